This design comes from an exercise in tuning for a short achievable clock period and few clock cycles on the open sky130 flow, not from production work. At most, simulation tests tie the RTL to the original design; equivalence was not proved. The runs stand in the order in which they began. Some may have run side by side, so a run need not build on the results above it, and the first need not be the original design. The series may have gaps, and a smaller design here may also do less where the tests do not look. The RTL of runs 2 and 3 was laid out without a check of its function. No activity file was given, so power comes from the tool's default toggle rates.

==> flow/config.mk <==
export PLATFORM = sky130hd
export DESIGN_NAME = rsc_core
export DESIGN_NICKNAME = rsc_core
export VERILOG_FILES = /design/flow/design.v
export SDC_FILE = /design/flow/constraint.sdc
export NUM_CORES = 4
export LEC_CHECK = 0
export CAP_MARGIN = 20
export CORE_MARGIN = 2
export CORE_UTILIZATION = 40
export SLEW_MARGIN = 20
==> flow/constraint.sdc <==
create_clock -name core_clock -period 6.5 [get_ports {i_clk}]
set_input_delay 1.3000 -clock core_clock [delete_from_list [all_inputs] [get_ports {i_clk}]]
set_output_delay 1.3000 -clock core_clock [all_outputs]
set_load 0.01 [all_outputs]
==> flow/design.v <==
`default_nettype none
package rsc_pkg;
    typedef logic [16-1:0]    word_t;
    typedef logic [3-1:0] reg_idx_t;
    typedef enum logic [3-1:0] {
        OP_ADD  = 3'd0,
        OP_ADDI = 3'd1,
        OP_NAND = 3'd2,
        OP_LUI  = 3'd3,
        OP_SW   = 3'd4,
        OP_LW   = 3'd5,
        OP_BEQ  = 3'd6,
        OP_JALR = 3'd7
    } opcode_e;
    typedef struct packed {
        logic  valid;
        word_t pc;
        word_t inst;
    } if_id_t;
    typedef struct packed {
        logic     valid;
        word_t    pc;
        opcode_e  opcode;
        reg_idx_t tgt;
        reg_idx_t src1;
        reg_idx_t src2;
        word_t    opnd1;      
        word_t    opnd2;
        word_t    imm;
    } id_ex_t;
    typedef struct packed {
        logic     valid;
        word_t    pc;
        opcode_e  opcode;
        reg_idx_t tgt;
        word_t    alu_result;
        word_t    st_data;
        logic     eq;
        word_t    imm;
    } ex_mem_t;
    typedef struct packed {
        logic     valid;
        reg_idx_t tgt;
        word_t    result;
    } mem_wb_t;
endpackage
`default_nettype wire
`timescale 1ns/1ps
`default_nettype none
module rsc_fetch (
    input  wire logic             i_clk,
    input  wire logic             i_rst,
    input  wire rsc_pkg::word_t   i_inst,
    input  wire logic             i_hold,
    input  wire logic             i_bubble,
    input  wire rsc_pkg::ex_mem_t i_ex_mem,
    input  wire rsc_pkg::id_ex_t  i_id_ex,
    input  wire rsc_pkg::word_t   i_jalr_target,
    output rsc_pkg::word_t        o_pc,
    output rsc_pkg::if_id_t       o_if_id
);
    rsc_pkg::word_t r_pc;           
    rsc_pkg::word_t w_pc_curr;      
    rsc_pkg::word_t w_br_target;
    assign w_br_target = i_ex_mem.pc + 1'b1 + (i_ex_mem.eq ? i_ex_mem.imm : '0);
    always_comb begin
        w_pc_curr = r_pc;
        if (i_ex_mem.valid && i_ex_mem.opcode == rsc_pkg::OP_BEQ) begin
            w_pc_curr = w_br_target;
        end else if (i_id_ex.valid && i_id_ex.opcode == rsc_pkg::OP_JALR) begin
            w_pc_curr = i_jalr_target;   
        end
    end
    assign o_pc = w_pc_curr;
    always_ff @(posedge i_clk) begin
        if (i_rst) begin
            r_pc          <= 16'h0000;
            o_if_id.valid <= 1'b0;
        end else if (!i_hold) begin
            if (i_bubble) begin
                o_if_id.valid <= 1'b0;   
            end else begin
                r_pc    <= w_pc_curr + 1'b1;
                o_if_id.valid <= 1'b1;
                o_if_id.pc    <= w_pc_curr;
                o_if_id.inst  <= i_inst;
            end
        end
    end
endmodule
`default_nettype wire
`timescale 1ns/1ps
`default_nettype none
module rsc_regfile (
    input  wire logic              i_clk,
    input  wire rsc_pkg::reg_idx_t i_rd_idx1,
    input  wire rsc_pkg::reg_idx_t i_rd_idx2,
    output rsc_pkg::word_t         o_rd_data1,
    output rsc_pkg::word_t         o_rd_data2,
    input  wire logic              i_wr_en,
    input  wire rsc_pkg::reg_idx_t i_wr_idx,
    input  wire rsc_pkg::word_t    i_wr_data
);
    rsc_pkg::word_t r_regs [8];
    always_ff @(posedge i_clk) begin
        if (i_wr_en && i_wr_idx != '0) begin
            r_regs[i_wr_idx] <= i_wr_data;
        end
    end
    assign o_rd_data1 = (i_rd_idx1 == '0) ? '0 : r_regs[i_rd_idx1];
    assign o_rd_data2 = (i_rd_idx2 == '0) ? '0 : r_regs[i_rd_idx2];
endmodule
`default_nettype wire
`timescale 1ns/1ps
`default_nettype none
module rsc_decode (
    input  wire logic             i_clk,
    input  wire logic             i_rst,
    input  wire rsc_pkg::if_id_t  i_if_id,
    input  wire logic             i_hold,
    input  wire logic             i_bubble,
    input  wire rsc_pkg::mem_wb_t i_wb,
    output rsc_pkg::reg_idx_t     o_rd_idx1,
    output rsc_pkg::reg_idx_t     o_rd_idx2,
    input  wire rsc_pkg::word_t   i_rd_data1,
    input  wire rsc_pkg::word_t   i_rd_data2,
    output rsc_pkg::id_ex_t       o_id_ex
);
    rsc_pkg::opcode_e  w_opcode;
    rsc_pkg::reg_idx_t w_ra;
    rsc_pkg::reg_idx_t w_rb;
    rsc_pkg::reg_idx_t w_rc;
    rsc_pkg::word_t    w_simm_ext;
    rsc_pkg::word_t    w_limm_ext;
    rsc_pkg::reg_idx_t w_tgt;
    rsc_pkg::reg_idx_t w_src1;
    rsc_pkg::reg_idx_t w_src2;
    rsc_pkg::word_t    w_imm;
    assign w_opcode = rsc_pkg::opcode_e'(i_if_id.inst[13 +: 3]);
    assign w_ra     = i_if_id.inst[10 +: 3];
    assign w_rb     = i_if_id.inst[7 +: 3];
    assign w_rc     = i_if_id.inst[0 +: 3];
    assign w_simm_ext = {{(16 - 7){i_if_id.inst[7-1]}},
                         i_if_id.inst[7-1:0]};
    assign w_limm_ext = {i_if_id.inst[10-1:0], {(16 - 10){1'b0}}};
    always_comb begin
        w_tgt  = '0;
        w_src1 = '0;
        w_src2 = '0;
        w_imm  = '0;
        case (w_opcode)
            rsc_pkg::OP_ADD, rsc_pkg::OP_NAND: begin
                w_tgt  = w_ra;
                w_src1 = w_rb;
                w_src2 = w_rc;
            end
            rsc_pkg::OP_ADDI, rsc_pkg::OP_LW: begin
                w_tgt  = w_ra;
                w_src1 = w_rb;        
                w_imm  = w_simm_ext;
            end
            rsc_pkg::OP_LUI: begin
                w_tgt = w_ra;
                w_imm = w_limm_ext;
            end
            rsc_pkg::OP_SW, rsc_pkg::OP_BEQ: begin
                w_src1 = w_rb;
                w_src2 = w_ra;        
                w_imm  = w_simm_ext;
            end
            rsc_pkg::OP_JALR: begin
                w_tgt  = w_ra;        
                w_src1 = w_rb;
            end
            default: ;
        endcase
    end
    assign o_rd_idx1 = w_src1;
    assign o_rd_idx2 = w_src2;
    always_ff @(posedge i_clk) begin
        if (i_rst) begin
            o_id_ex.valid <= 1'b0;
        end else if (i_hold) begin
            if (i_wb.valid && i_wb.tgt != '0 && i_wb.tgt == o_id_ex.src1)
                o_id_ex.opnd1 <= i_wb.result;
            if (i_wb.valid && i_wb.tgt != '0 && i_wb.tgt == o_id_ex.src2)
                o_id_ex.opnd2 <= i_wb.result;
        end else if (i_bubble) begin
            o_id_ex <= '0;
        end else begin
            o_id_ex.valid  <= i_if_id.valid;
            o_id_ex.pc     <= i_if_id.pc;
            o_id_ex.opcode <= w_opcode;
            o_id_ex.tgt    <= w_tgt;
            o_id_ex.src1   <= w_src1;
            o_id_ex.src2   <= w_src2;
            o_id_ex.opnd1  <= i_rd_data1;
            o_id_ex.opnd2  <= i_rd_data2;
            o_id_ex.imm    <= w_imm;
        end
    end
endmodule
`default_nettype wire
`timescale 1ns/1ps
`default_nettype none
module rsc_execute (
    input  wire logic              i_clk,
    input  wire logic              i_rst,
    input  wire rsc_pkg::id_ex_t   i_id_ex,
    input  wire logic              i_bubble,
    input  wire rsc_pkg::word_t    i_mem_result,
    input  wire rsc_pkg::reg_idx_t i_mem_tgt,       
    input  wire rsc_pkg::mem_wb_t  i_wb,
    output rsc_pkg::word_t         o_jalr_target,
    output rsc_pkg::ex_mem_t       o_ex_mem
);
    rsc_pkg::word_t w_opnd1;
    rsc_pkg::word_t w_opnd2;
    rsc_pkg::word_t w_alu_a;
    rsc_pkg::word_t w_alu_b;
    rsc_pkg::word_t w_alu_out;
    logic           w_alu_nand;
    logic           w_alu_eq;
    function automatic rsc_pkg::word_t fwd_operand(input rsc_pkg::reg_idx_t src,
                                                   input rsc_pkg::word_t    rd_val);
        if (src == 3'd0)
            fwd_operand = 16'h0000;
        else if (o_ex_mem.valid && o_ex_mem.tgt == src)
            fwd_operand = o_ex_mem.alu_result;
        else if (i_mem_tgt == src)
            fwd_operand = i_mem_result;
        else if (i_wb.valid && i_wb.tgt == src)
            fwd_operand = i_wb.result;
        else
            fwd_operand = rd_val;
    endfunction
    always_comb begin
        w_opnd1 = fwd_operand(i_id_ex.src1, i_id_ex.opnd1);
        w_opnd2 = fwd_operand(i_id_ex.src2, i_id_ex.opnd2);
    end
    assign o_jalr_target = w_opnd1;
    always_comb begin
        w_alu_nand = 1'b0;
        w_alu_a    = w_opnd1;
        w_alu_b    = w_opnd2;               
        case (i_id_ex.opcode)
            rsc_pkg::OP_ADDI, rsc_pkg::OP_LUI,
            rsc_pkg::OP_SW, rsc_pkg::OP_LW: w_alu_b = i_id_ex.imm;
            rsc_pkg::OP_NAND: w_alu_nand = 1'b1;
            rsc_pkg::OP_JALR: begin
                w_alu_a = i_id_ex.pc + 1'b1;   
                w_alu_b = '0;
            end
            default: ;
        endcase
    end
    assign w_alu_out = w_alu_nand ? ~(w_alu_a & w_alu_b) : (w_alu_a + w_alu_b);
    assign w_alu_eq  = (w_alu_a == w_alu_b);
    always_ff @(posedge i_clk) begin
        if (i_rst) begin
            o_ex_mem.valid <= 1'b0;
        end else if (i_bubble) begin
            o_ex_mem <= '0;
        end else begin
            o_ex_mem.valid      <= i_id_ex.valid;
            o_ex_mem.pc         <= i_id_ex.pc;
            o_ex_mem.opcode     <= i_id_ex.opcode;
            o_ex_mem.tgt        <= i_id_ex.tgt;
            o_ex_mem.alu_result <= w_alu_out;
            o_ex_mem.st_data    <= w_opnd2;
            o_ex_mem.eq         <= w_alu_eq;
            o_ex_mem.imm        <= i_id_ex.imm;
        end
    end
endmodule
`default_nettype wire
`timescale 1ns/1ps
`default_nettype none
module rsc_mem_wb (
    input  wire logic             i_clk,
    input  wire logic             i_rst,
    input  wire rsc_pkg::ex_mem_t i_ex_mem,
    input  wire rsc_pkg::word_t   i_mem_rd_data,
    output rsc_pkg::word_t        o_mem_addr,
    output rsc_pkg::word_t        o_mem_wr_data,
    output logic                  o_mem_wr_en,
    output rsc_pkg::word_t        o_mem_result,
    output rsc_pkg::reg_idx_t     o_mem_tgt,
    output logic                  o_reg_wr_en,
    output rsc_pkg::mem_wb_t      o_wb
);
    rsc_pkg::mem_wb_t r_mem;        
    logic             r_mem_load;
    assign o_mem_addr    = i_ex_mem.alu_result;
    assign o_mem_wr_data = i_ex_mem.st_data;
    assign o_mem_wr_en   = i_ex_mem.valid && i_ex_mem.opcode == rsc_pkg::OP_SW;
    always_ff @(posedge i_clk) begin
        if (i_rst) begin
            r_mem.valid <= 1'b0;
            r_mem_load  <= 1'b0;
            o_wb.valid  <= 1'b0;
        end else begin
            r_mem.valid  <= i_ex_mem.valid;
            r_mem.tgt    <= i_ex_mem.tgt;
            r_mem.result <= i_ex_mem.alu_result;
            r_mem_load <= i_ex_mem.valid && i_ex_mem.opcode == rsc_pkg::OP_LW;
            o_wb.valid  <= r_mem.valid;
            o_wb.tgt    <= r_mem.tgt;
            o_wb.result <= o_mem_result;
        end
    end
    assign o_mem_result = r_mem_load ? i_mem_rd_data : r_mem.result;
    assign o_mem_tgt    = r_mem.valid ? r_mem.tgt : '0;
    assign o_reg_wr_en  = r_mem.valid && r_mem.tgt != '0;
endmodule
`default_nettype wire
`timescale 1ns/1ps
`default_nettype none
module rsc_hazard_ctrl (
    input  wire logic             i_clk,
    input  wire logic             i_rst,
    input  wire rsc_pkg::if_id_t  i_if_id,
    input  wire rsc_pkg::id_ex_t  i_id_ex,
    input  wire rsc_pkg::ex_mem_t i_ex_mem,
    output logic                  o_hold_fetch,
    output logic                  o_bubble_fetch,
    output logic                  o_hold_decode,
    output logic                  o_bubble_decode,
    output logic                  o_bubble_exec
);
    rsc_pkg::opcode_e w_if_opcode;
    logic             w_stall_fetch;
    logic             w_stall_decode;
    logic             w_stall_exec;
    assign w_if_opcode = rsc_pkg::opcode_e'(i_if_id.inst[13 +: 3]);
    assign w_stall_fetch  = i_if_id.valid && (w_if_opcode == rsc_pkg::OP_BEQ ||
                                              w_if_opcode == rsc_pkg::OP_JALR);
    assign w_stall_decode = i_id_ex.valid && i_id_ex.opcode == rsc_pkg::OP_BEQ;
    assign w_stall_exec = i_ex_mem.valid && i_id_ex.valid &&
                          i_ex_mem.opcode == rsc_pkg::OP_LW && i_ex_mem.tgt != '0 &&
                          (i_ex_mem.tgt == i_id_ex.src1 || i_ex_mem.tgt == i_id_ex.src2);
    assign o_bubble_exec   = w_stall_exec;
    assign o_hold_decode   = w_stall_exec;
    assign o_bubble_decode = w_stall_decode;
    assign o_hold_fetch    = w_stall_decode || w_stall_exec;
    assign o_bubble_fetch  = w_stall_fetch;
endmodule
`default_nettype wire
`timescale 1ns/1ps
`default_nettype none
module rsc_core (
    input  wire logic           i_clk,
    input  wire logic           i_rst,
    input  wire rsc_pkg::word_t i_inst,
    output rsc_pkg::word_t      o_pc,
    input  wire rsc_pkg::word_t i_mem_rd_data,
    output rsc_pkg::word_t      o_mem_addr,
    output rsc_pkg::word_t      o_mem_wr_data,
    output logic                o_mem_wr_en
);
    rsc_pkg::if_id_t   w_if_id;
    rsc_pkg::id_ex_t   w_id_ex;
    rsc_pkg::ex_mem_t  w_ex_mem;
    rsc_pkg::mem_wb_t  w_wb;
    rsc_pkg::reg_idx_t w_rd_idx1;
    rsc_pkg::reg_idx_t w_rd_idx2;
    rsc_pkg::word_t    w_rd_data1;
    rsc_pkg::word_t    w_rd_data2;
    logic              w_reg_wr_en;
    rsc_pkg::word_t    w_mem_result;
    rsc_pkg::reg_idx_t w_mem_tgt;
    rsc_pkg::word_t    w_jalr_target;
    logic              w_hold_fetch;
    logic              w_bubble_fetch;
    logic              w_hold_decode;
    logic              w_bubble_decode;
    logic              w_bubble_exec;
    rsc_fetch u_fetch (
        .i_clk         (i_clk),
        .i_rst         (i_rst),
        .i_inst        (i_inst),
        .i_hold        (w_hold_fetch),
        .i_bubble      (w_bubble_fetch),
        .i_ex_mem      (w_ex_mem),
        .i_id_ex       (w_id_ex),
        .i_jalr_target (w_jalr_target),
        .o_pc          (o_pc),
        .o_if_id       (w_if_id)
    );
    rsc_decode u_decode (
        .i_clk      (i_clk),
        .i_rst      (i_rst),
        .i_if_id    (w_if_id),
        .i_hold     (w_hold_decode),
        .i_bubble   (w_bubble_decode),
        .i_wb       (w_wb),
        .o_rd_idx1  (w_rd_idx1),
        .o_rd_idx2  (w_rd_idx2),
        .i_rd_data1 (w_rd_data1),
        .i_rd_data2 (w_rd_data2),
        .o_id_ex    (w_id_ex)
    );
    rsc_regfile u_regfile (
        .i_clk      (i_clk),
        .i_rd_idx1  (w_rd_idx1),
        .i_rd_idx2  (w_rd_idx2),
        .o_rd_data1 (w_rd_data1),
        .o_rd_data2 (w_rd_data2),
        .i_wr_en    (w_reg_wr_en),
        .i_wr_idx   (w_mem_tgt),
        .i_wr_data  (w_mem_result)
    );
    rsc_execute u_execute (
        .i_clk         (i_clk),
        .i_rst         (i_rst),
        .i_id_ex       (w_id_ex),
        .i_bubble      (w_bubble_exec),
        .i_mem_result  (w_mem_result),
        .i_mem_tgt     (w_mem_tgt),
        .i_wb          (w_wb),
        .o_jalr_target (w_jalr_target),
        .o_ex_mem      (w_ex_mem)
    );
    rsc_mem_wb u_mem_wb (
        .i_clk         (i_clk),
        .i_rst         (i_rst),
        .i_ex_mem      (w_ex_mem),
        .i_mem_rd_data (i_mem_rd_data),
        .o_mem_addr    (o_mem_addr),
        .o_mem_wr_data (o_mem_wr_data),
        .o_mem_wr_en   (o_mem_wr_en),
        .o_mem_result  (w_mem_result),
        .o_mem_tgt     (w_mem_tgt),
        .o_reg_wr_en   (w_reg_wr_en),
        .o_wb          (w_wb)
    );
    rsc_hazard_ctrl u_hazard_ctrl (
        .i_clk           (i_clk),
        .i_rst           (i_rst),
        .i_if_id         (w_if_id),
        .i_id_ex         (w_id_ex),
        .i_ex_mem        (w_ex_mem),
        .o_hold_fetch    (w_hold_fetch),
        .o_bubble_fetch  (w_bubble_fetch),
        .o_hold_decode   (w_hold_decode),
        .o_bubble_decode (w_bubble_decode),
        .o_bubble_exec   (w_bubble_exec)
    );
endmodule
`default_nettype wire
==> flow/run.sh <==
#!/bin/bash
# synth_recipe.tcl (not shown) runs the flow's synth.tcl, then flattens the netlist and writes it again
# the make line also repeats each setting of config.mk as NAME=value (left out here)
make -C /OpenROAD-flow-scripts/flow DESIGN_CONFIG=/design/flow/config.mk WORK_HOME=/design/flow/orfs CLKGATE_MAP_FILE= SYNTH_SCRIPT=/design/flow/synth_recipe.tcl finish
==> results.toml, run 1 <==
[layout]
syn2layout_area_growth_pct = 13.9
utilization_after_layout_pct = 46.2
num-fill-cells = 4103
layout.nets = 1702
drive_above_1_share_pct = 10.8
fin_area_mm2 = 0.0210
final-instance-count-excl-fill = 2262
regArea_mm2 = 0.0103
num_antenna_cells = 0
multi_input_comb_area_mm2 = 0.00741

[setup_path]
r2r_cells = 15
crit_required_ns = 5.20
reg2reg_slack_ns = 1.46
timing.critical_path.cells = "nand2_1, inv_1, ha_1, nor2b_1, o31ai_1, a211oi_1, or3_1, a31o_2, a21oi_1, xnor2_1, a21oi_1, clkdlybuf4s50_1"
worst_ep_arrival_time_ns = 4.60
setup.worst_path.start_class = "flop"
critical_path_peak_fanout = 16
timing.rr.start = "u_mem_wb.r_mem[17]"
crit_top_cell = "a21oi_1"
worst_path_largest_cell_delay_ns = 0.70
critical-path-slowest-cell = "edfxtp_1"
path_class = "flop to primary output"
r2r-end = "u_execute.o_ex_mem[48]"
worst_setup_path_end_kind = "primary output"

[route]
antenna_left = 0
drt_first_pass_iters = 5
via_total_after_detailed_routing = 12900
route.detailed.drc = 0
post_drt_via_cell_ratio = 5.72
initialDrtViolationCount = 1279
avgRoutedWirePerCell_um = 24.2
drt-total-wl_um = 54800

[clocking]
cts.htree.levels = 2
clkSlewWorstSetupHoldPaths_ns = 0.06
postcts_setup_bufs = 0
numClockSinks = 351
insertion_delay_ns = 0.58
cts_hold_buf = 0
cts_inserted_buffers = 40
ctsResizeCount = 0
tritoncts = "built"
ctsLongestPathBuffers = 3
clockRootBuffer = "clkbuf_16"

[synthesis]
dominantRegCellSynth = "edfxtp_1"
synthesis.instances = 1598
synth_enable_flop_cells = 329
post-synth-top-count-cell = "edfxtp_1"
synth.avg_cell_area_um2 = 11.5
synthesis.yosys.warnings = 5
synth-async-reset-ratio_pct = 0
register_area_share_after_synthesis_pct = 56.0
most_common_library_cells_after_synthesis = "edfxtp_1, nand2_1, a21oi_1"
leading_post_synthesis_cells_by_cell_area = "edfxtp_1, mux2i_1, a21oi_1"
synth-seq-cells = 351
synth_area_mm2 = 0.0184
ys_types = 81
synth.top_cell.area_share_pct = 53.7
yosys.area.top_type = "edfxtp_1"

[global_routing]
first_pass_grt_wire_length_um = 80700
gr_ovfl_total = 0
all_layer_gr_usage_pct = 23.0
grt_start_max_net_pins = 67
initial_antenna_violation_count = 0
first_global_vias = 12600

[floorplanning]
rows = 78
die_boundary_height_um = 219
io_pins = 83
initial_utilization_pct = 40.6
design.core.area_mm2 = 0.0454
die_w_um = 219
die_footprint_mm2 = 0.0478

[timing]
timing_max_transition_violations_final = 0
setup_viol = 0
fmaxAchievable_ghz = 0.170
grt_setup_unrepaired = "no"
post-route-period-util_pct = 90.7
worst_pin_slew_ns = 1.05
min_period_ns = 5.90
setup_total_negative_slack_ns = 0
fin_worst_skew_ns = 0.0234
slew-limit-headroom_pct = 29.2
number_of_hold_violations_in_the_final_report = 0

[placed_design]
place.port_buffers = 82
placed_area_mm2 = 0.0197
place_congestion = 0.945
post-place-cells = 2191
hpwl_um = 38100

[worst_hold_path]
startpoint_of_the_worst_hold_path = "u_fetch.r_pc[3]"
worstHoldPathCells = 2
min_delay_worst_endpoint = "u_fetch.r_pc[3]"
min-delay-path-class = "flop to flop"

[power_and_ir_drop]
powerDensity_mw_per_mm2 = 292
irDropWorstVdd_uv = 206
leakage_power_nw = 7.74
power.total_mw = 6.12

[job]
max_cap_violations = 0

[run_status]
status = "timing/DRC/antenna clean"
metrics by stage:
stage	hold slack (ns)	worst slack [ns]
after global placement	0.481	1.13
after global routing	0.524	0.360
after floorplan	0.421	1.00
after detailed placement	0.493	0.999
after CTS	0.501	0.649
final	0.500	0.604
critical path: cells and delay by family (launching register included):
kind | cells | cell delay, ns
adder cells (fa/ha/maj) | 1 | 0.22
XOR/XNOR | 1 | 0.08
AND/OR/NAND/NOR | 3 | 0.77
buffers and inverters | 2 | 0.71
AO/OA/AOI/OAI | 5 | 1.51
flip-flops | 1 | 0.70
metal layers:
metal	share of wire [%]	track usage, %	up-vias
met1	42	29.6	6350
met2	49	38.4	505
met5	0	0	-
li1	-	-	5985
met4	3.8	10.2	0
met3	6.2	3.22	109
layout make-up:
cell class,instances,share of cell area [%]
sequential,351,49.2
clock inverter,22,1.22
multi-input combinational,1088,35.3
timing repair buffer,113,5.02
inverter,39,0.710
clock buffer,49,4.93
tap,600,3.58
flip-flops by register name (all words and copies together) (netlist names):
register and flops:
u_execute.o_ex_mem 72, u_mem_wb.r_mem 20, u_decode.o_id_ex 77, u_regfile.r_regs 112, u_mem_wb.r_mem_load 1, u_fetch.r_pc 16, u_mem_wb.o_wb 20, u_fetch.o_if_id 33
cells by family after synthesis:
kind of cell / Yosys count / share of synthesized area [%]
AOI/OAI and AO/OA: 381 / 13.4
and+or+nand+nor: 488 / 13.1
muxes: 118 / 7.79
DFF: 351 / 56.0
xor gates and xnor gates: 66 / 3.14
buffers and inverters: 159 / 4.06
adders and majority gates: 35 / 2.42
report_power, final:
part	switching [mW]	internal, mW
combinational	0.592	0.410
clock	0.930	1.33
sequential	0.157	2.70
total	1.68	4.44
worst max-delay path by stage:
stage                           startpoint  depth (start not counted)                     end
global route        u_execute.o_ex_mem[16]                         12                o_pc[15]
floorplan                            i_rst                          3    u_decode.o_id_ex[16]
finish              u_execute.o_ex_mem[16]                         12                o_pc[15]
global placement         i_mem_rd_data[13]                          9                o_pc[13]
CTS                 u_execute.o_ex_mem[16]                         12                o_pc[15]
detailed placement        i_mem_rd_data[1]                         17  u_execute.o_ex_mem[48]
layout by cell type, fill, tap and decap left out, types with 6 or more instances in the layout:
cell	count
and3_1	12
clkdlybuf4s50_1	82
xnor2_1	45
mux4_2	17
edfxtp_1	329
a211oi_1	14
clkbuf_16	40
dfxtp_1	22
buf_4	31
inv_1	37
xor2_1	21
nor3_1	12
o211ai_1	28
a22oi_1	17
nand2_1	166
a22o_1	21
clkinv_1	11
nand4_1	7
nor2b_1	63
a21oi_1	125
o31ai_1	6
o21a_1	9
clkbuf_1	9
nand2b_1	6
a21o_1	6
mux2_2	33
o21ai_0	72
or2_2	6
a221oi_1	15
nand3_1	21
o22a_1	7
o22ai_1	18
mux2i_1	68
and2_1	39
ha_1	34
nor2_1	108
nor4_1	6
Testbench counts, summed over its fixed seeds: cycles 70,234.
==> inputs of run 2 (changes only) <==
==> flow/design.v (replaced) <==
`default_nettype none
package rsc_pkg;
    typedef logic [16-1:0]    word_t;
    typedef logic [3-1:0] reg_idx_t;
    typedef enum logic [3-1:0] {
        OP_ADD  = 3'd0,
        OP_ADDI = 3'd1,
        OP_NAND = 3'd2,
        OP_LUI  = 3'd3,
        OP_SW   = 3'd4,
        OP_LW   = 3'd5,
        OP_BEQ  = 3'd6,
        OP_JALR = 3'd7
    } opcode_e;
    typedef struct packed {
        logic  valid;
        word_t pc;
        word_t inst;
    } if_id_t;
    typedef struct packed {
        logic     valid;
        word_t    pc;
        opcode_e  opcode;
        reg_idx_t tgt;
        reg_idx_t src1;
        reg_idx_t src2;
        word_t    opnd1;      
        word_t    opnd2;
        word_t    imm;
    } id_ex_t;
    typedef struct packed {
        logic     valid;
        word_t    pc;
        opcode_e  opcode;
        reg_idx_t tgt;
        word_t    alu_result;
        word_t    st_data;
        logic     eq;
        word_t    imm;
    } ex_mem_t;
    typedef struct packed {
        logic     valid;
        reg_idx_t tgt;
        word_t    result;
    } mem_wb_t;
endpackage
`default_nettype wire
`timescale 1ns/1ps
`default_nettype none
module rsc_core (
    input  wire logic           i_clk,
    input  wire logic           i_rst,
    input  wire rsc_pkg::word_t i_inst,
    output rsc_pkg::word_t      o_pc,
    input  wire rsc_pkg::word_t i_mem_rd_data,
    output rsc_pkg::word_t      o_mem_addr,
    output rsc_pkg::word_t      o_mem_wr_data,
    output logic                o_mem_wr_en
);
    localparam int BTB_N = 16;
    logic [15:0] r_pc;
    logic        r_ras_v;
    logic [15:0] r_ras;
    logic        r_btb_v   [BTB_N];
    logic [11:0] r_btb_tag [BTB_N];
    logic [15:0] r_btb_tgt [BTB_N];
    logic        d_v;
    logic [15:0] d_pc;
    logic [15:0] d_inst;
    logic        d_ptaken;      
    logic [15:0] d_btgt;        
    logic        d_jpv;         
    logic [15:0] d_jtgt;
    logic        e_v;
    logic [15:0] e_pc;
    logic        e_wr;
    logic [2:0]  e_dst;
    logic        e_ld;
    logic        e_st;
    logic        e_beq;
    logic        e_jalr;
    logic        e_nand;
    logic        e_useimm;
    logic        e_zeroa;
    logic        e_sela;        
    logic        e_selb;
    logic [15:0] e_opa;
    logic [15:0] e_opb;
    logic [15:0] e_imm;
    logic        e_ptaken;
    logic [15:0] e_alt;         
    logic        e_jpv;
    logic [15:0] e_jtgt;
    logic        x1_wr;
    logic [2:0]  x1_dst;
    logic        x1_ld;
    logic        x1_st;
    logic [15:0] x1_res;
    logic [15:0] x1_sd;
    logic        x2_wr;
    logic [2:0]  x2_dst;
    logic        x2_ld;
    logic [15:0] x2_res;
    logic        x3_wr;
    logic [2:0]  x3_dst;
    logic [15:0] x3_val;
    logic [15:0] r_rf [1:7];
    logic [2:0]  f_op;
    logic        f_beq;
    logic        f_jalr;
    logic        f_ptaken;
    logic [15:0] f_inc;
    logic [15:0] f_btgt;
    logic [3:0]  f_idx;
    logic        f_btb_hit;
    logic        f_use_ras;
    logic        f_jpv;
    logic [15:0] f_jtgt;
    logic [15:0] f_pred;
    assign o_pc = r_pc;
    assign f_op     = i_inst[15:13];
    assign f_beq    = f_op == 3'd6;
    assign f_jalr   = f_op == 3'd7;
    assign f_ptaken = f_beq && (i_inst[12:10] == i_inst[9:7] || i_inst[6]);
    assign f_inc    = r_pc + 16'd1;
    assign f_btgt   = f_inc + {{9{i_inst[6]}}, i_inst[6:0]};
    assign f_idx     = r_pc[3:0];
    assign f_btb_hit = r_btb_v[f_idx] && r_btb_tag[f_idx] == r_pc[15:4];
    assign f_use_ras = r_ras_v && i_inst[12:10] == 3'd0;
    assign f_jpv     = f_jalr && (f_use_ras || f_btb_hit);
    assign f_jtgt    = f_use_ras ? r_ras : r_btb_tgt[f_idx];
    always_comb begin
        if (f_ptaken)
            f_pred = f_btgt;
        else if (f_jpv)
            f_pred = f_jtgt;
        else
            f_pred = f_inc;
    end
    logic [2:0]  d_op;
    logic [2:0]  d_ra;
    logic [2:0]  d_rb;
    logic [2:0]  d_rc;
    logic        d_add, d_addi, d_nand, d_lui, d_sw, d_lw, d_beq, d_jalr;
    logic [2:0]  d_srca;
    logic [2:0]  d_srcb;
    logic        d_wr;
    logic [15:0] d_imm;
    logic [15:0] d_link;
    assign d_op   = d_inst[15:13];
    assign d_ra   = d_inst[12:10];
    assign d_rb   = d_inst[9:7];
    assign d_rc   = d_inst[2:0];
    assign d_add  = d_op == 3'd0;
    assign d_addi = d_op == 3'd1;
    assign d_nand = d_op == 3'd2;
    assign d_lui  = d_op == 3'd3;
    assign d_sw   = d_op == 3'd4;
    assign d_lw   = d_op == 3'd5;
    assign d_beq  = d_op == 3'd6;
    assign d_jalr = d_op == 3'd7;
    assign d_srca = d_lui ? 3'd0 : d_rb;
    assign d_srcb = (d_add || d_nand) ? d_rc : ((d_sw || d_beq) ? d_ra : 3'd0);
    assign d_wr   = !(d_sw || d_beq) && d_ra != 3'd0;
    assign d_link = d_pc + 16'd1;
    always_comb begin
        if (d_lui)
            d_imm = {d_inst[9:0], 6'd0};
        else if (d_jalr)
            d_imm = d_link;
        else
            d_imm = {{9{d_inst[6]}}, d_inst[6:0]};
    end
    logic        a_e, a_1, a_2, a_3;
    logic        b_e, b_1, b_2, b_3;
    logic        a_stall, b_stall;
    logic        a_ready;            
    logic [15:0] a_reg, b_reg;       
    logic [15:0] a_val, b_val;       
    logic        a_ldin, b_ldin;
    assign a_e = e_wr && e_dst == d_srca;
    assign a_1 = x1_wr && x1_dst == d_srca;
    assign a_2 = x2_wr && x2_dst == d_srca;
    assign a_3 = x3_wr && x3_dst == d_srca;
    assign b_e = e_wr && e_dst == d_srcb;
    assign b_1 = x1_wr && x1_dst == d_srcb;
    assign b_2 = x2_wr && x2_dst == d_srcb;
    assign b_3 = x3_wr && x3_dst == d_srcb;
    assign a_stall = a_e ? e_ld : (a_1 && x1_ld);
    assign b_stall = b_e ? e_ld : (b_1 && x1_ld);
    assign a_ldin  = !a_e && !a_1 && a_2 && x2_ld;
    assign b_ldin  = !b_e && !b_1 && b_2 && x2_ld;
    assign a_ready = !a_e && !(a_1 && x1_ld) && !a_ldin;
    always_comb begin
        if (a_1)
            a_reg = x1_res;
        else if (a_2)
            a_reg = x2_res;
        else if (a_3)
            a_reg = x3_val;
        else if (d_srca == 3'd0)
            a_reg = 16'd0;
        else
            a_reg = r_rf[d_srca];
        if (b_1)
            b_reg = x1_res;
        else if (b_2)
            b_reg = x2_res;
        else if (b_3)
            b_reg = x3_val;
        else if (d_srcb == 3'd0)
            b_reg = 16'd0;
        else
            b_reg = r_rf[d_srcb];
    end
    assign a_val = a_ldin ? i_mem_rd_data : a_reg;
    assign b_val = b_ldin ? i_mem_rd_data : b_reg;
    logic        stall;
    logic        redir_d;
    logic        redir_e;
    logic [15:0] tgt_e;
    assign stall   = d_v && (a_stall || b_stall);
    assign redir_d = d_v && d_jalr && a_ready && !(d_jpv && d_jtgt == a_reg);
    logic [15:0] x_fa, x_fb;
    logic [15:0] x_a, x_b;
    logic [15:0] x_res;
    logic        x_eq;
    logic        x_jok;
    assign x_fa  = e_sela ? x1_res : e_opa;
    assign x_fb  = e_selb ? x1_res : e_opb;
    assign x_a   = e_zeroa ? 16'd0 : x_fa;
    assign x_b   = e_useimm ? e_imm : x_fb;
    assign x_res = e_nand ? ~(x_a & x_b) : (x_a + x_b);
    assign x_eq  = x_fa == x_fb;
    assign x_jok = e_jpv && x_fa == e_jtgt;
    assign redir_e = e_v && ((e_beq && (x_eq != e_ptaken)) || (e_jalr && !x_jok));
    assign tgt_e   = e_jalr ? x_fa : e_alt;
    assign o_mem_addr    = x1_res;
    assign o_mem_wr_data = x1_sd;
    assign o_mem_wr_en   = x1_st;
    always_ff @(posedge i_clk) begin
        if (i_rst)
            r_pc <= 16'd0;
        else if (redir_e)
            r_pc <= tgt_e;
        else if (redir_d)
            r_pc <= a_reg;
        else if (!stall)
            r_pc <= f_pred;
        if (i_rst || redir_e) begin
            d_v <= 1'b0;
        end else if (!stall) begin
            d_v      <= !redir_d;
            d_pc     <= r_pc;
            d_inst   <= i_inst;
            d_ptaken <= f_ptaken;
            d_btgt   <= f_btgt;
            d_jpv    <= f_jpv;
            d_jtgt   <= f_jtgt;
        end
        if (i_rst || redir_e || stall || !d_v) begin
            e_v    <= 1'b0;
            e_wr   <= 1'b0;
            e_ld   <= 1'b0;
            e_st   <= 1'b0;
            e_beq  <= 1'b0;
            e_jalr <= 1'b0;
        end else begin
            e_v    <= 1'b1;
            e_wr   <= d_wr;
            e_ld   <= d_lw;
            e_st   <= d_sw;
            e_beq  <= d_beq;
            e_jalr <= d_jalr;
        end
        e_pc     <= d_pc;
        e_dst    <= d_ra;
        e_nand   <= d_nand;
        e_useimm <= !(d_add || d_nand);
        e_zeroa  <= d_jalr;
        e_sela   <= a_e;
        e_selb   <= b_e;
        e_opa    <= a_val;
        e_opb    <= b_val;
        e_imm    <= d_imm;
        e_ptaken <= d_ptaken;
        e_alt    <= d_ptaken ? d_link : d_btgt;
        e_jpv    <= d_jpv || redir_d;
        e_jtgt   <= redir_d ? a_reg : d_jtgt;
        if (i_rst) begin
            x1_wr <= 1'b0;
            x1_ld <= 1'b0;
            x1_st <= 1'b0;
        end else begin
            x1_wr <= e_wr;
            x1_ld <= e_ld;
            x1_st <= e_st;
        end
        x1_dst <= e_dst;
        x1_res <= x_res;
        x1_sd  <= x_fb;
        if (i_rst) begin
            x2_wr <= 1'b0;
            x2_ld <= 1'b0;
        end else begin
            x2_wr <= x1_wr;
            x2_ld <= x1_ld;
        end
        x2_dst <= x1_dst;
        x2_res <= x1_res;
        if (i_rst)
            x3_wr <= 1'b0;
        else
            x3_wr <= x2_wr;
        x3_dst <= x2_dst;
        x3_val <= x2_ld ? i_mem_rd_data : x2_res;
        for (int i = 1; i < 8; i++)
            if (x3_wr && x3_dst == 3'(i))
                r_rf[i] <= x3_val;
        if (i_rst)
            r_ras_v <= 1'b0;
        else if (d_v && d_jalr && d_ra != 3'd0 && !stall && !redir_e) begin
            r_ras_v <= 1'b1;
            r_ras   <= d_link;
        end
        for (int i = 0; i < BTB_N; i++) begin
            if (i_rst)
                r_btb_v[i] <= 1'b0;
            else if (e_v && e_jalr && e_pc[3:0] == 4'(i)) begin
                r_btb_v[i]   <= 1'b1;
                r_btb_tag[i] <= e_pc[15:4];
                r_btb_tgt[i] <= x_fa;
            end
        end
    end
endmodule
`default_nettype wire
==> run 2 against run 1 <==
  * Still clean
  * Total power is 130% higher
  * Critical path depth is 6 higher
  * Count of clock-buffer cells in the layout is 70 higher
  * Routed wire length is 130% higher
  * Global-route usage is 3.3 points higher
  * Flip-flop and latch count is 516 higher
  * Worst hold slack worse by 0.098 ns
  * Register-to-register slack worse by 0.47 ns
  * Synthesized cell count is 84% higher
  * Fmax is 7.0% higher
  * Via count is 100% higher
  * Non-clock buffer count is 72 higher
  * Critical path type is now flop to flop
  * Largest power group unchanged
  * Highest routed layer is now met5
==> results.toml, run 2 <==
[run_status]
status = "timing/DRC/antenna clean"

[power_and_ir_drop]
powerDensity_mw_per_mm2 = 332
seq_power_share_pct = 48.8
irDropWorstVdd_uv = 211
comb_power_share_pct = 13.6
power.total_mw = 14.1
power_share_of_the_clock_group_pct = 37.6
internal-power_mw = 10.1
switching_power_mw = 3.98
leakage_power_nw = 14.7
sw_frac_of_total_pct = 28.2

[clocking]
cts_inserted_buffers = 94
ctsResizeCount = 0
numClockSinks = 867
tritoncts = "built"
clkSlewWorstSetupHoldPaths_ns = 0.07
cts.htree.levels = 3
insertion_delay_ns = 0.69
ctsLongestPathBuffers = 3
cts_hold_buf = 0
postcts_setup_bufs = 0
clockRootBuffer = "clkbuf_16"

[layout]
registers.top_by_ff_count = "r_btb_tgt"
layout_common_cells = "edfxtp_1, nand2_1, dfxtp_1, nor2_1, a21oi_1"
layout.nets = 3118
largest_reg_flops = 256
utilization_after_layout_pct = 46.5
syn2layout_area_growth_pct = 15.1
drive_above_1_share_pct = 12.9
largest_registers = "r_btb_tgt: 256 flops, r_btb_tag: 192 flops, r_rf: 112 flops"
most_common_library_cell_in_the_layout_ignoring_fill_and_taps = "edfxtp_1"

[timing]
slew-limit-headroom_pct = 10.1
timing_max_transition_violations_final = 0
fin_worst_skew_ns = 0.0314
setup_total_negative_slack_ns = 0
worst_pin_slew_ns = 1.33
post-route-period-util_pct = 84.8
number_of_hold_violations_in_the_final_report = 0
min_period_ns = 5.51
setup_viol = 0
grt_setup_unrepaired = "no"
fmaxAchievable_ghz = 0.182
setup_slack_ns = 0.991

[synthesis]
synth_area_mm2 = 0.0369
synth.avg_cell_area_um2 = 12.5
most_common_library_cells_after_synthesis = "edfxtp_1, nand2_1, dfxtp_1"
post-synth-top-count-cell = "edfxtp_1"
synth_enable_flop_cells = 642
yosys.area.top_type = "edfxtp_1"
ys_types = 101
synthesis.instances = 2945
synth-async-reset-ratio_pct = 0
synth-seq-cells = 867
register_area_share_after_synthesis_pct = 64.4
dominantRegCellSynth = "edfxtp_1"
synth.top_cell.area_share_pct = 52.2
synthesis.yosys.warnings = 21
leading_post_synthesis_cells_by_cell_area = "edfxtp_1, dfxtp_1, a22oi_1"

[floorplanning]
die_w_um = 308
initial_utilization_pct = 40.3
design.core.area_mm2 = 0.0915
die_boundary_height_um = 308
rows = 111
die_footprint_mm2 = 0.0947
io_pins = 83

[setup_path]
critical_path_peak_fanout = 42
worst_ep_arrival_time_ns = 6.06
setup.worst_path.start_class = "flop"
crit_required_ns = 7.06
worst_setup_path_end_kind = "flop"
path_class = "flop to flop"

[placed_design]
place.port_buffers = 82
place_congestion = 0.974
dpl_ws_ns = 1.10
hpwl_um = 83200

[route]
initialDrtViolationCount = 3186
drt-total-wl_um = 126000
route.detailed.drc = 0
drt_first_pass_iters = 6
avgRoutedWirePerCell_um = 29.1
via_total_after_detailed_routing = 26400
antenna_left = 0
post_drt_via_cell_ratio = 6.13

[global_routing]
grt_start_max_net_pins = 45
all_layer_gr_usage_pct = 26.3
gr_ovfl_total = 0
first_global_vias = 25500
initial_antenna_violation_count = 3
first_pass_grt_wire_length_um = 181000

[job]
max_cap_violations = 0

[worst_hold_path]
min-delay-path-class = "flop to flop"
run 2: changes by cell type after synthesis, sizes merged, moves of 35 or more:
cell / before / now
a21oi: 128 / 163
a22oi: 18 / 130
clkbuf: 69 / 127
dfxtp: 22 / 225
edfxtp: 329 / 642
inv: 38 / 81
mux2: 33 / 79
nand2: 167 / 227
nand3: 24 / 69
nand4: 8 / 49
nor2: 113 / 226
nor2b: 63 / 12
o21ai: 76 / 123
run 2: worst max-delay path: stages, from the launching register on:
cell,delay [ns]
dfxtp_1,0.63
ha_2,0.29
buf_4,0.47
and3_1,0.26
nand3_1,0.12
nor2_1,0.30
nand2_1,0.12
xnor2_1,0.19
ha_1,0.27
or2_2,0.33
o311ai_0,0.72
a21o_1,0.24
a21boi_0,0.14
nor3_1,0.28
o21bai_1,0.13
a21oi_1,0.20
xnor2_1,0.19
a211oi_1,0.13
a2111oi_1,0.38
run 2: cells by family after synthesis:
logic type / Yosys count / share of synthesized area [%]
adders and majority gates: 38 / 1.33
xor gates and xnor gates: 115 / 2.73
DFF: 867 / 64.4
and+or+nand+nor: 749 / 9.69
AOI/OAI and AO/OA: 773 / 14.7
buffers and inverters: 261 / 2.84
muxes: 142 / 4.35
run 2: stage by stage:
| stage | cell area [µm²] | hold WS (ns) | instances |
|---|---|---|---|
| floorplan | 36900 | 0.362 | 2945 |
| global placement | 39500 | 0.389 | 4136 |
| detailed placement | 39500 | 0.389 | 4136 |
| CTS | 42500 | 0.405 | 4312 |
| global route | 42500 | 0.417 | 4312 |
| finish | 42500 | 0.402 | 4313 |
run 2: power groups by stage:
stage | clock (mW) | combinational (mW) | sequential, mW
after floorplan | 0 | 1.11 | 6.71
after global placement | 0 | 1.87 | 6.98
after detailed placement | 0 | 1.89 | 6.98
after CTS | 5.36 | 1.90 | 6.86
after global routing | 5.57 | 2.05 | 6.90
final | 5.30 | 1.92 | 6.88
run 2: layout make-up:
cell class / instances / area [µm²]
Fill cell: 8107 / 49000
Sequential cell: 867 / 23800
Multi-Input combinational cell: 1817 / 12300
Clock buffer: 119 / 2540
Timing Repair Buffer: 185 / 1610
Tap cell: 1186 / 1480
Clock inverter: 57 / 509
Inverter: 81 / 304
Antenna cell: 1 / 2.50
run 2: worst paths after layout:
kind,startpoint,end,slack (ns),cells past startpoint
max,r_pc[1],r_pc[15],0.99,18
min,d_inst[10],e_dst[0],0.40,0
max reg2reg,r_pc[1],r_pc[15],0.99,18
min reg2reg,d_inst[10],e_dst[0],0.40,0
run 2: routing by layer:
| layer | up-vias | track usage [%] | share of wire, % |
|---|---|---|---|
| met5 | - | 0 | 0.013 |
| met1 | 13200 | 35.2 | 40 |
| li1 | 11500 | - | - |
| met2 | 1502 | 42.1 | 47 |
| met3 | 285 | 4.82 | 9.1 |
| met4 | 2 | 11.0 | 4.3 |
==> inputs of run 3 (changes only) <==
--- a/flow/config.mk
+++ b/flow/config.mk
@@ -10,2 +10,3 @@
 export CORE_UTILIZATION = 40
+export SETUP_SLACK_MARGIN = 3
 export SLEW_MARGIN = 20
==> run 3 against run 2 <==
  * Still clean
  * Flip-flop and latch count stayed put
  * Core utilization increased by 4.2 points
  * Cell count is 4.7% higher
  * Clock power up 2%
  * Worst hold slack got worse by 0.0026 ns
  * Cell area rose by 9.1%
  * Routed wire length grew 7.5%
  * Area after synthesis did not move
  * Setup slack improved by 1.4 ns
  * Clock skew grew 0.015 ns
  * First-iteration DRC count grew 24%
==> results.toml, run 3 <==
[clocking]
cts_inserted_buffers = 92
clkSlewWorstSetupHoldPaths_ns = 0.06
tritoncts = "built"
insertion_delay_ns = 0.71
clockRootBuffer = "clkbuf_16"
numClockSinks = 867
cts.htree.levels = 3
ctsLongestPathBuffers = 3
cts_hold_buf = 0

[setup_path]
r2r_cells = 16
worst_path_buffer_plus_inverter_count = 4
worst_path_largest_cell_delay_ns = 0.44
critical_path.top_delay_family = "compound AO/OA/AOI/OAI gates"
worst_setup_path_end_kind = "flop"
setup.worst_path.start_class = "flop"
timing.critical_path.cells = "and3b_4, buf_6, nor3_4, buf_2, a22oi_2, nand4_1, a221o_1, nand2_2, o2111ai_2, a2111oi_4, nand3_2, o21ai_4, buf_12, buf_6, mux2i_1, o21ai_1"
critical-path-slowest-cell = "a221o_1"
path_class = "flop to flop"
reg2reg_slack_ns = 2.42
timing.rr.start = "d_inst[15]"
crit_required_ns = 7.10
worst_ep_arrival_time_ns = 4.68
crit_top_cell = "buf_6"
r2r-end = "r_pc[9]"
critical_path_peak_fanout = 7

[route]
drt_first_pass_iters = 6
wl_met2_um = 62300
initialDrtViolationCount = 3959
detailroute.wirelength.met3_um = 12500
antenna_left = 0
drt-total-wl_um = 135000
route.detailed.drc = 0
avgRoutedWirePerCell_um = 29.9
drt-met1-wl_um = 53200
post_drt_via_cell_ratio = 6.19
highest-signal-layer = "met4"
via_total_after_detailed_routing = 28000

[layout]
num-fill-cells = 7724
utilization_after_layout_pct = 50.7
largest_reg_flops = 256
syn2layout_area_growth_pct = 25.7
layout.nets = 3322
layout_common_cells = "edfxtp_1, buf_4, nand2_1, dfxtp_1, nor2_1"
multi_input_comb_area_mm2 = 0.0138
drive_above_1_share_pct = 24.2
registers.top_by_ff_count = "r_btb_tgt"
most_common_library_cell_in_the_layout_ignoring_fill_and_taps = "edfxtp_1"
regArea_mm2 = 0.0238
largest_registers = "r_btb_tgt: 256 flops, r_btb_tag: 192 flops, r_rf: 112 flops"

[synthesis]
yosys.area.top_type = "edfxtp_1"
synth_enable_flop_cells = 642
synth.avg_cell_area_um2 = 12.5
synth-seq-cells = 867
post-synth-top-count-cell = "edfxtp_1"
synth_mux_area_share_pct = 4.35
dominantRegCellSynth = "edfxtp_1"
synth_area_mm2 = 0.0369
synth.top_cell.area_share_pct = 52.2
register_area_share_after_synthesis_pct = 64.4
yosys.area_share.simple_pct = 9.69
synthesis.instances = 2945
synth_comb_area_leader = "compound AO/OA/AOI/OAI gates"
synth_compound_area_share_pct = 14.7
leading_post_synthesis_cells_by_cell_area = "edfxtp_1, dfxtp_1, a22oi_1"
most_common_library_cells_after_synthesis = "edfxtp_1, nand2_1, dfxtp_1"
ys_types = 101
synth-async-reset-ratio_pct = 0
synth_xor_xnor_area_share_pct = 2.73
fraction_of_the_mapped_netlist_area_in_adder_cells_pct = 1.33
synthesis.yosys.warnings = 21

[power_and_ir_drop]
leakage_power_nw = 16.3
power_share_of_the_clock_group_pct = 36.9
power.total_mw = 14.7
internal-power_mw = 10.5
powerDensity_mw_per_mm2 = 317
seq_power_share_pct = 46.9
switching_power_mw = 4.22
comb_power_share_pct = 16.2
irDropWorstVdd_uv = 217
sw_frac_of_total_pct = 28.7

[worst_hold_path]
startpoint_of_the_worst_hold_path = "d_inst[12]"
min-delay-path-class = "flop to flop"
worstHoldPathCells = 0
min_delay_worst_endpoint = "e_dst[2]"

[global_routing]
grt_start_max_net_pins = 38
gr_ovfl_total = 0
first_pass_grt_wire_length_um = 191000
all_layer_gr_usage_pct = 27.8
initial_antenna_violation_count = 2
first_global_vias = 26600

[floorplanning]
design.core.area_mm2 = 0.0915
initial_utilization_pct = 40.3
rows = 111
die_boundary_height_um = 308
io_pins = 83
die_footprint_mm2 = 0.0947
die_w_um = 308

[timing]
worst_pin_slew_ns = 1.14
setup_viol = 0
post-route-period-util_pct = 62.7
setup_slack_ns = 2.42
setup_total_negative_slack_ns = 0
min_period_ns = 4.08
grt_setup_unrepaired = "yes"
fin_worst_skew_ns = 0.0461
number_of_hold_violations_in_the_final_report = 0
timing_max_transition_violations_final = 0
slew-limit-headroom_pct = 24.1
fmaxAchievable_ghz = 0.245

[job]
max_cap_violations = 0

[placed_design]
hpwl_um = 85200
place.port_buffers = 82
place_congestion = 0.964
dpl_ws_ns = 1.70

[run_status]
status = "timing/DRC/antenna clean"
==> run 3: worst max-delay path by stage <==
stage | from | endpoint | slack (ns) | cells past startpoint
floorplan | d_inst[15] | r_pc[3] | 2.82 | 16
global placement | r_pc[1] | r_pc[4] | 1.66 | 15
detailed placement | i_inst[6] | r_pc[15] | 1.70 | 14
CTS | d_inst[15] | e_jtgt[2] | 2.50 | 15
global route | d_inst[15] | r_pc[4] | 2.28 | 15
finish | d_inst[15] | r_pc[9] | 2.42 | 16
==> run 3: worst register-to-register path, stage by stage, from the launching register on <==
cell and delay (ns):
edfxtp_1 0.43, and3b_4 0.43, buf_6 0.13, nor3_4 0.05, buf_2 0.21, a22oi_2 0.24
nand4_1 0.25, a221o_1 0.44, nand2_2 0.10, o2111ai_2 0.16, a2111oi_4 0.43, nand3_2 0.17
o21ai_4 0.32, buf_12 0.18, buf_6 0.11, mux2i_1 0.27, o21ai_1 0.08
==> run 3: layout make-up <==
type / count / area share [%]
tap: 1186 / 3.20
sequential: 867 / 51.4
inverter: 81 / 0.701
timing repair buffer: 385 / 8.29
clock buffer: 119 / 5.38
multi-input combinational: 1823 / 29.7
clock inverter: 50 / 1.34
antenna: 3 / 0.0162
==> run 3: layer usage <==
metal  global-route usage (%)  up-vias
li1                         -    11900
met1                     37.3    14000
met2                     43.9     1705
met3                     5.15      353
met4                     12.2        0
met5                        0        -
==> run 3: kinds of logic after synthesis <==
| group | after synthesis |
|---|---|
| AO/OA/AOI/OAI | 773 |
| buffers and inverters | 261 |
| multiplexers | 142 |
| AND/OR/NAND/NOR | 749 |
| XOR/XNOR | 115 |
| flip-flops | 867 |
| adder cells (fa/ha/maj) | 38 |
==> run 3: timing repair <==
action                                 CTS  global route
setup endpoints to repair              400           373
pin swaps                               69            65
endpoints found under the hold margin    0             0
gates resized for setup                211           156
cloned                                  12             6
setup buffers                          117            83
==> run 3: power groups by stage <==
stage | Combinational (mW) | Clock, mW | Sequential, mW
6_report | 2.38 | 5.43 | 6.90
5_1_grt | 2.50 | 5.69 | 6.91
4_1_cts | 2.21 | 5.48 | 6.87
3_5_place_dp | 1.93 | 0 | 6.98
3_3_place_gp | 1.92 | 0 | 6.98
2_1_floorplan | 1.15 | 0 | 6.72
==> run 3: per-stage QoR <==
stage	instances	hold slack (ns)	cell area, µm²
floorplan	2945	0.362	37400
global placement	4123	0.388	39600
detailed placement	4124	0.384	39700
CTS	4422	0.401	44900
global route	4512	0.410	46400
finish	4514	0.399	46400
==> inputs of run 4 (changes only) <==
--- a/flow/design.v
+++ b/flow/design.v
@@ -124,4 +124,20 @@
     assign f_ptaken = f_beq && (i_inst[12:10] == i_inst[9:7] || i_inst[6]);
-    assign f_inc    = r_pc + 16'd1;
-    assign f_btgt   = f_inc + {{9{i_inst[6]}}, i_inst[6:0]};
+    logic [6:0]  f_lo;
+    logic        f_lo_co;
+    logic [8:0]  f_hi_inc;
+    logic [8:0]  f_hi_dec;
+    rsc_inc #(.W(16)) u_f_inc (.i_a(r_pc), .i_dec(1'b0), .o_s(f_inc));
+    rsc_inc #(.W(9)) u_f_hi_inc (.i_a(r_pc[15:7]), .i_dec(1'b0), .o_s(f_hi_inc));
+    rsc_inc #(.W(9)) u_f_hi_dec (.i_a(r_pc[15:7]), .i_dec(1'b1), .o_s(f_hi_dec));
+    rsc_add #(.W(7)) u_f_lo (.i_a(r_pc[6:0]), .i_b(i_inst[6:0]), .i_ci(1'b1),
+                             .o_s(f_lo), .o_co(f_lo_co));
+    always_comb begin
+        f_btgt[6:0] = f_lo;
+        if (i_inst[6] == f_lo_co)
+            f_btgt[15:7] = r_pc[15:7];
+        else if (f_lo_co)
+            f_btgt[15:7] = f_hi_inc;
+        else
+            f_btgt[15:7] = f_hi_dec;
+    end
     assign f_idx     = r_pc[3:0];
@@ -139,10 +155,19 @@
     end
+    logic [2:0]  f_srca;
+    logic [2:0]  f_srcb;
+    logic        f_wr;
+    logic [3:0]  f_ha;               
+    logic [3:0]  f_hb;
+    assign f_srca = (f_op == 3'd3) ? 3'd0 : i_inst[9:7];
+    assign f_srcb = (f_op == 3'd0 || f_op == 3'd2) ? i_inst[2:0] :
+                    ((f_op == 3'd4 || f_op == 3'd6) ? i_inst[12:10] : 3'd0);
+    assign f_wr   = !(f_op == 3'd4 || f_op == 3'd6) && i_inst[12:10] != 3'd0;
     logic [2:0]  d_op;
     logic [2:0]  d_ra;
-    logic [2:0]  d_rb;
-    logic [2:0]  d_rc;
-    logic        d_add, d_addi, d_nand, d_lui, d_sw, d_lw, d_beq, d_jalr;
-    logic [2:0]  d_srca;
+    logic        d_add, d_nand, d_lui, d_sw, d_lw, d_beq, d_jalr;
+    logic [2:0]  d_srca;             
     logic [2:0]  d_srcb;
     logic        d_wr;
+    logic [3:0]  d_ha;               
+    logic [3:0]  d_hb;
     logic [15:0] d_imm;
@@ -151,6 +176,3 @@
     assign d_ra   = d_inst[12:10];
-    assign d_rb   = d_inst[9:7];
-    assign d_rc   = d_inst[2:0];
     assign d_add  = d_op == 3'd0;
-    assign d_addi = d_op == 3'd1;
     assign d_nand = d_op == 3'd2;
@@ -161,6 +183,3 @@
     assign d_jalr = d_op == 3'd7;
-    assign d_srca = d_lui ? 3'd0 : d_rb;
-    assign d_srcb = (d_add || d_nand) ? d_rc : ((d_sw || d_beq) ? d_ra : 3'd0);
-    assign d_wr   = !(d_sw || d_beq) && d_ra != 3'd0;
-    assign d_link = d_pc + 16'd1;
+    rsc_inc #(.W(16)) u_d_link (.i_a(d_pc), .i_dec(1'b0), .o_s(d_link));
     always_comb begin
@@ -173,2 +192,6 @@
     end
+    assign f_ha = {d_v && d_wr && d_ra == f_srca, e_wr && e_dst == f_srca,
+                   x1_wr && x1_dst == f_srca, x2_wr && x2_dst == f_srca};
+    assign f_hb = {d_v && d_wr && d_ra == f_srcb, e_wr && e_dst == f_srcb,
+                   x1_wr && x1_dst == f_srcb, x2_wr && x2_dst == f_srcb};
     logic        a_e, a_1, a_2, a_3;
@@ -180,10 +203,5 @@
     logic        a_ldin, b_ldin;
-    assign a_e = e_wr && e_dst == d_srca;
-    assign a_1 = x1_wr && x1_dst == d_srca;
-    assign a_2 = x2_wr && x2_dst == d_srca;
-    assign a_3 = x3_wr && x3_dst == d_srca;
-    assign b_e = e_wr && e_dst == d_srcb;
-    assign b_1 = x1_wr && x1_dst == d_srcb;
-    assign b_2 = x2_wr && x2_dst == d_srcb;
-    assign b_3 = x3_wr && x3_dst == d_srcb;
+    logic [15:0] a_rf, b_rf;
+    assign {a_e, a_1, a_2, a_3} = d_ha;
+    assign {b_e, b_1, b_2, b_3} = d_hb;
     assign a_stall = a_e ? e_ld : (a_1 && x1_ld);
@@ -193,2 +211,4 @@
     assign a_ready = !a_e && !(a_1 && x1_ld) && !a_ldin;
+    assign a_rf = (d_srca == 3'd0) ? 16'd0 : r_rf[d_srca];
+    assign b_rf = (d_srcb == 3'd0) ? 16'd0 : r_rf[d_srcb];
     always_comb begin
@@ -200,6 +220,4 @@
             a_reg = x3_val;
-        else if (d_srca == 3'd0)
-            a_reg = 16'd0;
         else
-            a_reg = r_rf[d_srca];
+            a_reg = a_rf;
         if (b_1)
@@ -210,6 +228,4 @@
             b_reg = x3_val;
-        else if (d_srcb == 3'd0)
-            b_reg = 16'd0;
         else
-            b_reg = r_rf[d_srcb];
+            b_reg = b_rf;
     end
@@ -222,3 +238,3 @@
     assign stall   = d_v && (a_stall || b_stall);
-    assign redir_d = d_v && d_jalr && a_ready && !(d_jpv && d_jtgt == a_reg);
+    assign redir_d = d_v && d_jalr && !d_jpv && a_ready;
     logic [15:0] x_fa, x_fb;
@@ -232,3 +248,6 @@
     assign x_b   = e_useimm ? e_imm : x_fb;
-    assign x_res = e_nand ? ~(x_a & x_b) : (x_a + x_b);
+    logic [15:0] x_sum;
+    logic        x_co;
+    rsc_add #(.W(16)) u_x_add (.i_a(x_a), .i_b(x_b), .i_ci(1'b0), .o_s(x_sum), .o_co(x_co));
+    assign x_res = e_nand ? ~(x_a & x_b) : x_sum;
     assign x_eq  = x_fa == x_fb;
@@ -249,6 +268,7 @@
             r_pc <= f_pred;
-        if (i_rst || redir_e) begin
+        if (i_rst || redir_e)
             d_v <= 1'b0;
-        end else if (!stall) begin
-            d_v      <= !redir_d;
+        else if (!stall)
+            d_v <= !redir_d;
+        if (!stall) begin
             d_pc     <= r_pc;
@@ -259,2 +279,10 @@
             d_jtgt   <= f_jtgt;
+            d_srca   <= f_srca;
+            d_srcb   <= f_srcb;
+            d_wr     <= f_wr;
+            d_ha     <= f_ha;
+            d_hb     <= f_hb;
+        end else begin
+            d_ha     <= {1'b0, d_ha[3:1]};
+            d_hb     <= {1'b0, d_hb[3:1]};
         end
@@ -287,4 +315,4 @@
         e_alt    <= d_ptaken ? d_link : d_btgt;
-        e_jpv    <= d_jpv || redir_d;
-        e_jtgt   <= redir_d ? a_reg : d_jtgt;
+        e_jpv    <= d_jpv || a_ready;
+        e_jtgt   <= d_jpv ? d_jtgt : a_reg;
         if (i_rst) begin
@@ -321,6 +349,6 @@
             r_ras_v <= 1'b0;
-        else if (d_v && d_jalr && d_ra != 3'd0 && !stall && !redir_e) begin
+        else if (d_v && d_jalr && d_ra != 3'd0 && !stall && !redir_e)
             r_ras_v <= 1'b1;
-            r_ras   <= d_link;
-        end
+        if (d_jalr && d_ra != 3'd0 && !stall)
+            r_ras <= d_link;
         for (int i = 0; i < BTB_N; i++) begin
@@ -328,4 +356,5 @@
                 r_btb_v[i] <= 1'b0;
-            else if (e_v && e_jalr && e_pc[3:0] == 4'(i)) begin
-                r_btb_v[i]   <= 1'b1;
+            else if (e_v && e_jalr && e_pc[3:0] == 4'(i))
+                r_btb_v[i] <= 1'b1;
+            if (e_jalr && e_pc[3:0] == 4'(i)) begin
                 r_btb_tag[i] <= e_pc[15:4];
@@ -335,2 +364,40 @@
     end
+endmodule
+module rsc_add #(parameter int W = 16) (
+    input  wire logic [W-1:0] i_a,
+    input  wire logic [W-1:0] i_b,
+    input  wire logic         i_ci,
+    output logic [W-1:0]      o_s,
+    output logic              o_co
+);
+    logic [W-1:0] p, g, pp, gg;
+    always_comb begin
+        p  = i_a ^ i_b;
+        g  = i_a & i_b;
+        gg = g;
+        pp = p;
+        gg[0] = g[0] | (p[0] & i_ci);
+        for (int d = 1; d < W; d = d * 2)
+            for (int i = W - 1; i >= d; i--) begin
+                gg[i] = gg[i] | (pp[i] & gg[i-d]);
+                pp[i] = pp[i] & pp[i-d];
+            end
+        o_s  = p ^ {gg[W-2:0], i_ci};
+        o_co = gg[W-1];
+    end
+endmodule
+module rsc_inc #(parameter int W = 16) (
+    input  wire logic [W-1:0] i_a,
+    input  wire logic         i_dec,
+    output logic [W-1:0]      o_s
+);
+    logic [W-1:0] t, c;
+    always_comb begin
+        t = i_dec ? ~i_a : i_a;
+        c = t;
+        for (int d = 1; d < W; d = d * 2)
+            for (int i = W - 1; i >= d; i--)
+                c[i] = c[i] & c[i-d];
+        o_s = i_a ^ {c[W-2:0], 1'b1};
+    end
 endmodule
==> run 4 against run 3 <==
  * Count of clock-buffer cells in the layout is 9 higher
  * Largest power group unchanged
  * Still clean
  * Worst hold slack lost 0.0067 ns
  * First-iteration DRC count down 21%
  * Sequential power grew 3.3%
  * Largest cell class unchanged
==> results.toml, run 4 <==
[run_status]
status = "timing/DRC/antenna clean"

[power_and_ir_drop]
powerDensity_mw_per_mm2 = 338
seq_power_share_pct = 47.8
comb_power_share_pct = 15.9
irDropWorstVdd_uv = 218
leakage_power_nw = 15.3
power.total_mw = 14.9
sw_frac_of_total_pct = 27.9
power_share_of_the_clock_group_pct = 36.3
internal-power_mw = 10.8
switching_power_mw = 4.17

[layout]
drive_above_1_share_pct = 17.9
multi_input_comb_area_mm2 = 0.0125
fin_area_mm2 = 0.0442
registers.top_by_ff_count = "r_btb_tgt"
largest_reg_flops = 256
utilization_after_layout_pct = 48.2
layout.nets = 3119
largest_registers = "r_btb_tgt: 256 flops, r_btb_tag: 192 flops, r_rf: 112 flops"
num-fill-cells = 7925
most_common_library_cell_in_the_layout_ignoring_fill_and_taps = "edfxtp_1"
final-instance-count-excl-fill = 4320
layout_common_cells = "edfxtp_1, dfxtp_1, nor2_1, a21oi_1, nand2_1"
syn2layout_area_growth_pct = 19.3
regArea_mm2 = 0.0242

[global_routing]
all_layer_gr_usage_pct = 25.5
first_pass_grt_wire_length_um = 177000
grt_start_max_net_pins = 48
initial_antenna_violation_count = 8
gr_ovfl_total = 0
first_global_vias = 25600

[timing]
fin_worst_skew_ns = 0.0404
worst_pin_slew_ns = 1.11
final_hold_slack_ns = 0.392
grt_setup_unrepaired = "yes"
number_of_hold_violations_in_the_final_report = 0
slew-limit-headroom_pct = 26.1
post-route-period-util_pct = 55.5
fmaxAchievable_ghz = 0.277
setup_slack_ns = 2.89
timing_max_transition_violations_final = 0
setup_total_negative_slack_ns = 0
min_period_ns = 3.61
setup_viol = 0

[clocking]
clockRootBuffer = "clkbuf_16"
tritoncts = "built"
numClockSinks = 882
ctsLongestPathBuffers = 3
cts.htree.levels = 3
clkSlewWorstSetupHoldPaths_ns = 0.06
insertion_delay_ns = 0.68
cts_inserted_buffers = 92

[worst_hold_path]
min-delay-path-class = "flop to flop"

[synthesis]
synthesis.yosys.warnings = 25
most_common_library_cells_after_synthesis = "edfxtp_1, dfxtp_1, nor2_1"
synth_xor_xnor_area_share_pct = 2.93
fraction_of_the_mapped_netlist_area_in_adder_cells_pct = 1.05
synth_mux_area_share_pct = 6.18
dominantRegCellSynth = "edfxtp_1"
leading_post_synthesis_cells_by_cell_area = "edfxtp_1, dfxtp_1, mux2_2"
synth_comb_area_leader = "compound AO/OA/AOI/OAI gates"
synth-async-reset-ratio_pct = 0
yosys.area.top_type = "edfxtp_1"
synth_compound_area_share_pct = 12.6
post-synth-top-count-cell = "edfxtp_1"
ys_types = 85
synth_enable_flop_cells = 649
synth-seq-cells = 882
synth.avg_cell_area_um2 = 12.9
synthesis.instances = 2874
yosys.area_share.simple_pct = 9.18
register_area_share_after_synthesis_pct = 65.2
synth_area_mm2 = 0.0370
synth.top_cell.area_share_pct = 52.6

[route]
via_total_after_detailed_routing = 26200
post_drt_via_cell_ratio = 6.07
route.detailed.drc = 0
drt-total-wl_um = 123000
antenna_left = 0
drt_first_pass_iters = 5
avgRoutedWirePerCell_um = 28.5
initialDrtViolationCount = 3127

[floorplanning]
die_footprint_mm2 = 0.0950
io_pins = 83
initial_utilization_pct = 40.4
design.core.area_mm2 = 0.0917
die_w_um = 308
die_boundary_height_um = 308
rows = 111

[setup_path]
critical_path_peak_fanout = 10
worst_path_largest_cell_delay_ns = 0.65
timing.critical_path.cells = "xor2_1, nor4_1, nand3_1, a31oi_1, nand4_1, or3b_4, nor2_2, nand2_1, o21ai_0, a2111oi_2"
crit_required_ns = 7.06
critical-path-slowest-cell = "dfxtp_1"
path_class = "flop to flop"
worst_path_buffer_plus_inverter_count = 0
critical_path.top_delay_family = "simple AND/OR/NAND/NOR gates"
setup.worst_path.start_class = "flop"
worst_setup_path_end_kind = "flop"
worst_ep_arrival_time_ns = 4.16

[placed_design]
placed_area_mm2 = 0.0394
hpwl_um = 75800
place.port_buffers = 82
dpl_ws_ns = 1.67
place_congestion = 0.915
post-place-cells = 4054

[job]
max_cap_violations = 0
[run 4: changes by cell type after synthesis, sizes merged, moves of 17 or more]
cell,previous run,this run
nand2,227,164
a21o,30,4
nor3,34,53
mux2i,56,74
a21oi,163,180
nor2b,12,51
mux2,79,102
[run 4: power by group through the flow]
| stage | Clock, mW | Combinational, mW | Sequential [mW] |
|---|---|---|---|
| floorplan | 0 | 1.21 | 6.98 |
| global placement | 0 | 1.98 | 7.21 |
| detailed placement | 0 | 2.01 | 7.23 |
| CTS | 5.47 | 2.28 | 7.12 |
| global route | 5.70 | 2.50 | 7.16 |
| finish | 5.42 | 2.37 | 7.13 |
[run 4: worst reg2reg max path, cell delays in order, from the launching register on]
cell and delay [ns]:
dfxtp_1 0.65, xor2_1 0.15, nor4_1 0.36, nand3_1 0.14, a31oi_1 0.40, nand4_1 0.30, or3b_4 0.45, nor2_2 0.09
nand2_1 0.28, o21ai_0 0.26, a2111oi_2 0.44
[run 4: worst paths after layout]
path	from	end	slack (ns)	cells past startpoint
max reg2reg	x1_res[15]	r_pc[11]	2.89	10
max	x1_res[15]	r_pc[11]	2.89	10
min reg2reg	x2_dst[1]	x3_dst[1]	0.39	0
min	x2_dst[1]	x3_dst[1]	0.39	0
[run 4: routing by layer]
| layer | up-vias | part of all wire [%] | global-route usage, % | routed length, µm |
|---|---|---|---|---|
| li1 | 11300 | - | - | - |
| met1 | 13300 | 42 | 35.0 | 51200 |
| met2 | 1363 | 46 | 40.3 | 56500 |
| met3 | 286 | 8.4 | 4.41 | 10400 |
| met4 | 10 | 4.2 | 10.4 | 5120 |
| met5 | - | 0.056 | 0 | 69 |
[run 4: cell families (layout without fill, tap and decap cells)]
| family | after synthesis | after routing |
|---|---|---|
| DFF | 882 | 882 |
| and+or+nand+nor | 703 | 706 |
| AOI/OAI and AO/OA | 695 | 695 |
| buffers and inverters | 249 | 504 |
| muxes | 191 | 191 |
| xor gates and xnor gates | 124 | 124 |
| adders and majority gates | 30 | 30 |
| other | 0 | 2 |
[run 4: area by class of cell]
type / count / share of cell area (%)
inverter: 76 / 0.702
clock buffer: 128 / 5.96
multi-input combinational: 1746 / 28.3
antenna: 2 / 0.0113
sequential: 882 / 54.7
timing repair buffer: 257 / 5.81
tap: 1186 / 3.36
clock inverter: 43 / 1.14
[run 4: what timing repair did]
action | CTS | global route
setup endpoints to repair | 62 | 25
gates resized for setup | 129 | 38
cloned | 10 | 1
setup buffers | 66 | 15
pin swaps | 24 | 19
hold buffers | 0 | 0
Testbench counts for the RTL of run 4, summed over its fixed seeds: cycles 50,922.
==> inputs of run 5 (changes only) <==
--- a/flow/design.v
+++ b/flow/design.v
@@ -82,4 +82,2 @@
     logic        e_nand;
-    logic        e_useimm;
-    logic        e_zeroa;
     logic        e_sela;        
@@ -88,3 +86,6 @@
     logic [15:0] e_opb;
-    logic [15:0] e_imm;
+    logic        e_asel;        
+    logic        e_bsel;
+    logic [15:0] e_aop;
+    logic [15:0] e_bop;
     logic        e_ptaken;
@@ -143,3 +144,7 @@
     assign f_idx     = r_pc[3:0];
-    assign f_btb_hit = r_btb_v[f_idx] && r_btb_tag[f_idx] == r_pc[15:4];
+    logic [BTB_N-1:0] f_btb_hits;
+    always_comb
+        for (int i = 0; i < BTB_N; i++)
+            f_btb_hits[i] = r_btb_v[i] && r_btb_tag[i] == r_pc[15:4];
+    assign f_btb_hit = f_btb_hits[f_idx];
     assign f_use_ras = r_ras_v && i_inst[12:10] == 3'd0;
@@ -246,4 +251,4 @@
     assign x_fb  = e_selb ? x1_res : e_opb;
-    assign x_a   = e_zeroa ? 16'd0 : x_fa;
-    assign x_b   = e_useimm ? e_imm : x_fb;
+    assign x_a   = e_asel ? x1_res : e_aop;
+    assign x_b   = e_bsel ? x1_res : e_bop;
     logic [15:0] x_sum;
@@ -306,4 +311,2 @@
         e_nand   <= d_nand;
-        e_useimm <= !(d_add || d_nand);
-        e_zeroa  <= d_jalr;
         e_sela   <= a_e;
@@ -312,3 +315,6 @@
         e_opb    <= b_val;
-        e_imm    <= d_imm;
+        e_asel   <= a_e && !d_jalr;
+        e_bsel   <= b_e && (d_add || d_nand);
+        e_aop    <= d_jalr ? 16'd0 : a_val;
+        e_bop    <= (d_add || d_nand) ? b_val : d_imm;
         e_ptaken <= d_ptaken;
--- a/flow/config.mk
+++ b/flow/config.mk
@@ -10,3 +10,3 @@
 export CORE_UTILIZATION = 40
-export SETUP_SLACK_MARGIN = 3
+export SETUP_SLACK_MARGIN = 5
 export SLEW_MARGIN = 20
==> run 5 against run 4 <==
  * Flip-flop and latch count up 16
  * Largest cell class unchanged
  * Count of clock-buffer cells in the layout down 9
  * Still clean
  * Worst hold slack better by 0.0093 ns
  * Largest power group unchanged
==> results.toml, run 5 <==
[run_status]
status = "timing/DRC/antenna clean"

[floorplanning]
die_footprint_mm2 = 0.0995
initial_utilization_pct = 40.2
rows = 114
die_boundary_height_um = 315
design.core.area_mm2 = 0.0964
io_pins = 83
die_w_um = 315

[setup_path]
timing.rr.start = "r_pc[13]"
worst_setup_path_end_kind = "flop"
critical-path-slowest-cell = "dfxtp_4"
worst_ep_arrival_time_ns = 3.75
reg2reg_slack_ns = 3.31
r2r-end = "r_pc[7]"
crit_required_ns = 7.06
worst_path_largest_cell_delay_ns = 0.42
crit_top_cell = "buf_6"
timing.critical_path.cells = "buf_12, buf_4, xor2_1, nor4_1, nand4_1, o21ai_2, a221oi_4, a31oi_4, buf_6, buf_6, a221o_1, o221ai_1, a311oi_1"
critical_path_peak_fanout = 6
setup.worst_path.start_class = "flop"
r2r_cells = 13
path_class = "flop to flop"

[global_routing]
all_layer_gr_usage_pct = 30.1
gr_ovfl_total = 0
first_pass_grt_wire_length_um = 215000
grt_start_max_net_pins = 39
initial_antenna_violation_count = 4
first_global_vias = 30000

[route]
avgRoutedWirePerCell_um = 30.8
initialDrtViolationCount = 4508
drt-total-wl_um = 158000
detailroute.wirelength.met3_um = 16400
highest-signal-layer = "met5"
route.detailed.drc = 0
drt-met1-wl_um = 57200
drt_first_pass_iters = 5
antenna_left = 0
post_drt_via_cell_ratio = 6.09
wl_met2_um = 71800
via_total_after_detailed_routing = 31100

[timing]
min_period_ns = 3.19
timing_max_transition_violations_final = 0
final_hold_slack_ns = 0.402
number_of_hold_violations_in_the_final_report = 0
slew-limit-headroom_pct = 19.6
setup_viol = 0
setup_total_negative_slack_ns = 0
post-route-period-util_pct = 49.0
worst_pin_slew_ns = 1.20
fin_worst_skew_ns = 0.0546
grt_setup_unrepaired = "yes"
fmaxAchievable_ghz = 0.314

[synthesis]
leading_post_synthesis_cells_by_cell_area = "edfxtp_1, dfxtp_1, xnor2_1"
yosys.area.top_type = "edfxtp_1"
register_area_share_after_synthesis_pct = 63.1
synthesis.instances = 3039
synth-async-reset-ratio_pct = 0
most_common_library_cells_after_synthesis = "edfxtp_1, dfxtp_1, nor2_1"
dominantRegCellSynth = "edfxtp_1"
synth.top_cell.area_share_pct = 50.2
synth_enable_flop_cells = 649
synth-seq-cells = 898
synth.avg_cell_area_um2 = 12.8
synthesis.yosys.warnings = 25
ys_types = 88
post-synth-top-count-cell = "edfxtp_1"
synth_area_mm2 = 0.0388

[power_and_ir_drop]
power.total_mw = 16.7
power_share_of_the_clock_group_pct = 32.5
leakage_power_nw = 20.7
sw_frac_of_total_pct = 30.1
powerDensity_mw_per_mm2 = 292
comb_power_share_pct = 24.0
irDropWorstVdd_uv = 256
internal-power_mw = 11.7
seq_power_share_pct = 43.5
switching_power_mw = 5.02

[clocking]
clockRootBuffer = "clkbuf_16"
cts_hold_buf = 0
insertion_delay_ns = 0.72
clkSlewWorstSetupHoldPaths_ns = 0.07
numClockSinks = 898
tritoncts = "built"
cts.htree.levels = 3
cts_inserted_buffers = 95
ctsLongestPathBuffers = 3

[placed_design]
place_congestion = 0.918
place.port_buffers = 82
post-place-cells = 4254
hpwl_um = 81300

[layout]
most_common_library_cell_in_the_layout_ignoring_fill_and_taps = "edfxtp_1"
layout_common_cells = "edfxtp_1, buf_4, buf_6, dfxtp_1, nor2_1"
largest_reg_flops = 256
layout.nets = 3817
final-instance-count-excl-fill = 5113
largest_registers = "r_btb_tgt: 256 flops, r_btb_tag: 192 flops, r_rf: 112 flops"
drive_above_1_share_pct = 44.3
syn2layout_area_growth_pct = 47.4
registers.top_by_ff_count = "r_btb_tgt"

[worst_hold_path]
min-delay-path-class = "flop to flop"
startpoint_of_the_worst_hold_path = "d_hb[3]"
worstHoldPathCells = 0
min_delay_worst_endpoint = "e_selb"

[job]
max_cap_violations = 0
-- run 5: cell count changes after synthesis, moves of 16 or more --
cell     change
xor2_1     +102
xnor2_1     +91
a22oi_1     -68
o21ai_0     -28
a21oi_1     -23
nand2_1     -19
nor2b_1     -19
nor4_1      +18
and2_1      +17
inv_1       +17
dfxtp_1     +16
-- run 5: timing repair --
item	4_1_cts	5_1_grt
cloned	57	10
pin swaps	243	201
setup buffers	508	103
endpoints found under the setup margin	1154	989
gates resized for setup	1159	290
-- run 5: area by class of cell --
cell class / count / area [µm²]
diodes: 3 / 7.51
clock buffers: 119 / 2560
clock inverters: 59 / 539
fillers: 6995 / 39300
inverters: 91 / 529
multi-input cells: 1865 / 17500
flip-flops and latches: 898 / 24700
well taps: 1276 / 1600
repair buffers: 791 / 9640
repair inverters: 11 / 164
-- run 5: worst max-delay path by stage --
stage                     from        to  slack (ns)  depth (start not counted)
floorplan            i_inst[1]  r_pc[12]        3.05                         12
global placement    i_inst[12]   r_pc[0]        1.84                          9
detailed placement  i_inst[12]   r_pc[0]        1.89                          9
CTS                   r_pc[14]   r_pc[7]        3.44                         14
global route          r_pc[13]   r_pc[7]        3.30                         13
finish                r_pc[13]   r_pc[7]        3.31                         13
-- run 5: power by group through the flow --
| stage | logic [mW] | clock network (mW) | registers, mW |
|---|---|---|---|
| 2_1_floorplan | 1.47 | 0 | 7.16 |
| 5_1_grt | 4.13 | 5.66 | 7.29 |
| 3_3_place_gp | 2.09 | 0 | 7.56 |
| 6_report | 4.02 | 5.43 | 7.27 |
| 3_5_place_dp | 2.11 | 0 | 7.58 |
| 4_1_cts | 3.62 | 5.43 | 7.24 |
-- run 5: critical path, delay by kind of cell (launching register included) --
kind | cells | cell delay, ns
xor gates and xnor gates | 1 | 0.15
and+or+nand+nor | 2 | 0.61
AOI/OAI and AO/OA | 6 | 1.21
buffers and inverters | 4 | 0.61
DFF | 1 | 0.42
-- run 5: kinds of logic (layout without fill, tap and decap cells) --
kind of cell | Yosys count | after routing | share of synthesized area [%]
fa+ha+maj | 30 | 30 | 1.01
simple gates | 694 | 704 | 8.68
flops | 898 | 898 | 63.1
compound gates | 610 | 612 | 10.8
buf+inv | 288 | 1071 | 3.34
xor+xnor | 318 | 318 | 7.20
mux | 201 | 201 | 5.90
other cells | 0 | 3 | 0
-- run 5: stage by stage --
step           utilization [%]  setup WS [ns]  area (µm²)
2_1_floorplan                -           3.05       40500
3_3_place_gp              43.3           1.84       41700
3_5_place_dp              43.4           1.89       41800
4_1_cts                   56.7           3.44       54700
5_1_grt                   59.3           3.30       57200
6_report                  59.3           3.31       57200
-- run 5: routing by layer --
layer	global-route usage [%]	up-vias
met5	0	-
met4	18.3	4
met3	7.06	641
met2	47.7	2170
met1	37.6	15500
li1	-	12800
Testbench counts for the RTL of run 5, summed over its fixed seeds: cycles 50,922.
==> inputs of run 6 (changes only) <==
--- a/flow/design.v
+++ b/flow/design.v
@@ -64,3 +64,3 @@
     logic        r_btb_v   [BTB_N];
-    logic [11:0] r_btb_tag [BTB_N];
+    logic [3:0]  r_btb_tag [BTB_N];     
     logic [15:0] r_btb_tgt [BTB_N];
@@ -97,2 +97,5 @@
     logic        x1_ld;
+    logic        x1_eld;        
+    logic        e_eld;
+    logic [15:0] r_maddr;
     logic        x1_st;
@@ -147,3 +150,3 @@
         for (int i = 0; i < BTB_N; i++)
-            f_btb_hits[i] = r_btb_v[i] && r_btb_tag[i] == r_pc[15:4];
+            f_btb_hits[i] = r_btb_v[i] && r_btb_tag[i] == r_pc[7:4];
     assign f_btb_hit = f_btb_hits[f_idx];
@@ -211,6 +214,6 @@
     assign {b_e, b_1, b_2, b_3} = d_hb;
-    assign a_stall = a_e ? e_ld : (a_1 && x1_ld);
-    assign b_stall = b_e ? e_ld : (b_1 && x1_ld);
-    assign a_ldin  = !a_e && !a_1 && a_2 && x2_ld;
-    assign b_ldin  = !b_e && !b_1 && b_2 && x2_ld;
+    assign a_stall = a_e ? e_ld : (a_1 && x1_ld && !x1_eld);
+    assign b_stall = b_e ? e_ld : (b_1 && x1_ld && !x1_eld);
+    assign a_ldin  = !a_e && (a_1 ? x1_eld : (a_2 && x2_ld));
+    assign b_ldin  = !b_e && (b_1 ? x1_eld : (b_2 && x2_ld));
     assign a_ready = !a_e && !(a_1 && x1_ld) && !a_ldin;
@@ -244,2 +247,4 @@
     assign redir_d = d_v && d_jalr && !d_jpv && a_ready;
+    logic        d_eld;
+    assign d_eld = d_v && d_lw && d_inst[9:7] == 3'd0 && !e_ld && !e_st;
     logic [15:0] x_fa, x_fb;
@@ -261,3 +266,3 @@
     assign tgt_e   = e_jalr ? x_fa : e_alt;
-    assign o_mem_addr    = x1_res;
+    assign o_mem_addr    = r_maddr;
     assign o_mem_wr_data = x1_sd;
@@ -322,2 +327,7 @@
         e_jpv    <= d_jpv || a_ready;
+        if (i_rst || redir_e || stall || !d_v)
+            e_eld <= 1'b0;
+        else
+            e_eld <= d_eld;
+        r_maddr  <= d_eld ? {{9{d_inst[6]}}, d_inst[6:0]} : x_res;
         e_jtgt   <= d_jpv ? d_jtgt : a_reg;
@@ -326,2 +336,3 @@
             x1_ld <= 1'b0;
+            x1_eld <= 1'b0;
             x1_st <= 1'b0;
@@ -330,2 +341,3 @@
             x1_ld <= e_ld;
+            x1_eld <= e_eld;
             x1_st <= e_st;
@@ -340,6 +352,6 @@
             x2_wr <= x1_wr;
-            x2_ld <= x1_ld;
+            x2_ld <= x1_ld && !x1_eld;
         end
         x2_dst <= x1_dst;
-        x2_res <= x1_res;
+        x2_res <= x1_eld ? i_mem_rd_data : x1_res;
         if (i_rst)
@@ -365,3 +377,3 @@
             if (e_jalr && e_pc[3:0] == 4'(i)) begin
-                r_btb_tag[i] <= e_pc[15:4];
+                r_btb_tag[i] <= e_pc[7:4];
                 r_btb_tgt[i] <= x_fa;
==> run 6 against run 5 <==
  * Still clean
  * Core utilization rose by 1.3 points
  * Critical path depth did not move
  * Sequential share of layout area fell by 2.4 points
  * Sequential power fell by 9.6%
  * Routed wire length fell by 7.4%
  * Die area fell by 11%
  * Combinational power fell by 11%
  * First-iteration DRC count fell by 19%
  * Clock power barely moved
  * Fmax rose by 5.6%
  * Register-to-register slack improved by 0.17 ns
  * Clock skew fell by 0.0053 ns
  * Highest routed layer is now met4
==> results.toml, run 6 <==
[placed_design]
hpwl_um = 76900
place_congestion = 0.938
place.port_buffers = 82

[route]
initialDrtViolationCount = 3630
avgRoutedWirePerCell_um = 31.0
via_total_after_detailed_routing = 29000
route.detailed.drc = 0
post_drt_via_cell_ratio = 6.15
drt_first_pass_iters = 6
antenna_left = 0
drt-total-wl_um = 146000

[timing]
slew-limit-headroom_pct = 16.8
worst_pin_slew_ns = 1.25
fmaxAchievable_ghz = 0.331
setup_viol = 0
number_of_hold_violations_in_the_final_report = 0
post-route-period-util_pct = 46.4
setup_total_negative_slack_ns = 0
grt_setup_unrepaired = "yes"
min_period_ns = 3.02
fin_worst_skew_ns = 0.0493
timing_max_transition_violations_final = 0

[floorplanning]
die_boundary_height_um = 297
design.core.area_mm2 = 0.0851
io_pins = 83
die_w_um = 297
rows = 107
die_footprint_mm2 = 0.0883
initial_utilization_pct = 40.4

[synthesis]
leading_post_synthesis_cells_by_cell_area = "edfxtp_1, dfxtp_1, mux2_2"
synth-seq-cells = 780
most_common_library_cells_after_synthesis = "edfxtp_1, dfxtp_1, a21oi_1"
register_area_share_after_synthesis_pct = 60.6
synthesis.yosys.warnings = 25
dominantRegCellSynth = "edfxtp_1"
post-synth-top-count-cell = "edfxtp_1"
synth.top_cell.area_share_pct = 45.5
ys_types = 86
synthesis.instances = 2867
synth-async-reset-ratio_pct = 0
synth_enable_flop_cells = 521
yosys.area.top_type = "edfxtp_1"
synth.avg_cell_area_um2 = 12.0
synth_area_mm2 = 0.0344

[layout]
syn2layout_area_growth_pct = 50.0
drive_above_1_share_pct = 46.8
utilization_after_layout_pct = 60.6
largest_reg_flops = 256
largest_registers = "r_btb_tgt: 256 flops, r_rf: 112 flops, r_btb_tag: 64 flops"
layout.nets = 3561
layout_common_cells = "edfxtp_1, buf_4, buf_6, dfxtp_1, nor2_1"
registers.top_by_ff_count = "r_btb_tgt"
most_common_library_cell_in_the_layout_ignoring_fill_and_taps = "edfxtp_1"

[run_status]
status = "timing/DRC/antenna clean"

[global_routing]
gr_ovfl_total = 0
all_layer_gr_usage_pct = 30.9
first_pass_grt_wire_length_um = 199000
initial_antenna_violation_count = 2
grt_start_max_net_pins = 46
first_global_vias = 27900

[clocking]
cts.htree.levels = 3
tritoncts = "built"
clockRootBuffer = "clkbuf_16"
cts_inserted_buffers = 87
insertion_delay_ns = 0.68
clkSlewWorstSetupHoldPaths_ns = 0.06
numClockSinks = 780
ctsLongestPathBuffers = 3

[power_and_ir_drop]
leakage_power_nw = 19.1
irDropWorstVdd_uv = 318
powerDensity_mw_per_mm2 = 302

[setup_path]
critical_path_peak_fanout = 5
worst_setup_path_end_kind = "flop"
crit_required_ns = 7.04
setup.worst_path.start_class = "flop"
worst_ep_arrival_time_ns = 3.56
path_class = "flop to flop"

[worst_hold_path]
min-delay-path-class = "flop to flop"

[job]
max_cap_violations = 0
==> run 6: changes by cell type in the layout (fill, tap and decap cells not counted), sizes merged, moves of 31 or more <==
cell	before	now
edfxtp	649	521
buf	757	673
xor2	146	80
xnor2	172	109
o21ai	87	124
a21oi	157	189
nand2	144	175
==> run 6: cells by family (layout without fill, tap and decap cells) <==
logic type	after synthesis	count (layout)	synth area share, %
xor gates and xnor gates	189	189	4.81
muxes	235	235	7.61
AOI/OAI and AO/OA	652	655	12.6
and+or+nand+nor	686	704	9.67
DFF	780	780	60.6
adders and majority gates	30	30	1.14
buffers and inverters	295	976	3.56
other	0	3	0
==> run 6: per-layer routing <==
metal / share of wire [%] / wire length, µm / GRT usage (%)
met1: 37 / 54200 / 39.8
met2: 46 / 66900 / 49.6
met3: 10 / 15200 / 6.43
met4: 6.6 / 9700 / 15.4
met5: 0 / 0 / 0
==> run 6: per-stage QoR <==
| step | area [µm²] | setup slack, ns | hold WS, ns | instances | power [mW] |
|---|---|---|---|---|---|
| CTS | 49100 | 3.61 | 0.391 | 4586 | 15.2 |
| floorplan | 36000 | 3.31 | 0.366 | 2867 | 7.81 |
| global route | 51600 | 3.43 | 0.396 | 4714 | 15.9 |
| finish | 51600 | 3.48 | 0.386 | 4716 | 15.6 |
| global placement | 37200 | 2.25 | 0.380 | 3942 | 8.79 |
| detailed placement | 37200 | 2.15 | 0.384 | 3944 | 8.81 |
==> run 6: where the power goes <==
part | total, mW | switching, mW | internal (mW)
sequential | 6.57 | 0.648 | 5.93
combinational | 3.57 | 1.84 | 1.73
clock | 5.43 | 2.18 | 3.25
==> run 6: final timing paths <==
kind                  from         to  slack [ns]  depth (start not counted)
setup reg to reg   r_pc[1]   r_pc[13]        3.48                         13
hold reg to reg   e_dst[2]  x1_dst[2]        0.39                          0
hold / removal    e_dst[2]  x1_dst[2]        0.39                          0
setup / recovery   r_pc[1]   r_pc[13]        3.48                         13
==> run 6: what timing repair did <==
action | in CTS | in global routing
pin swaps | 264 | 186
hold buffers | 0 | 0
setup endpoints to repair | 1038 | 835
resized for setup | 1175 | 257
setup buffers | 421 | 113
cloned | 60 | 14
==> run 6: cell type report <==
cell class	count	area, µm²
Timing Repair inverter	3	47.5
Clock inverter	59	823
Multi-Input combinational cell	1813	16600
Sequential cell	780	21000
Timing Repair Buffer	710	8800
Fill cell	6328	33600
Clock buffer	102	2310
Inverter	102	515
Antenna cell	3	7.51
Tap cell	1144	1430
==> run 6: critical path, cell delays in order, from the launching register on <==
cell and delay, ns:
dfxtp_4 0.44, clkinvlp_4 0.20, ha_4 0.23, buf_12 0.14, buf_4 0.13, nand3_1 0.07
o21ai_0 0.08, a222oi_1 0.42, nand4_1 0.26, o22ai_4 0.33, a21oi_4 0.12, o221a_2 0.28
o221ai_1 0.07, a311oi_1 0.11
Testbench counts for the RTL of run 6, summed over its fixed seeds: cycles 49,978.
==> inputs of run 7 (changes only) <==
--- a/flow/design.v
+++ b/flow/design.v
@@ -94,2 +94,4 @@
     logic [15:0] e_jtgt;
+    logic        e_eqd;         
+    logic        e_jokd;        
     logic        x1_wr;
@@ -246,3 +248,3 @@
     assign stall   = d_v && (a_stall || b_stall);
-    assign redir_d = d_v && d_jalr && !d_jpv && a_ready;
+    assign redir_d = d_v && d_jalr && !d_jpv && (a_ready || a_ldin);
     logic        d_eld;
@@ -262,4 +264,13 @@
     assign x_res = e_nand ? ~(x_a & x_b) : x_sum;
-    assign x_eq  = x_fa == x_fb;
-    assign x_jok = e_jpv && x_fa == e_jtgt;
+    always_comb begin
+        if (e_sela && e_selb)
+            x_eq = 1'b1;
+        else if (e_sela)
+            x_eq = x1_res == e_opb;
+        else if (e_selb)
+            x_eq = x1_res == e_opa;
+        else
+            x_eq = e_eqd;
+    end
+    assign x_jok = e_sela ? (e_jpv && x1_res == e_jtgt) : e_jokd;
     assign redir_e = e_v && ((e_beq && (x_eq != e_ptaken)) || (e_jalr && !x_jok));
@@ -275,3 +286,3 @@
         else if (redir_d)
-            r_pc <= a_reg;
+            r_pc <= a_val;
         else if (!stall)
@@ -326,3 +337,5 @@
         e_alt    <= d_ptaken ? d_link : d_btgt;
-        e_jpv    <= d_jpv || a_ready;
+        e_jpv    <= d_jpv || a_ready || a_ldin;
+        e_eqd    <= a_val == b_val;
+        e_jokd   <= d_jpv ? (a_val == d_jtgt) : (a_ready || a_ldin);
         if (i_rst || redir_e || stall || !d_v)
@@ -332,3 +345,3 @@
         r_maddr  <= d_eld ? {{9{d_inst[6]}}, d_inst[6:0]} : x_res;
-        e_jtgt   <= d_jpv ? d_jtgt : a_reg;
+        e_jtgt   <= d_jpv ? d_jtgt : a_val;
         if (i_rst) begin
--- a/flow/config.mk
+++ b/flow/config.mk
@@ -12 +12,3 @@
 export SLEW_MARGIN = 20
+export SYNTH_HIERARCHICAL = 1
+export SYNTH_MINIMUM_KEEP_SIZE = 0
==> run 7 against run 6 <==
  * Non-clock buffer count grew 39
  * Fmax grew 4.0%
  * Total power grew 7.9%
  * Combinational power grew 44%
  * Sequential share of layout area shrank 1.0 points
  * Critical path depth grew 1
  * Area after synthesis grew 4.4%
  * Routed wire length grew 2.3%
  * Die area grew 4.3%
  * Core utilization shrank 0.79 points
  * Sequential power grew 2%
  * Critical endpoint is now r_maddr[14]
  * Clock skew shrank 0.0081 ns
==> results.toml, run 7 <==
[floorplanning]
design.core.area_mm2 = 0.0886
io_pins = 83
die_boundary_height_um = 304
die_footprint_mm2 = 0.0921
die_w_um = 304
initial_utilization_pct = 40.5
rows = 109

[job]
max_cap_violations = 0

[clocking]
cts.htree.levels = 3
tritoncts = "built"
cts_inserted_buffers = 85
insertion_delay_ns = 0.67
clkSlewWorstSetupHoldPaths_ns = 0.06
numClockSinks = 782
clockRootBuffer = "clkbuf_16"
ctsLongestPathBuffers = 3
cts_hold_buf = 0

[placed_design]
post-place-cells = 4103
hpwl_um = 77600
place_congestion = 0.967
place.port_buffers = 82
dpl_ws_ns = 1.99

[route]
post_drt_via_cell_ratio = 6.25
avgRoutedWirePerCell_um = 30.6
drt_first_pass_iters = 9
drt-total-wl_um = 149000
initialDrtViolationCount = 4269
route.detailed.drc = 0
via_total_after_detailed_routing = 30500
antenna_left = 0

[layout]
largest_reg_flops = 256
syn2layout_area_growth_pct = 47.7
final-instance-count-excl-fill = 4876
drive_above_1_share_pct = 45.7
layout.nets = 3702
layout_common_cells = "edfxtp_1, buf_4, buf_6, dfxtp_1, nand2_1"
registers.top_by_ff_count = "r_btb_tgt"
most_common_library_cell_in_the_layout_ignoring_fill_and_taps = "edfxtp_1"
largest_registers = "r_btb_tgt: 256 flops, r_rf: 112 flops, r_btb_tag: 64 flops"

[power_and_ir_drop]
power.total_mw = 16.8
leakage_power_nw = 19.7
powerDensity_mw_per_mm2 = 317
irDropWorstVdd_uv = 297

[timing]
grt_setup_unrepaired = "yes"
worst_pin_slew_ns = 0.737
fmaxAchievable_ghz = 0.345
post-route-period-util_pct = 44.7
setup_viol = 0
fin_worst_skew_ns = 0.0413
setup_slack_ns = 3.60
min_period_ns = 2.90
number_of_hold_violations_in_the_final_report = 0
timing_max_transition_violations_final = 0
slew-limit-headroom_pct = 50.6
setup_total_negative_slack_ns = 0

[synthesis]
synth.avg_cell_area_um2 = 12.1
synth_area_mm2 = 0.0359
synthesis.yosys.warnings = 31
synthesis.instances = 2966

[setup_path]
worst_setup_path_end_kind = "flop"
r2r_cells = 14
worst_ep_arrival_time_ns = 3.49
setup.worst_path.start_class = "flop"
path_class = "flop to flop"
critical_path_peak_fanout = 3
crit_required_ns = 7.09

[global_routing]
gr_ovfl_total = 0
first_pass_grt_wire_length_um = 207000
grt_start_max_net_pins = 44
first_global_vias = 29300
all_layer_gr_usage_pct = 30.9
initial_antenna_violation_count = 7

[worst_hold_path]
min-delay-path-class = "flop to flop"
worstHoldPathCells = 0

[run_status]
status = "timing/DRC/antenna clean"
run 7: area by class of cell:
type / count / area (µm²)
Clock buffer: 107 / 2390
Inverter: 76 / 383
Timing Repair Buffer: 749 / 9100
Sequential cell: 782 / 21100
Fill cell: 6508 / 35700
Multi-Input combinational cell: 1949 / 18200
Antenna cell: 1 / 2.50
Clock inverter: 47 / 428
Tap cell: 1165 / 1460
run 7: final timing paths:
path             from     endpoint  slack (ns)
max            e_asel  r_maddr[14]        3.60
max reg2reg    e_asel  r_maddr[14]        3.60
min reg2reg  e_dst[1]    x1_dst[1]        0.39
min          e_dst[1]    x1_dst[1]        0.39
run 7: metal layers:
metal  GRT usage [%]  wire length [µm]  vias up
li1                -                 -    12600
met1            39.1             54400    15100
met2            49.1             67600     2154
met3            7.16             16200      643
met4            16.9             11200       10
met5               0                62        -
run 7: power breakdown:
group,internal (mW),switching (mW),total [mW]
clock,2.88,2.09,4.97
sequential,6.06,0.660,6.72
combinational,2.42,2.71,5.13
run 7: through the flow:
stage / cell area [µm²] / util, % / hold slack, ns
finish: 53000 / 59.8 / 0.394
detailed placement: 39300 / 44.4 / 0.390
CTS: 50700 / 57.2 / 0.398
floorplan: 37900 / - / 0.346
global placement: 39300 / 44.4 / 0.388
global route: 53000 / 59.8 / 0.408
run 7: worst max-delay path, cell delays in order, from the launching register on:
cell and delay [ns]:
dfxtp_4 0.37, mux2_4 0.32, fa_2 0.45, inv_2 0.08, fa_2 0.23, nor2b_4 0.06, o2111ai_4 0.25, a21oi_4 0.11
a31oi_4 0.21, o21ai_2 0.07, xnor2_1 0.21, nor2_1 0.09, a31oi_1 0.23, nand2_1 0.08, nand2_1 0.07
run 7: repair_timing:
action | CTS | global route
cloned | 54 | 5
setup buffers | 428 | 131
pin swaps | 264 | 218
endpoints found under the setup margin | 1007 | 677
resized for setup | 1095 | 246
Testbench counts for the RTL of run 7, summed over its fixed seeds: cycles 49,746.
==> inputs of run 8 (changes only) <==
--- a/flow/design.v
+++ b/flow/design.v
@@ -101,2 +101,4 @@
     logic        e_eld;
+    logic        e_fld;         
+    logic        d_fld;
     logic [15:0] r_maddr;
@@ -216,6 +218,6 @@
     assign {b_e, b_1, b_2, b_3} = d_hb;
-    assign a_stall = a_e ? e_ld : (a_1 && x1_ld && !x1_eld);
-    assign b_stall = b_e ? e_ld : (b_1 && x1_ld && !x1_eld);
-    assign a_ldin  = !a_e && (a_1 ? x1_eld : (a_2 && x2_ld));
-    assign b_ldin  = !b_e && (b_1 ? x1_eld : (b_2 && x2_ld));
+    assign a_stall = a_e ? (e_ld && !e_fld) : (a_1 && x1_ld && !x1_eld);
+    assign b_stall = b_e ? (e_ld && !e_fld) : (b_1 && x1_ld && !x1_eld);
+    assign a_ldin  = a_e ? e_fld : (a_1 ? x1_eld : (a_2 && x2_ld));
+    assign b_ldin  = b_e ? e_fld : (b_1 ? x1_eld : (b_2 && x2_ld));
     assign a_ready = !a_e && !(a_1 && x1_ld) && !a_ldin;
@@ -250,3 +252,8 @@
     logic        d_eld;
-    assign d_eld = d_v && d_lw && d_inst[9:7] == 3'd0 && !e_ld && !e_st;
+    logic        e_port;         
+    assign e_port = e_st || (e_ld && !e_eld && !e_fld);
+    assign d_eld = d_v && d_lw && d_inst[9:7] == 3'd0 && !d_fld && !e_port;
+    logic        f_issue;
+    assign f_issue = f_op == 3'd5 && i_inst[9:7] == 3'd0 && !stall && !d_eld &&
+                     !e_port && !e_st && !(d_v && d_sw);
     logic [15:0] x_fa, x_fb;
@@ -263,3 +270,7 @@
     rsc_add #(.W(16)) u_x_add (.i_a(x_a), .i_b(x_b), .i_ci(1'b0), .o_s(x_sum), .o_co(x_co));
-    assign x_res = e_nand ? ~(x_a & x_b) : x_sum;
+    logic [15:0] x_alu;
+    assign x_alu = e_nand ? ~(x_a & x_b) : x_sum;
+    assign x_res = e_fld ? i_mem_rd_data : x_alu;
+    logic [15:0] m_early;
+    assign m_early = f_issue ? {{9{i_inst[6]}}, i_inst[6:0]} : {{9{d_inst[6]}}, d_inst[6:0]};
     always_comb begin
@@ -300,2 +311,3 @@
             d_jtgt   <= f_jtgt;
+            d_fld    <= f_issue;
             d_srca   <= f_srca;
@@ -327,8 +339,8 @@
         e_nand   <= d_nand;
-        e_sela   <= a_e;
-        e_selb   <= b_e;
+        e_sela   <= a_e && !e_fld;
+        e_selb   <= b_e && !e_fld;
         e_opa    <= a_val;
         e_opb    <= b_val;
-        e_asel   <= a_e && !d_jalr;
-        e_bsel   <= b_e && (d_add || d_nand);
+        e_asel   <= a_e && !e_fld && !d_jalr;
+        e_bsel   <= b_e && !e_fld && (d_add || d_nand);
         e_aop    <= d_jalr ? 16'd0 : a_val;
@@ -344,3 +356,7 @@
             e_eld <= d_eld;
-        r_maddr  <= d_eld ? {{9{d_inst[6]}}, d_inst[6:0]} : x_res;
+        if (i_rst || redir_e || stall || !d_v)
+            e_fld <= 1'b0;
+        else
+            e_fld <= d_fld;
+        r_maddr  <= (f_issue || d_eld) ? m_early : x_alu;
         e_jtgt   <= d_jpv ? d_jtgt : a_val;
@@ -353,3 +369,3 @@
             x1_wr <= e_wr;
-            x1_ld <= e_ld;
+            x1_ld <= e_ld && !e_fld;
             x1_eld <= e_eld;
==> run 8 against run 7 <==
  * Core utilization about the same
  * Register-to-register slack worse by 0.05 ns
  * First-iteration DRC count shrank 14%
  * Largest power group unchanged
  * Sequential power about the same
==> results.toml, run 8 <==
[placed_design]
place.port_buffers = 82
placed_area_mm2 = 0.0391
place_congestion = 0.944
dpl_ws_ns = 1.95
hpwl_um = 81000

[timing]
setup_viol = 0
min_period_ns = 3.02
grt_setup_unrepaired = "yes"
slew-limit-headroom_pct = 40.6
setup_slack_ns = 3.48
fmaxAchievable_ghz = 0.331
number_of_hold_violations_in_the_final_report = 0
timing_max_transition_violations_final = 0
fin_worst_skew_ns = 0.0449
post-route-period-util_pct = 46.4
worst_pin_slew_ns = 0.886
setup_total_negative_slack_ns = 0

[power_and_ir_drop]
irDropWorstVdd_uv = 213
seq_power_share_pct = 39.5
power_share_of_the_clock_group_pct = 28.3
leakage_power_nw = 19.6
power.total_mw = 17.1
comb_power_share_pct = 32.2
switching_power_mw = 5.58
sw_frac_of_total_pct = 32.7
powerDensity_mw_per_mm2 = 318
internal-power_mw = 11.5

[synthesis]
synth_area_mm2 = 0.0361
synthesis.instances = 2992
synth.avg_cell_area_um2 = 12.1
synthesis.yosys.warnings = 31

[clocking]
cts_inserted_buffers = 83
ctsLongestPathBuffers = 3
numClockSinks = 784
clkSlewWorstSetupHoldPaths_ns = 0.06
cts.htree.levels = 3
tritoncts = "built"
insertion_delay_ns = 0.67
clockRootBuffer = "clkbuf_16"

[global_routing]
first_pass_grt_wire_length_um = 202000
first_global_vias = 28900
all_layer_gr_usage_pct = 29.7
grt_start_max_net_pins = 44
gr_ovfl_total = 0
initial_antenna_violation_count = 9

[floorplanning]
rows = 110
design.core.area_mm2 = 0.0897
die_boundary_height_um = 304
die_footprint_mm2 = 0.0926
io_pins = 83
initial_utilization_pct = 40.2
die_w_um = 304

[layout]
layout.nets = 3757
largest_reg_flops = 256
layout_common_cells = "edfxtp_1, buf_4, buf_6, dfxtp_1, nand2_1"
registers.top_by_ff_count = "r_btb_tgt"
drive_above_1_share_pct = 48.1
fin_area_mm2 = 0.0537
utilization_after_layout_pct = 59.8
num-fill-cells = 6671
most_common_library_cell_in_the_layout_ignoring_fill_and_taps = "edfxtp_1"
syn2layout_area_growth_pct = 48.8
largest_registers = "r_btb_tgt: 256 flops, r_rf: 112 flops, r_btb_tag: 64 flops"

[setup_path]
worst_ep_arrival_time_ns = 3.55
crit_required_ns = 7.04
reg2reg_slack_ns = 3.55
path_class = "primary input to flop"
critical_path_peak_fanout = 5
worst_setup_path_end_kind = "flop"
setup.worst_path.start_class = "primary input"

[job]
max_cap_violations = 0

[run_status]
status = "timing/DRC/antenna clean"

[route]
drt-total-wl_um = 146000
drt_first_pass_iters = 6
detailroute.wirelength.met3_um = 15500
antenna_left = 0
wl_met2_um = 65800
highest-signal-layer = "met5"
post_drt_via_cell_ratio = 6.10
avgRoutedWirePerCell_um = 29.6
via_total_after_detailed_routing = 30200
drt-met1-wl_um = 58200
route.detailed.drc = 0
initialDrtViolationCount = 3671

[worst_hold_path]
min-delay-path-class = "flop to flop"
## run 8: cell type report
type                            instances  area (µm²)  area share [%]
Antenna cell                            4        10.0          0.0186
Clock buffer                          113        2310            4.31
Clock inverter                         40         408           0.760
Inverter                               72         334           0.622
Multi-Input combinational cell       1984       19000            35.4
Sequential cell                       784       21100            39.3
Tap cell                             1176        1470            2.74
Timing Repair Buffer                  772        9040            16.8
Timing Repair inverter                  1        5.00         0.00932
## run 8: worst max-delay path, stage by stage
cell,delay [ns]
clkdlybuf4s15_2,0.30
ha_1,0.28
a21o_1,0.20
a31o_4,0.24
nand2b_4,0.21
buf_4,0.17
o22ai_4,0.16
nor3_2,0.08
a221oi_2,0.25
o21ai_1,0.11
o31a_1,0.25
## run 8: worst paths after layout
| kind | start | to | depth (start not counted) |
|---|---|---|---|
| setup / recovery | i_inst[5] | r_pc[14] | 11 |
| hold / removal | x2_dst[2] | x3_dst[2] | 0 |
| setup reg to reg | e_asel | x1_res[14] | 13 |
| hold reg to reg | x2_dst[2] | x3_dst[2] | 0 |
## run 8: timing repair
action                                  CTS  global route
hold buffers                              0             0
pin swaps                               305           230
setup buffers                           426           171
endpoints found under the hold margin     0             0
setup endpoints to repair              1021           721
gates resized for setup                1185           340
cloned                                   37            13
## run 8: metal layers
metal	track usage (%)	up-vias
met1	41.0	15200
met2	45.8	1920
met4	11.8	8
met3	6.16	410
li1	-	12700
met5	0	-
## run 8: stage by stage
| step | hold WS, ns | std cells |
|---|---|---|
| 3_5_place_dp | 0.386 | 4142 |
| 6_report | 0.393 | 4946 |
| 4_1_cts | 0.394 | 4758 |
| 2_1_floorplan | 0.346 | 3012 |
| 3_3_place_gp | 0.380 | 4141 |
| 5_1_grt | 0.406 | 4944 |
## run 8: power by group through the flow
stage / Combinational [mW] / Sequential, mW / Clock [mW]
floorplan: 2.34 / 6.53 / 0
global placement: 3.18 / 6.97 / 0
detailed placement: 3.21 / 7.00 / 0
CTS: 4.75 / 6.73 / 4.84
global route: 5.66 / 6.77 / 5.06
finish: 5.48 / 6.74 / 4.83
Testbench counts for the RTL of run 8, summed over its fixed seeds: cycles 49,544.
==> inputs of run 9 (changes only) <==
--- a/flow/design.v
+++ b/flow/design.v
@@ -136,2 +136,3 @@
     logic [8:0]  f_hi_dec;
+    logic [8:0]  f_hi;
     rsc_inc #(.W(16)) u_f_inc (.i_a(r_pc), .i_dec(1'b0), .o_s(f_inc));
@@ -139,30 +140,31 @@
     rsc_inc #(.W(9)) u_f_hi_dec (.i_a(r_pc[15:7]), .i_dec(1'b1), .o_s(f_hi_dec));
-    rsc_add #(.W(7)) u_f_lo (.i_a(r_pc[6:0]), .i_b(i_inst[6:0]), .i_ci(1'b1),
-                             .o_s(f_lo), .o_co(f_lo_co));
+    rsc_ksa #(.W(7), .CI(1'b1)) u_f_lo (.i_a(r_pc[6:0]), .i_b(i_inst[6:0]), .o_s(f_lo),
+                                        .o_co(f_lo_co));
     always_comb begin
         f_btgt[6:0] = f_lo;
-        if (i_inst[6] == f_lo_co)
-            f_btgt[15:7] = r_pc[15:7];
-        else if (f_lo_co)
-            f_btgt[15:7] = f_hi_inc;
-        else
-            f_btgt[15:7] = f_hi_dec;
+        f_btgt[15:7] = f_hi;
     end
-    assign f_idx     = r_pc[3:0];
-    logic [BTB_N-1:0] f_btb_hits;
-    always_comb
-        for (int i = 0; i < BTB_N; i++)
-            f_btb_hits[i] = r_btb_v[i] && r_btb_tag[i] == r_pc[7:4];
-    assign f_btb_hit = f_btb_hits[f_idx];
+    logic        r_bq_v;
+    logic        r_bq_hit;
+    logic [15:0] r_bq_tgt;
+    logic        q_hit;
+    logic [15:0] q_tgt;
+    assign f_idx     = f_inc[3:0];
+    assign q_hit     = r_btb_v[f_idx] && r_btb_tag[f_idx] == f_inc[7:4];
+    assign q_tgt     = r_btb_tgt[f_idx];
+    assign f_btb_hit = r_bq_v && r_bq_hit;
     assign f_use_ras = r_ras_v && i_inst[12:10] == 3'd0;
     assign f_jpv     = f_jalr && (f_use_ras || f_btb_hit);
-    assign f_jtgt    = f_use_ras ? r_ras : r_btb_tgt[f_idx];
-    always_comb begin
-        if (f_ptaken)
-            f_pred = f_btgt;
-        else if (f_jpv)
-            f_pred = f_jtgt;
-        else
-            f_pred = f_inc;
+    assign f_jtgt    = f_use_ras ? r_ras : r_bq_tgt;
+    logic        f_hs_same, f_hs_inc, f_hs_dec;
+    assign f_hs_same = i_inst[6] == f_lo_co;
+    assign f_hs_inc  = f_lo_co && !i_inst[6];
+    assign f_hs_dec  = !f_lo_co && i_inst[6];
+    for (genvar i = 0; i < 9; i++) begin : g_fhi
+        rsc_g_ao222 u_m (.i_s0(f_hs_same), .i_d0(r_pc[7+i]), .i_s1(f_hs_inc), .i_d1(f_hi_inc[i]),
+                         .i_s2(f_hs_dec), .i_d2(f_hi_dec[i]), .o_y(f_hi[i]));
     end
+    logic [15:0] f_nonbr;
+    assign f_nonbr = f_jpv ? f_jtgt : f_inc;
+    assign f_pred  = f_ptaken ? f_btgt : f_nonbr;
     logic [2:0]  f_srca;
@@ -268,4 +270,3 @@
     logic [15:0] x_sum;
-    logic        x_co;
-    rsc_add #(.W(16)) u_x_add (.i_a(x_a), .i_b(x_b), .i_ci(1'b0), .o_s(x_sum), .o_co(x_co));
+    rsc_ksa #(.W(16), .CI(1'b0)) u_x_add (.i_a(x_a), .i_b(x_b), .o_s(x_sum), .o_co());
     logic [15:0] x_alu;
@@ -288,2 +289,15 @@
     assign tgt_e   = e_jalr ? x_fa : e_alt;
+    logic [15:0] pc_other;
+    logic [15:0] pc_next;
+    logic        pc_sel_f;
+    logic        pc_s_bt, pc_s_nb, pc_s_o;
+    assign pc_other = redir_e ? tgt_e : (redir_d ? a_val : r_pc);
+    assign pc_sel_f = !(redir_e || redir_d || stall);
+    assign pc_s_bt  = !i_rst && pc_sel_f && f_ptaken;
+    assign pc_s_nb  = !i_rst && pc_sel_f && !f_ptaken;
+    assign pc_s_o   = !i_rst && !pc_sel_f;
+    for (genvar i = 0; i < 16; i++) begin : g_pcn
+        rsc_g_ao222 u_m (.i_s0(pc_s_bt), .i_d0(f_btgt[i]), .i_s1(pc_s_nb), .i_d1(f_nonbr[i]),
+                         .i_s2(pc_s_o), .i_d2(pc_other[i]), .o_y(pc_next[i]));
+    end
     assign o_mem_addr    = r_maddr;
@@ -292,10 +306,8 @@
     always_ff @(posedge i_clk) begin
-        if (i_rst)
-            r_pc <= 16'd0;
-        else if (redir_e)
-            r_pc <= tgt_e;
-        else if (redir_d)
-            r_pc <= a_val;
-        else if (!stall)
-            r_pc <= f_pred;
+        r_pc <= pc_next;
+        r_bq_v <= (pc_s_nb && !f_jpv) || (r_bq_v && pc_s_o && !redir_e && !redir_d);
+        if (!stall) begin
+            r_bq_hit <= q_hit;
+            r_bq_tgt <= q_tgt;
+        end
         if (i_rst || redir_e)
@@ -450,2 +462,77 @@
 endmodule
+module rsc_ksa #(parameter int W = 16, parameter bit CI = 1'b0) (
+    input  wire logic [W-1:0] i_a,
+    input  wire logic [W-1:0] i_b,
+    output logic [W-1:0]      o_s,
+    output logic              o_co
+);
+    localparam int L = (W > 8) ? 4 : ((W > 4) ? 3 : ((W > 2) ? 2 : 1));
+    logic [W-1:0]       p0;
+    logic [(L+1)*W-1:0] gv;
+    logic [(L+1)*W-1:0] pv;
+    for (genvar i = 0; i < W; i++) begin : g_pg
+        logic gi;
+        rsc_g_pg u_pg (.i_a(i_a[i]), .i_b(i_b[i]), .o_p(p0[i]), .o_g(gi));
+        if (i == 0 && CI) begin : g_ci
+            rsc_g_or2 u_or (.i_a(i_a[i]), .i_b(i_b[i]), .o_y(gv[i]));
+        end else begin : g_nci
+            assign gv[i] = gi;
+        end
+        assign pv[i] = p0[i];
+    end
+    for (genvar k = 1; k <= L; k++) begin : g_lvl
+        for (genvar i = 0; i < W; i++) begin : g_bit
+            if (i >= (1 << (k-1))) begin : g_op
+                rsc_g_ao21 u_g (.i_a(gv[(k-1)*W+i]), .i_b(pv[(k-1)*W+i]),
+                                .i_c(gv[(k-1)*W+i-(1<<(k-1))]), .o_y(gv[k*W+i]));
+                if (i >= (1 << k)) begin : g_p
+                    rsc_g_and2 u_p (.i_a(pv[(k-1)*W+i]), .i_b(pv[(k-1)*W+i-(1<<(k-1))]),
+                                    .o_y(pv[k*W+i]));
+                end else begin : g_np
+                    assign pv[k*W+i] = 1'b0;
+                end
+            end else begin : g_pass
+                assign gv[k*W+i] = gv[(k-1)*W+i];
+                assign pv[k*W+i] = 1'b0;
+            end
+        end
+    end
+    for (genvar i = 0; i < W; i++) begin : g_sum
+        if (i == 0) begin : g_s0
+            if (CI) begin : g_inv
+                rsc_g_xnor2 u_s (.i_a(i_a[0]), .i_b(i_b[0]), .o_y(o_s[0]));
+            end else begin : g_pass
+                assign o_s[0] = p0[0];
+            end
+        end else begin : g_si
+            rsc_g_xor2 u_s (.i_a(p0[i]), .i_b(gv[L*W+i-1]), .o_y(o_s[i]));
+        end
+    end
+    assign o_co = gv[L*W+W-1];
+endmodule
+module rsc_g_ao222 (input wire logic i_s0, input wire logic i_d0, input wire logic i_s1,
+                    input wire logic i_d1, input wire logic i_s2, input wire logic i_d2,
+                    output logic o_y);
+    assign o_y = (i_s0 & i_d0) | (i_s1 & i_d1) | (i_s2 & i_d2);
+endmodule
+module rsc_g_pg (input wire logic i_a, input wire logic i_b, output logic o_p, output logic o_g);
+    assign o_p = i_a ^ i_b;
+    assign o_g = i_a & i_b;
+endmodule
+module rsc_g_ao21 (input wire logic i_a, input wire logic i_b, input wire logic i_c,
+                   output logic o_y);
+    assign o_y = i_a | (i_b & i_c);
+endmodule
+module rsc_g_and2 (input wire logic i_a, input wire logic i_b, output logic o_y);
+    assign o_y = i_a & i_b;
+endmodule
+module rsc_g_or2 (input wire logic i_a, input wire logic i_b, output logic o_y);
+    assign o_y = i_a | i_b;
+endmodule
+module rsc_g_xor2 (input wire logic i_a, input wire logic i_b, output logic o_y);
+    assign o_y = i_a ^ i_b;
+endmodule
+module rsc_g_xnor2 (input wire logic i_a, input wire logic i_b, output logic o_y);
+    assign o_y = ~(i_a ^ i_b);
+endmodule
 `default_nettype wire
==> run 9 against run 8 <==
  * Clock skew fell by 0.019 ns
  * Critical path type is now flop to flop
  * Routed wire length rose by 1.5%
  * Fmax fell by 0.28%
  * Critical endpoint is now r_bq_tgt[13]
  * Highest routed layer unchanged
  * Area after synthesis rose by 0.22%
  * Flip-flop and latch count rose by 18
  * Cell area fell by 1.7%
  * Die area rose by 0.22%
  * Total power rose by 4.1%
  * Register-to-register slack got worse by 0.08 ns
  * Global-route usage rose by 0.32 points
  * Core utilization fell by 1.0 points
==> results.toml, run 9 <==
[route]
route.detailed.drc = 0
post_drt_via_cell_ratio = 6.18
avgRoutedWirePerCell_um = 30.8
drt-total-wl_um = 149000
via_total_after_detailed_routing = 29800
initialDrtViolationCount = 4150
antenna_left = 0
drt_first_pass_iters = 11

[layout]
layout_common_cells = "edfxtp_1, buf_4, buf_6, dfxtp_1, nand2_1"
largest_registers = "r_btb_tgt: 256 flops, r_rf: 112 flops, r_btb_tag: 64 flops"
largest_reg_flops = 256
utilization_after_layout_pct = 58.8
most_common_library_cell_in_the_layout_ignoring_fill_and_taps = "edfxtp_1"
syn2layout_area_growth_pct = 46.0
num-fill-cells = 6747
layout.nets = 3632
fin_area_mm2 = 0.0528
registers.top_by_ff_count = "r_btb_tgt"
drive_above_1_share_pct = 44.8

[clocking]
cts_hold_buf = 0
tritoncts = "built"
numClockSinks = 802
ctsLongestPathBuffers = 3
cts.htree.levels = 3
clkSlewWorstSetupHoldPaths_ns = 0.07
cts_inserted_buffers = 86
insertion_delay_ns = 0.66
clockRootBuffer = "clkbuf_16"

[setup_path]
path_class = "flop to flop"
critical_path_peak_fanout = 7
worst_setup_path_end_kind = "flop"
crit_required_ns = 6.88
setup.worst_path.start_class = "flop"
worst_ep_arrival_time_ns = 3.41

[timing]
slew-limit-headroom_pct = 54.0
post-route-period-util_pct = 46.5
fin_worst_skew_ns = 0.0257
fmaxAchievable_ghz = 0.331
number_of_hold_violations_in_the_final_report = 0
setup_total_negative_slack_ns = 0
grt_setup_unrepaired = "yes"
timing_max_transition_violations_final = 0
min_period_ns = 3.03
setup_viol = 0
worst_pin_slew_ns = 0.689
final_hold_slack_ns = 0.395

[synthesis]
synth_area_mm2 = 0.0362
synthesis.instances = 2919
synth.avg_cell_area_um2 = 12.4
synthesis.yosys.warnings = 29

[worst_hold_path]
min-delay-path-class = "flop to flop"

[global_routing]
grt_start_max_net_pins = 49
gr_ovfl_total = 0
first_pass_grt_wire_length_um = 204000
initial_antenna_violation_count = 6
all_layer_gr_usage_pct = 30.0
first_global_vias = 28800

[floorplanning]
rows = 110
die_boundary_height_um = 305
die_footprint_mm2 = 0.0928
initial_utilization_pct = 40.3
io_pins = 83
die_w_um = 305
design.core.area_mm2 = 0.0897

[power_and_ir_drop]
leakage_power_nw = 19.9
powerDensity_mw_per_mm2 = 336
power.total_mw = 17.7
irDropWorstVdd_uv = 231

[placed_design]
placed_area_mm2 = 0.0398
hpwl_um = 80500
place_congestion = 0.914
place.port_buffers = 82

[run_status]
status = "timing/DRC/antenna clean"

[job]
max_cap_violations = 0
## run 9: cell type report
cell class | count | area (µm²) | area share (%)
repair inverters | 1 | 7.51 | 0.0142
multi-input cells | 1885 | 17800 | 33.6
repair buffers | 709 | 8690 | 16.5
inverters | 89 | 403 | 0.763
clock buffers | 117 | 2390 | 4.53
diodes | 3 | 7.51 | 0.0142
well taps | 1176 | 1470 | 2.79
flip-flops and latches | 802 | 21600 | 41.0
clock inverters | 43 | 424 | 0.803
## run 9: layer usage
metal / track usage (%) / routed length (µm) / share of wire [%]
met2: 48.9 / 68300 / 46
met5: 0 / 118 / 0.079
met1: 37.5 / 54500 / 37
met3: 6.44 / 15500 / 10
met4: 15.9 / 10200 / 6.9
## run 9: per-stage QoR
| step | setup slack, ns | instances |
|---|---|---|
| after floorplan | 3.24 | 2937 |
| after global placement | 2.18 | 4091 |
| after detailed placement | 2.13 | 4091 |
| after CTS | 3.66 | 4676 |
| after global routing | 3.47 | 4823 |
| final | 3.47 | 4825 |
## run 9: worst paths after layout
path | start | end | slack (ns) | cells after the start
min | x1_dst[0] | x2_dst[0] | 0.39 | 0
min reg2reg | x1_dst[0] | x2_dst[0] | 0.39 | 0
max | r_pc[0] | r_bq_tgt[13] | 3.47 | 13
max reg2reg | r_pc[0] | r_bq_tgt[13] | 3.47 | 13
## run 9: critical path: stages, from the launching register on
cell,delay [ns]
dfxtp_4,0.39
nand4b_1,0.20
nand2_2,0.19
xor2_4,0.22
buf_6,0.18
nand2b_4,0.21
buf_6,0.12
nor2_4,0.04
buf_12,0.17
buf_12,0.13
a22o_1,0.24
a221oi_2,0.24
nand3_1,0.15
o22a_1,0.25
## run 9: repair_timing
| item | in CTS | in global routing |
|---|---|---|
| pin swaps | 235 | 206 |
| resized for setup | 1077 | 284 |
| setup buffers | 368 | 136 |
| setup endpoints to repair | 1117 | 649 |
| cloned | 57 | 10 |
## run 9: power by group
part	internal (mW)	switching, mW
Clock	2.83	2.13
Combinational	2.72	3.04
Sequential	6.31	0.707
Testbench counts for the RTL of run 9, summed over its fixed seeds: cycles 49,544.
==> inputs of run 10 (changes only) <==
--- a/flow/design.v
+++ b/flow/design.v
@@ -93,5 +93,5 @@
     logic        e_jpv;
+    logic        e_mb_ab_n, e_mb_ab_t, e_mb_1b_n, e_mb_1b_t, e_mb_1a_n, e_mb_1a_t, e_mb_11_n;
+    logic        e_mj_1, e_mj_a, e_mj_np;
     logic [15:0] e_jtgt;
-    logic        e_eqd;         
-    logic        e_jokd;        
     logic        x1_wr;
@@ -151,4 +151,4 @@
     logic [15:0] q_tgt;
-    assign f_idx     = f_inc[3:0];
-    assign q_hit     = r_btb_v[f_idx] && r_btb_tag[f_idx] == f_inc[7:4];
+    assign f_idx     = r_pc[3:0];
+    assign q_hit     = r_btb_v[f_idx] && r_btb_tag[f_idx] == r_pc[7:4];
     assign q_tgt     = r_btb_tgt[f_idx];
@@ -206,5 +206,5 @@
     end
-    assign f_ha = {d_v && d_wr && d_ra == f_srca, e_wr && e_dst == f_srca,
+    assign f_ha = {d_v && d_wr && d_ra == f_srca, e_v && e_wr && e_dst == f_srca,
                    x1_wr && x1_dst == f_srca, x2_wr && x2_dst == f_srca};
-    assign f_hb = {d_v && d_wr && d_ra == f_srcb, e_wr && e_dst == f_srcb,
+    assign f_hb = {d_v && d_wr && d_ra == f_srcb, e_v && e_wr && e_dst == f_srcb,
                    x1_wr && x1_dst == f_srcb, x2_wr && x2_dst == f_srcb};
@@ -247,2 +247,6 @@
     assign b_val = b_ldin ? i_mem_rd_data : b_reg;
+    logic        d_sa, d_sb, d_jpvn;
+    assign d_sa   = a_e && !e_fld;
+    assign d_sb   = b_e && !e_fld;
+    assign d_jpvn = d_jpv || a_ready || a_ldin;
     logic        stall;
@@ -255,3 +259,3 @@
     logic        e_port;         
-    assign e_port = e_st || (e_ld && !e_eld && !e_fld);
+    assign e_port = e_v && (e_st || (e_ld && !e_eld && !e_fld));
     assign d_eld = d_v && d_lw && d_inst[9:7] == 3'd0 && !d_fld && !e_port;
@@ -259,3 +263,3 @@
     assign f_issue = f_op == 3'd5 && i_inst[9:7] == 3'd0 && !stall && !d_eld &&
-                     !e_port && !e_st && !(d_v && d_sw);
+                     !e_port && !(d_v && d_sw);
     logic [15:0] x_fa, x_fb;
@@ -276,2 +280,8 @@
     assign m_early = f_issue ? {{9{i_inst[6]}}, i_inst[6:0]} : {{9{d_inst[6]}}, d_inst[6:0]};
+    logic        x_eq_1b, x_eq_1a, x_eq_ab, x_jk_1, x_jk_a;
+    rsc_eq u_eq_1b (.i_a(x1_res), .i_b(e_opb), .o_eq(x_eq_1b));
+    rsc_eq u_eq_1a (.i_a(x1_res), .i_b(e_opa), .o_eq(x_eq_1a));
+    rsc_eq u_eq_ab (.i_a(e_opa), .i_b(e_opb), .o_eq(x_eq_ab));
+    rsc_eq u_jk_1 (.i_a(x1_res), .i_b(e_jtgt), .o_eq(x_jk_1));
+    rsc_eq u_jk_a (.i_a(e_opa), .i_b(e_jtgt), .o_eq(x_jk_a));
     always_comb begin
@@ -280,16 +290,22 @@
         else if (e_sela)
-            x_eq = x1_res == e_opb;
+            x_eq = x_eq_1b;
         else if (e_selb)
-            x_eq = x1_res == e_opa;
+            x_eq = x_eq_1a;
         else
-            x_eq = e_eqd;
+            x_eq = x_eq_ab;
     end
-    assign x_jok = e_sela ? (e_jpv && x1_res == e_jtgt) : e_jokd;
-    assign redir_e = e_v && ((e_beq && (x_eq != e_ptaken)) || (e_jalr && !x_jok));
+    logic [7:0]  e_key;
+    rsc_inc #(.W(8)) u_e_key (.i_a(e_pc[7:0]), .i_dec(1'b1), .o_s(e_key));
+    assign x_jok = e_jpv && (e_sela ? x_jk_1 : x_jk_a);
+    rsc_redir u_redir (
+        .i_t ({e_mb_ab_n, e_mb_ab_t, e_mb_1b_n, e_mb_1b_t, e_mb_1a_n, e_mb_1a_t, e_mj_1, e_mj_a}),
+        .i_c ({x_eq_ab, !x_eq_ab, x_eq_1b, !x_eq_1b, x_eq_1a, !x_eq_1a, !x_jk_1, !x_jk_a}),
+        .i_k ({e_mb_11_n, e_mj_np}),
+        .i_v (e_v),
+        .o_y (redir_e)
+    );
     assign tgt_e   = e_jalr ? x_fa : e_alt;
-    logic [15:0] pc_other;
     logic [15:0] pc_next;
     logic        pc_sel_f;
-    logic        pc_s_bt, pc_s_nb, pc_s_o;
-    assign pc_other = redir_e ? tgt_e : (redir_d ? a_val : r_pc);
+    logic        pc_s_bt, pc_s_nb, pc_s_o, pc_s_e, pc_s_d, pc_s_h;
     assign pc_sel_f = !(redir_e || redir_d || stall);
@@ -298,5 +314,9 @@
     assign pc_s_o   = !i_rst && !pc_sel_f;
+    assign pc_s_e   = !i_rst && redir_e;
+    assign pc_s_d   = !i_rst && !redir_e && redir_d;
+    assign pc_s_h   = !i_rst && !redir_e && !redir_d && stall;
     for (genvar i = 0; i < 16; i++) begin : g_pcn
-        rsc_g_ao222 u_m (.i_s0(pc_s_bt), .i_d0(f_btgt[i]), .i_s1(pc_s_nb), .i_d1(f_nonbr[i]),
-                         .i_s2(pc_s_o), .i_d2(pc_other[i]), .o_y(pc_next[i]));
+        rsc_g_ao5 u_m (.i_s0(pc_s_bt), .i_d0(f_btgt[i]), .i_s1(pc_s_nb), .i_d1(f_nonbr[i]),
+                       .i_s2(pc_s_e), .i_d2(tgt_e[i]), .i_s3(pc_s_d), .i_d3(a_val[i]),
+                       .i_s4(pc_s_h), .i_d4(r_pc[i]), .o_y(pc_next[i]));
     end
@@ -333,4 +353,7 @@
         end
-        if (i_rst || redir_e || stall || !d_v) begin
-            e_v    <= 1'b0;
+        if (i_rst || redir_e || stall || !d_v)
+            e_v <= 1'b0;
+        else
+            e_v <= 1'b1;
+        if (i_rst || stall || !d_v) begin
             e_wr   <= 1'b0;
@@ -340,4 +363,13 @@
             e_jalr <= 1'b0;
+            e_mb_ab_n <= 1'b0;
+            e_mb_ab_t <= 1'b0;
+            e_mb_1b_n <= 1'b0;
+            e_mb_1b_t <= 1'b0;
+            e_mb_1a_n <= 1'b0;
+            e_mb_1a_t <= 1'b0;
+            e_mb_11_n <= 1'b0;
+            e_mj_1    <= 1'b0;
+            e_mj_a    <= 1'b0;
+            e_mj_np   <= 1'b0;
         end else begin
-            e_v    <= 1'b1;
             e_wr   <= d_wr;
@@ -347,2 +379,12 @@
             e_jalr <= d_jalr;
+            e_mb_ab_n <= d_beq && !d_sa && !d_sb && !d_ptaken;
+            e_mb_ab_t <= d_beq && !d_sa && !d_sb && d_ptaken;
+            e_mb_1b_n <= d_beq && d_sa && !d_sb && !d_ptaken;
+            e_mb_1b_t <= d_beq && d_sa && !d_sb && d_ptaken;
+            e_mb_1a_n <= d_beq && !d_sa && d_sb && !d_ptaken;
+            e_mb_1a_t <= d_beq && !d_sa && d_sb && d_ptaken;
+            e_mb_11_n <= d_beq && d_sa && d_sb && !d_ptaken;
+            e_mj_1    <= d_jalr && d_sa && d_jpvn;
+            e_mj_a    <= d_jalr && !d_sa && d_jpvn;
+            e_mj_np   <= d_jalr && !d_jpvn;
         end
@@ -351,3 +393,3 @@
         e_nand   <= d_nand;
-        e_sela   <= a_e && !e_fld;
+        e_sela   <= d_sa;
         e_selb   <= b_e && !e_fld;
@@ -361,6 +403,4 @@
         e_alt    <= d_ptaken ? d_link : d_btgt;
-        e_jpv    <= d_jpv || a_ready || a_ldin;
-        e_eqd    <= a_val == b_val;
-        e_jokd   <= d_jpv ? (a_val == d_jtgt) : (a_ready || a_ldin);
-        if (i_rst || redir_e || stall || !d_v)
+        e_jpv    <= d_jpvn;
+        if (i_rst || stall || !d_v)
             e_eld <= 1'b0;
@@ -368,3 +408,3 @@
             e_eld <= d_eld;
-        if (i_rst || redir_e || stall || !d_v)
+        if (i_rst || stall || !d_v)
             e_fld <= 1'b0;
@@ -380,6 +420,6 @@
         end else begin
-            x1_wr <= e_wr;
-            x1_ld <= e_ld && !e_fld;
-            x1_eld <= e_eld;
-            x1_st <= e_st;
+            x1_wr <= e_v && e_wr;
+            x1_ld <= e_v && e_ld && !e_fld;
+            x1_eld <= e_v && e_eld;
+            x1_st <= e_v && e_st;
         end
@@ -415,6 +455,6 @@
                 r_btb_v[i] <= 1'b0;
-            else if (e_v && e_jalr && e_pc[3:0] == 4'(i))
+            else if (e_v && e_jalr && e_key[3:0] == 4'(i))
                 r_btb_v[i] <= 1'b1;
-            if (e_jalr && e_pc[3:0] == 4'(i)) begin
-                r_btb_tag[i] <= e_pc[7:4];
+            if (e_jalr && e_key[3:0] == 4'(i)) begin
+                r_btb_tag[i] <= e_key[7:4];
                 r_btb_tgt[i] <= x_fa;
@@ -517,2 +557,24 @@
 endmodule
+module rsc_eq (
+    input  wire logic [15:0] i_a,
+    input  wire logic [15:0] i_b,
+    output logic             o_eq
+);
+    assign o_eq = i_a == i_b;
+endmodule
+module rsc_g_ao5 (input wire logic i_s0, input wire logic i_d0, input wire logic i_s1,
+                  input wire logic i_d1, input wire logic i_s2, input wire logic i_d2,
+                  input wire logic i_s3, input wire logic i_d3, input wire logic i_s4,
+                  input wire logic i_d4, output logic o_y);
+    assign o_y = (i_s0 & i_d0) | (i_s1 & i_d1) | (i_s2 & i_d2) | (i_s3 & i_d3) | (i_s4 & i_d4);
+endmodule
+module rsc_redir (
+    input  wire logic [7:0] i_t,
+    input  wire logic [7:0] i_c,
+    input  wire logic [1:0] i_k,
+    input  wire logic       i_v,
+    output logic            o_y
+);
+    assign o_y = i_v & (|(i_t & i_c) | |i_k);
+endmodule
 module rsc_g_pg (input wire logic i_a, input wire logic i_b, output logic o_p, output logic o_g);
==> run 10 against run 9 <==
  * Global-route usage increased by 0.38 points
  * Worst hold slack got worse by 0.0034 ns
  * Clock skew is 0.0026 ns higher
  * Critical endpoint is now r_pc[11]
==> results.toml, run 10 <==
[run_status]
status = "timing/DRC/antenna clean"

[power_and_ir_drop]
comb_power_share_pct = 31.5
internal-power_mw = 12.2
powerDensity_mw_per_mm2 = 328
switching_power_mw = 5.78
irDropWorstVdd_uv = 231
power.total_mw = 18.0
power_share_of_the_clock_group_pct = 29.2
leakage_power_nw = 20.6
sw_frac_of_total_pct = 32.1
seq_power_share_pct = 39.2

[setup_path]
worst_setup_path_end_kind = "flop"
crit_required_ns = 7.06
r2r_cells = 13
r2r-end = "r_pc[1]"
critical-path-slowest-cell = "a222oi_1"
worst_path_buffer_plus_inverter_count = 3
critical_path_peak_fanout = 6
reg2reg_slack_ns = 3.48
path_class = "primary input to flop"
timing.rr.start = "x1_res[3]"
worst_ep_arrival_time_ns = 3.60
timing.critical_path.cells = "buf_4, ha_4, a21o_1, a21o_1, a21o_4, ha_4, buf_6, a222oi_1, inv_1, a222oi_1, nand2_1"
setup.worst_path.start_class = "primary input"
worst_path_largest_cell_delay_ns = 0.37
critical_path.top_delay_family = "compound AO/OA/AOI/OAI gates"

[route]
avgRoutedWirePerCell_um = 30.8
route.detailed.drc = 0
drt-total-wl_um = 151000
post_drt_via_cell_ratio = 6.21
initialDrtViolationCount = 3935
via_total_after_detailed_routing = 30500
antenna_left = 0
drt_first_pass_iters = 12

[global_routing]
groute.layer.met3.usage_pct = 5.84
initial_antenna_violation_count = 4
first_pass_grt_wire_length_um = 207000
all_layer_gr_usage_pct = 30.4
grt-busiest-layer = "met2"
gr_ovfl_total = 0
first_global_vias = 29700
gr-usage-met1_pct = 37.6
gr-usage-met2_pct = 50.0
grt_start_max_net_pins = 40

[floorplanning]
die_w_um = 306
rows = 110
io_pins = 83
die_footprint_mm2 = 0.0935
initial_utilization_pct = 40.4
die_boundary_height_um = 306
design.core.area_mm2 = 0.0901

[synthesis]
synthesis.instances = 2913
synth.avg_cell_area_um2 = 12.5
synth_area_mm2 = 0.0364
synthesis.yosys.warnings = 30

[clocking]
insertion_delay_ns = 0.68
clockRootBuffer = "clkbuf_16"
cts.htree.levels = 3
numClockSinks = 807
ctsLongestPathBuffers = 3
clkSlewWorstSetupHoldPaths_ns = 0.07
tritoncts = "built"
cts_inserted_buffers = 89

[job]
max_cap_violations = 0

[timing]
grt_setup_unrepaired = "yes"
number_of_hold_violations_in_the_final_report = 0
fmaxAchievable_ghz = 0.328
worst_pin_slew_ns = 0.936
post-route-period-util_pct = 46.8
min_period_ns = 3.05
timing_max_transition_violations_final = 0
slew-limit-headroom_pct = 37.0
fin_worst_skew_ns = 0.0283
final_hold_slack_ns = 0.392
setup_total_negative_slack_ns = 0
setup_viol = 0

[layout]
largest_registers = "r_btb_tgt: 256 flops, r_rf: 112 flops, r_btb_tag: 64 flops"
drive_above_1_share_pct = 48.2
layout_common_cells = "edfxtp_1, buf_4, buf_6, dfxtp_1"
utilization_after_layout_pct = 60.8
final-instance-count-excl-fill = 4901
most_common_library_cell_in_the_layout_ignoring_fill_and_taps = "edfxtp_1"
layout.nets = 3707
largest_reg_flops = 256
syn2layout_area_growth_pct = 50.6
registers.top_by_ff_count = "r_btb_tgt"

[placed_design]
post-place-cells = 4091
place.port_buffers = 82
hpwl_um = 80200
place_congestion = 0.906

[worst_hold_path]
worstHoldPathCells = 0
min-delay-path-class = "flop to flop"
startpoint_of_the_worst_hold_path = "e_dst[0]"
min_delay_worst_endpoint = "x1_dst[0]"
==> run 10: area by class of cell <==
| cell class | instances | area, µm² |
|---|---|---|
| antenna | 1 | 2.50 |
| clock buffer | 116 | 2460 |
| clock inverter | 50 | 539 |
| fill | 6511 | 35300 |
| inverter | 77 | 355 |
| multi-input combinational | 1914 | 18700 |
| sequential | 807 | 21800 |
| tap | 1176 | 1470 |
| timing repair buffer | 759 | 9480 |
| timing repair inverter | 1 | 7.51 |
==> run 10: per-layer routing <==
metal / routed length [µm] / vias up
li1: - / 12600
met1: 54800 / 15200
met2: 70600 / 2033
met3: 14500 / 588
met4: 11000 / 2
met5: 13 / -
==> run 10: repair_timing <==
item / CTS / global route
pin swaps: 314 / 235
endpoints found under the hold margin: 0 / 0
gates resized for setup: 1160 / 311
hold buffers: 0 / 0
setup buffers: 427 / 150
cloned: 52 / 14
setup endpoints to repair: 1140 / 906
==> run 10: power by group through the flow <==
stage | Combinational, mW | Sequential, mW | Clock [mW]
2_1_floorplan | 2.38 | 6.90 | 0
3_3_place_gp | 3.34 | 7.24 | 0
3_5_place_dp | 3.37 | 7.28 | 0
4_1_cts | 5.01 | 7.03 | 5.25
5_1_grt | 5.84 | 7.09 | 5.48
6_report | 5.67 | 7.05 | 5.26
==> run 10: through the flow <==
step                instance area, µm²  worst slack (ns)
CTS                              51900              3.58
finish                           54800              3.45
global route                     54800              3.34
global placement                 40200              2.09
detailed placement               40200              2.04
floorplan                        38700              3.31
==> run 10: worst max-delay path by stage <==
stage                          end  depth (start not counted)        from  slack [ns]
after detailed placement  r_pc[15]                          7  i_inst[11]        2.04
after global routing       r_pc[1]                         14   x1_res[8]        3.34
after global placement     r_pc[1]                          7  i_inst[11]        2.09
after floorplan           r_pc[10]                          9   i_inst[2]        3.31
after CTS                 r_pc[11]                         12   i_inst[6]        3.58
final                     r_pc[11]                         11   i_inst[4]        3.45
==> run 10: worst reg2reg max path: stages (launching register included) <==
cell and delay, ns:
dfxtp_4 0.42, xnor2_1 0.14, nand4_1 0.20, nor4_4 0.41, inv_1 0.09, a222oi_1 0.41, a31oi_2 0.22, nor2_2 0.20
nand2_4 0.11, nor3b_4 0.28, buf_12 0.15, buf_12 0.13, a222oi_1 0.10, nand2_1 0.10
Testbench counts for the RTL of run 10, summed over its fixed seeds: cycles 49,544.
==> inputs of run 11 (changes only) <==
--- a/flow/design.v
+++ b/flow/design.v
@@ -70,3 +70,2 @@
     logic        d_ptaken;      
-    logic [15:0] d_btgt;        
     logic        d_jpv;         
@@ -158,9 +157,7 @@
     assign f_jtgt    = f_use_ras ? r_ras : r_bq_tgt;
-    logic        f_hs_same, f_hs_inc, f_hs_dec;
-    assign f_hs_same = i_inst[6] == f_lo_co;
-    assign f_hs_inc  = f_lo_co && !i_inst[6];
-    assign f_hs_dec  = !f_lo_co && i_inst[6];
+    logic [8:0]  f_hi_c1, f_hi_c0;
+    assign f_hi_c1 = i_inst[6] ? r_pc[15:7] : f_hi_inc;
+    assign f_hi_c0 = i_inst[6] ? f_hi_dec : r_pc[15:7];
     for (genvar i = 0; i < 9; i++) begin : g_fhi
-        rsc_g_ao222 u_m (.i_s0(f_hs_same), .i_d0(r_pc[7+i]), .i_s1(f_hs_inc), .i_d1(f_hi_inc[i]),
-                         .i_s2(f_hs_dec), .i_d2(f_hi_dec[i]), .o_y(f_hi[i]));
+        rsc_g_mux2 u_m (.i_s(f_lo_co), .i_d1(f_hi_c1[i]), .i_d0(f_hi_c0[i]), .o_y(f_hi[i]));
     end
@@ -198,2 +195,5 @@
     rsc_inc #(.W(16)) u_d_link (.i_a(d_pc), .i_dec(1'b0), .o_s(d_link));
+    logic [15:0] d_btgt;
+    rsc_ksa #(.W(16), .CI(1'b1)) u_d_btgt (.i_a(d_pc), .i_b({{9{d_inst[6]}}, d_inst[6:0]}),
+                                           .o_s(d_btgt), .o_co());
     always_comb begin
@@ -251,2 +251,6 @@
     assign d_jpvn = d_jpv || a_ready || a_ldin;
+    logic [15:0] d_nimm;
+    logic        d_zero;
+    rsc_inc #(.W(16)) u_d_nimm (.i_a(~{{9{d_inst[6]}}, d_inst[6:0]}), .i_dec(1'b0), .o_s(d_nimm));
+    assign d_zero = d_v && d_op == 3'd1 && d_wr && a_ready && a_reg == d_nimm;
     logic        stall;
@@ -256,3 +260,14 @@
     assign stall   = d_v && (a_stall || b_stall);
-    assign redir_d = d_v && d_jalr && !d_jpv && (a_ready || a_ldin);
+    logic        redir_dj;
+    logic        redir_dz;
+    logic [15:0] tgt_d;
+    assign redir_dj = d_v && d_jalr && !d_jpv && (a_ready || a_ldin);
+    logic        r_zv;
+    logic [2:0]  r_zr;
+    assign redir_dz = d_v && d_beq && !d_ptaken && r_zv && !stall &&
+                      ((d_ra == r_zr && d_inst[9:7] == 3'd0) || (d_inst[9:7] == r_zr && d_ra == 3'd0));
+    assign redir_d  = redir_dj || redir_dz;
+    logic        d_pt;               
+    assign d_pt     = d_ptaken || redir_dz;
+    assign tgt_d    = d_jalr ? a_val : d_btgt;
     logic        d_eld;
@@ -309,14 +324,15 @@
     logic        pc_sel_f;
-    logic        pc_s_bt, pc_s_nb, pc_s_o, pc_s_e, pc_s_d, pc_s_h;
-    assign pc_sel_f = !(redir_e || redir_d || stall);
+    logic        pc_s_bt, pc_s_nb, pc_s_e, pc_s_d, pc_s_h;
+    logic [15:0] pc_rest;
+    assign pc_sel_f = !(redir_d || stall);
     assign pc_s_bt  = !i_rst && pc_sel_f && f_ptaken;
     assign pc_s_nb  = !i_rst && pc_sel_f && !f_ptaken;
-    assign pc_s_o   = !i_rst && !pc_sel_f;
     assign pc_s_e   = !i_rst && redir_e;
-    assign pc_s_d   = !i_rst && !redir_e && redir_d;
-    assign pc_s_h   = !i_rst && !redir_e && !redir_d && stall;
+    assign pc_s_d   = !i_rst && redir_d;
+    assign pc_s_h   = !i_rst && !redir_d && stall;
     for (genvar i = 0; i < 16; i++) begin : g_pcn
         rsc_g_ao5 u_m (.i_s0(pc_s_bt), .i_d0(f_btgt[i]), .i_s1(pc_s_nb), .i_d1(f_nonbr[i]),
-                       .i_s2(pc_s_e), .i_d2(tgt_e[i]), .i_s3(pc_s_d), .i_d3(a_val[i]),
-                       .i_s4(pc_s_h), .i_d4(r_pc[i]), .o_y(pc_next[i]));
+                       .i_s2(1'b0), .i_d2(1'b0), .i_s3(pc_s_d), .i_d3(tgt_d[i]),
+                       .i_s4(pc_s_h), .i_d4(r_pc[i]), .o_y(pc_rest[i]));
+        rsc_g_mux2 u_e (.i_s(pc_s_e), .i_d1(tgt_e[i]), .i_d0(pc_rest[i]), .o_y(pc_next[i]));
     end
@@ -327,3 +343,5 @@
         r_pc <= pc_next;
-        r_bq_v <= (pc_s_nb && !f_jpv) || (r_bq_v && pc_s_o && !redir_e && !redir_d);
+        r_zv <= d_zero && !stall && !i_rst;
+        r_zr <= d_ra;
+        r_bq_v <= !redir_e && ((pc_s_nb && !f_jpv) || (r_bq_v && pc_s_h));
         if (!stall) begin
@@ -340,3 +358,2 @@
             d_ptaken <= f_ptaken;
-            d_btgt   <= f_btgt;
             d_jpv    <= f_jpv;
@@ -379,9 +396,9 @@
             e_jalr <= d_jalr;
-            e_mb_ab_n <= d_beq && !d_sa && !d_sb && !d_ptaken;
-            e_mb_ab_t <= d_beq && !d_sa && !d_sb && d_ptaken;
-            e_mb_1b_n <= d_beq && d_sa && !d_sb && !d_ptaken;
-            e_mb_1b_t <= d_beq && d_sa && !d_sb && d_ptaken;
-            e_mb_1a_n <= d_beq && !d_sa && d_sb && !d_ptaken;
-            e_mb_1a_t <= d_beq && !d_sa && d_sb && d_ptaken;
-            e_mb_11_n <= d_beq && d_sa && d_sb && !d_ptaken;
+            e_mb_ab_n <= d_beq && !d_sa && !d_sb && !d_pt;
+            e_mb_ab_t <= d_beq && !d_sa && !d_sb && d_pt;
+            e_mb_1b_n <= d_beq && d_sa && !d_sb && !d_pt;
+            e_mb_1b_t <= d_beq && d_sa && !d_sb && d_pt;
+            e_mb_1a_n <= d_beq && !d_sa && d_sb && !d_pt;
+            e_mb_1a_t <= d_beq && !d_sa && d_sb && d_pt;
+            e_mb_11_n <= d_beq && d_sa && d_sb && !d_pt;
             e_mj_1    <= d_jalr && d_sa && d_jpvn;
@@ -401,4 +418,4 @@
         e_bop    <= (d_add || d_nand) ? b_val : d_imm;
-        e_ptaken <= d_ptaken;
-        e_alt    <= d_ptaken ? d_link : d_btgt;
+        e_ptaken <= d_pt;
+        e_alt    <= d_pt ? d_link : d_btgt;
         e_jpv    <= d_jpvn;
@@ -579,2 +596,6 @@
 endmodule
+module rsc_g_mux2 (input wire logic i_s, input wire logic i_d1, input wire logic i_d0,
+                   output logic o_y);
+    assign o_y = i_s ? i_d1 : i_d0;
+endmodule
 module rsc_g_pg (input wire logic i_a, input wire logic i_b, output logic o_p, output logic o_g);
==> run 11 against run 10 <==
  * Total power decreased by 3.6%
  * Core utilization down 0.36 points
  * Cell area rose by 4.5%
  * Non-clock buffer count increased by 67
  * Clock power down 4%
  * Flip-flop and latch count down 15
  * Area after synthesis increased by 4.8%
==> results.toml, run 11 <==
[floorplanning]
die_w_um = 313
rows = 113
io_pins = 83
initial_utilization_pct = 40.3
die_boundary_height_um = 313
die_footprint_mm2 = 0.0979
design.core.area_mm2 = 0.0947

[route]
post_drt_via_cell_ratio = 6.04
drt_first_pass_iters = 9
via_total_after_detailed_routing = 32100
initialDrtViolationCount = 4023
route.detailed.drc = 0
drt-total-wl_um = 158000
avgRoutedWirePerCell_um = 29.7
antenna_left = 0

[clocking]
tritoncts = "built"
cts.htree.levels = 3
cts_inserted_buffers = 88
clkSlewWorstSetupHoldPaths_ns = 0.05
numClockSinks = 792
cts_hold_buf = 0
ctsLongestPathBuffers = 3
insertion_delay_ns = 0.69
clockRootBuffer = "clkbuf_16"

[timing]
post-route-period-util_pct = 45.8
number_of_hold_violations_in_the_final_report = 0
worst_pin_slew_ns = 0.830
fmaxAchievable_ghz = 0.336
setup_slack_ns = 3.52
fin_worst_skew_ns = 0.0411
grt_setup_unrepaired = "yes"
timing_max_transition_violations_final = 0
setup_total_negative_slack_ns = 0
setup_viol = 0
slew-limit-headroom_pct = 44.5
min_period_ns = 2.98

[placed_design]
place_congestion = 0.921
dpl_ws_ns = 1.89
placed_area_mm2 = 0.0424
hpwl_um = 83200
place.port_buffers = 82

[setup_path]
critical_path_peak_fanout = 6
worst_path_largest_cell_delay_ns = 0.43
r2r_cells = 15
worst_setup_path_end_kind = "flop"
worst_ep_arrival_time_ns = 3.52
crit_top_cell = "buf_6"
crit_required_ns = 7.05
critical-path-slowest-cell = "edfxtp_1"
timing.critical_path.cells = "buf_6, buf_12, mux2_4, a221oi_4, nor2_2, a211oi_2, or3_4, and2_4, buf_6, buf_6, buf_6, buf_6, buf_6, inv_2, mux2_4"
timing.rr.start = "d_srca[0]"
r2r-end = "e_jtgt[13]"
setup.worst_path.start_class = "flop"
crit_path_start = "d_srca[0]"
reg2reg_slack_ns = 3.52
path_class = "flop to flop"

[synthesis]
synth.avg_cell_area_um2 = 12.1
synthesis.instances = 3154
synthesis.yosys.warnings = 30
synth_area_mm2 = 0.0382

[run_status]
status = "timing/DRC/antenna clean"

[layout]
largest_reg_flops = 256
fin_area_mm2 = 0.0573
layout.nets = 4059
syn2layout_area_growth_pct = 50.1
largest_registers = "r_btb_tgt: 256 flops, r_rf: 112 flops, r_btb_tag: 64 flops"
layout_common_cells = "edfxtp_1, buf_4, buf_6, dfxtp_1, nand2_1"
most_common_library_cell_in_the_layout_ignoring_fill_and_taps = "edfxtp_1"
utilization_after_layout_pct = 60.5
registers.top_by_ff_count = "r_btb_tgt"
drive_above_1_share_pct = 48.4

[power_and_ir_drop]
powerDensity_mw_per_mm2 = 303
leakage_power_nw = 22.0
irDropWorstVdd_uv = 215

[global_routing]
all_layer_gr_usage_pct = 30.2
gr_ovfl_total = 0
initial_antenna_violation_count = 3
first_global_vias = 30300
grt_start_max_net_pins = 37
first_pass_grt_wire_length_um = 216000

[worst_hold_path]
min_delay_worst_endpoint = "x3_dst[1]"
min-delay-path-class = "flop to flop"
worstHoldPathCells = 0
startpoint_of_the_worst_hold_path = "x2_dst[1]"

[job]
max_cap_violations = 0
## run 11: timing repair
item | 4_1_cts | 5_1_grt
setup endpoints to repair | 1130 | 1052
resized for setup | 1140 | 324
cloned | 56 | 12
hold endpoints to repair | 0 | 0
pin swaps | 314 | 261
setup buffers | 462 | 179
## run 11: critical path: cells and delay by family, from the launching register on
family | cells | cell delay [ns]
AOI/OAI and AO/OA | 2 | 0.60
buffers and inverters | 8 | 0.78
DFF | 1 | 0.43
muxes | 2 | 0.55
and+or+nand+nor | 3 | 0.48
## run 11: through the flow
step | power, mW | std cells | hold WS [ns]
global placement | 10.4 | 4454 | 0.385
finish | 17.3 | 5323 | 0.402
CTS | 16.6 | 5131 | 0.407
floorplan | 9.11 | 3214 | 0.374
global route | 17.8 | 5322 | 0.405
detailed placement | 10.5 | 4454 | 0.388
## run 11: report_power, final
group,internal (mW),switching (mW)
sequential,6.18,0.751
combinational,2.69,2.64
clock,2.91,2.16
## run 11: worst max path at each step
stage	to	slack [ns]	depth (start not counted)
floorplan	r_pc[10]	3.32	8
global placement	r_pc[4]	1.87	10
detailed placement	r_pc[8]	1.89	10
CTS	r_pc[13]	3.65	12
global route	r_pc[13]	3.43	12
finish	e_jtgt[13]	3.52	15
## run 11: layout make-up
class,instances,area (µm²)
Timing Repair Buffer,826,10100
Multi-Input combinational cell,2210,21100
Clock buffer,106,2320
Timing Repair inverter,1,7.51
Fill cell,7014,37500
Tap cell,1265,1580
Clock inverter,53,546
Sequential cell,792,21300
Inverter,69,294
Antenna cell,1,2.50
## run 11: per-layer routing
metal,up-vias,GRT usage [%],routed length [µm]
met5,-,0,0
met4,0,15.1,10100
met3,496,4.90,14800
met2,1967,49.0,72700
met1,16000,39.3,60300
li1,13700,-,-
Testbench counts for the RTL of run 11, summed over its fixed seeds: cycles 49,086.
==> inputs of run 12 (changes only) <==
--- a/flow/design.v
+++ b/flow/design.v
@@ -114,2 +114,4 @@
     logic [15:0] r_rf [1:7];
+    logic [7:0]  r_is1;             
+    logic        x3_is1;
     logic [2:0]  f_op;
@@ -130,3 +132,8 @@
     assign f_jalr   = f_op == 3'd7;
-    assign f_ptaken = f_beq && (i_inst[12:10] == i_inst[9:7] || i_inst[6]);
+    logic        r_fz;
+    logic [2:0]  r_fzr;
+    logic        f_zpred;
+    assign f_zpred  = r_fz && d_v && ((i_inst[12:10] == r_fzr && i_inst[9:7] == 3'd0) ||
+                               (i_inst[9:7] == r_fzr && i_inst[12:10] == 3'd0));
+    assign f_ptaken = f_beq && (i_inst[12:10] == i_inst[9:7] || i_inst[6] || f_zpred);
     logic [6:0]  f_lo;
@@ -208,2 +215,6 @@
                    x1_wr && x1_dst == f_srca, x2_wr && x2_dst == f_srca};
+    logic        f_is1;
+    logic        f_zero;
+    assign f_is1  = (x3_wr && x3_dst == f_srca) ? x3_is1 : r_is1[f_srca];
+    assign f_zero = f_op == 3'd1 && i_inst[6:0] == 7'h7f && f_wr && f_ha == 4'd0 && f_is1;
     assign f_hb = {d_v && d_wr && d_ra == f_srcb, e_v && e_wr && e_dst == f_srcb,
@@ -251,6 +262,2 @@
     assign d_jpvn = d_jpv || a_ready || a_ldin;
-    logic [15:0] d_nimm;
-    logic        d_zero;
-    rsc_inc #(.W(16)) u_d_nimm (.i_a(~{{9{d_inst[6]}}, d_inst[6:0]}), .i_dec(1'b0), .o_s(d_nimm));
-    assign d_zero = d_v && d_op == 3'd1 && d_wr && a_ready && a_reg == d_nimm;
     logic        stall;
@@ -261,13 +268,8 @@
     logic        redir_dj;
-    logic        redir_dz;
     logic [15:0] tgt_d;
     assign redir_dj = d_v && d_jalr && !d_jpv && (a_ready || a_ldin);
-    logic        r_zv;
-    logic [2:0]  r_zr;
-    assign redir_dz = d_v && d_beq && !d_ptaken && r_zv && !stall &&
-                      ((d_ra == r_zr && d_inst[9:7] == 3'd0) || (d_inst[9:7] == r_zr && d_ra == 3'd0));
-    assign redir_d  = redir_dj || redir_dz;
+    assign redir_d  = redir_dj;
     logic        d_pt;               
-    assign d_pt     = d_ptaken || redir_dz;
-    assign tgt_d    = d_jalr ? a_val : d_btgt;
+    assign d_pt     = d_ptaken;
+    assign tgt_d    = a_val;
     logic        d_eld;
@@ -343,4 +345,4 @@
         r_pc <= pc_next;
-        r_zv <= d_zero && !stall && !i_rst;
-        r_zr <= d_ra;
+        r_fz <= f_zero;
+        r_fzr <= i_inst[12:10];
         r_bq_v <= !redir_e && ((pc_s_nb && !f_jpv) || (r_bq_v && pc_s_h));
@@ -460,5 +462,9 @@
         x3_val <= x2_ld ? i_mem_rd_data : x2_res;
+        x3_is1 <= (x2_ld ? i_mem_rd_data : x2_res) == 16'd1;
+        r_is1[0] <= 1'b0;
         for (int i = 1; i < 8; i++)
-            if (x3_wr && x3_dst == 3'(i))
-                r_rf[i] <= x3_val;
+            if (x3_wr && x3_dst == 3'(i)) begin
+                r_rf[i]  <= x3_val;
+                r_is1[i] <= x3_is1;
+            end
         if (i_rst)
==> run 12 against run 11 <==
  * Largest cell class unchanged
  * Combinational power rose by 3%
  * Still clean on timing, DRC and antenna
  * Register-to-register slack is essentially flat
  * Count of clock-buffer cells in the layout is 11 higher
  * Global-route usage grew 0.57 points
  * Die area fell by 1.1%
  * Via count fell by 1.4%
  * Synthesized cell count down 1.7%
==> results.toml, run 12 <==
[run_status]
status = "timing/DRC/antenna clean"

[route]
via_total_after_detailed_routing = 31700
drt_first_pass_iters = 6
initialDrtViolationCount = 4124
avgRoutedWirePerCell_um = 30.7
post_drt_via_cell_ratio = 6.09
antenna_left = 0
route.detailed.drc = 0
drt-total-wl_um = 160000

[clocking]
cts_hold_buf = 0
clkSlewWorstSetupHoldPaths_ns = 0.07
tritoncts = "built"
cts.htree.levels = 3
numClockSinks = 803
cts_inserted_buffers = 87
clockRootBuffer = "clkbuf_16"
ctsLongestPathBuffers = 3
insertion_delay_ns = 0.67

[power_and_ir_drop]
irDropWorstVdd_uv = 251
powerDensity_mw_per_mm2 = 313
power.total_mw = 17.7
leakage_power_nw = 21.5

[synthesis]
synthesis.yosys.warnings = 30
synth.avg_cell_area_um2 = 12.2
synth_area_mm2 = 0.0377
synthesis.instances = 3101

[global_routing]
first_pass_grt_wire_length_um = 219000
grt_start_max_net_pins = 38
initial_antenna_violation_count = 3
all_layer_gr_usage_pct = 30.8
first_global_vias = 30700
gr_ovfl_total = 0

[worst_hold_path]
min-delay-path-class = "flop to flop"

[timing]
timing_max_transition_violations_final = 0
number_of_hold_violations_in_the_final_report = 0
fin_worst_skew_ns = 0.0215
setup_total_negative_slack_ns = 0
grt_setup_unrepaired = "yes"
setup_viol = 0
slew-limit-headroom_pct = 28.5
min_period_ns = 2.96
worst_pin_slew_ns = 1.07
fmaxAchievable_ghz = 0.337
post-route-period-util_pct = 45.6

[floorplanning]
die_boundary_height_um = 311
io_pins = 83
die_w_um = 311
initial_utilization_pct = 40.4
design.core.area_mm2 = 0.0935
die_footprint_mm2 = 0.0968
rows = 112

[layout]
num-fill-cells = 6943
largest_registers = "r_btb_tgt: 256 flops, r_rf: 112 flops, r_btb_tag: 64 flops"
layout_common_cells = "edfxtp_1, buf_4, buf_6, dfxtp_1, nand2_1"
largest_reg_flops = 256
syn2layout_area_growth_pct = 50.0
drive_above_1_share_pct = 47.6
layout.nets = 3948
most_common_library_cell_in_the_layout_ignoring_fill_and_taps = "edfxtp_1"
registers.top_by_ff_count = "r_btb_tgt"

[job]
max_cap_violations = 0

[setup_path]
worst_setup_path_end_kind = "flop"
worst_ep_arrival_time_ns = 3.53
crit_required_ns = 7.06
critical_path_peak_fanout = 3
path_class = "flop to flop"
setup.worst_path.start_class = "flop"

[placed_design]
place_congestion = 0.896
hpwl_um = 86400
place.port_buffers = 82
run 12: worst paths after layout:
kind                            startpoint        end  slack [ns]  depth (start not counted)
worst max-delay path             d_srca[1]   r_pc[15]        3.54                         12
worst min-delay path             x1_dst[1]  x2_dst[1]        0.40                          0
worst max register to register   d_srca[1]   r_pc[15]        3.54                         12
worst min register to register   x1_dst[1]  x2_dst[1]        0.40                          0
run 12: repair_timing:
item | in CTS | in global routing
setup buffers | 449 | 143
setup endpoints to repair | 1143 | 964
gates resized for setup | 1075 | 344
pin swaps | 271 | 226
gates cloned | 62 | 13
run 12: final cells by class:
class / count / area (µm²) / share of cell area (%)
Antenna cell: 4 / 10.0 / 0.0177
Timing Repair inverter: 1 / 7.51 / 0.0133
Inverter: 65 / 285 / 0.504
Tap cell: 1254 / 1570 / 2.77
Sequential cell: 803 / 21600 / 38.2
Clock buffer: 117 / 2450 / 4.32
Timing Repair Buffer: 777 / 9670 / 17.1
Multi-Input combinational cell: 2142 / 20400 / 36.1
Clock inverter: 46 / 571 / 1.01
run 12: through the flow:
step / instance area [µm²] / worst slack (ns) / hold WS [ns] / std cells / util, %
2_1_floorplan: 40600 / 3.24 / 0.375 / 3152 / -
6_report: 56600 / 3.54 / 0.396 / 5209 / 60.6
3_5_place_dp: 42000 / 1.98 / 0.393 / 4375 / 44.9
4_1_cts: 53500 / 3.53 / 0.397 / 5049 / 57.3
3_3_place_gp: 42000 / 2.02 / 0.386 / 4375 / 44.9
5_1_grt: 56600 / 3.47 / 0.406 / 5207 / 60.6
run 12: critical path, cell delays in order, from the launching register on:
cell and delay (ns):
edfxtp_1 0.43, buf_6 0.15, mux2_2 0.35, a22o_1 0.24, a2111oi_4 0.41, a211o_1 0.19, nand3_2 0.08, o211ai_1 0.12
buf_4 0.21, inv_4 0.05, a222oi_1 0.28, nand2_1 0.09, mux2_4 0.27
run 12: report_power, final:
part | internal, mW | total, mW | switching, mW
Sequential | 6.22 | 6.88 | 0.660
Combinational | 2.71 | 5.52 | 2.82
Clock | 3.16 | 5.30 | 2.14
Total | 12.1 | 17.7 | 5.62
run 12: metal layers:
| layer | routed length, µm | up-vias | track usage [%] |
|---|---|---|---|
| met4 | 11400 | 2 | 17.1 |
| met2 | 73600 | 2047 | 49.8 |
| met1 | 59700 | 15800 | 38.9 |
| met5 | 13 | - | 0.0988 |
| li1 | - | 13300 | - |
| met3 | 15400 | 584 | 5.81 |
Testbench counts for the RTL of run 12, summed over its fixed seeds: cycles 48,642.
==> inputs of run 13 (changes only) <==
--- a/flow/design.v
+++ b/flow/design.v
@@ -335,5 +335,5 @@
     for (genvar i = 0; i < 16; i++) begin : g_pcn
-        rsc_g_ao5 u_m (.i_s0(pc_s_bt), .i_d0(f_btgt[i]), .i_s1(pc_s_nb), .i_d1(f_nonbr[i]),
-                       .i_s2(1'b0), .i_d2(1'b0), .i_s3(pc_s_d), .i_d3(tgt_d[i]),
-                       .i_s4(pc_s_h), .i_d4(r_pc[i]), .o_y(pc_rest[i]));
+        rsc_g_ao4 u_m (.i_s0(pc_s_bt), .i_d0(f_btgt[i]), .i_s1(pc_s_nb), .i_d1(f_nonbr[i]),
+                       .i_s2(pc_s_d), .i_d2(tgt_d[i]), .i_s3(pc_s_h), .i_d3(r_pc[i]),
+                       .o_y(pc_rest[i]));
         rsc_g_mux2 u_e (.i_s(pc_s_e), .i_d1(tgt_e[i]), .i_d0(pc_rest[i]), .o_y(pc_next[i]));
@@ -606,2 +606,17 @@
 endmodule
+module rsc_g_ao4 (input wire logic i_s0, input wire logic i_d0, input wire logic i_s1,
+                  input wire logic i_d1, input wire logic i_s2, input wire logic i_d2,
+                  input wire logic i_s3, input wire logic i_d3, output logic o_y);
+    logic y01, y23;
+    rsc_g_a22oi u_01 (.i_a1(i_s0), .i_a2(i_d0), .i_b1(i_s1), .i_b2(i_d1), .o_y(y01));
+    rsc_g_a22oi u_23 (.i_a1(i_s2), .i_a2(i_d2), .i_b1(i_s3), .i_b2(i_d3), .o_y(y23));
+    rsc_g_nand2 u_o (.i_a(y01), .i_b(y23), .o_y(o_y));
+endmodule
+module rsc_g_a22oi (input wire logic i_a1, input wire logic i_a2, input wire logic i_b1,
+                    input wire logic i_b2, output logic o_y);
+    assign o_y = ~((i_a1 & i_a2) | (i_b1 & i_b2));
+endmodule
+module rsc_g_nand2 (input wire logic i_a, input wire logic i_b, output logic o_y);
+    assign o_y = ~(i_a & i_b);
+endmodule
 module rsc_g_pg (input wire logic i_a, input wire logic i_b, output logic o_p, output logic o_g);
==> run 13 against run 12 <==
  * Area after synthesis is 0.32% higher
  * Routed wire length rose by 0.14%
  * Largest cell class unchanged
  * Largest power group unchanged
  * Combinational power up 12%
  * Still clean
  * Fmax up 3.8%
==> results.toml, run 13 <==
[placed_design]
placed_area_mm2 = 0.0417
post-place-cells = 4348
place.port_buffers = 82
dpl_ws_ns = 1.91
hpwl_um = 84700
place_congestion = 0.925

[layout]
multi_input_comb_area_mm2 = 0.0203
largest_reg_flops = 256
registers.top_by_ff_count = "r_btb_tgt"
fin_area_mm2 = 0.0570
num-fill-cells = 6936
utilization_after_layout_pct = 60.9
drive_above_1_share_pct = 49.5
regArea_mm2 = 0.0216
final-instance-count-excl-fill = 5208
most_common_library_cell_in_the_layout_ignoring_fill_and_taps = "edfxtp_1"
largest_registers = "r_btb_tgt: 256 flops, r_rf: 112 flops, r_btb_tag: 64 flops"
syn2layout_area_growth_pct = 50.6
layout.nets = 3945
layout_common_cells = "edfxtp_1, buf_4, buf_6, dfxtp_1, nand2_1"

[global_routing]
initial_antenna_violation_count = 6
gr_ovfl_total = 0
first_pass_grt_wire_length_um = 222000
all_layer_gr_usage_pct = 31.1
grt_start_max_net_pins = 34
first_global_vias = 31100

[setup_path]
r2r-end = "x1_res[15]"
path_class = "primary input to flop"
worst_setup_path_end_kind = "flop"
setup.worst_path.end = "r_pc[2]"
timing.rr.start = "e_asel"
crit_path_start = "i_inst[7]"
critical_path_peak_fanout = 8
reg2reg_slack_ns = 3.73
crit_required_ns = 7.11
setup.worst_path.start_class = "primary input"
r2r_cells = 11
worst_ep_arrival_time_ns = 3.47

[power_and_ir_drop]
power_share_of_the_clock_group_pct = 28.4
comb_power_share_pct = 33.6
switching_power_mw = 6.03
leakage_power_nw = 21.8
sw_frac_of_total_pct = 32.8
irDropWorstVdd_uv = 281
internal-power_mw = 12.3
powerDensity_mw_per_mm2 = 322
power.total_mw = 18.3
seq_power_share_pct = 38.0

[route]
drt-total-wl_um = 160000
route.detailed.drc = 0
antenna_left = 0
initialDrtViolationCount = 4104
drt_first_pass_iters = 9
via_total_after_detailed_routing = 32000
post_drt_via_cell_ratio = 6.15
avgRoutedWirePerCell_um = 30.8

[timing]
worst_pin_slew_ns = 0.860
grt_setup_unrepaired = "yes"
slew-limit-headroom_pct = 42.6
setup_slack_ns = 3.65
final_hold_slack_ns = 0.396
post-route-period-util_pct = 43.9
setup_total_negative_slack_ns = 0
min_period_ns = 2.85
fin_worst_skew_ns = 0.0317
fmaxAchievable_ghz = 0.350
timing_max_transition_violations_final = 0
setup_viol = 0
number_of_hold_violations_in_the_final_report = 0

[run_status]
status = "timing/DRC/antenna clean"

[clocking]
insertion_delay_ns = 0.69
clockRootBuffer = "clkbuf_16"
cts_hold_buf = 0
cts_inserted_buffers = 88
cts.htree.levels = 3
tritoncts = "built"
ctsLongestPathBuffers = 3
clkSlewWorstSetupHoldPaths_ns = 0.07
numClockSinks = 803

[floorplanning]
initial_utilization_pct = 40.4
die_boundary_height_um = 312
die_w_um = 312
design.core.area_mm2 = 0.0936
io_pins = 83
die_footprint_mm2 = 0.0971
rows = 112

[synthesis]
synth.avg_cell_area_um2 = 12.2
synthesis.yosys.warnings = 30
synthesis.instances = 3101
synth_area_mm2 = 0.0379

[worst_hold_path]
min-delay-path-class = "flop to flop"

[job]
max_cap_violations = 0
## run 13: how the worst min path moves through the flow
| stage | start | endpoint | slack [ns] | depth (start not counted) |
|---|---|---|---|---|
| CTS | x2_dst[0] | x3_dst[0] | 0.40 | 0 |
| finish | x1_dst[1] | x2_dst[1] | 0.40 | 0 |
| floorplan | e_dst[1] | x1_dst[1] | 0.37 | 0 |
| global route | e_dst[1] | x1_dst[1] | 0.41 | 0 |
| global placement | x2_dst[1] | x3_dst[1] | 0.39 | 0 |
| detailed placement | x2_dst[0] | x3_dst[0] | 0.39 | 0 |
## run 13: per-layer routing
layer,vias to the layer above,wire (µm),GRT usage [%]
met5,-,7,0
met4,2,12400,17.7
met3,676,15700,6.34
met2,2216,73000,49.9
met1,15800,59300,39.2
li1,13300,-,-
## run 13: critical path, stage by stage
cell	delay [ns]
buf_12	0.11
buf_4	0.15
xnor2_1	0.31
nand3_4	0.12
o31ai_4	0.07
nand4_1	0.13
a211oi_2	0.30
buf_4	0.16
nor3b_4	0.18
buf_6	0.16
buf_12	0.15
a22oi_2	0.08
nand2_1	0.09
mux2_4	0.16
## run 13: timing repair
| action | CTS | global route |
|---|---|---|
| cloned | 71 | 13 |
| setup endpoints to repair | 1101 | 788 |
| pin swaps | 260 | 215 |
| gates resized for setup | 1179 | 350 |
| setup buffers | 464 | 142 |
## run 13: area by class of cell
class | instances | area share [%]
antenna | 5 | 0.0219
clock buffer | 118 | 4.22
clock inverter | 47 | 0.966
inverter | 65 | 0.505
multi-input combinational | 2106 | 35.7
sequential | 803 | 37.9
tap | 1254 | 2.75
timing repair buffer | 810 | 17.9
## run 13: power groups by stage
stage               Sequential (mW)  Combinational, mW  Clock [mW]
finish                         6.97               6.17        5.22
global route                   7.00               6.37        5.45
CTS                            6.95               5.37        5.20
detailed placement             7.16               3.71           0
global placement               7.15               3.68           0
floorplan                      6.79               2.60           0
Testbench counts for the RTL of run 13, summed over its fixed seeds: cycles 48,642.
==> inputs of run 14 (changes only) <==
--- a/flow/design.v
+++ b/flow/design.v
@@ -61,2 +61,3 @@
     logic [15:0] r_pc;
+    logic [15:0] r_pc_o;        
     logic        r_ras_v;
@@ -128,3 +129,3 @@
     logic [15:0] f_pred;
-    assign o_pc = r_pc;
+    assign o_pc = r_pc_o;
     assign f_op     = i_inst[15:13];
@@ -236,4 +237,8 @@
     assign a_ready = !a_e && !(a_1 && x1_ld) && !a_ldin;
-    assign a_rf = (d_srca == 3'd0) ? 16'd0 : r_rf[d_srca];
-    assign b_rf = (d_srcb == 3'd0) ? 16'd0 : r_rf[d_srcb];
+    logic [15:0] d_rfa, d_rfb;
+    logic [15:0] f_rfa, f_rfb;
+    assign f_rfa = (x3_wr && x3_dst == f_srca) ? x3_val : ((f_srca == 3'd0) ? 16'd0 : r_rf[f_srca]);
+    assign f_rfb = (x3_wr && x3_dst == f_srcb) ? x3_val : ((f_srcb == 3'd0) ? 16'd0 : r_rf[f_srcb]);
+    assign a_rf = d_rfa;
+    assign b_rf = d_rfb;
     always_comb begin
@@ -266,3 +271,8 @@
     logic [15:0] tgt_e;
-    assign stall   = d_v && (a_stall || b_stall);
+    logic        r_st;
+    logic        f_st, h_st;
+    assign f_st  = (f_ha[3] ? (d_lw && !d_fld) : (f_ha[2] && e_ld && !e_fld && !e_eld)) ||
+                   (f_hb[3] ? (d_lw && !d_fld) : (f_hb[2] && e_ld && !e_fld && !e_eld));
+    assign h_st  = (a_e || b_e) && e_ld && !e_fld && !e_eld;
+    assign stall = d_v && r_st;
     logic        redir_dj;
@@ -325,2 +335,3 @@
     logic [15:0] pc_next;
+    logic [15:0] pc_next_o;
     logic        pc_sel_f;
@@ -339,2 +350,3 @@
         rsc_g_mux2 u_e (.i_s(pc_s_e), .i_d1(tgt_e[i]), .i_d0(pc_rest[i]), .o_y(pc_next[i]));
+        rsc_g_mux2 u_o (.i_s(pc_s_e), .i_d1(tgt_e[i]), .i_d0(pc_rest[i]), .o_y(pc_next_o[i]));
     end
@@ -344,3 +356,4 @@
     always_ff @(posedge i_clk) begin
-        r_pc <= pc_next;
+        r_pc   <= pc_next;
+        r_pc_o <= pc_next_o;
         r_fz <= f_zero;
@@ -368,2 +381,5 @@
             d_hb     <= f_hb;
+            r_st     <= f_st;
+            d_rfa    <= f_rfa;
+            d_rfb    <= f_rfb;
         end else begin
@@ -371,2 +387,7 @@
             d_hb     <= {1'b0, d_hb[3:1]};
+            r_st     <= h_st;
+            if (a_3)
+                d_rfa <= x3_val;
+            if (b_3)
+                d_rfb <= x3_val;
         end
==> flow/flow/run.sh (new file) <==
#!/bin/bash
# The standard layout (standard.sh), except that the port buffers are buf_4 cells,
# which the resizer may size, rather than the delay-cell buffers it picks by default.
set -euo pipefail
bash standard.sh "BUFFER_PORTS_ARGS=-buffer_cell sky130_fd_sc_hd__buf_4" finish > flow.log 2>&1
==> flow/standard.sh (new file) <==
#!/bin/bash
# synth_recipe.tcl (not shown) runs the flow's synth.tcl, then flattens the netlist and writes it again
# the make line also repeats each setting of config.mk as NAME=value (left out here)
make -C /OpenROAD-flow-scripts/flow DESIGN_CONFIG=/design/flow/config.mk WORK_HOME=/design/flow/orfs CLKGATE_MAP_FILE= SYNTH_SCRIPT=/design/flow/synth_recipe.tcl "${@:-finish}"
removed: flow/run.sh
==> run 14 against run 13 <==
  * Fmax rose by 1.2%
  * Routed wire length fell by 3.1%
  * Critical path type is now flop to flop
  * Non-clock buffer count fell by 50
  * Cell count rose by 0.79%
  * Still clean on timing, DRC and antenna
==> results.toml, run 14 <==
[power_and_ir_drop]
power.total_mw = 18.8
power_share_of_the_clock_group_pct = 28.3
switching_power_mw = 6.17
internal-power_mw = 12.6
irDropWorstVdd_uv = 227
leakage_power_nw = 21.8
seq_power_share_pct = 39.4
sw_frac_of_total_pct = 32.8
powerDensity_mw_per_mm2 = 327
comb_power_share_pct = 32.3

[clocking]
cts_inserted_buffers = 92
tritoncts = "built"
cts.htree.levels = 3
insertion_delay_ns = 0.72
cts_hold_buf = 0
clockRootBuffer = "clkbuf_16"
clkSlewWorstSetupHoldPaths_ns = 0.07
ctsLongestPathBuffers = 3
numClockSinks = 846

[global_routing]
all_layer_gr_usage_pct = 29.6
grt_start_max_net_pins = 66
gr_ovfl_total = 0
initial_antenna_violation_count = 5
first_pass_grt_wire_length_um = 215000
first_global_vias = 30900

[layout]
syn2layout_area_growth_pct = 47.9
largest_registers = "r_btb_tgt: 256 flops, r_rf: 112 flops, r_btb_tag: 64 flops"
layout_common_cells = "edfxtp_1, buf_4, buf_6, dfxtp_1, mux2_4"
num-fill-cells = 7150
fin_area_mm2 = 0.0574
drive_above_1_share_pct = 47.7
utilization_after_layout_pct = 59.6
most_common_library_cell_in_the_layout_ignoring_fill_and_taps = "edfxtp_1"
largest_reg_flops = 256
layout.nets = 3965
regArea_mm2 = 0.0224
multi_input_comb_area_mm2 = 0.0208
registers.top_by_ff_count = "r_btb_tgt"

[setup_path]
worst_setup_path_end_kind = "flop"
critical_path_peak_fanout = 18
setup.worst_path.start_class = "flop"
crit_required_ns = 7.09
worst_ep_arrival_time_ns = 3.41
path_class = "flop to flop"

[synthesis]
synth.avg_cell_area_um2 = 12.3
synthesis.yosys.warnings = 30
synth_area_mm2 = 0.0388
synthesis.instances = 3160

[floorplanning]
io_pins = 83
die_boundary_height_um = 316
die_w_um = 316
initial_utilization_pct = 40.3
rows = 114
design.core.area_mm2 = 0.0964
die_footprint_mm2 = 0.0996

[worst_hold_path]
min-delay-path-class = "flop to flop"

[route]
drt_first_pass_iters = 9
antenna_left = 0
post_drt_via_cell_ratio = 6.09
route.detailed.drc = 0
via_total_after_detailed_routing = 32000
avgRoutedWirePerCell_um = 29.6
initialDrtViolationCount = 4208
drt-total-wl_um = 155000

[timing]
worst_pin_slew_ns = 0.895
setup_viol = 0
number_of_hold_violations_in_the_final_report = 0
final_hold_slack_ns = 0.415
slew-limit-headroom_pct = 40.2
fmaxAchievable_ghz = 0.354
post-route-period-util_pct = 43.4
fin_worst_skew_ns = 0.105
min_period_ns = 2.82
setup_total_negative_slack_ns = 0
grt_setup_unrepaired = "yes"
timing_max_transition_violations_final = 0

[job]
max_cap_violations = 0

[run_status]
status = "timing/DRC/antenna clean"

[placed_design]
placed_area_mm2 = 0.0430
hpwl_um = 84600
place.port_buffers = 82
place_congestion = 0.868
[run 14: worst paths after layout]
path | from | to | slack (ns) | cells after the start
setup / recovery | e_opa[0] | r_pc_o[14] | 3.68 | 12
hold reg to reg | e_dst[2] | x1_dst[2] | 0.42 | 0
setup reg to reg | e_opa[0] | r_pc_o[14] | 3.68 | 12
hold / removal | e_dst[2] | x1_dst[2] | 0.42 | 0
[run 14: area by class of cell]
class                      instances  area share (%)
clock buffer                     117            4.28
multi-input combinational       2167            36.2
antenna                            1         0.00436
inverter                          27           0.200
clock inverter                    55           0.994
timing repair buffer             760            16.4
tap                             1276            2.78
sequential                       846            39.1
[run 14: power groups by stage]
| stage | clock network [mW] | registers [mW] | logic, mW |
|---|---|---|---|
| finish | 5.31 | 7.41 | 6.06 |
| global route | 5.57 | 7.45 | 6.30 |
| CTS | 5.31 | 7.36 | 5.37 |
| detailed placement | 0 | 7.51 | 3.76 |
| global placement | 0 | 7.51 | 3.74 |
| floorplan | 0 | 7.13 | 2.65 |
[run 14: routing by layer]
layer  share of wire, %  GRT usage [%]  up-vias
met3                9.7           5.84      501
met5                  0              0        -
met2                 46           47.0     1990
li1                   -              -    13500
met4                6.2           15.0        0
met1                 38           38.5    16000
[run 14: stage by stage]
| stage | instances | setup WS, ns |
|---|---|---|
| finish | 5249 | 3.68 |
| global route | 5248 | 3.65 |
| CTS | 5128 | 3.77 |
| detailed placement | 4432 | 2.45 |
| global placement | 4429 | 2.27 |
| floorplan | 3179 | 3.33 |
[run 14: what timing repair did]
item,4_1_cts,5_1_grt
setup endpoints to repair,1193,815
pin swaps,291,219
cloned,58,8
resized for setup,825,257
setup buffers,466,112
[run 14: worst max-delay path, cell delays in order, from the launching register on]
cell      delay [ns]
dfxtp_2         0.40
xnor2_1         0.13
nand4_1         0.24
nor4_4          0.31
buf_4           0.19
inv_1           0.05
a22o_1          0.21
a221oi_2        0.27
a31oi_4         0.19
inv_2           0.13
nor2_4          0.08
buf_12          0.20
mux2_4          0.31
Testbench counts for the RTL of run 14, summed over its fixed seeds: cycles 48,642.
==> inputs of run 15 (changes only) <==
--- a/flow/design.v
+++ b/flow/design.v
@@ -330,3 +330,3 @@
         .i_k ({e_mb_11_n, e_mj_np}),
-        .i_v (e_v),
+        .i_v (e_v && !i_rst),
         .o_y (redir_e)
@@ -342,3 +342,7 @@
     assign pc_s_nb  = !i_rst && pc_sel_f && !f_ptaken;
-    assign pc_s_e   = !i_rst && redir_e;
+    logic        pc_s_ras, pc_s_bq, pc_s_inc;
+    assign pc_s_ras = !i_rst && pc_sel_f && f_jalr && f_use_ras;
+    assign pc_s_bq  = !i_rst && pc_sel_f && f_jalr && !f_use_ras && f_btb_hit;
+    assign pc_s_inc = !i_rst && pc_sel_f && !f_ptaken && !f_jpv;
+    assign pc_s_e   = redir_e;           
     assign pc_s_d   = !i_rst && redir_d;
@@ -346,4 +350,5 @@
     for (genvar i = 0; i < 16; i++) begin : g_pcn
-        rsc_g_ao4 u_m (.i_s0(pc_s_bt), .i_d0(f_btgt[i]), .i_s1(pc_s_nb), .i_d1(f_nonbr[i]),
-                       .i_s2(pc_s_d), .i_d2(tgt_d[i]), .i_s3(pc_s_h), .i_d3(r_pc[i]),
+        rsc_g_ao6 u_m (.i_s0(pc_s_bt), .i_d0(f_btgt[i]), .i_s1(pc_s_ras), .i_d1(r_ras[i]),
+                       .i_s2(pc_s_bq), .i_d2(r_bq_tgt[i]), .i_s3(pc_s_inc), .i_d3(f_inc[i]),
+                       .i_s4(pc_s_d), .i_d4(tgt_d[i]), .i_s5(pc_s_h), .i_d5(r_pc[i]),
                        .o_y(pc_rest[i]));
@@ -621,3 +626,11 @@
 );
-    assign o_y = i_v & (|(i_t & i_c) | |i_k);
+    logic [3:0] p;
+    logic       q, kk;
+    for (genvar i = 0; i < 4; i++) begin : g_p
+        rsc_g_a22oi u_p (.i_a1(i_t[2*i]), .i_a2(i_c[2*i]), .i_b1(i_t[2*i+1]), .i_b2(i_c[2*i+1]),
+                         .o_y(p[i]));
+    end
+    rsc_g_nand4 u_q (.i_a(p[0]), .i_b(p[1]), .i_c(p[2]), .i_d(p[3]), .o_y(q));
+    assign kk = i_v & (i_k[0] | i_k[1]);
+    rsc_g_a21o u_y (.i_a1(i_v), .i_a2(q), .i_b1(kk), .o_y(o_y));
 endmodule
@@ -635,2 +648,17 @@
 endmodule
+module rsc_g_ao6 (input wire logic i_s0, input wire logic i_d0, input wire logic i_s1,
+                  input wire logic i_d1, input wire logic i_s2, input wire logic i_d2,
+                  input wire logic i_s3, input wire logic i_d3, input wire logic i_s4,
+                  input wire logic i_d4, input wire logic i_s5, input wire logic i_d5,
+                  output logic o_y);
+    logic y01, y23, y45;
+    rsc_g_a22oi u_01 (.i_a1(i_s0), .i_a2(i_d0), .i_b1(i_s1), .i_b2(i_d1), .o_y(y01));
+    rsc_g_a22oi u_23 (.i_a1(i_s2), .i_a2(i_d2), .i_b1(i_s3), .i_b2(i_d3), .o_y(y23));
+    rsc_g_a22oi u_45 (.i_a1(i_s4), .i_a2(i_d4), .i_b1(i_s5), .i_b2(i_d5), .o_y(y45));
+    rsc_g_nand3 u_o (.i_a(y01), .i_b(y23), .i_c(y45), .o_y(o_y));
+endmodule
+module rsc_g_nand3 (input wire logic i_a, input wire logic i_b, input wire logic i_c,
+                    output logic o_y);
+    assign o_y = ~(i_a & i_b & i_c);
+endmodule
 module rsc_g_a22oi (input wire logic i_a1, input wire logic i_a2, input wire logic i_b1,
@@ -639,2 +667,10 @@
 endmodule
+module rsc_g_nand4 (input wire logic i_a, input wire logic i_b, input wire logic i_c,
+                    input wire logic i_d, output logic o_y);
+    assign o_y = ~(i_a & i_b & i_c & i_d);
+endmodule
+module rsc_g_a21o (input wire logic i_a1, input wire logic i_a2, input wire logic i_b1,
+                   output logic o_y);
+    assign o_y = (i_a1 & i_a2) | i_b1;
+endmodule
 module rsc_g_nand2 (input wire logic i_a, input wire logic i_b, output logic o_y);
==> run 15 against run 14 <==
  * Register-to-register slack gained 0.11 ns
  * Worst hold slack lost 0.016 ns
  * Routed wire length grew 5.9%
  * Flip-flop and latch count is the same
  * Critical path type is now primary input to flop
  * Critical endpoint is now r_pc[12]
  * Fmax grew 2.4%
==> results.toml, run 15 <==
[clocking]
ctsLongestPathBuffers = 3
cts_inserted_buffers = 91
clockRootBuffer = "clkbuf_16"
tritoncts = "built"
cts.htree.levels = 3
clkSlewWorstSetupHoldPaths_ns = 0.06
insertion_delay_ns = 0.69
numClockSinks = 846

[route]
via_total_after_detailed_routing = 33000
avgRoutedWirePerCell_um = 30.8
initialDrtViolationCount = 4397
antenna_left = 0
route.detailed.drc = 0
drt_first_pass_iters = 9
drt-total-wl_um = 165000
post_drt_via_cell_ratio = 6.19

[global_routing]
initial_antenna_violation_count = 6
grt_start_max_net_pins = 35
all_layer_gr_usage_pct = 31.3
first_global_vias = 31500
first_pass_grt_wire_length_um = 227000
gr_ovfl_total = 0

[layout]
largest_registers = "r_btb_tgt: 256 flops, r_rf: 112 flops, r_btb_tag: 64 flops"
most_common_library_cell_in_the_layout_ignoring_fill_and_taps = "edfxtp_1"
syn2layout_area_growth_pct = 47.2
num-fill-cells = 7203
registers.top_by_ff_count = "r_btb_tgt"
drive_above_1_share_pct = 46.6
final-instance-count-excl-fill = 5342
largest_reg_flops = 256
layout_common_cells = "edfxtp_1, buf_4, buf_6, dfxtp_1, nor2_1"
layout.nets = 4060

[setup_path]
worst_ep_arrival_time_ns = 3.33
reg2reg_slack_ns = 3.79
timing.rr.start = "e_bsel"
crit_required_ns = 7.07
critical_path_peak_fanout = 6
setup.worst_path.end = "r_pc[12]"
r2r_cells = 11
r2r-end = "x1_res[14]"
path_class = "primary input to flop"
worst_setup_path_end_kind = "flop"
crit_path_start = "i_inst[8]"
setup.worst_path.start_class = "primary input"

[worst_hold_path]
min-delay-path-class = "flop to flop"
startpoint_of_the_worst_hold_path = "x1_dst[0]"

[timing]
slew-limit-headroom_pct = 45.1
final_hold_slack_ns = 0.399
number_of_hold_violations_in_the_final_report = 0
post-route-period-util_pct = 42.4
grt_setup_unrepaired = "yes"
setup_total_negative_slack_ns = 0
fmaxAchievable_ghz = 0.363
fin_worst_skew_ns = 0.0369
timing_max_transition_violations_final = 0
setup_viol = 0
worst_pin_slew_ns = 0.822
min_period_ns = 2.75

[power_and_ir_drop]
irDropWorstVdd_uv = 227
leakage_power_nw = 21.8
powerDensity_mw_per_mm2 = 329

[floorplanning]
die_boundary_height_um = 317
die_footprint_mm2 = 0.101
io_pins = 83
rows = 114
design.core.area_mm2 = 0.0970
die_w_um = 317
initial_utilization_pct = 40.4

[synthesis]
synth.avg_cell_area_um2 = 12.0
synth_area_mm2 = 0.0392
synthesis.instances = 3262
synthesis.yosys.warnings = 30

[placed_design]
hpwl_um = 91300
post-place-cells = 4521
place.port_buffers = 82
place_congestion = 0.915

[run_status]
status = "timing/DRC/antenna clean"

[job]
max_cap_violations = 0
[run 15: power by group]
group          total, mW  switching (mW)  internal (mW)
Combinational       6.38            3.27           3.11
Sequential          7.47           0.884           6.59
Clock               5.14            2.24           2.90
[run 15: layout make-up]
| class | count | area, µm² | share of cell area (%) |
|---|---|---|---|
| Clock buffer | 126 | 2570 | 4.46 |
| Antenna cell | 3 | 7.51 | 0.0130 |
| Sequential cell | 846 | 22400 | 38.8 |
| Tap cell | 1276 | 1600 | 2.76 |
| Multi-Input combinational cell | 2252 | 21100 | 36.6 |
| Timing Repair Buffer | 763 | 9540 | 16.5 |
| Clock inverter | 41 | 324 | 0.561 |
| Inverter | 35 | 149 | 0.258 |
[run 15: metrics by stage]
| step | utilization [%] | cell area, µm² | setup slack [ns] | power [mW] |
|---|---|---|---|---|
| CTS | 57.0 | 55300 | 3.83 | 18.3 |
| detailed placement | 44.7 | 43400 | 2.45 | 11.6 |
| finish | 59.5 | 57700 | 3.75 | 19.0 |
| global route | 59.5 | 57700 | 3.72 | 19.5 |
| global placement | 44.7 | 43400 | 2.39 | 11.6 |
| floorplan | - | 41900 | 3.37 | 9.95 |
[run 15: repair_timing]
action                      CTS  global route
gates cloned                 61             7
hold buffers                  0             0
setup buffers               443           140
gates resized for setup     834           246
setup endpoints to repair  1181           860
pin swaps                   265           165
[run 15: how the worst min path moves through the flow]
stage / end / slack (ns) / cells after the start
detailed placement: x2_dst[0] / 0.39 / 0
finish: x2_dst[0] / 0.40 / 0
global route: x1_dst[0] / 0.41 / 0
floorplan: x1_dst[0] / 0.37 / 0
CTS: x2_dst[0] / 0.40 / 0
global placement: x2_dst[0] / 0.38 / 0
[run 15: routing by layer]
layer  part of all wire, %  track usage [%]  wire, µm  vias up
met5                0.0043                0         7        -
met4                   6.8             17.1     11200        2
met3                    10             6.53     16600      608
met2                    45             49.6     73800     2217
met1                    38             40.2     63100    16400
li1                      -                -         -    13800
[run 15: worst max-delay path, cell delays in order]
cell and delay, ns:
buf_16 0.12, or3_4 0.40, nor3_2 0.12, a31oi_1 0.06, o21ai_1 0.20, and4_4 0.32
nor3b_4 0.10, buf_6 0.16, a22oi_2 0.16, nand3_2 0.11, mux2_4 0.27
Testbench counts for the RTL of run 15, summed over its fixed seeds: cycles 48,642.
==> inputs of run 16 (changes only) <==
--- a/flow/design.v
+++ b/flow/design.v
@@ -105,3 +105,6 @@
     logic        x1_st;
-    logic [15:0] x1_res;
+    logic [15:0] x1_res;        
+    logic        x1_fld;        
+    logic [15:0] x1_ldv;
+    logic [15:0] x1_val;        
     logic [15:0] x1_sd;
@@ -144,5 +147,5 @@
     logic [8:0]  f_hi;
-    rsc_inc #(.W(16)) u_f_inc (.i_a(r_pc), .i_dec(1'b0), .o_s(f_inc));
-    rsc_inc #(.W(9)) u_f_hi_inc (.i_a(r_pc[15:7]), .i_dec(1'b0), .o_s(f_hi_inc));
-    rsc_inc #(.W(9)) u_f_hi_dec (.i_a(r_pc[15:7]), .i_dec(1'b1), .o_s(f_hi_dec));
+    rsc_finc #(.W(16)) u_f_inc (.i_a(r_pc), .o_s(f_inc));
+    rsc_finc #(.W(9)) u_f_hi_inc (.i_a(r_pc[15:7]), .o_s(f_hi_inc));
+    rsc_fdec #(.W(9)) u_f_hi_dec (.i_a(r_pc[15:7]), .o_s(f_hi_dec));
     rsc_ksa #(.W(7), .CI(1'b1)) u_f_lo (.i_a(r_pc[6:0]), .i_b(i_inst[6:0]), .o_s(f_lo),
@@ -203,2 +206,4 @@
     rsc_inc #(.W(16)) u_d_link (.i_a(d_pc), .i_dec(1'b0), .o_s(d_link));
+    logic [7:0]  d_key;
+    rsc_inc #(.W(8)) u_d_key (.i_a(d_pc[7:0]), .i_dec(1'b1), .o_s(d_key));
     logic [15:0] d_btgt;
@@ -245,3 +250,3 @@
         if (a_1)
-            a_reg = x1_res;
+            a_reg = x1_val;
         else if (a_2)
@@ -253,3 +258,3 @@
         if (b_1)
-            b_reg = x1_res;
+            b_reg = x1_val;
         else if (b_2)
@@ -304,3 +309,4 @@
     assign x_alu = e_nand ? ~(x_a & x_b) : x_sum;
-    assign x_res = e_fld ? i_mem_rd_data : x_alu;
+    assign x_res = x_alu;
+    assign x1_val = x1_fld ? x1_ldv : x1_res;
     logic [15:0] m_early;
@@ -323,4 +329,4 @@
     end
-    logic [7:0]  e_key;
-    rsc_inc #(.W(8)) u_e_key (.i_a(e_pc[7:0]), .i_dec(1'b1), .o_s(e_key));
+    logic [7:0]  e_key;             
+    logic [BTB_N-1:0] e_wsel;       
     assign x_jok = e_jpv && (e_sela ? x_jk_1 : x_jk_a);
@@ -436,2 +442,5 @@
         e_pc     <= d_pc;
+        e_key    <= d_key;
+        for (int i = 0; i < BTB_N; i++)
+            e_wsel[i] <= d_jalr && d_key[3:0] == 4'(i);
         e_dst    <= d_ra;
@@ -457,3 +466,3 @@
             e_fld <= d_fld;
-        r_maddr  <= (f_issue || d_eld) ? m_early : x_alu;
+        r_maddr  <= (f_issue || d_eld) ? m_early : x_sum;    
         e_jtgt   <= d_jpv ? d_jtgt : a_val;
@@ -463,2 +472,3 @@
             x1_eld <= 1'b0;
+            x1_fld <= 1'b0;
             x1_st <= 1'b0;
@@ -468,2 +478,3 @@
             x1_eld <= e_v && e_eld;
+            x1_fld <= e_v && e_fld;
             x1_st <= e_v && e_st;
@@ -481,3 +492,4 @@
         x2_dst <= x1_dst;
-        x2_res <= x1_eld ? i_mem_rd_data : x1_res;
+        x2_res <= x1_eld ? i_mem_rd_data : x1_val;
+        x1_ldv <= i_mem_rd_data;
         if (i_rst)
@@ -504,5 +516,5 @@
                 r_btb_v[i] <= 1'b0;
-            else if (e_v && e_jalr && e_key[3:0] == 4'(i))
+            else if (e_v && e_wsel[i])
                 r_btb_v[i] <= 1'b1;
-            if (e_jalr && e_key[3:0] == 4'(i)) begin
+            if (e_wsel[i]) begin
                 r_btb_tag[i] <= e_key[7:4];
@@ -678,2 +690,30 @@
 endmodule
+module rsc_finc #(parameter int W = 16) (
+    input  wire logic [W-1:0] i_a,
+    output logic [W-1:0]      o_s
+);
+    assign o_s[0] = ~i_a[0];
+    for (genvar i = 1; i < W; i++) begin : g_b
+        logic c;
+        rsc_andn #(.N(i)) u_c (.i_a(i_a[i-1:0]), .o_y(c));
+        rsc_g_xor2 u_s (.i_a(i_a[i]), .i_b(c), .o_y(o_s[i]));
+    end
+endmodule
+module rsc_fdec #(parameter int W = 16) (
+    input  wire logic [W-1:0] i_a,
+    output logic [W-1:0]      o_s
+);
+    assign o_s[0] = ~i_a[0];
+    for (genvar i = 1; i < W; i++) begin : g_b
+        logic c;
+        rsc_norn #(.N(i)) u_c (.i_a(i_a[i-1:0]), .o_y(c));
+        rsc_g_xor2 u_s (.i_a(i_a[i]), .i_b(c), .o_y(o_s[i]));
+    end
+endmodule
+module rsc_andn #(parameter int N = 2) (input wire logic [N-1:0] i_a, output logic o_y);
+    assign o_y = &i_a;
+endmodule
+module rsc_norn #(parameter int N = 2) (input wire logic [N-1:0] i_a, output logic o_y);
+    assign o_y = ~|i_a;
+endmodule
 module rsc_g_pg (input wire logic i_a, input wire logic i_b, output logic o_p, output logic o_g);
==> run 16 against run 15 <==
  * First-iteration DRC count is 6.8% lower
  * Combinational power is 31% lower
  * Sequential power is 0.9% lower
  * Worst hold slack better by 0.00097 ns
  * Largest power group unchanged
==> results.toml, run 16 <==
[floorplanning]
rows = 114
design.core.area_mm2 = 0.0970
die_boundary_height_um = 317
die_footprint_mm2 = 0.101
die_w_um = 317
initial_utilization_pct = 40.5
io_pins = 83

[route]
post_drt_via_cell_ratio = 6.11
avgRoutedWirePerCell_um = 29.1
drt-total-wl_um = 149000
route.detailed.drc = 0
initialDrtViolationCount = 4100
via_total_after_detailed_routing = 31300
drt_first_pass_iters = 9
antenna_left = 0

[layout]
layout.nets = 3837
most_common_library_cell_in_the_layout_ignoring_fill_and_taps = "edfxtp_1"
layout_common_cells = "edfxtp_1, buf_4, dfxtp_1, buf_6, nor2_1"
drive_above_1_share_pct = 46.6
largest_registers = "r_btb_tgt: 256 flops, r_rf: 112 flops, r_btb_tag: 64 flops"
syn2layout_area_growth_pct = 41.9
num-fill-cells = 7475
registers.top_by_ff_count = "r_btb_tgt"
largest_reg_flops = 256

[power_and_ir_drop]
irDropWorstVdd_uv = 233
leakage_power_nw = 21.1
powerDensity_mw_per_mm2 = 307
power.total_mw = 17.1

[timing]
setup_total_negative_slack_ns = 0
worst_pin_slew_ns = 1.06
fin_worst_skew_ns = 0.0403
grt_setup_unrepaired = "yes"
setup_viol = 0
post-route-period-util_pct = 40.9
timing_max_transition_violations_final = 0
min_period_ns = 2.66
fmaxAchievable_ghz = 0.376
slew-limit-headroom_pct = 29.5
number_of_hold_violations_in_the_final_report = 0

[global_routing]
gr_ovfl_total = 0
initial_antenna_violation_count = 4
gr-usage-met2_pct = 43.3
groute.layer.met3.usage_pct = 4.96
grt-busiest-layer = "met2"
gr-usage-met1_pct = 39.9
first_global_vias = 29900
all_layer_gr_usage_pct = 28.1
first_pass_grt_wire_length_um = 209000
grt_start_max_net_pins = 39

[clocking]
clockRootBuffer = "clkbuf_16"
cts_inserted_buffers = 92
clkSlewWorstSetupHoldPaths_ns = 0.06
numClockSinks = 875
cts.htree.levels = 3
insertion_delay_ns = 0.70
ctsLongestPathBuffers = 3
tritoncts = "built"

[synthesis]
synth_area_mm2 = 0.0393
synthesis.instances = 3203
synth.avg_cell_area_um2 = 12.3
synthesis.yosys.warnings = 29

[job]
max_cap_violations = 0

[placed_design]
place_congestion = 0.902
hpwl_um = 86100
place.port_buffers = 82

[setup_path]
path_class = "primary input to flop"
worst_ep_arrival_time_ns = 3.24
crit_required_ns = 7.08
worst_setup_path_end_kind = "flop"
critical_path_peak_fanout = 6
setup.worst_path.start_class = "primary input"

[worst_hold_path]
min-delay-path-class = "flop to flop"

[run_status]
status = "timing/DRC/antenna clean"
## run 16: area by class of cell
type / instances / area, µm² / area share [%]
antenna: 2 / 5.00 / 0.00897
clock buffer: 131 / 2610 / 4.68
clock inverter: 43 / 423 / 0.758
inverter: 19 / 97.6 / 0.175
multi-input combinational: 2165 / 20600 / 36.9
sequential: 875 / 23000 / 41.3
tap: 1276 / 1600 / 2.86
timing repair buffer: 610 / 7430 / 13.3
timing repair inverter: 3 / 26.3 / 0.0471
## run 16: worst paths after layout
path	startpoint	to	slack, ns	cells after the start
worst min-delay path	x1_dst[0]	x2_dst[0]	0.40	0
worst min register to register	x1_dst[0]	x2_dst[0]	0.40	0
worst max register to register	r_pc[13]	r_pc_o[14]	3.91	8
worst max-delay path	i_inst[1]	r_pc_o[11]	3.84	9
## run 16: metrics by stage
step	instance area, µm²	worst slack [ns]	cells	util (%)	hold WS [ns]
CTS	53400	3.89	5003	55.1	0.393
finish	55800	3.84	5124	57.5	0.400
detailed placement	43200	2.69	4466	44.6	0.386
global route	55800	3.83	5123	57.5	0.410
global placement	43200	2.74	4464	44.5	0.381
floorplan	41500	3.45	3211	-	0.374
## run 16: timing repair
action | CTS | global route
setup buffers | 328 | 116
cloned | 35 | 3
pin swaps | 248 | 253
endpoints found under the setup margin | 831 | 416
hold buffers | 0 | 0
resized for setup | 749 | 326
## run 16: where the power goes
part	total, mW	switching [mW]	internal [mW]
registers	7.40	0.736	6.67
clock network	5.32	2.33	2.99
logic	4.41	2.23	2.17
## run 16: metal layers
layer  up-vias  part of all wire, %  routed length, µm
met5         -                0.019                 28
met4         4                  3.7               5520
met3       345                  9.5              14200
met2      1840                   45              67000
met1     15800                   42              62600
li1      13300                    -                  -
## run 16: critical path, cell delays in order
cell	delay (ns)
buf_12	0.12
ha_4	0.24
and2_4	0.16
a21o_4	0.24
a21o_4	0.28
mux2_4	0.32
a22oi_2	0.19
nand3_2	0.11
mux2_4	0.28
Testbench counts for the RTL of run 16, summed over its fixed seeds: cycles 48,642.
==> inputs of run 17 (changes only) <==
--- a/flow/design.v
+++ b/flow/design.v
@@ -271,3 +271,10 @@
     assign d_sb   = b_e && !e_fld;
-    assign d_jpvn = d_jpv || a_ready || a_ldin;
+    logic        r_kv;
+    logic [15:0] r_kval;
+    logic        a_kn;               
+    logic [15:0] d_kadd;
+    assign a_kn = a_e && r_kv;
+    rsc_ksa #(.W(16), .CI(1'b0)) u_d_kadd (.i_a(r_kval), .i_b({{9{d_inst[6]}}, d_inst[6:0]}),
+                                           .o_s(d_kadd), .o_co());
+    assign d_jpvn = d_jpv || a_ready || a_ldin || a_kn;
     logic        stall;
@@ -284,3 +291,3 @@
     logic [15:0] tgt_d;
-    assign redir_dj = d_v && d_jalr && !d_jpv && (a_ready || a_ldin);
+    assign redir_dj = d_v && d_jalr && !d_jpv && (a_ready || a_ldin || a_kn);
     assign redir_d  = redir_dj;
@@ -288,3 +295,3 @@
     assign d_pt     = d_ptaken;
-    assign tgt_d    = a_val;
+    assign tgt_d    = a_kn ? r_kval : a_val;
     logic        d_eld;
@@ -467,3 +474,5 @@
         r_maddr  <= (f_issue || d_eld) ? m_early : x_sum;    
-        e_jtgt   <= d_jpv ? d_jtgt : a_val;
+        e_jtgt   <= d_jpv ? d_jtgt : tgt_d;
+        r_kv     <= d_v && !stall && (d_lui || (d_op == 3'd1 && a_kn));
+        r_kval   <= d_lui ? d_imm : d_kadd;
         if (i_rst) begin
==> run 17 against run 16 <==
  * Highest routed layer unchanged
  * Worst hold slack better by 0.0025 ns
  * Routed wire length is 6.0% higher
  * Critical path depth is 3 higher
  * Synthesized cell count is 6.4% higher
  * Cell area is 6.5% higher
  * First-iteration DRC count is 6.7% lower
  * Combinational power is 25% higher
  * Sequential share of layout area is 1.8 points lower
  * Sequential power is 5.7% higher
  * Area after synthesis is 4.6% higher
  * Still clean on timing, DRC and antenna
==> results.toml, run 17 <==
[run_status]
status = "timing/DRC/antenna clean"

[setup_path]
worst_setup_path_end_kind = "flop"
worst_ep_arrival_time_ns = 3.33
worst-path-stages = 12
path_class = "primary input to flop"
worst_path_largest_cell_delay_ns = 0.40
r2r_cells = 8
crit_top_cell = "buf_6"
timing.critical_path.cells = "buf_16, or3_4, nor3_4, o2111ai_2, a211oi_4, buf_6, buf_6, and3_4, buf_12, a22oi_2, nand3_1, mux2_4"
reg2reg_slack_ns = 3.90
r2r-end = "r_pc_o[13]"
critical_path.top_delay_family = "simple AND/OR/NAND/NOR gates"
critical_path_peak_fanout = 13
worst_path_buffer_plus_inverter_count = 4
setup.worst_path.start_class = "primary input"
timing.rr.start = "r_pc[12]"
crit_required_ns = 7.11
critical-path-slowest-cell = "or3_4"

[floorplanning]
rows = 117
die_footprint_mm2 = 0.105
die_boundary_height_um = 325
design.core.area_mm2 = 0.102
die_w_um = 325
initial_utilization_pct = 40.3
io_pins = 83

[layout]
largest_reg_flops = 256
num-fill-cells = 7783
layout_common_cells = "edfxtp_1, buf_4, dfxtp_1, buf_6, nand2_1"
num_antenna_cells = 0
layout.nets = 4095
largest_registers = "r_btb_tgt: 256 flops, r_rf: 112 flops, r_btb_tag: 64 flops"
syn2layout_area_growth_pct = 44.5
drive_above_1_share_pct = 49.7
most_common_library_cell_in_the_layout_ignoring_fill_and_taps = "edfxtp_1"
registers.top_by_ff_count = "r_btb_tgt"
final-instance-count-excl-fill = 5458

[power_and_ir_drop]
leakage_power_nw = 22.9
powerDensity_mw_per_mm2 = 318
power.total_mw = 18.9
irDropWorstVdd_uv = 261

[timing]
fin_worst_skew_ns = 0.0390
fmaxAchievable_ghz = 0.368
timing_max_transition_violations_final = 0
grt_setup_unrepaired = "yes"
setup_total_negative_slack_ns = 0
min_period_ns = 2.72
setup_viol = 0
post-route-period-util_pct = 41.8
slew-limit-headroom_pct = 29.4
worst_pin_slew_ns = 1.05
number_of_hold_violations_in_the_final_report = 0

[worst_hold_path]
startpoint_of_the_worst_hold_path = "e_dst[1]"
worstHoldPathCells = 0
min_delay_worst_endpoint = "x1_dst[1]"
min-delay-path-class = "flop to flop"

[clocking]
ctsLongestPathBuffers = 3
insertion_delay_ns = 0.70
cts_inserted_buffers = 96
cts.htree.levels = 3
tritoncts = "built"
clkSlewWorstSetupHoldPaths_ns = 0.06
numClockSinks = 892
clockRootBuffer = "clkbuf_16"

[synthesis]
synth.avg_cell_area_um2 = 12.1
synth_area_mm2 = 0.0411
synthesis.instances = 3408
synthesis.yosys.warnings = 29

[global_routing]
gr_ovfl_total = 0
all_layer_gr_usage_pct = 28.5
first_pass_grt_wire_length_um = 223000
grt_start_max_net_pins = 39
first_global_vias = 31900
initial_antenna_violation_count = 4

[placed_design]
place_congestion = 0.894
post-place-cells = 4751
place.port_buffers = 82
hpwl_um = 91900

[job]
max_cap_violations = 0

[route]
initialDrtViolationCount = 3824
avgRoutedWirePerCell_um = 29.0
post_drt_via_cell_ratio = 6.09
via_total_after_detailed_routing = 33200
drt-total-wl_um = 158000
route.detailed.drc = 0
antenna_left = 0
drt_first_pass_iters = 6
[run 17: repair_timing]
item	CTS	global route
pin swaps	300	222
setup endpoints to repair	849	448
resized for setup	1020	363
hold endpoints to repair	0	0
gates cloned	40	5
hold buffers	0	0
setup buffers	369	113
[run 17: layer usage]
layer / GRT usage, % / vias up / share of wire [%]
met2: 45.4 / 1874 / 46
met1: 38.1 / 16800 / 40
li1: - / 14100 / -
met3: 5.08 / 407 / 8.7
met4: 12.8 / 2 / 5.1
met5: 0 / - / 0.0076
[run 17: stage by stage]
stage / worst slack [ns] / utilization, % / cell area (µm²) / hold slack, ns
after floorplan: 3.28 / - / 43300 / 0.374
after global placement: 2.44 / 44.2 / 45000 / 0.384
after detailed placement: 2.38 / 44.2 / 45000 / 0.384
after CTS: 3.88 / 55.8 / 56900 / 0.393
after global routing: 3.75 / 58.3 / 59400 / 0.408
final: 3.78 / 58.3 / 59400 / 0.403
[run 17: where the power goes]
group | internal (mW) | leakage, nW | switching, mW | total (mW)
clock | 3.19 | 1.58 | 2.36 | 5.55
sequential | 6.88 | 7.99 | 0.943 | 7.82
combinational | 2.82 | 13.4 | 2.69 | 5.51
[run 17: worst reg2reg max path: stages (launching register included)]
cell,delay [ns]
dfxtp_1,0.52
or4_1,0.63
nor3_2,0.14
xor2_1,0.09
mux2_2,0.30
mux2_4,0.27
a22oi_2,0.19
nand3_2,0.10
mux2_4,0.27
[run 17: worst max-delay path by stage]
stage                     slack, ns         end       from
after floorplan                3.28     r_pc[7]  i_inst[8]
after global routing           3.75  r_pc_o[10]  i_inst[9]
after detailed placement       2.38  r_maddr[7]  i_inst[7]
final                          3.78     r_pc[0]  i_inst[9]
after CTS                      3.88    r_pc[12]  i_inst[2]
after global placement         2.44  r_maddr[6]  i_inst[7]
[run 17: final cells by class]
class                           instances  area [µm²]  share of cell area, %
Inverter                               29         159                  0.267
Multi-Input combinational cell       2329       23000                   38.7
Clock inverter                         32         259                  0.436
Timing Repair Buffer                  658        7850                   13.2
Clock buffer                          148        2960                   4.99
Tap cell                             1368        1710                   2.88
Timing Repair inverter                  2        25.0                 0.0421
Sequential cell                       892       23400                   39.4
Testbench counts for the RTL of run 17, summed over its fixed seeds: cycles 48,340.
==> inputs of run 18 (changes only) <==
--- a/flow/design.v
+++ b/flow/design.v
@@ -139,4 +139,3 @@
     logic        f_zpred;
-    assign f_zpred  = r_fz && d_v && ((i_inst[12:10] == r_fzr && i_inst[9:7] == 3'd0) ||
-                               (i_inst[9:7] == r_fzr && i_inst[12:10] == 3'd0));
+    assign f_zpred  = r_fz && d_v && i_inst[12:10] == r_fzr && i_inst[9:7] == 3'd0;
     assign f_ptaken = f_beq && (i_inst[12:10] == i_inst[9:7] || i_inst[6] || f_zpred);
@@ -299,3 +298,6 @@
     assign e_port = e_v && (e_st || (e_ld && !e_eld && !e_fld));
-    assign d_eld = d_v && d_lw && d_inst[9:7] == 3'd0 && !d_fld && !e_port;
+    logic [15:0] d_eaddr;
+    rsc_ksa #(.W(16), .CI(1'b0)) u_d_eaddr (.i_a(d_rfa), .i_b({{9{d_inst[6]}}, d_inst[6:0]}),
+                                            .o_s(d_eaddr), .o_co());
+    assign d_eld = d_v && d_lw && d_ha == 4'd0 && !d_fld && !e_port;
     logic        f_issue;
@@ -319,3 +321,3 @@
     logic [15:0] m_early;
-    assign m_early = f_issue ? {{9{i_inst[6]}}, i_inst[6:0]} : {{9{d_inst[6]}}, d_inst[6:0]};
+    assign m_early = f_issue ? {{9{i_inst[6]}}, i_inst[6:0]} : d_eaddr;
     logic        x_eq_1b, x_eq_1a, x_eq_ab, x_jk_1, x_jk_a;
==> run 18 against run 17 <==
  * Still clean on timing, DRC and antenna
  * Flip-flop and latch count unchanged
  * Fmax increased by 2.0%
  * Non-clock buffer count increased by 9
  * Core utilization decreased by 1.1 points
  * Worst hold slack improved by 0.010 ns
  * Setup slack improved by 0.053 ns
  * Critical endpoint is now r_pc[10]
==> results.toml, run 18 <==
[setup_path]
crit_path_start = "i_inst[2]"
setup.worst_path.start_class = "primary input"
timing.critical_path.cells = "buf_12, ha_4, a21o_1, a21o_4, a21o_4, mux2_4, a22oi_2, nand3_2, mux2_4"
worst_setup_path_end_kind = "flop"
critical_path_peak_fanout = 8
crit_required_ns = 7.06
worst_path_largest_cell_delay_ns = 0.31
worst_ep_arrival_time_ns = 3.23
critical-path-slowest-cell = "mux2_4"
timing.rr.start = "d_inst[13]"
path_class = "primary input to flop"

[clocking]
insertion_delay_ns = 0.71
clkSlewWorstSetupHoldPaths_ns = 0.06
cts_hold_buf = 0
clockRootBuffer = "clkbuf_16"
ctsLongestPathBuffers = 3
cts.htree.levels = 3
cts_inserted_buffers = 97
numClockSinks = 892
tritoncts = "built"

[timing]
post-route-period-util_pct = 41.0
min_period_ns = 2.66
setup_viol = 0
fin_worst_skew_ns = 0.0346
worst_pin_slew_ns = 1.00
fmaxAchievable_ghz = 0.375
timing_max_transition_violations_final = 0
grt_setup_unrepaired = "yes"
slew-limit-headroom_pct = 33.3
number_of_hold_violations_in_the_final_report = 0
setup_total_negative_slack_ns = 0

[worst_hold_path]
min-delay-path-class = "flop to flop"
startpoint_of_the_worst_hold_path = "e_dst[2]"

[placed_design]
place_congestion = 0.892
place.port_buffers = 82
post-place-cells = 4916
placed_area_mm2 = 0.0465
hpwl_um = 97900

[global_routing]
all_layer_gr_usage_pct = 29.8
initial_antenna_violation_count = 10
grt_start_max_net_pins = 39
first_global_vias = 33300
first_pass_grt_wire_length_um = 236000
gr_ovfl_total = 0

[power_and_ir_drop]
powerDensity_mw_per_mm2 = 313
irDropWorstVdd_uv = 249
power.total_mw = 18.9
leakage_power_nw = 23.7

[run_status]
status = "timing/DRC/antenna clean"

[layout]
most_common_library_cell_in_the_layout_ignoring_fill_and_taps = "edfxtp_1"
registers.top_by_ff_count = "r_btb_tgt"
drive_above_1_share_pct = 44.5
largest_reg_flops = 256
layout.nets = 4272
layout_common_cells = "edfxtp_1, buf_4, dfxtp_1, buf_6, a21o_1"
fin_area_mm2 = 0.0603
final-instance-count-excl-fill = 5646
largest_registers = "r_btb_tgt: 256 flops, r_rf: 112 flops, r_btb_tag: 64 flops"
syn2layout_area_growth_pct = 41.7
utilization_after_layout_pct = 57.2

[route]
route.detailed.drc = 0
initialDrtViolationCount = 4606
avgRoutedWirePerCell_um = 30.1
post_drt_via_cell_ratio = 6.16
drt-total-wl_um = 170000
via_total_after_detailed_routing = 34800
drt_first_pass_iters = 23
antenna_left = 0

[synthesis]
synthesis.yosys.warnings = 29
synthesis.instances = 3564
synth_area_mm2 = 0.0426
synth.avg_cell_area_um2 = 11.9

[floorplanning]
design.core.area_mm2 = 0.105
die_boundary_height_um = 330
rows = 119
io_pins = 83
die_w_um = 330
die_footprint_mm2 = 0.109
initial_utilization_pct = 40.4

[job]
max_cap_violations = 0
## run 18: final timing paths
path                                  end  cells after the start  slack [ns]
worst min register to register  x1_dst[2]                      0        0.41
worst max-delay path             r_pc[10]                      9        3.84
worst min-delay path            x1_dst[2]                      0        0.41
worst max register to register  r_pc_o[6]                     11        3.90
## run 18: layout make-up
cell class,count,area (µm²)
inverters,44,211
clock inverters,57,631
clock buffers,125,2620
diodes,3,7.51
multi-input cells,2467,23500
well taps,1391,1740
fillers,8200,45100
flip-flops and latches,892,23400
repair buffers,667,8190
## run 18: metal layers
layer	global-route usage [%]	part of all wire, %	vias up
met5	0	0.015	-
met4	12.5	5.1	4
met3	5.81	10	496
met2	47.9	46	2184
met1	39.3	38	17400
li1	-	-	14700
## run 18: metrics by stage
| stage | hold WS [ns] | setup slack, ns |
|---|---|---|
| 6_report | 0.413 | 3.84 |
| 2_1_floorplan | 0.374 | 3.40 |
| 5_1_grt | 0.419 | 3.81 |
| 3_5_place_dp | 0.401 | 2.34 |
| 4_1_cts | 0.409 | 3.90 |
| 3_3_place_gp | 0.402 | 2.40 |
## run 18: power breakdown
part | internal, mW | switching (mW) | leakage (nW)
combinational | 2.78 | 2.67 | 14.1
sequential | 6.82 | 0.885 | 7.99
clock | 3.31 | 2.43 | 1.60
total | 12.9 | 5.98 | 23.7
## run 18: timing repair
item	in CTS	in global routing
setup buffers	362	128
gates cloned	51	4
gates resized for setup	832	299
pin swaps	240	213
setup endpoints to repair	854	522
## run 18: worst max-delay path, delay by kind of cell
family                   cells  cell delay [ns]
AO/OA/AOI/OAI                4             0.85
adder cells (fa/ha/maj)      1             0.23
multiplexers                 2             0.58
buffers and inverters        1             0.14
AND/OR/NAND/NOR              1             0.09
Testbench counts for the RTL of run 18, summed over its fixed seeds: cycles 48,185.
==> inputs of run 19 (changes only) <==
--- a/flow/config.mk
+++ b/flow/config.mk
@@ -9,3 +9,3 @@
 export CORE_MARGIN = 2
-export CORE_UTILIZATION = 40
+export CORE_UTILIZATION = 55
 export SETUP_SLACK_MARGIN = 5
==> run 19 against run 18 <==
  * Still clean on timing, DRC and antenna
  * Flip-flop and latch count unchanged
  * Non-clock buffer count up 33
  * Critical path depth up 2
  * Routed wire length up 8.4%
  * Worst hold slack better by 0.0097 ns
==> results.toml, run 19 <==
[setup_path]
r2r_cells = 9
path_class = "primary input to flop"
setup.worst_path.end = "d_rfa[5]"
setup.worst_path.start_class = "primary input"
worst_ep_arrival_time_ns = 3.33
r2r-end = "r_pc_o[13]"
critical_path_peak_fanout = 6
timing.rr.start = "x1_res[2]"
crit_path_start = "i_inst[15]"
reg2reg_slack_ns = 3.78
worst_setup_path_end_kind = "flop"
crit_required_ns = 7.10

[layout]
utilization_after_layout_pct = 78.6
largest_reg_flops = 256
layout.nets = 4302
largest_registers = "r_btb_tgt: 256 flops, r_rf: 112 flops, r_btb_tag: 64 flops"
most_common_library_cell_in_the_layout_ignoring_fill_and_taps = "edfxtp_1"
syn2layout_area_growth_pct = 41.1
drive_above_1_share_pct = 45.9
registers.top_by_ff_count = "r_btb_tgt"
layout_common_cells = "edfxtp_1, buf_4, dfxtp_1, buf_6, a21o_1"

[timing]
fmaxAchievable_ghz = 0.367
timing_max_transition_violations_final = 0
min_period_ns = 2.73
number_of_hold_violations_in_the_final_report = 0
worst_pin_slew_ns = 1.18
slew-limit-headroom_pct = 21.3
setup_viol = 0
post-route-period-util_pct = 41.9
setup_total_negative_slack_ns = 0
fin_worst_skew_ns = 0.0325
grt_setup_unrepaired = "yes"

[route]
antenna_left = 0
drt-total-wl_um = 184000
post_drt_via_cell_ratio = 6.96
drt_first_pass_iters = 15
via_total_after_detailed_routing = 37000
initialDrtViolationCount = 6179
route.detailed.drc = 0
avgRoutedWirePerCell_um = 34.7

[floorplanning]
rows = 101
io_pins = 83
design.core.area_mm2 = 0.0763
die_boundary_height_um = 282
die_footprint_mm2 = 0.0796
initial_utilization_pct = 55.7
die_w_um = 282

[clocking]
cts.htree.levels = 3
cts_inserted_buffers = 92
clockRootBuffer = "clkbuf_16"
tritoncts = "built"
ctsLongestPathBuffers = 3
clkSlewWorstSetupHoldPaths_ns = 0.08
insertion_delay_ns = 0.68
numClockSinks = 892

[power_and_ir_drop]
leakage_power_nw = 23.7
powerDensity_mw_per_mm2 = 315
irDropWorstVdd_uv = 296

[global_routing]
first_global_vias = 35100
all_layer_gr_usage_pct = 43.1
first_pass_grt_wire_length_um = 246000
initial_antenna_violation_count = 16
grt_start_max_net_pins = 39
gr_ovfl_total = 0

[placed_design]
place_congestion = 0.993
place.port_buffers = 82
hpwl_um = 103000

[run_status]
status = "timing/DRC/antenna clean"

[synthesis]
synth.avg_cell_area_um2 = 11.9
synthesis.instances = 3564
synthesis.yosys.warnings = 29
synth_area_mm2 = 0.0426

[worst_hold_path]
min-delay-path-class = "flop to flop"

[job]
max_cap_violations = 0
==> run 19: per-stage QoR <==
| stage | total power, mW | worst slack [ns] | cells | instance area, µm² | hold slack, ns |
|---|---|---|---|---|---|
| 6_report | 18.9 | 3.77 | 5316 | 60000 | 0.423 |
| 5_1_grt | 19.3 | 3.71 | 5310 | 60000 | 0.426 |
| 4_1_cts | 18.1 | 3.84 | 5173 | 57600 | 0.405 |
| 3_5_place_dp | 11.5 | 2.24 | 4551 | 46100 | 0.386 |
| 3_3_place_gp | 11.5 | 2.31 | 4549 | 46000 | 0.383 |
| 2_1_floorplan | 10.0 | 3.40 | 3572 | 45100 | 0.374 |
==> run 19: per-layer routing <==
metal	global-route usage, %	share of wire (%)	up-vias	routed length, µm
met3	15.5	16	828	28600
met5	0	0.16	-	303
met4	18.9	6.7	14	12300
met1	58.3	36	18100	66100
li1	-	-	14800	-
met2	62.4	42	3339	77100
==> run 19: how the worst min path moves through the flow <==
stage                         start   endpoint  slack (ns)  depth (start not counted)
final                      e_dst[2]  x1_dst[2]        0.42                          0
after global routing       e_dst[2]  x1_dst[2]        0.43                          0
after CTS                  e_dst[2]  x1_dst[2]        0.41                          0
after detailed placement   e_dst[2]  x1_dst[2]        0.39                          0
after global placement     e_dst[2]  x1_dst[2]        0.38                          0
after floorplan           x1_dst[1]  x2_dst[1]        0.37                          0
==> run 19: where the power goes <==
| part | total (mW) | internal (mW) | switching [mW] | leakage, nW |
|---|---|---|---|---|
| registers | 7.77 | 6.83 | 0.942 | 7.99 |
| clock network | 5.49 | 3.09 | 2.40 | 1.48 |
| logic | 5.66 | 2.81 | 2.86 | 14.3 |
==> run 19: what timing repair did <==
action,4_1_cts,5_1_grt
pin swaps,224,197
setup buffers,414,125
gates cloned,36,9
hold buffers,0,0
setup endpoints to repair,842,420
resized for setup,895,266
==> run 19: worst max-delay path, stage by stage <==
cell,delay (ns)
buf_16,0.11
nand3b_1,0.20
buf_6,0.16
buf_12,0.13
and3_4,0.18
o21ai_4,0.21
buf_4,0.19
o21ai_4,0.08
buf_4,0.18
nor3b_1,0.34
a221o_1,0.23
==> run 19: final cells by class <==
class	instances	area (µm²)
repair buffers	700	8300
clock buffers	133	2680
diodes	9	22.5
inverters	44	213
well taps	1030	1290
fillers	4302	16300
multi-input cells	2469	23700
flip-flops and latches	892	23400
clock inverters	39	413
==> inputs of run 20 (changes only) <==
--- a/flow/design.v
+++ b/flow/design.v
@@ -165,4 +165,2 @@
     assign f_use_ras = r_ras_v && i_inst[12:10] == 3'd0;
-    assign f_jpv     = f_jalr && (f_use_ras || f_btb_hit);
-    assign f_jtgt    = f_use_ras ? r_ras : r_bq_tgt;
     logic [8:0]  f_hi_c1, f_hi_c0;
@@ -273,7 +271,28 @@
     logic        a_kn;               
-    logic [15:0] d_kadd;
+    logic        r_kaddv;            
+    logic [15:0] r_kadd;             
     assign a_kn = a_e && r_kv;
-    rsc_ksa #(.W(16), .CI(1'b0)) u_d_kadd (.i_a(r_kval), .i_b({{9{d_inst[6]}}, d_inst[6:0]}),
-                                           .o_s(d_kadd), .o_co());
     assign d_jpvn = d_jpv || a_ready || a_ldin || a_kn;
+    logic        d_kn;
+    logic [15:0] d_kres;
+    assign d_kn   = d_v && d_wr && (d_lui || (d_op == 3'd1 && r_kaddv));
+    assign d_kres = r_kadd;
+    logic        f_kaddv;
+    logic [15:0] f_kadd;
+    assign f_kaddv = f_ha[3] && d_kn;
+    logic        f_kjp;
+    assign f_kjp   = f_op == 3'd1 && f_wr && f_kaddv;
+    logic        f_klo_co;
+    logic [8:0]  f_khi_inc, f_khi_dec, f_khi_c1, f_khi_c0;
+    rsc_ksa #(.W(7), .CI(1'b0)) u_f_klo (.i_a(d_kres[6:0]), .i_b(i_inst[6:0]), .o_s(f_kadd[6:0]),
+                                         .o_co(f_klo_co));
+    rsc_finc #(.W(9)) u_f_khi_inc (.i_a(d_kres[15:7]), .o_s(f_khi_inc));
+    rsc_fdec #(.W(9)) u_f_khi_dec (.i_a(d_kres[15:7]), .o_s(f_khi_dec));
+    assign f_khi_c1 = i_inst[6] ? d_kres[15:7] : f_khi_inc;
+    assign f_khi_c0 = i_inst[6] ? f_khi_dec : d_kres[15:7];
+    for (genvar i = 0; i < 9; i++) begin : g_fkhi
+        rsc_g_mux2 u_m (.i_s(f_klo_co), .i_d1(f_khi_c1[i]), .i_d0(f_khi_c0[i]), .o_y(f_kadd[7+i]));
+    end
+    assign f_jpv  = f_jalr && (f_use_ras || f_btb_hit);
+    assign f_jtgt = f_use_ras ? r_ras : r_bq_tgt;
     logic        stall;
@@ -382,4 +401,4 @@
         if (!stall) begin
-            r_bq_hit <= q_hit;
-            r_bq_tgt <= q_tgt;
+            r_bq_hit <= q_hit || f_kjp;
+            r_bq_tgt <= f_kjp ? f_kadd : q_tgt;
         end
@@ -403,2 +422,4 @@
             d_rfa    <= f_rfa;
+            r_kaddv  <= f_kaddv;
+            r_kadd   <= (f_op == 3'd3) ? {i_inst[9:0], 6'd0} : f_kadd;
             d_rfb    <= f_rfb;
@@ -477,4 +498,4 @@
         e_jtgt   <= d_jpv ? d_jtgt : tgt_d;
-        r_kv     <= d_v && !stall && (d_lui || (d_op == 3'd1 && a_kn));
-        r_kval   <= d_lui ? d_imm : d_kadd;
+        r_kv     <= d_kn && !stall;
+        r_kval   <= d_kres;
         if (i_rst) begin
--- a/flow/config.mk
+++ b/flow/config.mk
@@ -9,3 +9,3 @@
 export CORE_MARGIN = 2
-export CORE_UTILIZATION = 55
+export CORE_UTILIZATION = 40
 export SETUP_SLACK_MARGIN = 5
==> run 20 against run 19 <==
  * Still clean on timing, DRC and antenna
  * Die area up 38%
  * Core utilization down 22 points
  * Flip-flop and latch count up 17
  * Sequential power up 4.1%
  * Count of clock-buffer cells in the layout up 13
  * Worst hold slack worse by 0.036 ns
  * Total power up 4.1%
  * Sequential share of layout area up 0.75 points
  * Via count down 7.1%
  * Synthesized cell count up 1.5%
  * Critical path type unchanged
==> results.toml, run 20 <==
[run_status]
status = "timing/DRC/antenna clean"

[clocking]
clkSlewWorstSetupHoldPaths_ns = 0.07
insertion_delay_ns = 0.71
cts.htree.levels = 3
cts_hold_buf = 0
clockRootBuffer = "clkbuf_16"
tritoncts = "built"
ctsLongestPathBuffers = 3
numClockSinks = 909
cts_inserted_buffers = 98

[setup_path]
crit_required_ns = 7.08
worst_path_largest_cell_delay_ns = 0.32
crit_top_cell = "mux2_4"
path_class = "primary input to flop"
worst_setup_path_end_kind = "flop"
timing.rr.start = "r_pc[4]"
setup.worst_path.start_class = "primary input"
worst_ep_arrival_time_ns = 3.18
critical_path_peak_fanout = 11
r2r_cells = 9
timing.critical_path.cells = "buf_16, ha_4, and2_1, a21o_1, a21o_4, mux2_4, a22oi_2, nand3_1, mux2_4"
critical-path-slowest-cell = "mux2_4"
crit_path_start = "i_inst[6]"

[power_and_ir_drop]
leakage_power_nw = 23.3
irDropWorstVdd_uv = 217
power.total_mw = 19.7
powerDensity_mw_per_mm2 = 328

[floorplanning]
design.core.area_mm2 = 0.107
die_w_um = 332
io_pins = 83
die_boundary_height_um = 332
initial_utilization_pct = 40.3
die_footprint_mm2 = 0.110
rows = 120

[route]
initialDrtViolationCount = 3897
avgRoutedWirePerCell_um = 29.8
route.detailed.drc = 0
post_drt_via_cell_ratio = 6.10
via_total_after_detailed_routing = 34400
drt-total-wl_um = 168000
antenna_left = 0
drt_first_pass_iters = 7

[timing]
post-route-period-util_pct = 40.0
timing_max_transition_violations_final = 0
setup_slack_ns = 3.90
fin_worst_skew_ns = 0.0343
setup_viol = 0
setup_total_negative_slack_ns = 0
number_of_hold_violations_in_the_final_report = 0
worst_pin_slew_ns = 0.992
final_hold_slack_ns = 0.387
min_period_ns = 2.60
grt_setup_unrepaired = "yes"
fmaxAchievable_ghz = 0.385
slew-limit-headroom_pct = 33.9

[global_routing]
initial_antenna_violation_count = 9
first_pass_grt_wire_length_um = 235000
all_layer_gr_usage_pct = 29.0
grt_start_max_net_pins = 48
gr_ovfl_total = 0
first_global_vias = 32800

[layout]
layout.nets = 4247
largest_reg_flops = 256
largest_registers = "r_btb_tgt: 256 flops, r_rf: 112 flops, r_btb_tag: 64 flops"
registers.top_by_ff_count = "r_btb_tgt"
layout_common_cells = "edfxtp_1, buf_4, dfxtp_1, nand2_1, buf_6"
most_common_library_cell_in_the_layout_ignoring_fill_and_taps = "edfxtp_1"
drive_above_1_share_pct = 43.7
syn2layout_area_growth_pct = 39.8

[placed_design]
place.port_buffers = 82
hpwl_um = 96700
place_congestion = 0.918
dpl_ws_ns = 2.21

[synthesis]
synthesis.yosys.warnings = 29
synth.avg_cell_area_um2 = 11.9
synth_area_mm2 = 0.0430
synthesis.instances = 3618

[worst_hold_path]
worstHoldPathCells = 0
min-delay-path-class = "flop to flop"
startpoint_of_the_worst_hold_path = "x2_dst[0]"

[job]
max_cap_violations = 0
==> run 20: power by group <==
part	switching, mW	internal (mW)	total, mW
Clock	2.44	3.36	5.80
Combinational	2.98	2.84	5.82
Sequential	1.01	7.08	8.09
==> run 20: routing by layer <==
layer  routed length [µm]  part of all wire (%)  vias up  track usage [%]
met1                66300                    39    17300             38.4
met3                15200                   9.0      427             4.92
met5                    0                     0        -                0
met4                10100                   6.0        0             14.5
met2                76700                    46     1986             45.8
li1                     -                     -    14700                -
==> run 20: final cells by class <==
cell class                 instances  area [µm²]
fill                            8333       46700
sequential                       909       23900
multi-input combinational       2499       23300
timing repair buffer             604        7570
clock buffer                     146        2800
tap                             1403        1760
clock inverter                    39         522
inverter                          39         221
timing repair inverter             2        46.3
antenna                            1        2.50
==> run 20: through the flow <==
stage / utilization, % / area, µm² / std cells
2_1_floorplan: - / 45200 / 3626
3_3_place_gp: 43.8 / 46800 / 4964
3_5_place_dp: 43.8 / 46800 / 4965
4_1_cts: 54.2 / 57900 / 5525
5_1_grt: 56.3 / 60200 / 5641
6_report: 56.3 / 60200 / 5642
==> run 20: worst paths after layout <==
kind           endpoint  slack (ns)
max          r_pc_o[11]        3.90
min           x3_dst[0]        0.39
max reg2reg  r_pc_o[11]        3.91
min reg2reg   x3_dst[0]        0.39
==> run 20: timing repair <==
action / 4_1_cts / 5_1_grt
setup buffers: 331 / 107
gates resized for setup: 817 / 271
pin swaps: 234 / 151
endpoints found under the setup margin: 859 / 600
gates cloned: 44 / 9
==> run 20: worst max-delay path, delay by kind of cell <==
kind / cells / cell delay (ns)
fa+ha+maj: 1 / 0.24
mux: 2 / 0.59
simple gates: 2 / 0.29
buf+inv: 1 / 0.14
compound gates: 3 / 0.62
Testbench counts for the RTL of run 20, summed over its fixed seeds: cycles 47,878.
==> inputs of run 21 (changes only) <==
--- a/flow/design.v
+++ b/flow/design.v
@@ -161,4 +161,10 @@
     assign f_idx     = r_pc[3:0];
-    assign q_hit     = r_btb_v[f_idx] && r_btb_tag[f_idx] == r_pc[7:4];
-    assign q_tgt     = r_btb_tgt[f_idx];
+    logic [16*BTB_N-1:0] q_tgts;
+    logic [BTB_N-1:0]    q_hits;
+    for (genvar i = 0; i < BTB_N; i++) begin : g_btbrd
+        assign q_tgts[16*i +: 16] = r_btb_tgt[i];
+        assign q_hits[i]          = r_btb_v[i] && r_btb_tag[i] == r_pc[7:4];
+    end
+    rsc_mux16 #(.W(16)) u_q_tgt (.i_d(q_tgts), .i_s(f_idx), .o_y(q_tgt));
+    rsc_mux16 #(.W(1)) u_q_hit (.i_d(q_hits), .i_s(f_idx), .o_y(q_hit));
     assign f_btb_hit = r_bq_v && r_bq_hit;
@@ -279,15 +285,23 @@
     assign d_kres = r_kadd;
+    logic        r_tv;               
+    logic        r_ta;               
+    logic [2:0]  r_treg;
+    logic [15:0] r_tval;
     logic        f_kaddv;
     logic [15:0] f_kadd;
-    assign f_kaddv = f_ha[3] && d_kn;
     logic        f_kjp;
-    assign f_kjp   = f_op == 3'd1 && f_wr && f_kaddv;
+    logic        f_tkill;
+    logic        f_ta_next;
+    assign f_kaddv   = r_tv && i_inst[9:7] == r_treg;
+    assign f_kjp     = f_op == 3'd1 && f_wr && f_kaddv;
+    assign f_tkill   = f_wr && i_inst[12:10] == r_treg;
+    assign f_ta_next = f_kjp || (!(f_op == 3'd3) && !f_tkill && r_tv && r_ta);
     logic        f_klo_co;
     logic [8:0]  f_khi_inc, f_khi_dec, f_khi_c1, f_khi_c0;
-    rsc_ksa #(.W(7), .CI(1'b0)) u_f_klo (.i_a(d_kres[6:0]), .i_b(i_inst[6:0]), .o_s(f_kadd[6:0]),
+    rsc_ksa #(.W(7), .CI(1'b0)) u_f_klo (.i_a(r_tval[6:0]), .i_b(i_inst[6:0]), .o_s(f_kadd[6:0]),
                                          .o_co(f_klo_co));
-    rsc_finc #(.W(9)) u_f_khi_inc (.i_a(d_kres[15:7]), .o_s(f_khi_inc));
-    rsc_fdec #(.W(9)) u_f_khi_dec (.i_a(d_kres[15:7]), .o_s(f_khi_dec));
-    assign f_khi_c1 = i_inst[6] ? d_kres[15:7] : f_khi_inc;
-    assign f_khi_c0 = i_inst[6] ? f_khi_dec : d_kres[15:7];
+    rsc_finc #(.W(9)) u_f_khi_inc (.i_a(r_tval[15:7]), .o_s(f_khi_inc));
+    rsc_fdec #(.W(9)) u_f_khi_dec (.i_a(r_tval[15:7]), .o_s(f_khi_dec));
+    assign f_khi_c1 = i_inst[6] ? r_tval[15:7] : f_khi_inc;
+    assign f_khi_c0 = i_inst[6] ? f_khi_dec : r_tval[15:7];
     for (genvar i = 0; i < 9; i++) begin : g_fkhi
@@ -401,5 +415,9 @@
         if (!stall) begin
-            r_bq_hit <= q_hit || f_kjp;
-            r_bq_tgt <= f_kjp ? f_kadd : q_tgt;
+            r_bq_hit <= q_hit || f_ta_next;
+            r_bq_tgt <= f_kjp ? f_kadd : (f_ta_next ? r_tval : q_tgt);
         end
+        if (i_rst || redir_e || redir_d)
+            r_tv <= 1'b0;
+        else if (!stall)
+            r_tv <= (f_op == 3'd3 && f_wr) || f_kjp || (r_tv && !f_tkill);
         if (i_rst || redir_e)
@@ -422,3 +440,12 @@
             d_rfa    <= f_rfa;
-            r_kaddv  <= f_kaddv;
+            r_kaddv  <= f_kjp;
+            if (f_op == 3'd3 && f_wr) begin
+                r_treg <= i_inst[12:10];
+                r_tval <= {i_inst[9:0], 6'd0};
+                r_ta   <= 1'b0;
+            end else if (f_kjp) begin
+                r_treg <= i_inst[12:10];
+                r_tval <= f_kadd;
+                r_ta   <= 1'b1;
+            end
             r_kadd   <= (f_op == 3'd3) ? {i_inst[9:0], 6'd0} : f_kadd;
@@ -750,2 +777,9 @@
 endmodule
+module rsc_mux16 #(parameter int W = 16) (
+    input  wire logic [16*W-1:0] i_d,
+    input  wire logic [3:0]      i_s,
+    output logic [W-1:0]         o_y
+);
+    assign o_y = i_d[W*i_s +: W];
+endmodule
 module rsc_g_pg (input wire logic i_a, input wire logic i_b, output logic o_p, output logic o_g);
==> run 21 against run 20 <==
  * Global-route usage down 2.2 points
  * Area after synthesis up 2.7%
  * Cell area up 0.94%
  * Core utilization down 0.72 points
  * Critical path type unchanged
  * Largest cell class unchanged
  * Largest power group unchanged
==> results.toml, run 21 <==
[timing]
grt_setup_unrepaired = "yes"
slew-limit-headroom_pct = 34.8
min_period_ns = 2.74
timing_max_transition_violations_final = 0
setup_slack_ns = 3.76
post-route-period-util_pct = 42.1
fmaxAchievable_ghz = 0.365
number_of_hold_violations_in_the_final_report = 0
setup_viol = 0
setup_total_negative_slack_ns = 0
fin_worst_skew_ns = 0.0254
worst_pin_slew_ns = 0.978

[power_and_ir_drop]
switching_power_mw = 5.53
internal-power_mw = 12.7
comb_power_share_pct = 24.6
leakage_power_nw = 23.8
irDropWorstVdd_uv = 200
sw_frac_of_total_pct = 30.4
power_share_of_the_clock_group_pct = 32.1
seq_power_share_pct = 43.3
powerDensity_mw_per_mm2 = 300

[setup_path]
worst_path_largest_cell_delay_ns = 0.36
critical_path_peak_fanout = 5
path_class = "primary input to flop"
timing.rr.start = "e_bsel"
r2r_cells = 11
r2r-end = "x1_res[14]"
worst_setup_path_end_kind = "flop"
setup.worst_path.start_class = "primary input"
worst_path_buffer_plus_inverter_count = 2
timing.critical_path.cells = "buf_16, buf_6, ha_4, a21o_1, a21o_1, a21o_4, mux2_4, mux2_4"
critical_path.top_delay_family = "compound AO/OA/AOI/OAI gates"
worst_ep_arrival_time_ns = 3.16
crit_required_ns = 6.93
reg2reg_slack_ns = 3.92
critical-path-slowest-cell = "mux2_4"

[route]
drt_first_pass_iters = 6
antenna_left = 0
route.detailed.drc = 0
avgRoutedWirePerCell_um = 28.4
initialDrtViolationCount = 3705
via_total_after_detailed_routing = 33200
post_drt_via_cell_ratio = 5.88
drt-total-wl_um = 160000

[worst_hold_path]
min-delay-path-class = "flop to flop"
worstHoldPathCells = 0
min_delay_worst_endpoint = "r_kval[4]"
startpoint_of_the_worst_hold_path = "r_kadd[4]"

[clocking]
cts.htree.levels = 3
numClockSinks = 930
ctsLongestPathBuffers = 3
clockRootBuffer = "clkbuf_16"
clkSlewWorstSetupHoldPaths_ns = 0.06
cts_hold_buf = 0
insertion_delay_ns = 0.70
tritoncts = "built"
cts_inserted_buffers = 99

[layout]
fin_area_mm2 = 0.0607
layout_common_cells = "edfxtp_1, buf_4, dfxtp_1, nand2_1, buf_6"
largest_reg_flops = 256
drive_above_1_share_pct = 43.0
most_common_library_cell_in_the_layout_ignoring_fill_and_taps = "edfxtp_1"
largest_registers = "r_btb_tgt: 256 flops, r_rf: 112 flops, r_btb_tag: 64 flops"
layout.nets = 4188
syn2layout_area_growth_pct = 37.4
num-fill-cells = 8570
registers.top_by_ff_count = "r_btb_tgt"

[floorplanning]
rows = 121
die_boundary_height_um = 336
initial_utilization_pct = 40.4
die_w_um = 336
design.core.area_mm2 = 0.109
die_footprint_mm2 = 0.113
io_pins = 83

[global_routing]
all_layer_gr_usage_pct = 26.8
first_global_vias = 31600
first_pass_grt_wire_length_um = 221000
gr_ovfl_total = 0
initial_antenna_violation_count = 8
grt_start_max_net_pins = 43

[synthesis]
synthesis.yosys.warnings = 29
synth.avg_cell_area_um2 = 12.5
synthesis.instances = 3532
synth_area_mm2 = 0.0442

[placed_design]
place_congestion = 0.928
hpwl_um = 94900
place.port_buffers = 82
dpl_ws_ns = 2.48
placed_area_mm2 = 0.0481

[job]
max_cap_violations = 0

[run_status]
status = "timing/DRC/antenna clean"
==> run 21: worst max-delay path by stage <==
stage	from	endpoint	slack, ns	cells after the start
floorplan	i_inst[9]	r_pc[0]	3.37	11
global placement	d_ha[2]	r_pc_o[9]	2.60	9
detailed placement	d_ha[2]	r_pc_o[1]	2.48	9
CTS	i_inst[2]	r_pc_o[9]	3.90	9
global route	i_inst[2]	r_tval[15]	3.80	8
finish	i_inst[2]	r_tval[15]	3.76	8
==> run 21: layout make-up <==
cell class	instances	area, µm²	area share, %
antenna	1	2.50	0.00412
tap	1476	1850	3.04
multi-input combinational	2409	23500	38.7
sequential	930	24500	40.3
clock buffer	133	2740	4.51
inverter	36	154	0.253
clock inverter	51	596	0.981
timing repair buffer	618	7370	12.1
==> run 21: repair_timing <==
item	CTS	global route
pin swaps	216	152
resized for setup	753	277
endpoints found under the setup margin	888	566
gates cloned	37	14
setup buffers	311	117
==> run 21: per-stage QoR <==
| stage | instances | total power [mW] | hold slack [ns] | utilization, % |
|---|---|---|---|---|
| after global placement | 4986 | 11.1 | 0.327 | 44.0 |
| after floorplan | 3540 | 9.76 | 0.323 | - |
| after CTS | 5522 | 17.8 | 0.327 | 53.5 |
| after global routing | 5653 | 18.8 | 0.338 | 55.6 |
| final | 5654 | 18.2 | 0.320 | 55.6 |
| after detailed placement | 4990 | 11.1 | 0.327 | 44.0 |
==> run 21: power by group through the flow <==
stage	Combinational (mW)	Clock (mW)	Sequential, mW
4_1_cts	4.07	5.90	7.85
2_1_floorplan	2.16	0	7.60
3_3_place_gp	3.08	0	7.99
3_5_place_dp	3.08	0	8.00
5_1_grt	4.69	6.13	7.93
6_report	4.49	5.85	7.89
==> run 21: metal layers <==
layer  part of all wire (%)  track usage (%)
met1                     41             36.2
met3                    8.3             4.72
met4                    5.8             12.4
met2                     45             42.0
met5                  0.027                0
Testbench counts for the RTL of run 21, summed over its fixed seeds: cycles 47,616.
==> inputs of run 22 (changes only) <==
--- a/flow/design.v
+++ b/flow/design.v
@@ -297,3 +297,10 @@
     assign f_tkill   = f_wr && i_inst[12:10] == r_treg;
-    assign f_ta_next = f_kjp || (!(f_op == 3'd3) && !f_tkill && r_tv && r_ta);
+    logic        r_mv;
+    logic [6:0]  r_mimm;
+    logic [15:0] r_mval;
+    logic        f_stm, f_ldm, f_mkill;
+    assign f_stm     = f_op == 3'd4 && i_inst[9:7] == 3'd0 && r_tv && i_inst[12:10] == r_treg;
+    assign f_ldm     = f_op == 3'd5 && f_wr && i_inst[9:7] == 3'd0 && r_mv && i_inst[6:0] == r_mimm;
+    assign f_mkill   = f_op == 3'd4 && !(i_inst[9:7] == 3'd0 && i_inst[6:0] != r_mimm);
+    assign f_ta_next = f_kjp || f_ldm || (!(f_op == 3'd3) && !f_tkill && r_tv && r_ta);
     logic        f_klo_co;
@@ -416,3 +423,3 @@
             r_bq_hit <= q_hit || f_ta_next;
-            r_bq_tgt <= f_kjp ? f_kadd : (f_ta_next ? r_tval : q_tgt);
+            r_bq_tgt <= f_kjp ? f_kadd : (f_ldm ? r_mval : (f_ta_next ? r_tval : q_tgt));
         end
@@ -421,3 +428,11 @@
         else if (!stall)
-            r_tv <= (f_op == 3'd3 && f_wr) || f_kjp || (r_tv && !f_tkill);
+            r_tv <= (f_op == 3'd3 && f_wr) || f_kjp || f_ldm || (r_tv && !f_tkill);
+        if (i_rst || redir_e || redir_d)
+            r_mv <= 1'b0;
+        else if (!stall) begin
+            if (f_stm)
+                r_mv <= 1'b1;
+            else if (f_mkill)
+                r_mv <= 1'b0;
+        end
         if (i_rst || redir_e)
@@ -449,2 +464,10 @@
                 r_ta   <= 1'b1;
+            end else if (f_ldm) begin
+                r_treg <= i_inst[12:10];
+                r_tval <= r_mval;
+                r_ta   <= 1'b1;
+            end
+            if (f_stm) begin
+                r_mimm <= i_inst[6:0];
+                r_mval <= r_tval;
             end
==> run 22 against run 21 <==
  * Setup slack better by 0.094 ns
  * Critical path depth up 2
  * Sequential share of layout area down 0.47 points
  * Still clean on timing, DRC and antenna
  * Routed wire length up 3.5%
  * Non-clock buffer count up 24
  * Total power up 1.8%
  * First-iteration DRC count down 4.0%
  * Fmax up 3.6%
  * Worst hold slack better by 0.0014 ns
  * Die area up 3.1%
  * Clock power up 2%
  * Core utilization up 0.60 points
==> results.toml, run 22 <==
[setup_path]
setup.worst_path.start_class = "primary input"
worst_setup_path_end_kind = "flop"
critical_path_peak_fanout = 23
worst_ep_arrival_time_ns = 3.02
path_class = "primary input to flop"
crit_required_ns = 6.88

[clocking]
cts_hold_buf = 0
cts.htree.levels = 3
clkSlewWorstSetupHoldPaths_ns = 0.06
numClockSinks = 954
insertion_delay_ns = 0.72
tritoncts = "built"
clockRootBuffer = "clkbuf_16"
ctsLongestPathBuffers = 3
cts_inserted_buffers = 102

[timing]
slew-limit-headroom_pct = 37.2
fmaxAchievable_ghz = 0.378
setup_slack_ns = 3.86
setup_total_negative_slack_ns = 0
min_period_ns = 2.64
timing_max_transition_violations_final = 0
post-route-period-util_pct = 40.7
worst_pin_slew_ns = 0.938
number_of_hold_violations_in_the_final_report = 0
setup_viol = 0
grt_setup_unrepaired = "yes"
fin_worst_skew_ns = 0.0491

[layout]
layout_common_cells = "edfxtp_1, buf_4, dfxtp_1, nand2_1, buf_6"
multi_input_comb_area_mm2 = 0.0244
registers.top_by_ff_count = "r_btb_tgt"
layout.nets = 4346
largest_registers = "r_btb_tgt: 256 flops, r_rf: 112 flops, r_btb_tag: 64 flops"
drive_above_1_share_pct = 45.2
most_common_library_cell_in_the_layout_ignoring_fill_and_taps = "edfxtp_1"
syn2layout_area_growth_pct = 39.0
num-fill-cells = 8856
largest_reg_flops = 256
regArea_mm2 = 0.0252

[route]
drt-total-wl_um = 166000
route.detailed.drc = 0
initialDrtViolationCount = 3555
via_total_after_detailed_routing = 34400
avgRoutedWirePerCell_um = 28.4
drt_first_pass_iters = 6
antenna_left = 0
post_drt_via_cell_ratio = 5.88

[global_routing]
initial_antenna_violation_count = 6
first_global_vias = 33700
grt_start_max_net_pins = 35
first_pass_grt_wire_length_um = 235000
gr_ovfl_total = 0
all_layer_gr_usage_pct = 27.4

[synthesis]
synth.avg_cell_area_um2 = 12.4
synth_area_mm2 = 0.0456
synthesis.instances = 3666
synthesis.yosys.warnings = 29

[placed_design]
place_congestion = 0.942
place.port_buffers = 82
dpl_ws_ns = 2.11
hpwl_um = 98500

[floorplanning]
initial_utilization_pct = 40.4
die_boundary_height_um = 342
design.core.area_mm2 = 0.113
die_footprint_mm2 = 0.117
rows = 123
die_w_um = 342
io_pins = 83

[power_and_ir_drop]
power.total_mw = 18.6
irDropWorstVdd_uv = 225
leakage_power_nw = 24.6
powerDensity_mw_per_mm2 = 293

[worst_hold_path]
min-delay-path-class = "flop to flop"

[run_status]
status = "timing/DRC/antenna clean"

[job]
max_cap_violations = 0
run 22: cell count changes in the layout (fill, tap and decap cells not counted), sizes merged, moves of 8 or more:
cell,delta
bufbuf,+8
edfxtp,+23
o21ai,-54
inv,+9
nand3,+17
nor2,+56
a21oi,+35
a22oi,-25
clkbuf,+10
o211ai,+22
o22ai,+11
mux2,+10
buf,+18
a221o,-13
run 22: per-stage QoR:
| step | cell area [µm²] | std cells | util [%] | hold WS, ns |
|---|---|---|---|---|
| detailed placement | 49500 | 5125 | 43.9 | 0.328 |
| floorplan | 47900 | 3674 | - | 0.323 |
| finish | 63300 | 5842 | 56.1 | 0.322 |
| global placement | 49500 | 5124 | 43.9 | 0.326 |
| global route | 63300 | 5841 | 56.1 | 0.344 |
| CTS | 61100 | 5724 | 54.1 | 0.325 |
run 22: final cells by class:
cell class	count	share of cell area, %
Antenna cell	1	0.00395
Timing Repair inverter	4	0.0494
Clock inverter	48	0.772
Clock buffer	145	4.67
Timing Repair Buffer	642	12.9
Tap cell	1500	2.96
Inverter	37	0.263
Multi-Input combinational cell	2511	38.5
Sequential cell	954	39.9
run 22: metal layers:
metal / wire [µm] / vias to the layer above / track usage [%]
li1: - / 14900 / -
met1: 66500 / 17400 / 35.7
met4: 8690 / 2 / 12.4
met3: 11700 / 430 / 4.09
met5: 12 / - / 0
met2: 79200 / 1592 / 45.3
run 22: critical path, stage by stage:
cell,delay (ns)
buf_16,0.13
buf_4,0.15
xnor2_1,0.12
nand4_1,0.13
nor4_4,0.06
nand4_1,0.10
buf_6,0.23
nand2b_4,0.09
o21ai_4,0.36
clkinvlp_4,0.32
run 22: final timing paths:
kind	from	to	slack, ns	cells past startpoint
setup / recovery	i_inst[4]	r_ta	3.86	10
hold / removal	r_kadd[0]	r_kval[0]	0.32	0
setup reg to reg	e_opa[13]	r_pc_o[0]	3.87	10
hold reg to reg	r_kadd[0]	r_kval[0]	0.32	0
run 22: what timing repair did:
item | in CTS | in global routing
pin swaps | 213 | 220
setup buffers | 347 | 108
setup endpoints to repair | 947 | 823
gates cloned | 59 | 9
gates resized for setup | 850 | 291
run 22: report_power, final:
group / total, mW / internal, mW / switching, mW / leakage, nW
clock network: 5.98 / 3.40 / 2.57 / 1.68
logic: 4.56 / 2.28 / 2.28 / 14.3
registers: 8.02 / 7.22 / 0.798 / 8.60
total: 18.6 / 12.9 / 5.65 / 24.6
Testbench counts for the RTL of run 22, summed over its fixed seeds: cycles 47,394.
==> inputs of run 23 (changes only) <==
--- a/flow/design.v
+++ b/flow/design.v
@@ -278,3 +278,3 @@
     logic        r_kaddv;            
-    logic [15:0] r_kadd;             
+    logic [15:0] t_cur;              
     assign a_kn = a_e && r_kv;
@@ -284,3 +284,3 @@
     assign d_kn   = d_v && d_wr && (d_lui || (d_op == 3'd1 && r_kaddv));
-    assign d_kres = r_kadd;
+    assign d_kres = t_cur;           
     logic        r_tv;               
@@ -288,5 +288,6 @@
     logic [2:0]  r_treg;
-    logic [15:0] r_tval;
+    logic [6:0]  r_tlo;              
+    logic        r_tco;              
+    logic [8:0]  r_thi1, r_thi0;
     logic        f_kaddv;
-    logic [15:0] f_kadd;
     logic        f_kjp;
@@ -305,15 +306,17 @@
     assign f_ta_next = f_kjp || f_ldm || (!(f_op == 3'd3) && !f_tkill && r_tv && r_ta);
+    assign t_cur = {r_tco ? r_thi1 : r_thi0, r_tlo};
+    logic [6:0]  f_klo;
     logic        f_klo_co;
     logic [8:0]  f_khi_inc, f_khi_dec, f_khi_c1, f_khi_c0;
-    rsc_ksa #(.W(7), .CI(1'b0)) u_f_klo (.i_a(r_tval[6:0]), .i_b(i_inst[6:0]), .o_s(f_kadd[6:0]),
+    rsc_ksa #(.W(7), .CI(1'b0)) u_f_klo (.i_a(t_cur[6:0]), .i_b(i_inst[6:0]), .o_s(f_klo),
                                          .o_co(f_klo_co));
-    rsc_finc #(.W(9)) u_f_khi_inc (.i_a(r_tval[15:7]), .o_s(f_khi_inc));
-    rsc_fdec #(.W(9)) u_f_khi_dec (.i_a(r_tval[15:7]), .o_s(f_khi_dec));
-    assign f_khi_c1 = i_inst[6] ? r_tval[15:7] : f_khi_inc;
-    assign f_khi_c0 = i_inst[6] ? f_khi_dec : r_tval[15:7];
-    for (genvar i = 0; i < 9; i++) begin : g_fkhi
-        rsc_g_mux2 u_m (.i_s(f_klo_co), .i_d1(f_khi_c1[i]), .i_d0(f_khi_c0[i]), .o_y(f_kadd[7+i]));
-    end
+    rsc_finc #(.W(9)) u_f_khi_inc (.i_a(t_cur[15:7]), .o_s(f_khi_inc));
+    rsc_fdec #(.W(9)) u_f_khi_dec (.i_a(t_cur[15:7]), .o_s(f_khi_dec));
+    assign f_khi_c1 = i_inst[6] ? t_cur[15:7] : f_khi_inc;
+    assign f_khi_c0 = i_inst[6] ? f_khi_dec : t_cur[15:7];
     assign f_jpv  = f_jalr && (f_use_ras || f_btb_hit);
-    assign f_jtgt = f_use_ras ? r_ras : r_bq_tgt;
+    logic        r_bq_ovr;           
+    logic [15:0] f_jt2;
+    assign f_jt2  = r_bq_ovr ? t_cur : r_bq_tgt;
+    assign f_jtgt = f_use_ras ? r_ras : f_jt2;
     logic        stall;
@@ -406,3 +409,3 @@
         rsc_g_ao6 u_m (.i_s0(pc_s_bt), .i_d0(f_btgt[i]), .i_s1(pc_s_ras), .i_d1(r_ras[i]),
-                       .i_s2(pc_s_bq), .i_d2(r_bq_tgt[i]), .i_s3(pc_s_inc), .i_d3(f_inc[i]),
+                       .i_s2(pc_s_bq), .i_d2(f_jt2[i]), .i_s3(pc_s_inc), .i_d3(f_inc[i]),
                        .i_s4(pc_s_d), .i_d4(tgt_d[i]), .i_s5(pc_s_h), .i_d5(r_pc[i]),
@@ -423,3 +426,4 @@
             r_bq_hit <= q_hit || f_ta_next;
-            r_bq_tgt <= f_kjp ? f_kadd : (f_ldm ? r_mval : (f_ta_next ? r_tval : q_tgt));
+            r_bq_tgt <= q_tgt;
+            r_bq_ovr <= f_ta_next;
         end
@@ -458,3 +462,6 @@
                 r_treg <= i_inst[12:10];
-                r_tval <= {i_inst[9:0], 6'd0};
+                r_tlo   <= {i_inst[0], 6'd0};
+                r_tco   <= 1'b0;
+                r_thi0  <= i_inst[9:1];
+                r_thi1  <= i_inst[9:1];
                 r_ta   <= 1'b0;
@@ -462,3 +469,6 @@
                 r_treg <= i_inst[12:10];
-                r_tval <= f_kadd;
+                r_tlo   <= f_klo;
+                r_tco   <= f_klo_co;
+                r_thi0  <= f_khi_c0;
+                r_thi1  <= f_khi_c1;
                 r_ta   <= 1'b1;
@@ -466,3 +476,6 @@
                 r_treg <= i_inst[12:10];
-                r_tval <= r_mval;
+                r_tlo   <= r_mval[6:0];
+                r_tco   <= 1'b0;
+                r_thi0  <= r_mval[15:7];
+                r_thi1  <= r_mval[15:7];
                 r_ta   <= 1'b1;
@@ -471,5 +484,4 @@
                 r_mimm <= i_inst[6:0];
-                r_mval <= r_tval;
+                r_mval <= t_cur;
             end
-            r_kadd   <= (f_op == 3'd3) ? {i_inst[9:0], 6'd0} : f_kadd;
             d_rfb    <= f_rfb;
==> run 23 against run 22 <==
  * Die area shrank 1.5%
  * Area after synthesis decreased by 1.5%
  * Largest cell class unchanged
  * Highest routed layer unchanged
  * Register-to-register slack lost 0.04 ns
  * Fmax is 4.2% lower
  * Clock skew is 0.0063 ns lower
  * Flip-flop and latch count shrank 5
==> results.toml, run 23 <==
[setup_path]
worst_setup_path_end_kind = "flop"
timing.critical_path.cells = "buf_16, or3_4, nor4_4, nand3_2, a21oi_4, or3_4, clkinvlp_4, buf_12, a22oi_2, nand3_2, mux2_4"
critical_path.top_delay_family = "simple AND/OR/NAND/NOR gates"
critical-path-slowest-cell = "or3_4"
worst_path_largest_cell_delay_ns = 0.41
crit_required_ns = 7.07
setup.worst_path.start_class = "primary input"
path_class = "primary input to flop"
worst_ep_arrival_time_ns = 3.33
worst_path_buffer_plus_inverter_count = 3
critical_path_peak_fanout = 16

[run_status]
status = "timing/DRC/antenna clean"

[power_and_ir_drop]
powerDensity_mw_per_mm2 = 296
power.total_mw = 18.5
leakage_power_nw = 24.2
irDropWorstVdd_uv = 199

[layout]
most_common_library_cell_in_the_layout_ignoring_fill_and_taps = "edfxtp_1"
largest_registers = "r_btb_tgt: 256 flops, r_rf: 112 flops, r_btb_tag: 64 flops"
registers.top_by_ff_count = "r_btb_tgt"
largest_reg_flops = 256
syn2layout_area_growth_pct = 39.0
drive_above_1_share_pct = 44.7
layout.nets = 4312
layout_common_cells = "edfxtp_1, buf_4, dfxtp_1, buf_6, nand2_1"
num-fill-cells = 8741

[timing]
slew-limit-headroom_pct = 23.0
final_hold_slack_ns = 0.392
number_of_hold_violations_in_the_final_report = 0
setup_total_negative_slack_ns = 0
post-route-period-util_pct = 42.5
fmaxAchievable_ghz = 0.362
grt_setup_unrepaired = "yes"
min_period_ns = 2.76
worst_pin_slew_ns = 1.15
fin_worst_skew_ns = 0.0428
timing_max_transition_violations_final = 0
setup_viol = 0

[placed_design]
place.port_buffers = 82
place_congestion = 0.899
hpwl_um = 96100

[floorplanning]
die_boundary_height_um = 339
rows = 122
die_w_um = 339
design.core.area_mm2 = 0.111
die_footprint_mm2 = 0.115
initial_utilization_pct = 40.5
io_pins = 83

[global_routing]
gr_ovfl_total = 0
first_global_vias = 33100
first_pass_grt_wire_length_um = 228000
all_layer_gr_usage_pct = 26.8
grt_start_max_net_pins = 39
initial_antenna_violation_count = 4

[clocking]
insertion_delay_ns = 0.71
clkSlewWorstSetupHoldPaths_ns = 0.06
numClockSinks = 949
cts_inserted_buffers = 101
clockRootBuffer = "clkbuf_16"
tritoncts = "built"
ctsLongestPathBuffers = 3
cts.htree.levels = 3

[synthesis]
synthesis.yosys.warnings = 29
synth_area_mm2 = 0.0449
synth.avg_cell_area_um2 = 12.4
synthesis.instances = 3613

[route]
initialDrtViolationCount = 3772
route.detailed.drc = 0
drt-total-wl_um = 163000
antenna_left = 0
avgRoutedWirePerCell_um = 28.2
drt_first_pass_iters = 6
via_total_after_detailed_routing = 34200
post_drt_via_cell_ratio = 5.90

[job]
max_cap_violations = 0

[worst_hold_path]
min-delay-path-class = "flop to flop"
==> run 23: layer usage <==
| metal | track usage, % | vias up | part of all wire, % |
|---|---|---|---|
| met5 | 0 | - | 0.0080 |
| met4 | 12.1 | 2 | 5.8 |
| met3 | 3.95 | 433 | 7.5 |
| met2 | 44.3 | 1619 | 47 |
| met1 | 34.7 | 17400 | 39 |
| li1 | - | 14800 | - |
==> run 23: through the flow <==
step                cells  cell area, µm²  worst slack, ns  util (%)
floorplan            3621           46800             2.81         -
global placement     5071           48500             2.19      43.7
detailed placement   5073           48600             2.17      43.8
CTS                  5649           59400             3.76      53.5
global route         5794           62400             3.73      56.2
finish               5797           62400             3.74      56.2
==> run 23: worst reg2reg max path: cells and delay by family, from the launching register on <==
kind            cells  cell delay (ns)
compound gates      1             0.16
xor+xnor            1             0.09
flops               1             0.54
mux                 3             0.89
simple gates        3             0.87
==> run 23: layout make-up <==
cell class	instances	area, µm²	area share [%]
antenna	3	7.51	0.0120
clock buffer	132	2760	4.43
clock inverter	59	598	0.958
inverter	56	290	0.465
multi-input combinational	2451	23900	38.3
sequential	949	25100	40.2
tap	1488	1860	2.98
timing repair buffer	657	7930	12.7
timing repair inverter	2	16.3	0.0261
==> run 23: what timing repair did <==
item / 4_1_cts / 5_1_grt
gates resized for setup: 804 / 359
gates cloned: 38 / 16
pin swaps: 205 / 205
hold buffers: 0 / 0
setup buffers: 347 / 129
endpoints found under the setup margin: 924 / 551
==> run 23: worst paths after layout <==
| check | to | cells after the start | slack [ns] | startpoint |
|---|---|---|---|---|
| worst max-delay path | r_pc_o[0] | 11 | 3.74 | i_inst[9] |
| worst max register to register | r_pc_o[13] | 8 | 3.83 | r_pc[12] |
| worst min register to register | x1_dst[2] | 0 | 0.39 | e_dst[2] |
| worst min-delay path | x1_dst[2] | 0 | 0.39 | e_dst[2] |
==> run 23: report_power, final <==
| group | total [mW] | internal [mW] | switching (mW) |
|---|---|---|---|
| sequential | 7.90 | 7.16 | 0.736 |
| combinational | 4.71 | 2.38 | 2.32 |
| clock | 5.85 | 3.30 | 2.55 |
| total | 18.5 | 12.8 | 5.61 |
Testbench counts for the RTL of run 23, summed over its fixed seeds: cycles 47,394.

what the ideal ports hide:
In the flow no input, the clock included, has a driving cell. The finished layouts below were timed again as built, in two steps. Step 1 sets driving cells, clkbuf_16 on the clock port and buf_2 on the other inputs (assumed; they add their load-dependent delay and slew). Step 2, shift: input delay + t, output delay - t, t = (earliest + latest rising clock arrival at the registers) / 2. This alone moves slack from input paths to output paths. Three values: no drivers, after step 1, after step 2; two values: the first two.
| run | t (ns) | setup WS [ns] | clock arrival spread, ns |
|---|---|---|---|
| run 1 | 0.629 | 0.604 / 0.546 / 0.968 | 0.026 / 0.026 |
| run 2 | 0.755 | 0.991 / 0.991 / 0.991 | 0.032 / 0.032 |
| run 3 | 0.762 | 2.423 / 2.423 / 1.982 | 0.047 / 0.046 |
| run 4 | 0.726 | 2.895 / 2.895 / 2.187 | 0.042 / 0.043 |
| run 5 | 0.768 | 3.312 / 3.312 / 2.683 | 0.055 / 0.055 |
| run 6 | 0.732 | 3.483 / 3.483 / 2.882 | 0.049 / 0.049 |
| run 7 | 0.724 | 3.598 / 3.598 / 2.879 | 0.047 / 0.046 |
| run 8 | 0.718 | 3.483 / 3.492 / 2.774 | 0.048 / 0.047 |
| run 9 | 0.718 | 3.475 / 3.475 / 2.901 | 0.026 / 0.027 |
| run 10 | 0.734 | 3.455 / 3.476 / 2.750 | 0.031 / 0.032 |
| run 11 | 0.748 | 3.523 / 3.523 / 2.879 | 0.042 / 0.041 |
| run 12 | 0.735 | 3.535 / 3.535 / 2.847 | 0.023 / 0.024 |
| run 13 | 0.748 | 3.645 / 3.650 / 2.903 | 0.033 / 0.033 |
| run 14 | 0.750 | 3.679 / 3.679 / 2.969 | 0.110 / 0.111 |
| run 15 | 0.748 | 3.745 / 3.703 / 2.954 | 0.045 / 0.045 |
| run 16 | 0.752 | 3.839 / 3.785 / 3.033 | 0.040 / 0.040 |
| run 17 | 0.754 | 3.783 / 3.660 / 2.907 | 0.041 / 0.041 |
| run 18 | 0.762 | 3.836 / 3.630 / 2.868 | 0.035 / 0.035 |
| run 19 | 0.732 | 3.774 / 3.565 / 2.832 | 0.034 / 0.033 |
| run 20 | 0.750 | 3.903 / 3.719 / 2.969 | 0.038 / 0.039 |
| run 21 | 0.754 | 3.763 / 3.733 / 2.979 | 0.026 / 0.026 |
| run 22 | 0.768 | 3.857 / 3.725 / 2.958 | 0.049 / 0.049 |
| run 23 | 0.764 | 3.741 / 3.667 / 2.903 | 0.043 / 0.043 |
After both steps every run listed still meets setup and hold. For run 18, which loses most, drivers alone change the setup slack by -0.206 ns; drivers and shift together by -0.968 ns.
